This is an optimization exercise on Yosys and OpenROAD, whose aim is small area, not a production implementation. At most, simulation tests tie the RTL to the original design; equivalence was not proved. The runs stand in the order in which they began. Some may have run side by side, so a run need not build on the results above it, and the first need not be the original design. The series may have gaps, and a smaller design here may also do less where the tests do not look. The RTL of run 2 was laid out without a check of its function.

==> design/flow/design.v <==
`default_nettype none
package aluPkg;
	localparam int operandWidth = 16;
	localparam int resultWidth = 32;
	localparam int opWidth = 4;
	localparam int opCount = 2 ** opWidth;
	localparam int mulRows = operandWidth - 1;
	typedef logic [operandWidth-1:0] operand_t;
	typedef logic [resultWidth-1:0] result_t;
	typedef enum logic [opWidth-1:0] {
		opMul = 4'd2,
		opDiv = 4'd3,
		opMod = 4'd4,
		opAdd = 4'd10,
		opSub = 4'd11
	} aluOp_e;
	typedef struct packed {
		operand_t a;
		operand_t b;
		aluOp_e op;
	} aluRequest_t;
	typedef struct packed {
		logic divideByZero;
		logic overflow;
	} aluError_t;
	typedef struct packed {
		operand_t sum;
		logic addOverflow;
		result_t product;
		operand_t quotient;
		operand_t remainder;
		logic divideByZero;
	} arithResults_t;
endpackage
`default_nettype wire
`timescale 1ns/1ps
`default_nettype none
module c_a21o (input wire logic A1, input wire logic A2, input wire logic B1, output logic X);
	assign X = (A1 & A2) | B1;
endmodule
module c_a21oi (input wire logic A1, input wire logic A2, input wire logic B1, output logic Y);
	assign Y = ~((A1 & A2) | B1);
endmodule
module c_a222oi (input wire logic A1, input wire logic A2, input wire logic B1, input wire logic B2, input wire logic C1, input wire logic C2, output logic Y);
	assign Y = ~((A1 & A2) | (B1 & B2) | (C1 & C2));
endmodule
module c_a22oi (input wire logic A1, input wire logic A2, input wire logic B1, input wire logic B2, output logic Y);
	assign Y = ~((A1 & A2) | (B1 & B2));
endmodule
module c_and2 (input wire logic A, input wire logic B, output logic X);
	assign X = A & B;
endmodule
module c_and3 (input wire logic A, input wire logic B, input wire logic C, output logic X);
	assign X = A & B & C;
endmodule
module c_fa (input wire logic A, input wire logic B, input wire logic CIN, output logic COUT, output logic SUM);
	assign COUT = (A & B) | (CIN & (A | B));
	assign SUM = A ^ B ^ CIN;
endmodule
module c_inv (input wire logic A, output logic Y);
	assign Y = ~A;
endmodule
module c_nand2 (input wire logic A, input wire logic B, output logic Y);
	assign Y = ~(A & B);
endmodule
module c_nand2b (input wire logic A_N, input wire logic B, output logic Y);
	assign Y = A_N | ~B;
endmodule
module c_nand3 (input wire logic A, input wire logic B, input wire logic C, output logic Y);
	assign Y = ~(A & B & C);
endmodule
module c_nand4 (input wire logic A, input wire logic B, input wire logic C, input wire logic D, output logic Y);
	assign Y = ~(A & B & C & D);
endmodule
module c_nor2 (input wire logic A, input wire logic B, output logic Y);
	assign Y = ~(A | B);
endmodule
module c_nor2b (input wire logic A, input wire logic B_N, output logic Y);
	assign Y = ~A & B_N;
endmodule
module c_nor3 (input wire logic A, input wire logic B, input wire logic C, output logic Y);
	assign Y = ~(A | B | C);
endmodule
module c_nor4 (input wire logic A, input wire logic B, input wire logic C, input wire logic D, output logic Y);
	assign Y = ~(A | B | C | D);
endmodule
module c_o21a (input wire logic A1, input wire logic A2, input wire logic B1, output logic X);
	assign X = (A1 | A2) & B1;
endmodule
module c_o21ai (input wire logic A1, input wire logic A2, input wire logic B1, output logic Y);
	assign Y = ~((A1 | A2) & B1);
endmodule
module c_o22ai (input wire logic A1, input wire logic A2, input wire logic B1, input wire logic B2, output logic Y);
	assign Y = ~((A1 | A2) & (B1 | B2));
endmodule
module c_or2 (input wire logic A, input wire logic B, output logic X);
	assign X = A | B;
endmodule
module c_xnor2 (input wire logic A, input wire logic B, output logic Y);
	assign Y = ~(A ^ B);
endmodule
module c_xor2 (input wire logic A, input wire logic B, output logic X);
	assign X = A ^ B;
endmodule
`default_nettype wire
`timescale 1ns/1ps
`default_nettype none
module arrayMultiplier (
	input wire logic [35:0] request,
	output logic [31:0] nxt,
	output logic [1:0] errNxt
);
	logic n_1;
	logic n_1000;
	logic n_1002;
	logic n_1004;
	logic n_1006;
	logic n_1008;
	logic n_101;
	logic n_1010;
	logic n_1012;
	logic n_1014;
	logic n_1016;
	logic n_1018;
	logic n_1020;
	logic n_1022;
	logic n_1024;
	logic n_1026;
	logic n_1027;
	logic n_1029;
	logic n_103;
	logic n_1031;
	logic n_1032;
	logic n_1034;
	logic n_1036;
	logic n_1037;
	logic n_1039;
	logic n_1041;
	logic n_1042;
	logic n_1044;
	logic n_1046;
	logic n_1047;
	logic n_1049;
	logic n_105;
	logic n_1051;
	logic n_1052;
	logic n_1054;
	logic n_1056;
	logic n_1057;
	logic n_1059;
	logic n_1061;
	logic n_1063;
	logic n_1064;
	logic n_1066;
	logic n_1068;
	logic n_107;
	logic n_1070;
	logic n_1072;
	logic n_1074;
	logic n_1076;
	logic n_1078;
	logic n_1080;
	logic n_1082;
	logic n_1084;
	logic n_1086;
	logic n_1088;
	logic n_109;
	logic n_1090;
	logic n_1092;
	logic n_1094;
	logic n_1096;
	logic n_1098;
	logic n_11;
	logic n_1100;
	logic n_1102;
	logic n_1104;
	logic n_1106;
	logic n_1108;
	logic n_111;
	logic n_1110;
	logic n_1112;
	logic n_1114;
	logic n_1116;
	logic n_1118;
	logic n_1120;
	logic n_1122;
	logic n_1124;
	logic n_1126;
	logic n_1128;
	logic n_113;
	logic n_1130;
	logic n_1132;
	logic n_1134;
	logic n_1136;
	logic n_1138;
	logic n_1140;
	logic n_1142;
	logic n_1144;
	logic n_1146;
	logic n_1148;
	logic n_115;
	logic n_1150;
	logic n_1152;
	logic n_1154;
	logic n_1156;
	logic n_1158;
	logic n_1160;
	logic n_1162;
	logic n_1164;
	logic n_1166;
	logic n_1168;
	logic n_117;
	logic n_1170;
	logic n_1172;
	logic n_1174;
	logic n_1176;
	logic n_1178;
	logic n_1180;
	logic n_1182;
	logic n_1184;
	logic n_1186;
	logic n_1188;
	logic n_119;
	logic n_1190;
	logic n_1192;
	logic n_1194;
	logic n_1196;
	logic n_1198;
	logic n_1200;
	logic n_1202;
	logic n_1204;
	logic n_1206;
	logic n_1208;
	logic n_121;
	logic n_1210;
	logic n_1211;
	logic n_1213;
	logic n_1215;
	logic n_1216;
	logic n_1218;
	logic n_1220;
	logic n_1221;
	logic n_1223;
	logic n_1225;
	logic n_1226;
	logic n_1228;
	logic n_123;
	logic n_1230;
	logic n_1231;
	logic n_1233;
	logic n_1235;
	logic n_1236;
	logic n_1238;
	logic n_1240;
	logic n_1242;
	logic n_1243;
	logic n_1245;
	logic n_1247;
	logic n_1249;
	logic n_125;
	logic n_1251;
	logic n_1253;
	logic n_1255;
	logic n_1257;
	logic n_1259;
	logic n_1261;
	logic n_1263;
	logic n_1265;
	logic n_1267;
	logic n_1269;
	logic n_127;
	logic n_1271;
	logic n_1273;
	logic n_1275;
	logic n_1277;
	logic n_1279;
	logic n_1281;
	logic n_1283;
	logic n_1285;
	logic n_1287;
	logic n_1289;
	logic n_129;
	logic n_1291;
	logic n_1293;
	logic n_1295;
	logic n_1297;
	logic n_1299;
	logic n_13;
	logic n_1301;
	logic n_1303;
	logic n_1305;
	logic n_1307;
	logic n_1309;
	logic n_131;
	logic n_1311;
	logic n_1313;
	logic n_1315;
	logic n_1317;
	logic n_1319;
	logic n_1321;
	logic n_1323;
	logic n_1325;
	logic n_1327;
	logic n_1329;
	logic n_133;
	logic n_1331;
	logic n_1333;
	logic n_1335;
	logic n_1337;
	logic n_1339;
	logic n_1341;
	logic n_1343;
	logic n_1345;
	logic n_1347;
	logic n_1349;
	logic n_135;
	logic n_1351;
	logic n_1353;
	logic n_1355;
	logic n_1357;
	logic n_1359;
	logic n_1361;
	logic n_1363;
	logic n_1365;
	logic n_1367;
	logic n_1369;
	logic n_137;
	logic n_1371;
	logic n_1373;
	logic n_1375;
	logic n_1377;
	logic n_1379;
	logic n_1381;
	logic n_1383;
	logic n_1385;
	logic n_1387;
	logic n_1389;
	logic n_139;
	logic n_1391;
	logic n_1393;
	logic n_1395;
	logic n_1397;
	logic n_1399;
	logic n_1401;
	logic n_1403;
	logic n_1405;
	logic n_1407;
	logic n_1409;
	logic n_141;
	logic n_1411;
	logic n_1413;
	logic n_1415;
	logic n_1417;
	logic n_1419;
	logic n_1420;
	logic n_1422;
	logic n_1424;
	logic n_1425;
	logic n_1427;
	logic n_1429;
	logic n_143;
	logic n_1430;
	logic n_1432;
	logic n_1434;
	logic n_1435;
	logic n_1437;
	logic n_1439;
	logic n_1440;
	logic n_1442;
	logic n_1444;
	logic n_1446;
	logic n_1447;
	logic n_1449;
	logic n_145;
	logic n_1451;
	logic n_1453;
	logic n_1455;
	logic n_1457;
	logic n_1459;
	logic n_1461;
	logic n_1463;
	logic n_1465;
	logic n_1467;
	logic n_1469;
	logic n_147;
	logic n_1471;
	logic n_1473;
	logic n_1475;
	logic n_1477;
	logic n_1479;
	logic n_1481;
	logic n_1483;
	logic n_1485;
	logic n_1487;
	logic n_1489;
	logic n_149;
	logic n_1491;
	logic n_1493;
	logic n_1495;
	logic n_1497;
	logic n_1499;
	logic n_15;
	logic n_1501;
	logic n_1503;
	logic n_1505;
	logic n_1507;
	logic n_1509;
	logic n_151;
	logic n_1511;
	logic n_1513;
	logic n_1515;
	logic n_1517;
	logic n_1519;
	logic n_1521;
	logic n_1523;
	logic n_1525;
	logic n_1527;
	logic n_1529;
	logic n_153;
	logic n_1531;
	logic n_1533;
	logic n_1535;
	logic n_1537;
	logic n_1539;
	logic n_1541;
	logic n_1543;
	logic n_1545;
	logic n_1547;
	logic n_1549;
	logic n_155;
	logic n_1551;
	logic n_1553;
	logic n_1555;
	logic n_1557;
	logic n_1559;
	logic n_1561;
	logic n_1563;
	logic n_1565;
	logic n_1567;
	logic n_1569;
	logic n_157;
	logic n_1571;
	logic n_1573;
	logic n_1575;
	logic n_1577;
	logic n_1579;
	logic n_1581;
	logic n_1583;
	logic n_1585;
	logic n_1587;
	logic n_1589;
	logic n_159;
	logic n_1591;
	logic n_1593;
	logic n_1595;
	logic n_1597;
	logic n_1599;
	logic n_1601;
	logic n_1603;
	logic n_1605;
	logic n_1607;
	logic n_1609;
	logic n_161;
	logic n_1611;
	logic n_1613;
	logic n_1615;
	logic n_1617;
	logic n_1619;
	logic n_1621;
	logic n_1623;
	logic n_1625;
	logic n_1627;
	logic n_1629;
	logic n_163;
	logic n_1631;
	logic n_1633;
	logic n_1635;
	logic n_1636;
	logic n_1638;
	logic n_1640;
	logic n_1641;
	logic n_1643;
	logic n_1645;
	logic n_1646;
	logic n_1648;
	logic n_165;
	logic n_1650;
	logic n_1651;
	logic n_1653;
	logic n_1655;
	logic n_1657;
	logic n_1658;
	logic n_1660;
	logic n_1662;
	logic n_1664;
	logic n_1666;
	logic n_1668;
	logic n_167;
	logic n_1670;
	logic n_1672;
	logic n_1674;
	logic n_1676;
	logic n_1678;
	logic n_1680;
	logic n_1682;
	logic n_1684;
	logic n_1686;
	logic n_1688;
	logic n_169;
	logic n_1690;
	logic n_1692;
	logic n_1694;
	logic n_1696;
	logic n_1698;
	logic n_17;
	logic n_1700;
	logic n_1702;
	logic n_1704;
	logic n_1706;
	logic n_1708;
	logic n_171;
	logic n_1710;
	logic n_1712;
	logic n_1714;
	logic n_1716;
	logic n_1718;
	logic n_1720;
	logic n_1722;
	logic n_1724;
	logic n_1726;
	logic n_1728;
	logic n_173;
	logic n_1730;
	logic n_1732;
	logic n_1734;
	logic n_1736;
	logic n_1738;
	logic n_1740;
	logic n_1742;
	logic n_1744;
	logic n_1746;
	logic n_1748;
	logic n_175;
	logic n_1750;
	logic n_1752;
	logic n_1754;
	logic n_1756;
	logic n_1758;
	logic n_1760;
	logic n_1762;
	logic n_1764;
	logic n_1766;
	logic n_1768;
	logic n_177;
	logic n_1770;
	logic n_1772;
	logic n_1774;
	logic n_1776;
	logic n_1778;
	logic n_1780;
	logic n_1782;
	logic n_1784;
	logic n_1786;
	logic n_1788;
	logic n_179;
	logic n_1790;
	logic n_1792;
	logic n_1794;
	logic n_1796;
	logic n_1798;
	logic n_1800;
	logic n_1802;
	logic n_1804;
	logic n_1806;
	logic n_1808;
	logic n_181;
	logic n_1810;
	logic n_1812;
	logic n_1814;
	logic n_1816;
	logic n_1818;
	logic n_1820;
	logic n_1822;
	logic n_1824;
	logic n_1826;
	logic n_1828;
	logic n_183;
	logic n_1830;
	logic n_1832;
	logic n_1834;
	logic n_1836;
	logic n_1838;
	logic n_1840;
	logic n_1842;
	logic n_1844;
	logic n_1846;
	logic n_1848;
	logic n_185;
	logic n_1850;
	logic n_1852;
	logic n_1854;
	logic n_1855;
	logic n_1857;
	logic n_1859;
	logic n_1860;
	logic n_1862;
	logic n_1864;
	logic n_1865;
	logic n_1867;
	logic n_1869;
	logic n_187;
	logic n_1871;
	logic n_1872;
	logic n_1874;
	logic n_1876;
	logic n_1878;
	logic n_1880;
	logic n_1882;
	logic n_1884;
	logic n_1886;
	logic n_1888;
	logic n_189;
	logic n_1890;
	logic n_1892;
	logic n_1894;
	logic n_1896;
	logic n_1898;
	logic n_19;
	logic n_1900;
	logic n_1902;
	logic n_1904;
	logic n_1906;
	logic n_1908;
	logic n_191;
	logic n_1910;
	logic n_1912;
	logic n_1914;
	logic n_1916;
	logic n_1918;
	logic n_1920;
	logic n_1922;
	logic n_1924;
	logic n_1926;
	logic n_1928;
	logic n_193;
	logic n_1930;
	logic n_1932;
	logic n_1934;
	logic n_1936;
	logic n_1938;
	logic n_1940;
	logic n_1942;
	logic n_1944;
	logic n_1946;
	logic n_1948;
	logic n_195;
	logic n_1950;
	logic n_1952;
	logic n_1954;
	logic n_1956;
	logic n_1958;
	logic n_1960;
	logic n_1962;
	logic n_1964;
	logic n_1966;
	logic n_1968;
	logic n_197;
	logic n_1970;
	logic n_1972;
	logic n_1974;
	logic n_1976;
	logic n_1978;
	logic n_1980;
	logic n_1982;
	logic n_1984;
	logic n_1986;
	logic n_1988;
	logic n_199;
	logic n_1990;
	logic n_1992;
	logic n_1994;
	logic n_1996;
	logic n_1998;
	logic n_200;
	logic n_2000;
	logic n_2002;
	logic n_2004;
	logic n_2006;
	logic n_2008;
	logic n_2010;
	logic n_2012;
	logic n_2014;
	logic n_2016;
	logic n_2018;
	logic n_202;
	logic n_2020;
	logic n_2022;
	logic n_2024;
	logic n_2026;
	logic n_2028;
	logic n_2030;
	logic n_2032;
	logic n_2034;
	logic n_2036;
	logic n_2038;
	logic n_204;
	logic n_2040;
	logic n_2042;
	logic n_2044;
	logic n_2046;
	logic n_2048;
	logic n_2050;
	logic n_2052;
	logic n_2054;
	logic n_2056;
	logic n_2058;
	logic n_206;
	logic n_2060;
	logic n_2062;
	logic n_2064;
	logic n_2066;
	logic n_2068;
	logic n_2070;
	logic n_2072;
	logic n_2074;
	logic n_2076;
	logic n_2078;
	logic n_208;
	logic n_2080;
	logic n_2082;
	logic n_2084;
	logic n_2086;
	logic n_2088;
	logic n_2090;
	logic n_2092;
	logic n_2093;
	logic n_2095;
	logic n_2097;
	logic n_2098;
	logic n_21;
	logic n_210;
	logic n_2100;
	logic n_2102;
	logic n_2104;
	logic n_2105;
	logic n_2107;
	logic n_2109;
	logic n_2111;
	logic n_2113;
	logic n_2115;
	logic n_2117;
	logic n_2119;
	logic n_212;
	logic n_2121;
	logic n_2123;
	logic n_2125;
	logic n_2127;
	logic n_2129;
	logic n_2131;
	logic n_2133;
	logic n_2135;
	logic n_2137;
	logic n_2139;
	logic n_214;
	logic n_2141;
	logic n_2143;
	logic n_2145;
	logic n_2147;
	logic n_2149;
	logic n_2151;
	logic n_2153;
	logic n_2155;
	logic n_2157;
	logic n_2159;
	logic n_216;
	logic n_2161;
	logic n_2163;
	logic n_2165;
	logic n_2167;
	logic n_2169;
	logic n_2171;
	logic n_2173;
	logic n_2175;
	logic n_2177;
	logic n_2179;
	logic n_218;
	logic n_2181;
	logic n_2183;
	logic n_2185;
	logic n_2187;
	logic n_2189;
	logic n_2191;
	logic n_2193;
	logic n_2195;
	logic n_2197;
	logic n_2199;
	logic n_220;
	logic n_2201;
	logic n_2203;
	logic n_2205;
	logic n_2207;
	logic n_2209;
	logic n_2211;
	logic n_2213;
	logic n_2215;
	logic n_2217;
	logic n_2219;
	logic n_222;
	logic n_2221;
	logic n_2223;
	logic n_2225;
	logic n_2227;
	logic n_2229;
	logic n_2231;
	logic n_2233;
	logic n_2235;
	logic n_2237;
	logic n_2239;
	logic n_224;
	logic n_2241;
	logic n_2243;
	logic n_2245;
	logic n_2247;
	logic n_2249;
	logic n_2251;
	logic n_2253;
	logic n_2255;
	logic n_2257;
	logic n_2259;
	logic n_226;
	logic n_2261;
	logic n_2263;
	logic n_2265;
	logic n_2267;
	logic n_2269;
	logic n_2271;
	logic n_2273;
	logic n_2275;
	logic n_2277;
	logic n_2279;
	logic n_228;
	logic n_2281;
	logic n_2283;
	logic n_2285;
	logic n_2287;
	logic n_2289;
	logic n_2291;
	logic n_2293;
	logic n_2295;
	logic n_2297;
	logic n_2299;
	logic n_23;
	logic n_230;
	logic n_2301;
	logic n_2303;
	logic n_2305;
	logic n_2307;
	logic n_2309;
	logic n_2311;
	logic n_2313;
	logic n_2315;
	logic n_2317;
	logic n_2319;
	logic n_232;
	logic n_2321;
	logic n_2323;
	logic n_2325;
	logic n_2327;
	logic n_2329;
	logic n_233;
	logic n_2331;
	logic n_2333;
	logic n_2335;
	logic n_2337;
	logic n_2339;
	logic n_2341;
	logic n_2342;
	logic n_2344;
	logic n_2346;
	logic n_2348;
	logic n_2349;
	logic n_235;
	logic n_2351;
	logic n_2353;
	logic n_2355;
	logic n_2357;
	logic n_2359;
	logic n_2361;
	logic n_2363;
	logic n_2365;
	logic n_2367;
	logic n_2369;
	logic n_237;
	logic n_2371;
	logic n_2373;
	logic n_2375;
	logic n_2377;
	logic n_2379;
	logic n_2381;
	logic n_2383;
	logic n_2385;
	logic n_2387;
	logic n_2389;
	logic n_239;
	logic n_2391;
	logic n_2393;
	logic n_2395;
	logic n_2397;
	logic n_2399;
	logic n_240;
	logic n_2401;
	logic n_2403;
	logic n_2405;
	logic n_2407;
	logic n_2409;
	logic n_2411;
	logic n_2413;
	logic n_2415;
	logic n_2417;
	logic n_2419;
	logic n_242;
	logic n_2421;
	logic n_2423;
	logic n_2425;
	logic n_2427;
	logic n_2429;
	logic n_2431;
	logic n_2433;
	logic n_2435;
	logic n_2437;
	logic n_2439;
	logic n_244;
	logic n_2441;
	logic n_2443;
	logic n_2445;
	logic n_2447;
	logic n_2449;
	logic n_2451;
	logic n_2453;
	logic n_2455;
	logic n_2457;
	logic n_2459;
	logic n_246;
	logic n_2461;
	logic n_2463;
	logic n_2465;
	logic n_2467;
	logic n_2469;
	logic n_247;
	logic n_2471;
	logic n_2473;
	logic n_2475;
	logic n_2477;
	logic n_2479;
	logic n_2481;
	logic n_2483;
	logic n_2485;
	logic n_2487;
	logic n_2489;
	logic n_249;
	logic n_2491;
	logic n_2493;
	logic n_2495;
	logic n_2497;
	logic n_2499;
	logic n_25;
	logic n_2501;
	logic n_2503;
	logic n_2505;
	logic n_2507;
	logic n_2509;
	logic n_251;
	logic n_2511;
	logic n_2513;
	logic n_2515;
	logic n_2517;
	logic n_2519;
	logic n_2521;
	logic n_2523;
	logic n_2525;
	logic n_2527;
	logic n_2529;
	logic n_253;
	logic n_2531;
	logic n_2533;
	logic n_2535;
	logic n_2537;
	logic n_2539;
	logic n_254;
	logic n_2541;
	logic n_2543;
	logic n_2545;
	logic n_2547;
	logic n_2549;
	logic n_2551;
	logic n_2553;
	logic n_2555;
	logic n_2557;
	logic n_2559;
	logic n_256;
	logic n_2561;
	logic n_2563;
	logic n_2565;
	logic n_2567;
	logic n_2569;
	logic n_2571;
	logic n_2573;
	logic n_2575;
	logic n_2577;
	logic n_2579;
	logic n_258;
	logic n_2581;
	logic n_2583;
	logic n_2585;
	logic n_2587;
	logic n_2589;
	logic n_2591;
	logic n_2593;
	logic n_2595;
	logic n_2597;
	logic n_2599;
	logic n_260;
	logic n_2600;
	logic n_2602;
	logic n_2604;
	logic n_2606;
	logic n_2607;
	logic n_2609;
	logic n_261;
	logic n_2611;
	logic n_2613;
	logic n_2615;
	logic n_2617;
	logic n_2619;
	logic n_2621;
	logic n_2623;
	logic n_2625;
	logic n_2627;
	logic n_2629;
	logic n_263;
	logic n_2631;
	logic n_2633;
	logic n_2635;
	logic n_2637;
	logic n_2639;
	logic n_2641;
	logic n_2643;
	logic n_2645;
	logic n_2647;
	logic n_2649;
	logic n_265;
	logic n_2651;
	logic n_2653;
	logic n_2655;
	logic n_2657;
	logic n_2659;
	logic n_2661;
	logic n_2663;
	logic n_2665;
	logic n_2667;
	logic n_2669;
	logic n_267;
	logic n_2671;
	logic n_2673;
	logic n_2675;
	logic n_2677;
	logic n_2679;
	logic n_268;
	logic n_2681;
	logic n_2683;
	logic n_2685;
	logic n_2687;
	logic n_2689;
	logic n_2691;
	logic n_2693;
	logic n_2695;
	logic n_2697;
	logic n_2699;
	logic n_27;
	logic n_270;
	logic n_2701;
	logic n_2703;
	logic n_2705;
	logic n_2707;
	logic n_2709;
	logic n_2711;
	logic n_2713;
	logic n_2715;
	logic n_2717;
	logic n_2719;
	logic n_272;
	logic n_2721;
	logic n_2723;
	logic n_2725;
	logic n_2727;
	logic n_2729;
	logic n_2731;
	logic n_2733;
	logic n_2735;
	logic n_2737;
	logic n_2739;
	logic n_274;
	logic n_2741;
	logic n_2743;
	logic n_2745;
	logic n_2747;
	logic n_2749;
	logic n_275;
	logic n_2751;
	logic n_2753;
	logic n_2755;
	logic n_2757;
	logic n_2759;
	logic n_2761;
	logic n_2763;
	logic n_2765;
	logic n_2767;
	logic n_2769;
	logic n_277;
	logic n_2771;
	logic n_2773;
	logic n_2775;
	logic n_2777;
	logic n_2779;
	logic n_2781;
	logic n_2783;
	logic n_2785;
	logic n_2787;
	logic n_2789;
	logic n_279;
	logic n_2791;
	logic n_2793;
	logic n_2795;
	logic n_2797;
	logic n_2799;
	logic n_2801;
	logic n_2803;
	logic n_2805;
	logic n_2807;
	logic n_2809;
	logic n_281;
	logic n_2811;
	logic n_2813;
	logic n_2815;
	logic n_2817;
	logic n_2819;
	logic n_282;
	logic n_2821;
	logic n_2823;
	logic n_2825;
	logic n_2827;
	logic n_2829;
	logic n_2831;
	logic n_2833;
	logic n_2835;
	logic n_2837;
	logic n_2839;
	logic n_284;
	logic n_2841;
	logic n_2843;
	logic n_2845;
	logic n_2847;
	logic n_2849;
	logic n_2851;
	logic n_2853;
	logic n_2855;
	logic n_2857;
	logic n_2859;
	logic n_286;
	logic n_2860;
	logic n_2862;
	logic n_2864;
	logic n_2866;
	logic n_2868;
	logic n_2869;
	logic n_2871;
	logic n_2873;
	logic n_2875;
	logic n_2877;
	logic n_2879;
	logic n_288;
	logic n_2881;
	logic n_2883;
	logic n_2885;
	logic n_2887;
	logic n_2889;
	logic n_289;
	logic n_2891;
	logic n_2893;
	logic n_2895;
	logic n_2897;
	logic n_2899;
	logic n_29;
	logic n_2901;
	logic n_2903;
	logic n_2905;
	logic n_2907;
	logic n_2909;
	logic n_291;
	logic n_2911;
	logic n_2913;
	logic n_2915;
	logic n_2917;
	logic n_2919;
	logic n_2921;
	logic n_2923;
	logic n_2925;
	logic n_2927;
	logic n_2929;
	logic n_293;
	logic n_2931;
	logic n_2933;
	logic n_2935;
	logic n_2937;
	logic n_2939;
	logic n_2941;
	logic n_2943;
	logic n_2945;
	logic n_2947;
	logic n_2949;
	logic n_295;
	logic n_2951;
	logic n_2953;
	logic n_2955;
	logic n_2957;
	logic n_2959;
	logic n_296;
	logic n_2961;
	logic n_2963;
	logic n_2965;
	logic n_2967;
	logic n_2969;
	logic n_2971;
	logic n_2973;
	logic n_2975;
	logic n_2977;
	logic n_2979;
	logic n_298;
	logic n_2981;
	logic n_2983;
	logic n_2985;
	logic n_2987;
	logic n_2989;
	logic n_2991;
	logic n_2993;
	logic n_2995;
	logic n_2997;
	logic n_2999;
	logic n_3;
	logic n_300;
	logic n_3001;
	logic n_3003;
	logic n_3005;
	logic n_3007;
	logic n_3009;
	logic n_3011;
	logic n_3013;
	logic n_3015;
	logic n_3017;
	logic n_3019;
	logic n_302;
	logic n_3021;
	logic n_3023;
	logic n_3025;
	logic n_3027;
	logic n_3029;
	logic n_303;
	logic n_3031;
	logic n_3033;
	logic n_3035;
	logic n_3037;
	logic n_3039;
	logic n_3041;
	logic n_3043;
	logic n_3045;
	logic n_3047;
	logic n_3049;
	logic n_305;
	logic n_3051;
	logic n_3053;
	logic n_3055;
	logic n_3057;
	logic n_3059;
	logic n_3061;
	logic n_3063;
	logic n_3065;
	logic n_3067;
	logic n_3069;
	logic n_307;
	logic n_3071;
	logic n_3073;
	logic n_3075;
	logic n_3077;
	logic n_3079;
	logic n_3081;
	logic n_3083;
	logic n_3085;
	logic n_3087;
	logic n_3089;
	logic n_309;
	logic n_3091;
	logic n_3093;
	logic n_3095;
	logic n_3097;
	logic n_3099;
	logic n_31;
	logic n_310;
	logic n_3101;
	logic n_3103;
	logic n_3105;
	logic n_3107;
	logic n_3109;
	logic n_3111;
	logic n_3113;
	logic n_3115;
	logic n_3117;
	logic n_3119;
	logic n_312;
	logic n_3121;
	logic n_3123;
	logic n_3125;
	logic n_3127;
	logic n_3129;
	logic n_3131;
	logic n_3133;
	logic n_3135;
	logic n_3137;
	logic n_3139;
	logic n_314;
	logic n_3141;
	logic n_3143;
	logic n_3145;
	logic n_3147;
	logic n_3149;
	logic n_3151;
	logic n_3153;
	logic n_3155;
	logic n_3157;
	logic n_3159;
	logic n_316;
	logic n_3161;
	logic n_3163;
	logic n_3165;
	logic n_3167;
	logic n_3169;
	logic n_317;
	logic n_3171;
	logic n_3173;
	logic n_3175;
	logic n_3177;
	logic n_3179;
	logic n_3181;
	logic n_3183;
	logic n_3185;
	logic n_3187;
	logic n_3189;
	logic n_319;
	logic n_3191;
	logic n_3193;
	logic n_3195;
	logic n_3197;
	logic n_3199;
	logic n_3201;
	logic n_3203;
	logic n_3205;
	logic n_3207;
	logic n_3209;
	logic n_321;
	logic n_3211;
	logic n_3213;
	logic n_3215;
	logic n_3217;
	logic n_3219;
	logic n_3221;
	logic n_3223;
	logic n_3225;
	logic n_3227;
	logic n_3229;
	logic n_323;
	logic n_3231;
	logic n_3233;
	logic n_3235;
	logic n_3237;
	logic n_3239;
	logic n_3241;
	logic n_3243;
	logic n_3245;
	logic n_3247;
	logic n_3249;
	logic n_325;
	logic n_3251;
	logic n_3253;
	logic n_3255;
	logic n_3257;
	logic n_3259;
	logic n_3261;
	logic n_3263;
	logic n_3265;
	logic n_3267;
	logic n_3269;
	logic n_327;
	logic n_3271;
	logic n_3273;
	logic n_3275;
	logic n_3277;
	logic n_3279;
	logic n_3281;
	logic n_3283;
	logic n_3285;
	logic n_329;
	logic n_33;
	logic n_330;
	logic n_332;
	logic n_334;
	logic n_336;
	logic n_338;
	logic n_340;
	logic n_342;
	logic n_344;
	logic n_346;
	logic n_348;
	logic n_35;
	logic n_350;
	logic n_352;
	logic n_354;
	logic n_356;
	logic n_358;
	logic n_360;
	logic n_362;
	logic n_364;
	logic n_366;
	logic n_368;
	logic n_37;
	logic n_370;
	logic n_372;
	logic n_374;
	logic n_376;
	logic n_378;
	logic n_380;
	logic n_382;
	logic n_384;
	logic n_386;
	logic n_388;
	logic n_39;
	logic n_390;
	logic n_392;
	logic n_394;
	logic n_396;
	logic n_398;
	logic n_400;
	logic n_402;
	logic n_403;
	logic n_405;
	logic n_407;
	logic n_408;
	logic n_41;
	logic n_410;
	logic n_412;
	logic n_413;
	logic n_415;
	logic n_417;
	logic n_418;
	logic n_420;
	logic n_422;
	logic n_423;
	logic n_425;
	logic n_427;
	logic n_428;
	logic n_43;
	logic n_430;
	logic n_432;
	logic n_433;
	logic n_435;
	logic n_437;
	logic n_438;
	logic n_440;
	logic n_442;
	logic n_443;
	logic n_445;
	logic n_447;
	logic n_448;
	logic n_45;
	logic n_450;
	logic n_452;
	logic n_453;
	logic n_455;
	logic n_457;
	logic n_459;
	logic n_460;
	logic n_462;
	logic n_464;
	logic n_466;
	logic n_468;
	logic n_47;
	logic n_470;
	logic n_472;
	logic n_474;
	logic n_476;
	logic n_478;
	logic n_480;
	logic n_482;
	logic n_484;
	logic n_486;
	logic n_488;
	logic n_49;
	logic n_490;
	logic n_492;
	logic n_494;
	logic n_496;
	logic n_498;
	logic n_5;
	logic n_500;
	logic n_502;
	logic n_504;
	logic n_506;
	logic n_508;
	logic n_51;
	logic n_510;
	logic n_512;
	logic n_514;
	logic n_516;
	logic n_518;
	logic n_520;
	logic n_522;
	logic n_524;
	logic n_526;
	logic n_528;
	logic n_53;
	logic n_530;
	logic n_532;
	logic n_534;
	logic n_536;
	logic n_538;
	logic n_539;
	logic n_541;
	logic n_543;
	logic n_544;
	logic n_546;
	logic n_548;
	logic n_549;
	logic n_55;
	logic n_551;
	logic n_553;
	logic n_554;
	logic n_556;
	logic n_558;
	logic n_559;
	logic n_561;
	logic n_563;
	logic n_564;
	logic n_566;
	logic n_568;
	logic n_569;
	logic n_57;
	logic n_571;
	logic n_573;
	logic n_574;
	logic n_576;
	logic n_578;
	logic n_579;
	logic n_581;
	logic n_583;
	logic n_584;
	logic n_586;
	logic n_588;
	logic n_59;
	logic n_590;
	logic n_591;
	logic n_593;
	logic n_595;
	logic n_597;
	logic n_599;
	logic n_601;
	logic n_603;
	logic n_605;
	logic n_607;
	logic n_609;
	logic n_61;
	logic n_611;
	logic n_613;
	logic n_615;
	logic n_617;
	logic n_619;
	logic n_621;
	logic n_623;
	logic n_625;
	logic n_627;
	logic n_629;
	logic n_63;
	logic n_631;
	logic n_633;
	logic n_635;
	logic n_637;
	logic n_639;
	logic n_641;
	logic n_643;
	logic n_645;
	logic n_647;
	logic n_649;
	logic n_65;
	logic n_651;
	logic n_653;
	logic n_655;
	logic n_657;
	logic n_659;
	logic n_661;
	logic n_663;
	logic n_665;
	logic n_667;
	logic n_669;
	logic n_67;
	logic n_671;
	logic n_673;
	logic n_675;
	logic n_677;
	logic n_679;
	logic n_681;
	logic n_683;
	logic n_685;
	logic n_687;
	logic n_689;
	logic n_69;
	logic n_690;
	logic n_692;
	logic n_694;
	logic n_695;
	logic n_697;
	logic n_699;
	logic n_7;
	logic n_700;
	logic n_702;
	logic n_704;
	logic n_705;
	logic n_707;
	logic n_709;
	logic n_71;
	logic n_710;
	logic n_712;
	logic n_714;
	logic n_715;
	logic n_717;
	logic n_719;
	logic n_720;
	logic n_722;
	logic n_724;
	logic n_725;
	logic n_727;
	logic n_729;
	logic n_73;
	logic n_730;
	logic n_732;
	logic n_734;
	logic n_736;
	logic n_737;
	logic n_739;
	logic n_741;
	logic n_743;
	logic n_745;
	logic n_747;
	logic n_749;
	logic n_75;
	logic n_751;
	logic n_753;
	logic n_755;
	logic n_757;
	logic n_759;
	logic n_761;
	logic n_763;
	logic n_765;
	logic n_767;
	logic n_769;
	logic n_77;
	logic n_771;
	logic n_773;
	logic n_775;
	logic n_777;
	logic n_779;
	logic n_781;
	logic n_783;
	logic n_785;
	logic n_787;
	logic n_789;
	logic n_79;
	logic n_791;
	logic n_793;
	logic n_795;
	logic n_797;
	logic n_799;
	logic n_801;
	logic n_803;
	logic n_805;
	logic n_807;
	logic n_809;
	logic n_81;
	logic n_811;
	logic n_813;
	logic n_815;
	logic n_817;
	logic n_819;
	logic n_821;
	logic n_823;
	logic n_825;
	logic n_827;
	logic n_829;
	logic n_83;
	logic n_831;
	logic n_833;
	logic n_835;
	logic n_837;
	logic n_839;
	logic n_841;
	logic n_843;
	logic n_844;
	logic n_846;
	logic n_848;
	logic n_849;
	logic n_85;
	logic n_851;
	logic n_853;
	logic n_854;
	logic n_856;
	logic n_858;
	logic n_859;
	logic n_861;
	logic n_863;
	logic n_864;
	logic n_866;
	logic n_868;
	logic n_869;
	logic n_87;
	logic n_871;
	logic n_873;
	logic n_874;
	logic n_876;
	logic n_878;
	logic n_879;
	logic n_881;
	logic n_883;
	logic n_885;
	logic n_886;
	logic n_888;
	logic n_89;
	logic n_890;
	logic n_892;
	logic n_894;
	logic n_896;
	logic n_898;
	logic n_9;
	logic n_900;
	logic n_902;
	logic n_904;
	logic n_906;
	logic n_908;
	logic n_91;
	logic n_910;
	logic n_912;
	logic n_914;
	logic n_916;
	logic n_918;
	logic n_920;
	logic n_922;
	logic n_924;
	logic n_926;
	logic n_928;
	logic n_93;
	logic n_930;
	logic n_932;
	logic n_934;
	logic n_936;
	logic n_938;
	logic n_940;
	logic n_942;
	logic n_944;
	logic n_946;
	logic n_948;
	logic n_95;
	logic n_950;
	logic n_952;
	logic n_954;
	logic n_956;
	logic n_958;
	logic n_960;
	logic n_962;
	logic n_964;
	logic n_966;
	logic n_968;
	logic n_97;
	logic n_970;
	logic n_972;
	logic n_974;
	logic n_976;
	logic n_978;
	logic n_980;
	logic n_982;
	logic n_984;
	logic n_986;
	logic n_988;
	logic n_99;
	logic n_990;
	logic n_992;
	logic n_994;
	logic n_996;
	logic n_998;
	c_inv g_2 (.A(request[1]), .Y(n_1));
	c_nor4 g_4 (.A(request[3]), .B(request[2]), .C(n_1), .D(request[0]), .Y(n_3));
	c_inv g_6 (.A(request[0]), .Y(n_5));
	c_nor4 g_8 (.A(request[3]), .B(request[2]), .C(n_1), .D(n_5), .Y(n_7));
	c_inv g_10 (.A(request[2]), .Y(n_9));
	c_nor4 g_12 (.A(request[3]), .B(n_9), .C(request[1]), .D(request[0]), .Y(n_11));
	c_inv g_14 (.A(request[3]), .Y(n_13));
	c_nor3 g_16 (.A(n_13), .B(request[2]), .C(n_1), .Y(n_15));
	c_or2 g_18 (.A(n_7), .B(n_11), .X(n_17));
	c_nor3 g_20 (.A(request[0]), .B(request[2]), .C(request[3]), .Y(n_19));
	c_or2 g_22 (.A(request[0]), .B(request[2]), .X(n_21));
	c_nor4 g_24 (.A(request[19]), .B(request[18]), .C(request[17]), .D(request[16]), .Y(n_23));
	c_nor4 g_26 (.A(request[15]), .B(request[14]), .C(request[13]), .D(request[12]), .Y(n_25));
	c_nor4 g_28 (.A(request[11]), .B(request[10]), .C(request[9]), .D(request[8]), .Y(n_27));
	c_nor4 g_30 (.A(request[7]), .B(request[6]), .C(request[5]), .D(request[4]), .Y(n_29));
	c_inv g_32 (.A(request[19]), .Y(n_31));
	c_nor2 g_34 (.A(request[19]), .B(request[18]), .Y(n_33));
	c_nor3 g_36 (.A(request[19]), .B(request[18]), .C(request[17]), .Y(n_35));
	c_inv g_38 (.A(request[15]), .Y(n_37));
	c_nor2 g_40 (.A(request[15]), .B(request[14]), .Y(n_39));
	c_nor3 g_42 (.A(request[15]), .B(request[14]), .C(request[13]), .Y(n_41));
	c_inv g_44 (.A(request[11]), .Y(n_43));
	c_nor2 g_46 (.A(request[11]), .B(request[10]), .Y(n_45));
	c_nor3 g_48 (.A(request[11]), .B(request[10]), .C(request[9]), .Y(n_47));
	c_inv g_50 (.A(request[7]), .Y(n_49));
	c_nor2 g_52 (.A(request[7]), .B(request[6]), .Y(n_51));
	c_nor3 g_54 (.A(request[7]), .B(request[6]), .C(request[5]), .Y(n_53));
	c_xnor2 g_56 (.A(request[4]), .B(n_21), .Y(n_55));
	c_xor2 g_58 (.A(request[5]), .B(n_21), .X(n_57));
	c_xnor2 g_60 (.A(request[6]), .B(n_21), .Y(n_59));
	c_xor2 g_62 (.A(request[7]), .B(n_21), .X(n_61));
	c_xnor2 g_64 (.A(request[8]), .B(n_21), .Y(n_63));
	c_xor2 g_66 (.A(request[9]), .B(n_21), .X(n_65));
	c_xnor2 g_68 (.A(request[10]), .B(n_21), .Y(n_67));
	c_xor2 g_70 (.A(request[11]), .B(n_21), .X(n_69));
	c_xnor2 g_72 (.A(request[12]), .B(n_21), .Y(n_71));
	c_xor2 g_74 (.A(request[13]), .B(n_21), .X(n_73));
	c_xnor2 g_76 (.A(request[14]), .B(n_21), .Y(n_75));
	c_xor2 g_78 (.A(request[15]), .B(n_21), .X(n_77));
	c_xnor2 g_80 (.A(request[16]), .B(n_21), .Y(n_79));
	c_xor2 g_82 (.A(request[17]), .B(n_21), .X(n_81));
	c_xnor2 g_84 (.A(request[18]), .B(n_21), .Y(n_83));
	c_xor2 g_86 (.A(request[19]), .B(n_21), .X(n_85));
	c_inv g_88 (.A(request[21]), .Y(n_87));
	c_nand2 g_90 (.A(n_87), .B(n_19), .Y(n_89));
	c_inv g_92 (.A(n_19), .Y(n_91));
	c_nor2 g_94 (.A(request[21]), .B(n_91), .Y(n_93));
	c_inv g_96 (.A(request[22]), .Y(n_95));
	c_nand2 g_98 (.A(n_95), .B(n_19), .Y(n_97));
	c_nor2 g_100 (.A(request[22]), .B(n_91), .Y(n_99));
	c_inv g_102 (.A(request[23]), .Y(n_101));
	c_nand2 g_104 (.A(n_101), .B(n_19), .Y(n_103));
	c_nor2 g_106 (.A(request[23]), .B(n_91), .Y(n_105));
	c_inv g_108 (.A(request[24]), .Y(n_107));
	c_nand2 g_110 (.A(n_107), .B(n_19), .Y(n_109));
	c_nor2 g_112 (.A(request[24]), .B(n_91), .Y(n_111));
	c_inv g_114 (.A(request[25]), .Y(n_113));
	c_nand2 g_116 (.A(n_113), .B(n_19), .Y(n_115));
	c_nor2 g_118 (.A(request[25]), .B(n_91), .Y(n_117));
	c_inv g_120 (.A(request[26]), .Y(n_119));
	c_nand2 g_122 (.A(n_119), .B(n_19), .Y(n_121));
	c_nor2 g_124 (.A(request[26]), .B(n_91), .Y(n_123));
	c_inv g_126 (.A(request[27]), .Y(n_125));
	c_nand2 g_128 (.A(n_125), .B(n_19), .Y(n_127));
	c_nor2 g_130 (.A(request[27]), .B(n_91), .Y(n_129));
	c_inv g_132 (.A(request[28]), .Y(n_131));
	c_nand2 g_134 (.A(n_131), .B(n_19), .Y(n_133));
	c_nor2 g_136 (.A(request[28]), .B(n_91), .Y(n_135));
	c_inv g_138 (.A(request[29]), .Y(n_137));
	c_nand2 g_140 (.A(n_137), .B(n_19), .Y(n_139));
	c_nor2 g_142 (.A(request[29]), .B(n_91), .Y(n_141));
	c_inv g_144 (.A(request[30]), .Y(n_143));
	c_nand2 g_146 (.A(n_143), .B(n_19), .Y(n_145));
	c_nor2 g_148 (.A(request[30]), .B(n_91), .Y(n_147));
	c_inv g_150 (.A(request[31]), .Y(n_149));
	c_nand2 g_152 (.A(n_149), .B(n_19), .Y(n_151));
	c_nor2 g_154 (.A(request[31]), .B(n_91), .Y(n_153));
	c_inv g_156 (.A(request[32]), .Y(n_155));
	c_nand2 g_158 (.A(n_155), .B(n_19), .Y(n_157));
	c_nor2 g_160 (.A(request[32]), .B(n_91), .Y(n_159));
	c_inv g_162 (.A(request[33]), .Y(n_161));
	c_nand2 g_164 (.A(n_161), .B(n_19), .Y(n_163));
	c_nor2 g_166 (.A(request[33]), .B(n_91), .Y(n_165));
	c_inv g_168 (.A(request[34]), .Y(n_167));
	c_nand2 g_170 (.A(n_167), .B(n_19), .Y(n_169));
	c_nor2 g_172 (.A(request[34]), .B(n_91), .Y(n_171));
	c_inv g_174 (.A(request[35]), .Y(n_173));
	c_nand2 g_176 (.A(n_173), .B(n_19), .Y(n_175));
	c_nor2 g_178 (.A(request[35]), .B(n_91), .Y(n_177));
	c_nand2 g_180 (.A(n_173), .B(request[4]), .Y(n_179));
	c_xor2 g_182 (.A(request[35]), .B(request[4]), .X(n_181));
	c_nand3 g_184 (.A(n_23), .B(n_25), .C(n_27), .Y(n_183));
	c_nand2 g_186 (.A(n_53), .B(n_17), .Y(n_185));
	c_nor2 g_188 (.A(n_183), .B(n_185), .Y(n_187));
	c_and2 g_190 (.A(n_179), .B(n_187), .X(n_189));
	c_a21oi g_192 (.A1(n_179), .A2(n_187), .B1(n_19), .Y(n_191));
	c_nand2 g_194 (.A(request[20]), .B(request[5]), .Y(n_193));
	c_a22oi g_196 (.A1(n_193), .A2(n_19), .B1(n_167), .B2(n_91), .Y(n_195));
	c_nor2 g_198 (.A(n_55), .B(n_93), .Y(n_197));
	c_fa g_201 (.A(n_195), .B(n_197), .CIN(n_21), .COUT(n_199), .SUM(n_200));
	c_and2 g_203 (.A(request[20]), .B(request[6]), .X(n_202));
	c_a222oi g_205 (.A1(n_202), .A2(n_19), .B1(n_181), .B2(n_189), .C1(request[35]), .C2(n_191), .Y(n_204));
	c_nand2 g_207 (.A(n_57), .B(n_89), .Y(n_206));
	c_nor2 g_209 (.A(n_204), .B(n_206), .Y(n_208));
	c_nand2 g_211 (.A(n_204), .B(n_206), .Y(n_210));
	c_nor2b g_213 (.A(n_208), .B_N(n_210), .Y(n_212));
	c_a21oi g_215 (.A1(n_210), .A2(n_199), .B1(n_208), .Y(n_214));
	c_xnor2 g_217 (.A(n_212), .B(n_199), .Y(n_216));
	c_nand3 g_219 (.A(n_23), .B(n_25), .C(n_27), .Y(n_218));
	c_nand2 g_221 (.A(n_51), .B(n_17), .Y(n_220));
	c_or2 g_223 (.A(n_218), .B(n_220), .X(n_222));
	c_nor2 g_225 (.A(n_214), .B(n_222), .Y(n_224));
	c_o21a g_227 (.A1(n_214), .A2(n_222), .B1(n_91), .X(n_226));
	c_nand2 g_229 (.A(request[20]), .B(request[7]), .Y(n_228));
	c_nand2 g_231 (.A(request[21]), .B(request[6]), .Y(n_230));
	c_fa g_234 (.A(n_228), .B(n_230), .CIN(n_214), .COUT(n_232), .SUM(n_233));
	c_nand2 g_236 (.A(request[20]), .B(request[8]), .Y(n_235));
	c_nand2 g_238 (.A(request[21]), .B(request[7]), .Y(n_237));
	c_fa g_241 (.A(n_235), .B(n_237), .CIN(n_232), .COUT(n_239), .SUM(n_240));
	c_nand2 g_243 (.A(request[20]), .B(request[9]), .Y(n_242));
	c_nand2 g_245 (.A(request[21]), .B(request[8]), .Y(n_244));
	c_fa g_248 (.A(n_242), .B(n_244), .CIN(n_239), .COUT(n_246), .SUM(n_247));
	c_nand2 g_250 (.A(request[20]), .B(request[10]), .Y(n_249));
	c_nand2 g_252 (.A(request[21]), .B(request[9]), .Y(n_251));
	c_fa g_255 (.A(n_249), .B(n_251), .CIN(n_246), .COUT(n_253), .SUM(n_254));
	c_nand2 g_257 (.A(request[20]), .B(request[11]), .Y(n_256));
	c_nand2 g_259 (.A(request[21]), .B(request[10]), .Y(n_258));
	c_fa g_262 (.A(n_256), .B(n_258), .CIN(n_253), .COUT(n_260), .SUM(n_261));
	c_nand2 g_264 (.A(request[20]), .B(request[12]), .Y(n_263));
	c_nand2 g_266 (.A(request[21]), .B(request[11]), .Y(n_265));
	c_fa g_269 (.A(n_263), .B(n_265), .CIN(n_260), .COUT(n_267), .SUM(n_268));
	c_nand2 g_271 (.A(request[20]), .B(request[13]), .Y(n_270));
	c_nand2 g_273 (.A(request[21]), .B(request[12]), .Y(n_272));
	c_fa g_276 (.A(n_270), .B(n_272), .CIN(n_267), .COUT(n_274), .SUM(n_275));
	c_nand2 g_278 (.A(request[20]), .B(request[14]), .Y(n_277));
	c_nand2 g_280 (.A(request[21]), .B(request[13]), .Y(n_279));
	c_fa g_283 (.A(n_277), .B(n_279), .CIN(n_274), .COUT(n_281), .SUM(n_282));
	c_nand2 g_285 (.A(request[20]), .B(request[15]), .Y(n_284));
	c_nand2 g_287 (.A(request[21]), .B(request[14]), .Y(n_286));
	c_fa g_290 (.A(n_284), .B(n_286), .CIN(n_281), .COUT(n_288), .SUM(n_289));
	c_nand2 g_292 (.A(request[20]), .B(request[16]), .Y(n_291));
	c_nand2 g_294 (.A(request[21]), .B(request[15]), .Y(n_293));
	c_fa g_297 (.A(n_291), .B(n_293), .CIN(n_288), .COUT(n_295), .SUM(n_296));
	c_nand2 g_299 (.A(request[20]), .B(request[17]), .Y(n_298));
	c_nand2 g_301 (.A(request[21]), .B(request[16]), .Y(n_300));
	c_fa g_304 (.A(n_298), .B(n_300), .CIN(n_295), .COUT(n_302), .SUM(n_303));
	c_nand2 g_306 (.A(request[20]), .B(request[18]), .Y(n_305));
	c_nand2 g_308 (.A(request[21]), .B(request[17]), .Y(n_307));
	c_fa g_311 (.A(n_305), .B(n_307), .CIN(n_302), .COUT(n_309), .SUM(n_310));
	c_nand2 g_313 (.A(request[20]), .B(request[19]), .Y(n_312));
	c_nand2 g_315 (.A(request[21]), .B(request[18]), .Y(n_314));
	c_fa g_318 (.A(n_312), .B(n_314), .CIN(n_309), .COUT(n_316), .SUM(n_317));
	c_nand2 g_320 (.A(request[21]), .B(request[19]), .Y(n_319));
	c_xnor2 g_322 (.A(n_319), .B(n_316), .Y(n_321));
	c_or2 g_324 (.A(n_319), .B(n_316), .X(n_323));
	c_a22oi g_326 (.A1(n_216), .A2(n_19), .B1(n_161), .B2(n_91), .Y(n_325));
	c_nor2 g_328 (.A(n_55), .B(n_99), .Y(n_327));
	c_fa g_331 (.A(n_325), .B(n_327), .CIN(n_21), .COUT(n_329), .SUM(n_330));
	c_inv g_333 (.A(n_233), .Y(n_332));
	c_a222oi g_335 (.A1(n_332), .A2(n_19), .B1(n_200), .B2(n_224), .C1(n_195), .C2(n_226), .Y(n_334));
	c_nand2 g_337 (.A(n_57), .B(n_97), .Y(n_336));
	c_nor2 g_339 (.A(n_334), .B(n_336), .Y(n_338));
	c_nand2 g_341 (.A(n_334), .B(n_336), .Y(n_340));
	c_nor2b g_343 (.A(n_338), .B_N(n_340), .Y(n_342));
	c_a222oi g_345 (.A1(n_240), .A2(n_19), .B1(n_216), .B2(n_224), .C1(n_204), .C2(n_226), .Y(n_344));
	c_nor2 g_347 (.A(n_59), .B(n_99), .Y(n_346));
	c_nand2 g_349 (.A(n_344), .B(n_346), .Y(n_348));
	c_nor2 g_351 (.A(n_344), .B(n_346), .Y(n_350));
	c_nor2b g_353 (.A(n_350), .B_N(n_348), .Y(n_352));
	c_a21oi g_355 (.A1(n_340), .A2(n_329), .B1(n_338), .Y(n_354));
	c_xnor2 g_357 (.A(n_342), .B(n_329), .Y(n_356));
	c_o21ai g_359 (.A1(n_350), .A2(n_354), .B1(n_348), .Y(n_358));
	c_xnor2 g_361 (.A(n_352), .B(n_354), .Y(n_360));
	c_nand3 g_363 (.A(n_23), .B(n_25), .C(n_27), .Y(n_362));
	c_nand2 g_365 (.A(n_49), .B(n_17), .Y(n_364));
	c_nor2 g_367 (.A(n_362), .B(n_364), .Y(n_366));
	c_and2 g_369 (.A(n_358), .B(n_366), .X(n_368));
	c_a21oi g_371 (.A1(n_358), .A2(n_366), .B1(n_19), .Y(n_370));
	c_nand2 g_373 (.A(request[22]), .B(request[7]), .Y(n_372));
	c_nor2 g_375 (.A(n_247), .B(n_372), .Y(n_374));
	c_nand2 g_377 (.A(n_247), .B(n_372), .Y(n_376));
	c_nor2b g_379 (.A(n_374), .B_N(n_376), .Y(n_378));
	c_a21oi g_381 (.A1(n_376), .A2(n_358), .B1(n_374), .Y(n_380));
	c_xnor2 g_383 (.A(n_378), .B(n_358), .Y(n_382));
	c_inv g_385 (.A(n_254), .Y(n_384));
	c_and2 g_387 (.A(request[22]), .B(request[8]), .X(n_386));
	c_nand2 g_389 (.A(n_384), .B(n_386), .Y(n_388));
	c_nor2 g_391 (.A(n_384), .B(n_386), .Y(n_390));
	c_nor2b g_393 (.A(n_390), .B_N(n_388), .Y(n_392));
	c_o21ai g_395 (.A1(n_390), .A2(n_380), .B1(n_388), .Y(n_394));
	c_xnor2 g_397 (.A(n_392), .B(n_380), .Y(n_396));
	c_nand2 g_399 (.A(request[22]), .B(request[9]), .Y(n_398));
	c_inv g_401 (.A(n_394), .Y(n_400));
	c_fa g_404 (.A(n_261), .B(n_398), .CIN(n_400), .COUT(n_402), .SUM(n_403));
	c_nand2 g_406 (.A(request[22]), .B(request[10]), .Y(n_405));
	c_fa g_409 (.A(n_268), .B(n_405), .CIN(n_402), .COUT(n_407), .SUM(n_408));
	c_nand2 g_411 (.A(request[22]), .B(request[11]), .Y(n_410));
	c_fa g_414 (.A(n_275), .B(n_410), .CIN(n_407), .COUT(n_412), .SUM(n_413));
	c_nand2 g_416 (.A(request[22]), .B(request[12]), .Y(n_415));
	c_fa g_419 (.A(n_282), .B(n_415), .CIN(n_412), .COUT(n_417), .SUM(n_418));
	c_nand2 g_421 (.A(request[22]), .B(request[13]), .Y(n_420));
	c_fa g_424 (.A(n_289), .B(n_420), .CIN(n_417), .COUT(n_422), .SUM(n_423));
	c_nand2 g_426 (.A(request[22]), .B(request[14]), .Y(n_425));
	c_fa g_429 (.A(n_296), .B(n_425), .CIN(n_422), .COUT(n_427), .SUM(n_428));
	c_nand2 g_431 (.A(request[22]), .B(request[15]), .Y(n_430));
	c_fa g_434 (.A(n_303), .B(n_430), .CIN(n_427), .COUT(n_432), .SUM(n_433));
	c_nand2 g_436 (.A(request[22]), .B(request[16]), .Y(n_435));
	c_fa g_439 (.A(n_310), .B(n_435), .CIN(n_432), .COUT(n_437), .SUM(n_438));
	c_nand2 g_441 (.A(request[22]), .B(request[17]), .Y(n_440));
	c_fa g_444 (.A(n_317), .B(n_440), .CIN(n_437), .COUT(n_442), .SUM(n_443));
	c_nand2 g_446 (.A(request[22]), .B(request[18]), .Y(n_445));
	c_fa g_449 (.A(n_321), .B(n_445), .CIN(n_442), .COUT(n_447), .SUM(n_448));
	c_nand2 g_451 (.A(request[22]), .B(request[19]), .Y(n_450));
	c_fa g_454 (.A(n_323), .B(n_450), .CIN(n_447), .COUT(n_452), .SUM(n_453));
	c_a22oi g_456 (.A1(n_356), .A2(n_19), .B1(n_155), .B2(n_91), .Y(n_455));
	c_nor2 g_458 (.A(n_55), .B(n_105), .Y(n_457));
	c_fa g_461 (.A(n_455), .B(n_457), .CIN(n_21), .COUT(n_459), .SUM(n_460));
	c_a222oi g_463 (.A1(n_360), .A2(n_19), .B1(n_330), .B2(n_368), .C1(n_325), .C2(n_370), .Y(n_462));
	c_nand2 g_465 (.A(n_57), .B(n_103), .Y(n_464));
	c_nor2 g_467 (.A(n_462), .B(n_464), .Y(n_466));
	c_nand2 g_469 (.A(n_462), .B(n_464), .Y(n_468));
	c_nor2b g_471 (.A(n_466), .B_N(n_468), .Y(n_470));
	c_a222oi g_473 (.A1(n_382), .A2(n_19), .B1(n_356), .B2(n_368), .C1(n_334), .C2(n_370), .Y(n_472));
	c_nor2 g_475 (.A(n_59), .B(n_105), .Y(n_474));
	c_nand2 g_477 (.A(n_472), .B(n_474), .Y(n_476));
	c_nor2 g_479 (.A(n_472), .B(n_474), .Y(n_478));
	c_nor2b g_481 (.A(n_478), .B_N(n_476), .Y(n_480));
	c_a222oi g_483 (.A1(n_396), .A2(n_19), .B1(n_360), .B2(n_368), .C1(n_344), .C2(n_370), .Y(n_482));
	c_nand2 g_485 (.A(n_61), .B(n_103), .Y(n_484));
	c_nor2 g_487 (.A(n_482), .B(n_484), .Y(n_486));
	c_nand2 g_489 (.A(n_482), .B(n_484), .Y(n_488));
	c_nor2b g_491 (.A(n_486), .B_N(n_488), .Y(n_490));
	c_a21oi g_493 (.A1(n_468), .A2(n_459), .B1(n_466), .Y(n_492));
	c_xnor2 g_495 (.A(n_470), .B(n_459), .Y(n_494));
	c_o21ai g_497 (.A1(n_478), .A2(n_492), .B1(n_476), .Y(n_496));
	c_xnor2 g_499 (.A(n_480), .B(n_492), .Y(n_498));
	c_a21oi g_501 (.A1(n_488), .A2(n_496), .B1(n_486), .Y(n_500));
	c_xnor2 g_503 (.A(n_490), .B(n_496), .Y(n_502));
	c_nand4 g_505 (.A(n_23), .B(n_25), .C(n_27), .D(n_17), .Y(n_504));
	c_nor2 g_507 (.A(n_500), .B(n_504), .Y(n_506));
	c_o21a g_509 (.A1(n_500), .A2(n_504), .B1(n_91), .X(n_508));
	c_inv g_511 (.A(n_403), .Y(n_510));
	c_and2 g_513 (.A(request[23]), .B(request[8]), .X(n_512));
	c_nand2 g_515 (.A(n_510), .B(n_512), .Y(n_514));
	c_nor2 g_517 (.A(n_510), .B(n_512), .Y(n_516));
	c_nor2b g_519 (.A(n_516), .B_N(n_514), .Y(n_518));
	c_o21ai g_521 (.A1(n_516), .A2(n_500), .B1(n_514), .Y(n_520));
	c_xnor2 g_523 (.A(n_518), .B(n_500), .Y(n_522));
	c_nand2 g_525 (.A(request[23]), .B(request[9]), .Y(n_524));
	c_nor2 g_527 (.A(n_408), .B(n_524), .Y(n_526));
	c_nand2 g_529 (.A(n_408), .B(n_524), .Y(n_528));
	c_nor2b g_531 (.A(n_526), .B_N(n_528), .Y(n_530));
	c_a21oi g_533 (.A1(n_528), .A2(n_520), .B1(n_526), .Y(n_532));
	c_xnor2 g_535 (.A(n_530), .B(n_520), .Y(n_534));
	c_nand2 g_537 (.A(request[23]), .B(request[10]), .Y(n_536));
	c_fa g_540 (.A(n_413), .B(n_536), .CIN(n_532), .COUT(n_538), .SUM(n_539));
	c_nand2 g_542 (.A(request[23]), .B(request[11]), .Y(n_541));
	c_fa g_545 (.A(n_418), .B(n_541), .CIN(n_538), .COUT(n_543), .SUM(n_544));
	c_nand2 g_547 (.A(request[23]), .B(request[12]), .Y(n_546));
	c_fa g_550 (.A(n_423), .B(n_546), .CIN(n_543), .COUT(n_548), .SUM(n_549));
	c_nand2 g_552 (.A(request[23]), .B(request[13]), .Y(n_551));
	c_fa g_555 (.A(n_428), .B(n_551), .CIN(n_548), .COUT(n_553), .SUM(n_554));
	c_nand2 g_557 (.A(request[23]), .B(request[14]), .Y(n_556));
	c_fa g_560 (.A(n_433), .B(n_556), .CIN(n_553), .COUT(n_558), .SUM(n_559));
	c_nand2 g_562 (.A(request[23]), .B(request[15]), .Y(n_561));
	c_fa g_565 (.A(n_438), .B(n_561), .CIN(n_558), .COUT(n_563), .SUM(n_564));
	c_nand2 g_567 (.A(request[23]), .B(request[16]), .Y(n_566));
	c_fa g_570 (.A(n_443), .B(n_566), .CIN(n_563), .COUT(n_568), .SUM(n_569));
	c_nand2 g_572 (.A(request[23]), .B(request[17]), .Y(n_571));
	c_fa g_575 (.A(n_448), .B(n_571), .CIN(n_568), .COUT(n_573), .SUM(n_574));
	c_nand2 g_577 (.A(request[23]), .B(request[18]), .Y(n_576));
	c_fa g_580 (.A(n_453), .B(n_576), .CIN(n_573), .COUT(n_578), .SUM(n_579));
	c_nand2 g_582 (.A(request[23]), .B(request[19]), .Y(n_581));
	c_fa g_585 (.A(n_452), .B(n_581), .CIN(n_578), .COUT(n_583), .SUM(n_584));
	c_a22oi g_587 (.A1(n_494), .A2(n_19), .B1(n_149), .B2(n_91), .Y(n_586));
	c_nor2 g_589 (.A(n_55), .B(n_111), .Y(n_588));
	c_fa g_592 (.A(n_586), .B(n_588), .CIN(n_21), .COUT(n_590), .SUM(n_591));
	c_a222oi g_594 (.A1(n_498), .A2(n_19), .B1(n_460), .B2(n_506), .C1(n_455), .C2(n_508), .Y(n_593));
	c_nand2 g_596 (.A(n_57), .B(n_109), .Y(n_595));
	c_nor2 g_598 (.A(n_593), .B(n_595), .Y(n_597));
	c_nand2 g_600 (.A(n_593), .B(n_595), .Y(n_599));
	c_nor2b g_602 (.A(n_597), .B_N(n_599), .Y(n_601));
	c_a222oi g_604 (.A1(n_502), .A2(n_19), .B1(n_494), .B2(n_506), .C1(n_462), .C2(n_508), .Y(n_603));
	c_nor2 g_606 (.A(n_59), .B(n_111), .Y(n_605));
	c_nand2 g_608 (.A(n_603), .B(n_605), .Y(n_607));
	c_nor2 g_610 (.A(n_603), .B(n_605), .Y(n_609));
	c_nor2b g_612 (.A(n_609), .B_N(n_607), .Y(n_611));
	c_a222oi g_614 (.A1(n_522), .A2(n_19), .B1(n_498), .B2(n_506), .C1(n_472), .C2(n_508), .Y(n_613));
	c_nand2 g_616 (.A(n_61), .B(n_109), .Y(n_615));
	c_nor2 g_618 (.A(n_613), .B(n_615), .Y(n_617));
	c_nand2 g_620 (.A(n_613), .B(n_615), .Y(n_619));
	c_nor2b g_622 (.A(n_617), .B_N(n_619), .Y(n_621));
	c_a222oi g_624 (.A1(n_534), .A2(n_19), .B1(n_502), .B2(n_506), .C1(n_482), .C2(n_508), .Y(n_623));
	c_nor2 g_626 (.A(n_63), .B(n_111), .Y(n_625));
	c_nand2 g_628 (.A(n_623), .B(n_625), .Y(n_627));
	c_nor2 g_630 (.A(n_623), .B(n_625), .Y(n_629));
	c_nor2b g_632 (.A(n_629), .B_N(n_627), .Y(n_631));
	c_a21oi g_634 (.A1(n_599), .A2(n_590), .B1(n_597), .Y(n_633));
	c_xnor2 g_636 (.A(n_601), .B(n_590), .Y(n_635));
	c_o21ai g_638 (.A1(n_609), .A2(n_633), .B1(n_607), .Y(n_637));
	c_xnor2 g_640 (.A(n_611), .B(n_633), .Y(n_639));
	c_a21oi g_642 (.A1(n_619), .A2(n_637), .B1(n_617), .Y(n_641));
	c_xnor2 g_644 (.A(n_621), .B(n_637), .Y(n_643));
	c_o21ai g_646 (.A1(n_629), .A2(n_641), .B1(n_627), .Y(n_645));
	c_xnor2 g_648 (.A(n_631), .B(n_641), .Y(n_647));
	c_nand2 g_650 (.A(n_23), .B(n_25), .Y(n_649));
	c_nand2 g_652 (.A(n_47), .B(n_17), .Y(n_651));
	c_nor2 g_654 (.A(n_649), .B(n_651), .Y(n_653));
	c_and2 g_656 (.A(n_645), .B(n_653), .X(n_655));
	c_a21oi g_658 (.A1(n_645), .A2(n_653), .B1(n_19), .Y(n_657));
	c_nand2 g_660 (.A(request[24]), .B(request[9]), .Y(n_659));
	c_nor2 g_662 (.A(n_539), .B(n_659), .Y(n_661));
	c_nand2 g_664 (.A(n_539), .B(n_659), .Y(n_663));
	c_nor2b g_666 (.A(n_661), .B_N(n_663), .Y(n_665));
	c_a21oi g_668 (.A1(n_663), .A2(n_645), .B1(n_661), .Y(n_667));
	c_xnor2 g_670 (.A(n_665), .B(n_645), .Y(n_669));
	c_inv g_672 (.A(n_544), .Y(n_671));
	c_and2 g_674 (.A(request[24]), .B(request[10]), .X(n_673));
	c_nand2 g_676 (.A(n_671), .B(n_673), .Y(n_675));
	c_nor2 g_678 (.A(n_671), .B(n_673), .Y(n_677));
	c_nor2b g_680 (.A(n_677), .B_N(n_675), .Y(n_679));
	c_o21ai g_682 (.A1(n_677), .A2(n_667), .B1(n_675), .Y(n_681));
	c_xnor2 g_684 (.A(n_679), .B(n_667), .Y(n_683));
	c_nand2 g_686 (.A(request[24]), .B(request[11]), .Y(n_685));
	c_inv g_688 (.A(n_681), .Y(n_687));
	c_fa g_691 (.A(n_549), .B(n_685), .CIN(n_687), .COUT(n_689), .SUM(n_690));
	c_nand2 g_693 (.A(request[24]), .B(request[12]), .Y(n_692));
	c_fa g_696 (.A(n_554), .B(n_692), .CIN(n_689), .COUT(n_694), .SUM(n_695));
	c_nand2 g_698 (.A(request[24]), .B(request[13]), .Y(n_697));
	c_fa g_701 (.A(n_559), .B(n_697), .CIN(n_694), .COUT(n_699), .SUM(n_700));
	c_nand2 g_703 (.A(request[24]), .B(request[14]), .Y(n_702));
	c_fa g_706 (.A(n_564), .B(n_702), .CIN(n_699), .COUT(n_704), .SUM(n_705));
	c_nand2 g_708 (.A(request[24]), .B(request[15]), .Y(n_707));
	c_fa g_711 (.A(n_569), .B(n_707), .CIN(n_704), .COUT(n_709), .SUM(n_710));
	c_nand2 g_713 (.A(request[24]), .B(request[16]), .Y(n_712));
	c_fa g_716 (.A(n_574), .B(n_712), .CIN(n_709), .COUT(n_714), .SUM(n_715));
	c_nand2 g_718 (.A(request[24]), .B(request[17]), .Y(n_717));
	c_fa g_721 (.A(n_579), .B(n_717), .CIN(n_714), .COUT(n_719), .SUM(n_720));
	c_nand2 g_723 (.A(request[24]), .B(request[18]), .Y(n_722));
	c_fa g_726 (.A(n_584), .B(n_722), .CIN(n_719), .COUT(n_724), .SUM(n_725));
	c_nand2 g_728 (.A(request[24]), .B(request[19]), .Y(n_727));
	c_fa g_731 (.A(n_583), .B(n_727), .CIN(n_724), .COUT(n_729), .SUM(n_730));
	c_a22oi g_733 (.A1(n_635), .A2(n_19), .B1(n_143), .B2(n_91), .Y(n_732));
	c_nor2 g_735 (.A(n_55), .B(n_117), .Y(n_734));
	c_fa g_738 (.A(n_732), .B(n_734), .CIN(n_21), .COUT(n_736), .SUM(n_737));
	c_a222oi g_740 (.A1(n_639), .A2(n_19), .B1(n_591), .B2(n_655), .C1(n_586), .C2(n_657), .Y(n_739));
	c_nand2 g_742 (.A(n_57), .B(n_115), .Y(n_741));
	c_nor2 g_744 (.A(n_739), .B(n_741), .Y(n_743));
	c_nand2 g_746 (.A(n_739), .B(n_741), .Y(n_745));
	c_nor2b g_748 (.A(n_743), .B_N(n_745), .Y(n_747));
	c_a222oi g_750 (.A1(n_643), .A2(n_19), .B1(n_635), .B2(n_655), .C1(n_593), .C2(n_657), .Y(n_749));
	c_nor2 g_752 (.A(n_59), .B(n_117), .Y(n_751));
	c_nand2 g_754 (.A(n_749), .B(n_751), .Y(n_753));
	c_nor2 g_756 (.A(n_749), .B(n_751), .Y(n_755));
	c_nor2b g_758 (.A(n_755), .B_N(n_753), .Y(n_757));
	c_a222oi g_760 (.A1(n_647), .A2(n_19), .B1(n_639), .B2(n_655), .C1(n_603), .C2(n_657), .Y(n_759));
	c_nand2 g_762 (.A(n_61), .B(n_115), .Y(n_761));
	c_nor2 g_764 (.A(n_759), .B(n_761), .Y(n_763));
	c_nand2 g_766 (.A(n_759), .B(n_761), .Y(n_765));
	c_nor2b g_768 (.A(n_763), .B_N(n_765), .Y(n_767));
	c_a222oi g_770 (.A1(n_669), .A2(n_19), .B1(n_643), .B2(n_655), .C1(n_613), .C2(n_657), .Y(n_769));
	c_nor2 g_772 (.A(n_63), .B(n_117), .Y(n_771));
	c_nand2 g_774 (.A(n_769), .B(n_771), .Y(n_773));
	c_nor2 g_776 (.A(n_769), .B(n_771), .Y(n_775));
	c_nor2b g_778 (.A(n_775), .B_N(n_773), .Y(n_777));
	c_a222oi g_780 (.A1(n_683), .A2(n_19), .B1(n_647), .B2(n_655), .C1(n_623), .C2(n_657), .Y(n_779));
	c_nand2 g_782 (.A(n_65), .B(n_115), .Y(n_781));
	c_nor2 g_784 (.A(n_779), .B(n_781), .Y(n_783));
	c_nand2 g_786 (.A(n_779), .B(n_781), .Y(n_785));
	c_nor2b g_788 (.A(n_783), .B_N(n_785), .Y(n_787));
	c_a21oi g_790 (.A1(n_745), .A2(n_736), .B1(n_743), .Y(n_789));
	c_xnor2 g_792 (.A(n_747), .B(n_736), .Y(n_791));
	c_o21ai g_794 (.A1(n_755), .A2(n_789), .B1(n_753), .Y(n_793));
	c_xnor2 g_796 (.A(n_757), .B(n_789), .Y(n_795));
	c_a21oi g_798 (.A1(n_765), .A2(n_793), .B1(n_763), .Y(n_797));
	c_xnor2 g_800 (.A(n_767), .B(n_793), .Y(n_799));
	c_o21ai g_802 (.A1(n_775), .A2(n_797), .B1(n_773), .Y(n_801));
	c_xnor2 g_804 (.A(n_777), .B(n_797), .Y(n_803));
	c_a21oi g_806 (.A1(n_785), .A2(n_801), .B1(n_783), .Y(n_805));
	c_xnor2 g_808 (.A(n_787), .B(n_801), .Y(n_807));
	c_nand4 g_810 (.A(n_23), .B(n_25), .C(n_45), .D(n_17), .Y(n_809));
	c_nor2 g_812 (.A(n_805), .B(n_809), .Y(n_811));
	c_o21a g_814 (.A1(n_805), .A2(n_809), .B1(n_91), .X(n_813));
	c_inv g_816 (.A(n_690), .Y(n_815));
	c_and2 g_818 (.A(request[25]), .B(request[10]), .X(n_817));
	c_nand2 g_820 (.A(n_815), .B(n_817), .Y(n_819));
	c_nor2 g_822 (.A(n_815), .B(n_817), .Y(n_821));
	c_nor2b g_824 (.A(n_821), .B_N(n_819), .Y(n_823));
	c_o21ai g_826 (.A1(n_821), .A2(n_805), .B1(n_819), .Y(n_825));
	c_xnor2 g_828 (.A(n_823), .B(n_805), .Y(n_827));
	c_nand2 g_830 (.A(request[25]), .B(request[11]), .Y(n_829));
	c_nor2 g_832 (.A(n_695), .B(n_829), .Y(n_831));
	c_nand2 g_834 (.A(n_695), .B(n_829), .Y(n_833));
	c_nor2b g_836 (.A(n_831), .B_N(n_833), .Y(n_835));
	c_a21oi g_838 (.A1(n_833), .A2(n_825), .B1(n_831), .Y(n_837));
	c_xnor2 g_840 (.A(n_835), .B(n_825), .Y(n_839));
	c_nand2 g_842 (.A(request[25]), .B(request[12]), .Y(n_841));
	c_fa g_845 (.A(n_700), .B(n_841), .CIN(n_837), .COUT(n_843), .SUM(n_844));
	c_nand2 g_847 (.A(request[25]), .B(request[13]), .Y(n_846));
	c_fa g_850 (.A(n_705), .B(n_846), .CIN(n_843), .COUT(n_848), .SUM(n_849));
	c_nand2 g_852 (.A(request[25]), .B(request[14]), .Y(n_851));
	c_fa g_855 (.A(n_710), .B(n_851), .CIN(n_848), .COUT(n_853), .SUM(n_854));
	c_nand2 g_857 (.A(request[25]), .B(request[15]), .Y(n_856));
	c_fa g_860 (.A(n_715), .B(n_856), .CIN(n_853), .COUT(n_858), .SUM(n_859));
	c_nand2 g_862 (.A(request[25]), .B(request[16]), .Y(n_861));
	c_fa g_865 (.A(n_720), .B(n_861), .CIN(n_858), .COUT(n_863), .SUM(n_864));
	c_nand2 g_867 (.A(request[25]), .B(request[17]), .Y(n_866));
	c_fa g_870 (.A(n_725), .B(n_866), .CIN(n_863), .COUT(n_868), .SUM(n_869));
	c_nand2 g_872 (.A(request[25]), .B(request[18]), .Y(n_871));
	c_fa g_875 (.A(n_730), .B(n_871), .CIN(n_868), .COUT(n_873), .SUM(n_874));
	c_nand2 g_877 (.A(request[25]), .B(request[19]), .Y(n_876));
	c_fa g_880 (.A(n_729), .B(n_876), .CIN(n_873), .COUT(n_878), .SUM(n_879));
	c_a22oi g_882 (.A1(n_791), .A2(n_19), .B1(n_137), .B2(n_91), .Y(n_881));
	c_nor2 g_884 (.A(n_55), .B(n_123), .Y(n_883));
	c_fa g_887 (.A(n_881), .B(n_883), .CIN(n_21), .COUT(n_885), .SUM(n_886));
	c_a222oi g_889 (.A1(n_795), .A2(n_19), .B1(n_737), .B2(n_811), .C1(n_732), .C2(n_813), .Y(n_888));
	c_nand2 g_891 (.A(n_57), .B(n_121), .Y(n_890));
	c_nor2 g_893 (.A(n_888), .B(n_890), .Y(n_892));
	c_nand2 g_895 (.A(n_888), .B(n_890), .Y(n_894));
	c_nor2b g_897 (.A(n_892), .B_N(n_894), .Y(n_896));
	c_a222oi g_899 (.A1(n_799), .A2(n_19), .B1(n_791), .B2(n_811), .C1(n_739), .C2(n_813), .Y(n_898));
	c_nor2 g_901 (.A(n_59), .B(n_123), .Y(n_900));
	c_nand2 g_903 (.A(n_898), .B(n_900), .Y(n_902));
	c_nor2 g_905 (.A(n_898), .B(n_900), .Y(n_904));
	c_nor2b g_907 (.A(n_904), .B_N(n_902), .Y(n_906));
	c_a222oi g_909 (.A1(n_803), .A2(n_19), .B1(n_795), .B2(n_811), .C1(n_749), .C2(n_813), .Y(n_908));
	c_nand2 g_911 (.A(n_61), .B(n_121), .Y(n_910));
	c_nor2 g_913 (.A(n_908), .B(n_910), .Y(n_912));
	c_nand2 g_915 (.A(n_908), .B(n_910), .Y(n_914));
	c_nor2b g_917 (.A(n_912), .B_N(n_914), .Y(n_916));
	c_a222oi g_919 (.A1(n_807), .A2(n_19), .B1(n_799), .B2(n_811), .C1(n_759), .C2(n_813), .Y(n_918));
	c_nor2 g_921 (.A(n_63), .B(n_123), .Y(n_920));
	c_nand2 g_923 (.A(n_918), .B(n_920), .Y(n_922));
	c_nor2 g_925 (.A(n_918), .B(n_920), .Y(n_924));
	c_nor2b g_927 (.A(n_924), .B_N(n_922), .Y(n_926));
	c_a222oi g_929 (.A1(n_827), .A2(n_19), .B1(n_803), .B2(n_811), .C1(n_769), .C2(n_813), .Y(n_928));
	c_nand2 g_931 (.A(n_65), .B(n_121), .Y(n_930));
	c_nor2 g_933 (.A(n_928), .B(n_930), .Y(n_932));
	c_nand2 g_935 (.A(n_928), .B(n_930), .Y(n_934));
	c_nor2b g_937 (.A(n_932), .B_N(n_934), .Y(n_936));
	c_a222oi g_939 (.A1(n_839), .A2(n_19), .B1(n_807), .B2(n_811), .C1(n_779), .C2(n_813), .Y(n_938));
	c_nor2 g_941 (.A(n_67), .B(n_123), .Y(n_940));
	c_nand2 g_943 (.A(n_938), .B(n_940), .Y(n_942));
	c_nor2 g_945 (.A(n_938), .B(n_940), .Y(n_944));
	c_nor2b g_947 (.A(n_944), .B_N(n_942), .Y(n_946));
	c_a21oi g_949 (.A1(n_894), .A2(n_885), .B1(n_892), .Y(n_948));
	c_xnor2 g_951 (.A(n_896), .B(n_885), .Y(n_950));
	c_o21ai g_953 (.A1(n_904), .A2(n_948), .B1(n_902), .Y(n_952));
	c_xnor2 g_955 (.A(n_906), .B(n_948), .Y(n_954));
	c_a21oi g_957 (.A1(n_914), .A2(n_952), .B1(n_912), .Y(n_956));
	c_xnor2 g_959 (.A(n_916), .B(n_952), .Y(n_958));
	c_inv g_961 (.A(n_922), .Y(n_960));
	c_a21oi g_963 (.A1(n_934), .A2(n_960), .B1(n_932), .Y(n_962));
	c_o21ai g_965 (.A1(n_944), .A2(n_962), .B1(n_942), .Y(n_964));
	c_inv g_967 (.A(n_934), .Y(n_966));
	c_nor3 g_969 (.A(n_924), .B(n_944), .C(n_966), .Y(n_968));
	c_inv g_971 (.A(n_968), .Y(n_970));
	c_inv g_973 (.A(n_964), .Y(n_972));
	c_o21ai g_975 (.A1(n_970), .A2(n_956), .B1(n_972), .Y(n_974));
	c_xnor2 g_977 (.A(n_926), .B(n_956), .Y(n_976));
	c_o21ai g_979 (.A1(n_924), .A2(n_956), .B1(n_922), .Y(n_978));
	c_xnor2 g_981 (.A(n_936), .B(n_978), .Y(n_980));
	c_a21oi g_983 (.A1(n_934), .A2(n_978), .B1(n_932), .Y(n_982));
	c_xnor2 g_985 (.A(n_946), .B(n_982), .Y(n_984));
	c_nand2 g_987 (.A(n_23), .B(n_25), .Y(n_986));
	c_nand2 g_989 (.A(n_43), .B(n_17), .Y(n_988));
	c_nor2 g_991 (.A(n_986), .B(n_988), .Y(n_990));
	c_and2 g_993 (.A(n_974), .B(n_990), .X(n_992));
	c_a21oi g_995 (.A1(n_974), .A2(n_990), .B1(n_19), .Y(n_994));
	c_nand2 g_997 (.A(request[26]), .B(request[11]), .Y(n_996));
	c_nor2 g_999 (.A(n_844), .B(n_996), .Y(n_998));
	c_nand2 g_1001 (.A(n_844), .B(n_996), .Y(n_1000));
	c_nor2b g_1003 (.A(n_998), .B_N(n_1000), .Y(n_1002));
	c_a21oi g_1005 (.A1(n_1000), .A2(n_974), .B1(n_998), .Y(n_1004));
	c_xnor2 g_1007 (.A(n_1002), .B(n_974), .Y(n_1006));
	c_inv g_1009 (.A(n_849), .Y(n_1008));
	c_and2 g_1011 (.A(request[26]), .B(request[12]), .X(n_1010));
	c_nand2 g_1013 (.A(n_1008), .B(n_1010), .Y(n_1012));
	c_nor2 g_1015 (.A(n_1008), .B(n_1010), .Y(n_1014));
	c_nor2b g_1017 (.A(n_1014), .B_N(n_1012), .Y(n_1016));
	c_o21ai g_1019 (.A1(n_1014), .A2(n_1004), .B1(n_1012), .Y(n_1018));
	c_xnor2 g_1021 (.A(n_1016), .B(n_1004), .Y(n_1020));
	c_nand2 g_1023 (.A(request[26]), .B(request[13]), .Y(n_1022));
	c_inv g_1025 (.A(n_1018), .Y(n_1024));
	c_fa g_1028 (.A(n_854), .B(n_1022), .CIN(n_1024), .COUT(n_1026), .SUM(n_1027));
	c_nand2 g_1030 (.A(request[26]), .B(request[14]), .Y(n_1029));
	c_fa g_1033 (.A(n_859), .B(n_1029), .CIN(n_1026), .COUT(n_1031), .SUM(n_1032));
	c_nand2 g_1035 (.A(request[26]), .B(request[15]), .Y(n_1034));
	c_fa g_1038 (.A(n_864), .B(n_1034), .CIN(n_1031), .COUT(n_1036), .SUM(n_1037));
	c_nand2 g_1040 (.A(request[26]), .B(request[16]), .Y(n_1039));
	c_fa g_1043 (.A(n_869), .B(n_1039), .CIN(n_1036), .COUT(n_1041), .SUM(n_1042));
	c_nand2 g_1045 (.A(request[26]), .B(request[17]), .Y(n_1044));
	c_fa g_1048 (.A(n_874), .B(n_1044), .CIN(n_1041), .COUT(n_1046), .SUM(n_1047));
	c_nand2 g_1050 (.A(request[26]), .B(request[18]), .Y(n_1049));
	c_fa g_1053 (.A(n_879), .B(n_1049), .CIN(n_1046), .COUT(n_1051), .SUM(n_1052));
	c_nand2 g_1055 (.A(request[26]), .B(request[19]), .Y(n_1054));
	c_fa g_1058 (.A(n_878), .B(n_1054), .CIN(n_1051), .COUT(n_1056), .SUM(n_1057));
	c_a22oi g_1060 (.A1(n_950), .A2(n_19), .B1(n_131), .B2(n_91), .Y(n_1059));
	c_nor2 g_1062 (.A(n_55), .B(n_129), .Y(n_1061));
	c_fa g_1065 (.A(n_1059), .B(n_1061), .CIN(n_21), .COUT(n_1063), .SUM(n_1064));
	c_a222oi g_1067 (.A1(n_954), .A2(n_19), .B1(n_886), .B2(n_992), .C1(n_881), .C2(n_994), .Y(n_1066));
	c_nand2 g_1069 (.A(n_57), .B(n_127), .Y(n_1068));
	c_nor2 g_1071 (.A(n_1066), .B(n_1068), .Y(n_1070));
	c_nand2 g_1073 (.A(n_1066), .B(n_1068), .Y(n_1072));
	c_nor2b g_1075 (.A(n_1070), .B_N(n_1072), .Y(n_1074));
	c_a222oi g_1077 (.A1(n_958), .A2(n_19), .B1(n_950), .B2(n_992), .C1(n_888), .C2(n_994), .Y(n_1076));
	c_nor2 g_1079 (.A(n_59), .B(n_129), .Y(n_1078));
	c_nand2 g_1081 (.A(n_1076), .B(n_1078), .Y(n_1080));
	c_nor2 g_1083 (.A(n_1076), .B(n_1078), .Y(n_1082));
	c_nor2b g_1085 (.A(n_1082), .B_N(n_1080), .Y(n_1084));
	c_a222oi g_1087 (.A1(n_976), .A2(n_19), .B1(n_954), .B2(n_992), .C1(n_898), .C2(n_994), .Y(n_1086));
	c_nand2 g_1089 (.A(n_61), .B(n_127), .Y(n_1088));
	c_nor2 g_1091 (.A(n_1086), .B(n_1088), .Y(n_1090));
	c_nand2 g_1093 (.A(n_1086), .B(n_1088), .Y(n_1092));
	c_nor2b g_1095 (.A(n_1090), .B_N(n_1092), .Y(n_1094));
	c_a222oi g_1097 (.A1(n_980), .A2(n_19), .B1(n_958), .B2(n_992), .C1(n_908), .C2(n_994), .Y(n_1096));
	c_nor2 g_1099 (.A(n_63), .B(n_129), .Y(n_1098));
	c_nand2 g_1101 (.A(n_1096), .B(n_1098), .Y(n_1100));
	c_nor2 g_1103 (.A(n_1096), .B(n_1098), .Y(n_1102));
	c_nor2b g_1105 (.A(n_1102), .B_N(n_1100), .Y(n_1104));
	c_a222oi g_1107 (.A1(n_984), .A2(n_19), .B1(n_976), .B2(n_992), .C1(n_918), .C2(n_994), .Y(n_1106));
	c_nand2 g_1109 (.A(n_65), .B(n_127), .Y(n_1108));
	c_nor2 g_1111 (.A(n_1106), .B(n_1108), .Y(n_1110));
	c_nand2 g_1113 (.A(n_1106), .B(n_1108), .Y(n_1112));
	c_nor2b g_1115 (.A(n_1110), .B_N(n_1112), .Y(n_1114));
	c_a222oi g_1117 (.A1(n_1006), .A2(n_19), .B1(n_980), .B2(n_992), .C1(n_928), .C2(n_994), .Y(n_1116));
	c_nor2 g_1119 (.A(n_67), .B(n_129), .Y(n_1118));
	c_nand2 g_1121 (.A(n_1116), .B(n_1118), .Y(n_1120));
	c_nor2 g_1123 (.A(n_1116), .B(n_1118), .Y(n_1122));
	c_nor2b g_1125 (.A(n_1122), .B_N(n_1120), .Y(n_1124));
	c_a222oi g_1127 (.A1(n_1020), .A2(n_19), .B1(n_984), .B2(n_992), .C1(n_938), .C2(n_994), .Y(n_1126));
	c_nand2 g_1129 (.A(n_69), .B(n_127), .Y(n_1128));
	c_nor2 g_1131 (.A(n_1126), .B(n_1128), .Y(n_1130));
	c_nand2 g_1133 (.A(n_1126), .B(n_1128), .Y(n_1132));
	c_nor2b g_1135 (.A(n_1130), .B_N(n_1132), .Y(n_1134));
	c_a21oi g_1137 (.A1(n_1072), .A2(n_1063), .B1(n_1070), .Y(n_1136));
	c_xnor2 g_1139 (.A(n_1074), .B(n_1063), .Y(n_1138));
	c_o21ai g_1141 (.A1(n_1082), .A2(n_1136), .B1(n_1080), .Y(n_1140));
	c_xnor2 g_1143 (.A(n_1084), .B(n_1136), .Y(n_1142));
	c_a21oi g_1145 (.A1(n_1092), .A2(n_1140), .B1(n_1090), .Y(n_1144));
	c_xnor2 g_1147 (.A(n_1094), .B(n_1140), .Y(n_1146));
	c_o21ai g_1149 (.A1(n_1102), .A2(n_1144), .B1(n_1100), .Y(n_1148));
	c_xnor2 g_1151 (.A(n_1104), .B(n_1144), .Y(n_1150));
	c_inv g_1153 (.A(n_1110), .Y(n_1152));
	c_o21ai g_1155 (.A1(n_1122), .A2(n_1152), .B1(n_1120), .Y(n_1154));
	c_a21oi g_1157 (.A1(n_1132), .A2(n_1154), .B1(n_1130), .Y(n_1156));
	c_nand2 g_1159 (.A(n_1112), .B(n_1132), .Y(n_1158));
	c_nor2 g_1161 (.A(n_1122), .B(n_1158), .Y(n_1160));
	c_inv g_1163 (.A(n_1156), .Y(n_1162));
	c_a21oi g_1165 (.A1(n_1160), .A2(n_1148), .B1(n_1162), .Y(n_1164));
	c_xnor2 g_1167 (.A(n_1114), .B(n_1148), .Y(n_1166));
	c_a21oi g_1169 (.A1(n_1112), .A2(n_1148), .B1(n_1110), .Y(n_1168));
	c_xnor2 g_1171 (.A(n_1124), .B(n_1168), .Y(n_1170));
	c_o21ai g_1173 (.A1(n_1122), .A2(n_1168), .B1(n_1120), .Y(n_1172));
	c_xnor2 g_1175 (.A(n_1134), .B(n_1172), .Y(n_1174));
	c_nand3 g_1177 (.A(n_23), .B(n_25), .C(n_17), .Y(n_1176));
	c_nor2 g_1179 (.A(n_1164), .B(n_1176), .Y(n_1178));
	c_o21a g_1181 (.A1(n_1164), .A2(n_1176), .B1(n_91), .X(n_1180));
	c_inv g_1183 (.A(n_1027), .Y(n_1182));
	c_and2 g_1185 (.A(request[27]), .B(request[12]), .X(n_1184));
	c_nand2 g_1187 (.A(n_1182), .B(n_1184), .Y(n_1186));
	c_nor2 g_1189 (.A(n_1182), .B(n_1184), .Y(n_1188));
	c_nor2b g_1191 (.A(n_1188), .B_N(n_1186), .Y(n_1190));
	c_o21ai g_1193 (.A1(n_1188), .A2(n_1164), .B1(n_1186), .Y(n_1192));
	c_xnor2 g_1195 (.A(n_1190), .B(n_1164), .Y(n_1194));
	c_nand2 g_1197 (.A(request[27]), .B(request[13]), .Y(n_1196));
	c_nor2 g_1199 (.A(n_1032), .B(n_1196), .Y(n_1198));
	c_nand2 g_1201 (.A(n_1032), .B(n_1196), .Y(n_1200));
	c_nor2b g_1203 (.A(n_1198), .B_N(n_1200), .Y(n_1202));
	c_a21oi g_1205 (.A1(n_1200), .A2(n_1192), .B1(n_1198), .Y(n_1204));
	c_xnor2 g_1207 (.A(n_1202), .B(n_1192), .Y(n_1206));
	c_nand2 g_1209 (.A(request[27]), .B(request[14]), .Y(n_1208));
	c_fa g_1212 (.A(n_1037), .B(n_1208), .CIN(n_1204), .COUT(n_1210), .SUM(n_1211));
	c_nand2 g_1214 (.A(request[27]), .B(request[15]), .Y(n_1213));
	c_fa g_1217 (.A(n_1042), .B(n_1213), .CIN(n_1210), .COUT(n_1215), .SUM(n_1216));
	c_nand2 g_1219 (.A(request[27]), .B(request[16]), .Y(n_1218));
	c_fa g_1222 (.A(n_1047), .B(n_1218), .CIN(n_1215), .COUT(n_1220), .SUM(n_1221));
	c_nand2 g_1224 (.A(request[27]), .B(request[17]), .Y(n_1223));
	c_fa g_1227 (.A(n_1052), .B(n_1223), .CIN(n_1220), .COUT(n_1225), .SUM(n_1226));
	c_nand2 g_1229 (.A(request[27]), .B(request[18]), .Y(n_1228));
	c_fa g_1232 (.A(n_1057), .B(n_1228), .CIN(n_1225), .COUT(n_1230), .SUM(n_1231));
	c_nand2 g_1234 (.A(request[27]), .B(request[19]), .Y(n_1233));
	c_fa g_1237 (.A(n_1056), .B(n_1233), .CIN(n_1230), .COUT(n_1235), .SUM(n_1236));
	c_a22oi g_1239 (.A1(n_1138), .A2(n_19), .B1(n_125), .B2(n_91), .Y(n_1238));
	c_nor2 g_1241 (.A(n_55), .B(n_135), .Y(n_1240));
	c_fa g_1244 (.A(n_1238), .B(n_1240), .CIN(n_21), .COUT(n_1242), .SUM(n_1243));
	c_a222oi g_1246 (.A1(n_1142), .A2(n_19), .B1(n_1064), .B2(n_1178), .C1(n_1059), .C2(n_1180), .Y(n_1245));
	c_nand2 g_1248 (.A(n_57), .B(n_133), .Y(n_1247));
	c_nor2 g_1250 (.A(n_1245), .B(n_1247), .Y(n_1249));
	c_nand2 g_1252 (.A(n_1245), .B(n_1247), .Y(n_1251));
	c_nor2b g_1254 (.A(n_1249), .B_N(n_1251), .Y(n_1253));
	c_a222oi g_1256 (.A1(n_1146), .A2(n_19), .B1(n_1138), .B2(n_1178), .C1(n_1066), .C2(n_1180), .Y(n_1255));
	c_nor2 g_1258 (.A(n_59), .B(n_135), .Y(n_1257));
	c_nand2 g_1260 (.A(n_1255), .B(n_1257), .Y(n_1259));
	c_nor2 g_1262 (.A(n_1255), .B(n_1257), .Y(n_1261));
	c_nor2b g_1264 (.A(n_1261), .B_N(n_1259), .Y(n_1263));
	c_a222oi g_1266 (.A1(n_1150), .A2(n_19), .B1(n_1142), .B2(n_1178), .C1(n_1076), .C2(n_1180), .Y(n_1265));
	c_nand2 g_1268 (.A(n_61), .B(n_133), .Y(n_1267));
	c_nor2 g_1270 (.A(n_1265), .B(n_1267), .Y(n_1269));
	c_nand2 g_1272 (.A(n_1265), .B(n_1267), .Y(n_1271));
	c_nor2b g_1274 (.A(n_1269), .B_N(n_1271), .Y(n_1273));
	c_a222oi g_1276 (.A1(n_1166), .A2(n_19), .B1(n_1146), .B2(n_1178), .C1(n_1086), .C2(n_1180), .Y(n_1275));
	c_nor2 g_1278 (.A(n_63), .B(n_135), .Y(n_1277));
	c_nand2 g_1280 (.A(n_1275), .B(n_1277), .Y(n_1279));
	c_nor2 g_1282 (.A(n_1275), .B(n_1277), .Y(n_1281));
	c_nor2b g_1284 (.A(n_1281), .B_N(n_1279), .Y(n_1283));
	c_a222oi g_1286 (.A1(n_1170), .A2(n_19), .B1(n_1150), .B2(n_1178), .C1(n_1096), .C2(n_1180), .Y(n_1285));
	c_nand2 g_1288 (.A(n_65), .B(n_133), .Y(n_1287));
	c_nor2 g_1290 (.A(n_1285), .B(n_1287), .Y(n_1289));
	c_nand2 g_1292 (.A(n_1285), .B(n_1287), .Y(n_1291));
	c_nor2b g_1294 (.A(n_1289), .B_N(n_1291), .Y(n_1293));
	c_a222oi g_1296 (.A1(n_1174), .A2(n_19), .B1(n_1166), .B2(n_1178), .C1(n_1106), .C2(n_1180), .Y(n_1295));
	c_nor2 g_1298 (.A(n_67), .B(n_135), .Y(n_1297));
	c_nand2 g_1300 (.A(n_1295), .B(n_1297), .Y(n_1299));
	c_nor2 g_1302 (.A(n_1295), .B(n_1297), .Y(n_1301));
	c_nor2b g_1304 (.A(n_1301), .B_N(n_1299), .Y(n_1303));
	c_a222oi g_1306 (.A1(n_1194), .A2(n_19), .B1(n_1170), .B2(n_1178), .C1(n_1116), .C2(n_1180), .Y(n_1305));
	c_nand2 g_1308 (.A(n_69), .B(n_133), .Y(n_1307));
	c_nor2 g_1310 (.A(n_1305), .B(n_1307), .Y(n_1309));
	c_nand2 g_1312 (.A(n_1305), .B(n_1307), .Y(n_1311));
	c_nor2b g_1314 (.A(n_1309), .B_N(n_1311), .Y(n_1313));
	c_a222oi g_1316 (.A1(n_1206), .A2(n_19), .B1(n_1174), .B2(n_1178), .C1(n_1126), .C2(n_1180), .Y(n_1315));
	c_nor2 g_1318 (.A(n_71), .B(n_135), .Y(n_1317));
	c_nand2 g_1320 (.A(n_1315), .B(n_1317), .Y(n_1319));
	c_nor2 g_1322 (.A(n_1315), .B(n_1317), .Y(n_1321));
	c_nor2b g_1324 (.A(n_1321), .B_N(n_1319), .Y(n_1323));
	c_a21oi g_1326 (.A1(n_1251), .A2(n_1242), .B1(n_1249), .Y(n_1325));
	c_xnor2 g_1328 (.A(n_1253), .B(n_1242), .Y(n_1327));
	c_o21ai g_1330 (.A1(n_1261), .A2(n_1325), .B1(n_1259), .Y(n_1329));
	c_xnor2 g_1332 (.A(n_1263), .B(n_1325), .Y(n_1331));
	c_inv g_1334 (.A(n_1269), .Y(n_1333));
	c_o21ai g_1336 (.A1(n_1281), .A2(n_1333), .B1(n_1279), .Y(n_1335));
	c_a21oi g_1338 (.A1(n_1291), .A2(n_1335), .B1(n_1289), .Y(n_1337));
	c_nand2 g_1340 (.A(n_1271), .B(n_1291), .Y(n_1339));
	c_nor2 g_1342 (.A(n_1281), .B(n_1339), .Y(n_1341));
	c_inv g_1344 (.A(n_1337), .Y(n_1343));
	c_a21oi g_1346 (.A1(n_1341), .A2(n_1329), .B1(n_1343), .Y(n_1345));
	c_xnor2 g_1348 (.A(n_1273), .B(n_1329), .Y(n_1347));
	c_a21oi g_1350 (.A1(n_1271), .A2(n_1329), .B1(n_1269), .Y(n_1349));
	c_xnor2 g_1352 (.A(n_1283), .B(n_1349), .Y(n_1351));
	c_o21ai g_1354 (.A1(n_1281), .A2(n_1349), .B1(n_1279), .Y(n_1353));
	c_xnor2 g_1356 (.A(n_1293), .B(n_1353), .Y(n_1355));
	c_inv g_1358 (.A(n_1299), .Y(n_1357));
	c_a21oi g_1360 (.A1(n_1311), .A2(n_1357), .B1(n_1309), .Y(n_1359));
	c_o21ai g_1362 (.A1(n_1321), .A2(n_1359), .B1(n_1319), .Y(n_1361));
	c_inv g_1364 (.A(n_1311), .Y(n_1363));
	c_nor3 g_1366 (.A(n_1301), .B(n_1321), .C(n_1363), .Y(n_1365));
	c_inv g_1368 (.A(n_1365), .Y(n_1367));
	c_inv g_1370 (.A(n_1361), .Y(n_1369));
	c_o21ai g_1372 (.A1(n_1367), .A2(n_1345), .B1(n_1369), .Y(n_1371));
	c_xnor2 g_1374 (.A(n_1303), .B(n_1345), .Y(n_1373));
	c_o21ai g_1376 (.A1(n_1301), .A2(n_1345), .B1(n_1299), .Y(n_1375));
	c_xnor2 g_1378 (.A(n_1313), .B(n_1375), .Y(n_1377));
	c_a21oi g_1380 (.A1(n_1311), .A2(n_1375), .B1(n_1309), .Y(n_1379));
	c_xnor2 g_1382 (.A(n_1323), .B(n_1379), .Y(n_1381));
	c_and3 g_1384 (.A(n_23), .B(n_41), .C(n_17), .X(n_1383));
	c_and2 g_1386 (.A(n_1371), .B(n_1383), .X(n_1385));
	c_a21oi g_1388 (.A1(n_1371), .A2(n_1383), .B1(n_19), .Y(n_1387));
	c_nand2 g_1390 (.A(request[28]), .B(request[13]), .Y(n_1389));
	c_nor2 g_1392 (.A(n_1211), .B(n_1389), .Y(n_1391));
	c_nand2 g_1394 (.A(n_1211), .B(n_1389), .Y(n_1393));
	c_nor2b g_1396 (.A(n_1391), .B_N(n_1393), .Y(n_1395));
	c_a21oi g_1398 (.A1(n_1393), .A2(n_1371), .B1(n_1391), .Y(n_1397));
	c_xnor2 g_1400 (.A(n_1395), .B(n_1371), .Y(n_1399));
	c_inv g_1402 (.A(n_1216), .Y(n_1401));
	c_and2 g_1404 (.A(request[28]), .B(request[14]), .X(n_1403));
	c_nand2 g_1406 (.A(n_1401), .B(n_1403), .Y(n_1405));
	c_nor2 g_1408 (.A(n_1401), .B(n_1403), .Y(n_1407));
	c_nor2b g_1410 (.A(n_1407), .B_N(n_1405), .Y(n_1409));
	c_o21ai g_1412 (.A1(n_1407), .A2(n_1397), .B1(n_1405), .Y(n_1411));
	c_xnor2 g_1414 (.A(n_1409), .B(n_1397), .Y(n_1413));
	c_nand2 g_1416 (.A(request[28]), .B(request[15]), .Y(n_1415));
	c_inv g_1418 (.A(n_1411), .Y(n_1417));
	c_fa g_1421 (.A(n_1221), .B(n_1415), .CIN(n_1417), .COUT(n_1419), .SUM(n_1420));
	c_nand2 g_1423 (.A(request[28]), .B(request[16]), .Y(n_1422));
	c_fa g_1426 (.A(n_1226), .B(n_1422), .CIN(n_1419), .COUT(n_1424), .SUM(n_1425));
	c_nand2 g_1428 (.A(request[28]), .B(request[17]), .Y(n_1427));
	c_fa g_1431 (.A(n_1231), .B(n_1427), .CIN(n_1424), .COUT(n_1429), .SUM(n_1430));
	c_nand2 g_1433 (.A(request[28]), .B(request[18]), .Y(n_1432));
	c_fa g_1436 (.A(n_1236), .B(n_1432), .CIN(n_1429), .COUT(n_1434), .SUM(n_1435));
	c_nand2 g_1438 (.A(request[28]), .B(request[19]), .Y(n_1437));
	c_fa g_1441 (.A(n_1235), .B(n_1437), .CIN(n_1434), .COUT(n_1439), .SUM(n_1440));
	c_a22oi g_1443 (.A1(n_1327), .A2(n_19), .B1(n_119), .B2(n_91), .Y(n_1442));
	c_nor2 g_1445 (.A(n_55), .B(n_141), .Y(n_1444));
	c_fa g_1448 (.A(n_1442), .B(n_1444), .CIN(n_21), .COUT(n_1446), .SUM(n_1447));
	c_a222oi g_1450 (.A1(n_1331), .A2(n_19), .B1(n_1243), .B2(n_1385), .C1(n_1238), .C2(n_1387), .Y(n_1449));
	c_nand2 g_1452 (.A(n_57), .B(n_139), .Y(n_1451));
	c_nor2 g_1454 (.A(n_1449), .B(n_1451), .Y(n_1453));
	c_nand2 g_1456 (.A(n_1449), .B(n_1451), .Y(n_1455));
	c_nor2b g_1458 (.A(n_1453), .B_N(n_1455), .Y(n_1457));
	c_a222oi g_1460 (.A1(n_1347), .A2(n_19), .B1(n_1327), .B2(n_1385), .C1(n_1245), .C2(n_1387), .Y(n_1459));
	c_nor2 g_1462 (.A(n_59), .B(n_141), .Y(n_1461));
	c_nand2 g_1464 (.A(n_1459), .B(n_1461), .Y(n_1463));
	c_nor2 g_1466 (.A(n_1459), .B(n_1461), .Y(n_1465));
	c_nor2b g_1468 (.A(n_1465), .B_N(n_1463), .Y(n_1467));
	c_a222oi g_1470 (.A1(n_1351), .A2(n_19), .B1(n_1331), .B2(n_1385), .C1(n_1255), .C2(n_1387), .Y(n_1469));
	c_nand2 g_1472 (.A(n_61), .B(n_139), .Y(n_1471));
	c_nor2 g_1474 (.A(n_1469), .B(n_1471), .Y(n_1473));
	c_nand2 g_1476 (.A(n_1469), .B(n_1471), .Y(n_1475));
	c_nor2b g_1478 (.A(n_1473), .B_N(n_1475), .Y(n_1477));
	c_a222oi g_1480 (.A1(n_1355), .A2(n_19), .B1(n_1347), .B2(n_1385), .C1(n_1265), .C2(n_1387), .Y(n_1479));
	c_nor2 g_1482 (.A(n_63), .B(n_141), .Y(n_1481));
	c_nand2 g_1484 (.A(n_1479), .B(n_1481), .Y(n_1483));
	c_nor2 g_1486 (.A(n_1479), .B(n_1481), .Y(n_1485));
	c_nor2b g_1488 (.A(n_1485), .B_N(n_1483), .Y(n_1487));
	c_a222oi g_1490 (.A1(n_1373), .A2(n_19), .B1(n_1351), .B2(n_1385), .C1(n_1275), .C2(n_1387), .Y(n_1489));
	c_nand2 g_1492 (.A(n_65), .B(n_139), .Y(n_1491));
	c_nor2 g_1494 (.A(n_1489), .B(n_1491), .Y(n_1493));
	c_nand2 g_1496 (.A(n_1489), .B(n_1491), .Y(n_1495));
	c_nor2b g_1498 (.A(n_1493), .B_N(n_1495), .Y(n_1497));
	c_a222oi g_1500 (.A1(n_1377), .A2(n_19), .B1(n_1355), .B2(n_1385), .C1(n_1285), .C2(n_1387), .Y(n_1499));
	c_nor2 g_1502 (.A(n_67), .B(n_141), .Y(n_1501));
	c_nand2 g_1504 (.A(n_1499), .B(n_1501), .Y(n_1503));
	c_nor2 g_1506 (.A(n_1499), .B(n_1501), .Y(n_1505));
	c_nor2b g_1508 (.A(n_1505), .B_N(n_1503), .Y(n_1507));
	c_a222oi g_1510 (.A1(n_1381), .A2(n_19), .B1(n_1373), .B2(n_1385), .C1(n_1295), .C2(n_1387), .Y(n_1509));
	c_nand2 g_1512 (.A(n_69), .B(n_139), .Y(n_1511));
	c_nor2 g_1514 (.A(n_1509), .B(n_1511), .Y(n_1513));
	c_nand2 g_1516 (.A(n_1509), .B(n_1511), .Y(n_1515));
	c_nor2b g_1518 (.A(n_1513), .B_N(n_1515), .Y(n_1517));
	c_a222oi g_1520 (.A1(n_1399), .A2(n_19), .B1(n_1377), .B2(n_1385), .C1(n_1305), .C2(n_1387), .Y(n_1519));
	c_nor2 g_1522 (.A(n_71), .B(n_141), .Y(n_1521));
	c_nand2 g_1524 (.A(n_1519), .B(n_1521), .Y(n_1523));
	c_nor2 g_1526 (.A(n_1519), .B(n_1521), .Y(n_1525));
	c_nor2b g_1528 (.A(n_1525), .B_N(n_1523), .Y(n_1527));
	c_a222oi g_1530 (.A1(n_1413), .A2(n_19), .B1(n_1381), .B2(n_1385), .C1(n_1315), .C2(n_1387), .Y(n_1529));
	c_nand2 g_1532 (.A(n_73), .B(n_139), .Y(n_1531));
	c_nor2 g_1534 (.A(n_1529), .B(n_1531), .Y(n_1533));
	c_nand2 g_1536 (.A(n_1529), .B(n_1531), .Y(n_1535));
	c_nor2b g_1538 (.A(n_1533), .B_N(n_1535), .Y(n_1537));
	c_a21oi g_1540 (.A1(n_1455), .A2(n_1446), .B1(n_1453), .Y(n_1539));
	c_xnor2 g_1542 (.A(n_1457), .B(n_1446), .Y(n_1541));
	c_o21ai g_1544 (.A1(n_1465), .A2(n_1539), .B1(n_1463), .Y(n_1543));
	c_xnor2 g_1546 (.A(n_1467), .B(n_1539), .Y(n_1545));
	c_a21oi g_1548 (.A1(n_1475), .A2(n_1543), .B1(n_1473), .Y(n_1547));
	c_xnor2 g_1550 (.A(n_1477), .B(n_1543), .Y(n_1549));
	c_inv g_1552 (.A(n_1483), .Y(n_1551));
	c_a21oi g_1554 (.A1(n_1495), .A2(n_1551), .B1(n_1493), .Y(n_1553));
	c_o21ai g_1556 (.A1(n_1505), .A2(n_1553), .B1(n_1503), .Y(n_1555));
	c_inv g_1558 (.A(n_1495), .Y(n_1557));
	c_nor3 g_1560 (.A(n_1485), .B(n_1505), .C(n_1557), .Y(n_1559));
	c_inv g_1562 (.A(n_1559), .Y(n_1561));
	c_inv g_1564 (.A(n_1555), .Y(n_1563));
	c_o21ai g_1566 (.A1(n_1561), .A2(n_1547), .B1(n_1563), .Y(n_1565));
	c_xnor2 g_1568 (.A(n_1487), .B(n_1547), .Y(n_1567));
	c_o21ai g_1570 (.A1(n_1485), .A2(n_1547), .B1(n_1483), .Y(n_1569));
	c_xnor2 g_1572 (.A(n_1497), .B(n_1569), .Y(n_1571));
	c_a21oi g_1574 (.A1(n_1495), .A2(n_1569), .B1(n_1493), .Y(n_1573));
	c_xnor2 g_1576 (.A(n_1507), .B(n_1573), .Y(n_1575));
	c_inv g_1578 (.A(n_1513), .Y(n_1577));
	c_o21ai g_1580 (.A1(n_1525), .A2(n_1577), .B1(n_1523), .Y(n_1579));
	c_a21oi g_1582 (.A1(n_1535), .A2(n_1579), .B1(n_1533), .Y(n_1581));
	c_nand2 g_1584 (.A(n_1515), .B(n_1535), .Y(n_1583));
	c_nor2 g_1586 (.A(n_1525), .B(n_1583), .Y(n_1585));
	c_inv g_1588 (.A(n_1581), .Y(n_1587));
	c_a21oi g_1590 (.A1(n_1585), .A2(n_1565), .B1(n_1587), .Y(n_1589));
	c_xnor2 g_1592 (.A(n_1517), .B(n_1565), .Y(n_1591));
	c_a21oi g_1594 (.A1(n_1515), .A2(n_1565), .B1(n_1513), .Y(n_1593));
	c_xnor2 g_1596 (.A(n_1527), .B(n_1593), .Y(n_1595));
	c_o21ai g_1598 (.A1(n_1525), .A2(n_1593), .B1(n_1523), .Y(n_1597));
	c_xnor2 g_1600 (.A(n_1537), .B(n_1597), .Y(n_1599));
	c_nand3 g_1602 (.A(n_23), .B(n_39), .C(n_17), .Y(n_1601));
	c_nor2 g_1604 (.A(n_1589), .B(n_1601), .Y(n_1603));
	c_o21a g_1606 (.A1(n_1589), .A2(n_1601), .B1(n_91), .X(n_1605));
	c_inv g_1608 (.A(n_1420), .Y(n_1607));
	c_and2 g_1610 (.A(request[29]), .B(request[14]), .X(n_1609));
	c_nand2 g_1612 (.A(n_1607), .B(n_1609), .Y(n_1611));
	c_nor2 g_1614 (.A(n_1607), .B(n_1609), .Y(n_1613));
	c_nor2b g_1616 (.A(n_1613), .B_N(n_1611), .Y(n_1615));
	c_o21ai g_1618 (.A1(n_1613), .A2(n_1589), .B1(n_1611), .Y(n_1617));
	c_xnor2 g_1620 (.A(n_1615), .B(n_1589), .Y(n_1619));
	c_nand2 g_1622 (.A(request[29]), .B(request[15]), .Y(n_1621));
	c_nor2 g_1624 (.A(n_1425), .B(n_1621), .Y(n_1623));
	c_nand2 g_1626 (.A(n_1425), .B(n_1621), .Y(n_1625));
	c_nor2b g_1628 (.A(n_1623), .B_N(n_1625), .Y(n_1627));
	c_a21oi g_1630 (.A1(n_1625), .A2(n_1617), .B1(n_1623), .Y(n_1629));
	c_xnor2 g_1632 (.A(n_1627), .B(n_1617), .Y(n_1631));
	c_nand2 g_1634 (.A(request[29]), .B(request[16]), .Y(n_1633));
	c_fa g_1637 (.A(n_1430), .B(n_1633), .CIN(n_1629), .COUT(n_1635), .SUM(n_1636));
	c_nand2 g_1639 (.A(request[29]), .B(request[17]), .Y(n_1638));
	c_fa g_1642 (.A(n_1435), .B(n_1638), .CIN(n_1635), .COUT(n_1640), .SUM(n_1641));
	c_nand2 g_1644 (.A(request[29]), .B(request[18]), .Y(n_1643));
	c_fa g_1647 (.A(n_1440), .B(n_1643), .CIN(n_1640), .COUT(n_1645), .SUM(n_1646));
	c_nand2 g_1649 (.A(request[29]), .B(request[19]), .Y(n_1648));
	c_fa g_1652 (.A(n_1439), .B(n_1648), .CIN(n_1645), .COUT(n_1650), .SUM(n_1651));
	c_a22oi g_1654 (.A1(n_1541), .A2(n_19), .B1(n_113), .B2(n_91), .Y(n_1653));
	c_nor2 g_1656 (.A(n_55), .B(n_147), .Y(n_1655));
	c_fa g_1659 (.A(n_1653), .B(n_1655), .CIN(n_21), .COUT(n_1657), .SUM(n_1658));
	c_a222oi g_1661 (.A1(n_1545), .A2(n_19), .B1(n_1447), .B2(n_1603), .C1(n_1442), .C2(n_1605), .Y(n_1660));
	c_nand2 g_1663 (.A(n_57), .B(n_145), .Y(n_1662));
	c_nor2 g_1665 (.A(n_1660), .B(n_1662), .Y(n_1664));
	c_nand2 g_1667 (.A(n_1660), .B(n_1662), .Y(n_1666));
	c_nor2b g_1669 (.A(n_1664), .B_N(n_1666), .Y(n_1668));
	c_a222oi g_1671 (.A1(n_1549), .A2(n_19), .B1(n_1541), .B2(n_1603), .C1(n_1449), .C2(n_1605), .Y(n_1670));
	c_nor2 g_1673 (.A(n_59), .B(n_147), .Y(n_1672));
	c_nand2 g_1675 (.A(n_1670), .B(n_1672), .Y(n_1674));
	c_nor2 g_1677 (.A(n_1670), .B(n_1672), .Y(n_1676));
	c_nor2b g_1679 (.A(n_1676), .B_N(n_1674), .Y(n_1678));
	c_a222oi g_1681 (.A1(n_1567), .A2(n_19), .B1(n_1545), .B2(n_1603), .C1(n_1459), .C2(n_1605), .Y(n_1680));
	c_nand2 g_1683 (.A(n_61), .B(n_145), .Y(n_1682));
	c_nor2 g_1685 (.A(n_1680), .B(n_1682), .Y(n_1684));
	c_nand2 g_1687 (.A(n_1680), .B(n_1682), .Y(n_1686));
	c_nor2b g_1689 (.A(n_1684), .B_N(n_1686), .Y(n_1688));
	c_a222oi g_1691 (.A1(n_1571), .A2(n_19), .B1(n_1549), .B2(n_1603), .C1(n_1469), .C2(n_1605), .Y(n_1690));
	c_nor2 g_1693 (.A(n_63), .B(n_147), .Y(n_1692));
	c_nand2 g_1695 (.A(n_1690), .B(n_1692), .Y(n_1694));
	c_nor2 g_1697 (.A(n_1690), .B(n_1692), .Y(n_1696));
	c_nor2b g_1699 (.A(n_1696), .B_N(n_1694), .Y(n_1698));
	c_a222oi g_1701 (.A1(n_1575), .A2(n_19), .B1(n_1567), .B2(n_1603), .C1(n_1479), .C2(n_1605), .Y(n_1700));
	c_nand2 g_1703 (.A(n_65), .B(n_145), .Y(n_1702));
	c_nor2 g_1705 (.A(n_1700), .B(n_1702), .Y(n_1704));
	c_nand2 g_1707 (.A(n_1700), .B(n_1702), .Y(n_1706));
	c_nor2b g_1709 (.A(n_1704), .B_N(n_1706), .Y(n_1708));
	c_a222oi g_1711 (.A1(n_1591), .A2(n_19), .B1(n_1571), .B2(n_1603), .C1(n_1489), .C2(n_1605), .Y(n_1710));
	c_nor2 g_1713 (.A(n_67), .B(n_147), .Y(n_1712));
	c_nand2 g_1715 (.A(n_1710), .B(n_1712), .Y(n_1714));
	c_nor2 g_1717 (.A(n_1710), .B(n_1712), .Y(n_1716));
	c_nor2b g_1719 (.A(n_1716), .B_N(n_1714), .Y(n_1718));
	c_a222oi g_1721 (.A1(n_1595), .A2(n_19), .B1(n_1575), .B2(n_1603), .C1(n_1499), .C2(n_1605), .Y(n_1720));
	c_nand2 g_1723 (.A(n_69), .B(n_145), .Y(n_1722));
	c_nor2 g_1725 (.A(n_1720), .B(n_1722), .Y(n_1724));
	c_nand2 g_1727 (.A(n_1720), .B(n_1722), .Y(n_1726));
	c_nor2b g_1729 (.A(n_1724), .B_N(n_1726), .Y(n_1728));
	c_a222oi g_1731 (.A1(n_1599), .A2(n_19), .B1(n_1591), .B2(n_1603), .C1(n_1509), .C2(n_1605), .Y(n_1730));
	c_nor2 g_1733 (.A(n_71), .B(n_147), .Y(n_1732));
	c_nand2 g_1735 (.A(n_1730), .B(n_1732), .Y(n_1734));
	c_nor2 g_1737 (.A(n_1730), .B(n_1732), .Y(n_1736));
	c_nor2b g_1739 (.A(n_1736), .B_N(n_1734), .Y(n_1738));
	c_a222oi g_1741 (.A1(n_1619), .A2(n_19), .B1(n_1595), .B2(n_1603), .C1(n_1519), .C2(n_1605), .Y(n_1740));
	c_nand2 g_1743 (.A(n_73), .B(n_145), .Y(n_1742));
	c_nor2 g_1745 (.A(n_1740), .B(n_1742), .Y(n_1744));
	c_nand2 g_1747 (.A(n_1740), .B(n_1742), .Y(n_1746));
	c_nor2b g_1749 (.A(n_1744), .B_N(n_1746), .Y(n_1748));
	c_a222oi g_1751 (.A1(n_1631), .A2(n_19), .B1(n_1599), .B2(n_1603), .C1(n_1529), .C2(n_1605), .Y(n_1750));
	c_nor2 g_1753 (.A(n_75), .B(n_147), .Y(n_1752));
	c_nand2 g_1755 (.A(n_1750), .B(n_1752), .Y(n_1754));
	c_nor2 g_1757 (.A(n_1750), .B(n_1752), .Y(n_1756));
	c_nor2b g_1759 (.A(n_1756), .B_N(n_1754), .Y(n_1758));
	c_a21oi g_1761 (.A1(n_1666), .A2(n_1657), .B1(n_1664), .Y(n_1760));
	c_xnor2 g_1763 (.A(n_1668), .B(n_1657), .Y(n_1762));
	c_o21ai g_1765 (.A1(n_1676), .A2(n_1760), .B1(n_1674), .Y(n_1764));
	c_xnor2 g_1767 (.A(n_1678), .B(n_1760), .Y(n_1766));
	c_a21oi g_1769 (.A1(n_1686), .A2(n_1764), .B1(n_1684), .Y(n_1768));
	c_xnor2 g_1771 (.A(n_1688), .B(n_1764), .Y(n_1770));
	c_o21ai g_1773 (.A1(n_1696), .A2(n_1768), .B1(n_1694), .Y(n_1772));
	c_xnor2 g_1775 (.A(n_1698), .B(n_1768), .Y(n_1774));
	c_a21oi g_1777 (.A1(n_1706), .A2(n_1772), .B1(n_1704), .Y(n_1776));
	c_xnor2 g_1779 (.A(n_1708), .B(n_1772), .Y(n_1778));
	c_inv g_1781 (.A(n_1714), .Y(n_1780));
	c_a21oi g_1783 (.A1(n_1726), .A2(n_1780), .B1(n_1724), .Y(n_1782));
	c_o21ai g_1785 (.A1(n_1736), .A2(n_1782), .B1(n_1734), .Y(n_1784));
	c_a21oi g_1787 (.A1(n_1746), .A2(n_1784), .B1(n_1744), .Y(n_1786));
	c_o21ai g_1789 (.A1(n_1756), .A2(n_1786), .B1(n_1754), .Y(n_1788));
	c_nand2 g_1791 (.A(n_1726), .B(n_1746), .Y(n_1790));
	c_nor4 g_1793 (.A(n_1716), .B(n_1736), .C(n_1756), .D(n_1790), .Y(n_1792));
	c_inv g_1795 (.A(n_1792), .Y(n_1794));
	c_inv g_1797 (.A(n_1788), .Y(n_1796));
	c_o21ai g_1799 (.A1(n_1794), .A2(n_1776), .B1(n_1796), .Y(n_1798));
	c_xnor2 g_1801 (.A(n_1718), .B(n_1776), .Y(n_1800));
	c_o21ai g_1803 (.A1(n_1716), .A2(n_1776), .B1(n_1714), .Y(n_1802));
	c_xnor2 g_1805 (.A(n_1728), .B(n_1802), .Y(n_1804));
	c_a21oi g_1807 (.A1(n_1726), .A2(n_1802), .B1(n_1724), .Y(n_1806));
	c_xnor2 g_1809 (.A(n_1738), .B(n_1806), .Y(n_1808));
	c_o21ai g_1811 (.A1(n_1736), .A2(n_1806), .B1(n_1734), .Y(n_1810));
	c_xnor2 g_1813 (.A(n_1748), .B(n_1810), .Y(n_1812));
	c_a21oi g_1815 (.A1(n_1746), .A2(n_1810), .B1(n_1744), .Y(n_1814));
	c_xnor2 g_1817 (.A(n_1758), .B(n_1814), .Y(n_1816));
	c_and3 g_1819 (.A(n_23), .B(n_37), .C(n_17), .X(n_1818));
	c_and2 g_1821 (.A(n_1798), .B(n_1818), .X(n_1820));
	c_a21oi g_1823 (.A1(n_1798), .A2(n_1818), .B1(n_19), .Y(n_1822));
	c_nand2 g_1825 (.A(request[30]), .B(request[15]), .Y(n_1824));
	c_nor2 g_1827 (.A(n_1636), .B(n_1824), .Y(n_1826));
	c_nand2 g_1829 (.A(n_1636), .B(n_1824), .Y(n_1828));
	c_nor2b g_1831 (.A(n_1826), .B_N(n_1828), .Y(n_1830));
	c_a21oi g_1833 (.A1(n_1828), .A2(n_1798), .B1(n_1826), .Y(n_1832));
	c_xnor2 g_1835 (.A(n_1830), .B(n_1798), .Y(n_1834));
	c_inv g_1837 (.A(n_1641), .Y(n_1836));
	c_and2 g_1839 (.A(request[30]), .B(request[16]), .X(n_1838));
	c_nand2 g_1841 (.A(n_1836), .B(n_1838), .Y(n_1840));
	c_nor2 g_1843 (.A(n_1836), .B(n_1838), .Y(n_1842));
	c_nor2b g_1845 (.A(n_1842), .B_N(n_1840), .Y(n_1844));
	c_o21ai g_1847 (.A1(n_1842), .A2(n_1832), .B1(n_1840), .Y(n_1846));
	c_xnor2 g_1849 (.A(n_1844), .B(n_1832), .Y(n_1848));
	c_nand2 g_1851 (.A(request[30]), .B(request[17]), .Y(n_1850));
	c_inv g_1853 (.A(n_1846), .Y(n_1852));
	c_fa g_1856 (.A(n_1646), .B(n_1850), .CIN(n_1852), .COUT(n_1854), .SUM(n_1855));
	c_nand2 g_1858 (.A(request[30]), .B(request[18]), .Y(n_1857));
	c_fa g_1861 (.A(n_1651), .B(n_1857), .CIN(n_1854), .COUT(n_1859), .SUM(n_1860));
	c_nand2 g_1863 (.A(request[30]), .B(request[19]), .Y(n_1862));
	c_fa g_1866 (.A(n_1650), .B(n_1862), .CIN(n_1859), .COUT(n_1864), .SUM(n_1865));
	c_a22oi g_1868 (.A1(n_1762), .A2(n_19), .B1(n_107), .B2(n_91), .Y(n_1867));
	c_nor2 g_1870 (.A(n_55), .B(n_153), .Y(n_1869));
	c_fa g_1873 (.A(n_1867), .B(n_1869), .CIN(n_21), .COUT(n_1871), .SUM(n_1872));
	c_a222oi g_1875 (.A1(n_1766), .A2(n_19), .B1(n_1658), .B2(n_1820), .C1(n_1653), .C2(n_1822), .Y(n_1874));
	c_nand2 g_1877 (.A(n_57), .B(n_151), .Y(n_1876));
	c_nor2 g_1879 (.A(n_1874), .B(n_1876), .Y(n_1878));
	c_nand2 g_1881 (.A(n_1874), .B(n_1876), .Y(n_1880));
	c_nor2b g_1883 (.A(n_1878), .B_N(n_1880), .Y(n_1882));
	c_a222oi g_1885 (.A1(n_1770), .A2(n_19), .B1(n_1762), .B2(n_1820), .C1(n_1660), .C2(n_1822), .Y(n_1884));
	c_nor2 g_1887 (.A(n_59), .B(n_153), .Y(n_1886));
	c_nand2 g_1889 (.A(n_1884), .B(n_1886), .Y(n_1888));
	c_nor2 g_1891 (.A(n_1884), .B(n_1886), .Y(n_1890));
	c_nor2b g_1893 (.A(n_1890), .B_N(n_1888), .Y(n_1892));
	c_a222oi g_1895 (.A1(n_1774), .A2(n_19), .B1(n_1766), .B2(n_1820), .C1(n_1670), .C2(n_1822), .Y(n_1894));
	c_nand2 g_1897 (.A(n_61), .B(n_151), .Y(n_1896));
	c_nor2 g_1899 (.A(n_1894), .B(n_1896), .Y(n_1898));
	c_nand2 g_1901 (.A(n_1894), .B(n_1896), .Y(n_1900));
	c_nor2b g_1903 (.A(n_1898), .B_N(n_1900), .Y(n_1902));
	c_a222oi g_1905 (.A1(n_1778), .A2(n_19), .B1(n_1770), .B2(n_1820), .C1(n_1680), .C2(n_1822), .Y(n_1904));
	c_nor2 g_1907 (.A(n_63), .B(n_153), .Y(n_1906));
	c_nand2 g_1909 (.A(n_1904), .B(n_1906), .Y(n_1908));
	c_nor2 g_1911 (.A(n_1904), .B(n_1906), .Y(n_1910));
	c_nor2b g_1913 (.A(n_1910), .B_N(n_1908), .Y(n_1912));
	c_a222oi g_1915 (.A1(n_1800), .A2(n_19), .B1(n_1774), .B2(n_1820), .C1(n_1690), .C2(n_1822), .Y(n_1914));
	c_nand2 g_1917 (.A(n_65), .B(n_151), .Y(n_1916));
	c_nor2 g_1919 (.A(n_1914), .B(n_1916), .Y(n_1918));
	c_nand2 g_1921 (.A(n_1914), .B(n_1916), .Y(n_1920));
	c_nor2b g_1923 (.A(n_1918), .B_N(n_1920), .Y(n_1922));
	c_a222oi g_1925 (.A1(n_1804), .A2(n_19), .B1(n_1778), .B2(n_1820), .C1(n_1700), .C2(n_1822), .Y(n_1924));
	c_nor2 g_1927 (.A(n_67), .B(n_153), .Y(n_1926));
	c_nand2 g_1929 (.A(n_1924), .B(n_1926), .Y(n_1928));
	c_nor2 g_1931 (.A(n_1924), .B(n_1926), .Y(n_1930));
	c_nor2b g_1933 (.A(n_1930), .B_N(n_1928), .Y(n_1932));
	c_a222oi g_1935 (.A1(n_1808), .A2(n_19), .B1(n_1800), .B2(n_1820), .C1(n_1710), .C2(n_1822), .Y(n_1934));
	c_nand2 g_1937 (.A(n_69), .B(n_151), .Y(n_1936));
	c_nor2 g_1939 (.A(n_1934), .B(n_1936), .Y(n_1938));
	c_nand2 g_1941 (.A(n_1934), .B(n_1936), .Y(n_1940));
	c_nor2b g_1943 (.A(n_1938), .B_N(n_1940), .Y(n_1942));
	c_a222oi g_1945 (.A1(n_1812), .A2(n_19), .B1(n_1804), .B2(n_1820), .C1(n_1720), .C2(n_1822), .Y(n_1944));
	c_nor2 g_1947 (.A(n_71), .B(n_153), .Y(n_1946));
	c_nand2 g_1949 (.A(n_1944), .B(n_1946), .Y(n_1948));
	c_nor2 g_1951 (.A(n_1944), .B(n_1946), .Y(n_1950));
	c_nor2b g_1953 (.A(n_1950), .B_N(n_1948), .Y(n_1952));
	c_a222oi g_1955 (.A1(n_1816), .A2(n_19), .B1(n_1808), .B2(n_1820), .C1(n_1730), .C2(n_1822), .Y(n_1954));
	c_nand2 g_1957 (.A(n_73), .B(n_151), .Y(n_1956));
	c_nor2 g_1959 (.A(n_1954), .B(n_1956), .Y(n_1958));
	c_nand2 g_1961 (.A(n_1954), .B(n_1956), .Y(n_1960));
	c_nor2b g_1963 (.A(n_1958), .B_N(n_1960), .Y(n_1962));
	c_a222oi g_1965 (.A1(n_1834), .A2(n_19), .B1(n_1812), .B2(n_1820), .C1(n_1740), .C2(n_1822), .Y(n_1964));
	c_nor2 g_1967 (.A(n_75), .B(n_153), .Y(n_1966));
	c_nand2 g_1969 (.A(n_1964), .B(n_1966), .Y(n_1968));
	c_nor2 g_1971 (.A(n_1964), .B(n_1966), .Y(n_1970));
	c_nor2b g_1973 (.A(n_1970), .B_N(n_1968), .Y(n_1972));
	c_a222oi g_1975 (.A1(n_1848), .A2(n_19), .B1(n_1816), .B2(n_1820), .C1(n_1750), .C2(n_1822), .Y(n_1974));
	c_nand2 g_1977 (.A(n_77), .B(n_151), .Y(n_1976));
	c_nor2 g_1979 (.A(n_1974), .B(n_1976), .Y(n_1978));
	c_nand2 g_1981 (.A(n_1974), .B(n_1976), .Y(n_1980));
	c_nor2b g_1983 (.A(n_1978), .B_N(n_1980), .Y(n_1982));
	c_a21oi g_1985 (.A1(n_1880), .A2(n_1871), .B1(n_1878), .Y(n_1984));
	c_xnor2 g_1987 (.A(n_1882), .B(n_1871), .Y(n_1986));
	c_o21ai g_1989 (.A1(n_1890), .A2(n_1984), .B1(n_1888), .Y(n_1988));
	c_xnor2 g_1991 (.A(n_1892), .B(n_1984), .Y(n_1990));
	c_a21oi g_1993 (.A1(n_1900), .A2(n_1988), .B1(n_1898), .Y(n_1992));
	c_xnor2 g_1995 (.A(n_1902), .B(n_1988), .Y(n_1994));
	c_inv g_1997 (.A(n_1908), .Y(n_1996));
	c_a21oi g_1999 (.A1(n_1920), .A2(n_1996), .B1(n_1918), .Y(n_1998));
	c_o21ai g_2001 (.A1(n_1930), .A2(n_1998), .B1(n_1928), .Y(n_2000));
	c_inv g_2003 (.A(n_1920), .Y(n_2002));
	c_nor3 g_2005 (.A(n_1910), .B(n_1930), .C(n_2002), .Y(n_2004));
	c_inv g_2007 (.A(n_2004), .Y(n_2006));
	c_inv g_2009 (.A(n_2000), .Y(n_2008));
	c_o21ai g_2011 (.A1(n_2006), .A2(n_1992), .B1(n_2008), .Y(n_2010));
	c_xnor2 g_2013 (.A(n_1912), .B(n_1992), .Y(n_2012));
	c_o21ai g_2015 (.A1(n_1910), .A2(n_1992), .B1(n_1908), .Y(n_2014));
	c_xnor2 g_2017 (.A(n_1922), .B(n_2014), .Y(n_2016));
	c_a21oi g_2019 (.A1(n_1920), .A2(n_2014), .B1(n_1918), .Y(n_2018));
	c_xnor2 g_2021 (.A(n_1932), .B(n_2018), .Y(n_2020));
	c_inv g_2023 (.A(n_1938), .Y(n_2022));
	c_o21ai g_2025 (.A1(n_1950), .A2(n_2022), .B1(n_1948), .Y(n_2024));
	c_a21oi g_2027 (.A1(n_1960), .A2(n_2024), .B1(n_1958), .Y(n_2026));
	c_o21ai g_2029 (.A1(n_1970), .A2(n_2026), .B1(n_1968), .Y(n_2028));
	c_a21oi g_2031 (.A1(n_1980), .A2(n_2028), .B1(n_1978), .Y(n_2030));
	c_nand3 g_2033 (.A(n_1940), .B(n_1960), .C(n_1980), .Y(n_2032));
	c_nor3 g_2035 (.A(n_1950), .B(n_1970), .C(n_2032), .Y(n_2034));
	c_inv g_2037 (.A(n_2030), .Y(n_2036));
	c_a21oi g_2039 (.A1(n_2034), .A2(n_2010), .B1(n_2036), .Y(n_2038));
	c_xnor2 g_2041 (.A(n_1942), .B(n_2010), .Y(n_2040));
	c_a21oi g_2043 (.A1(n_1940), .A2(n_2010), .B1(n_1938), .Y(n_2042));
	c_xnor2 g_2045 (.A(n_1952), .B(n_2042), .Y(n_2044));
	c_o21ai g_2047 (.A1(n_1950), .A2(n_2042), .B1(n_1948), .Y(n_2046));
	c_xnor2 g_2049 (.A(n_1962), .B(n_2046), .Y(n_2048));
	c_a21oi g_2051 (.A1(n_1960), .A2(n_2046), .B1(n_1958), .Y(n_2050));
	c_xnor2 g_2053 (.A(n_1972), .B(n_2050), .Y(n_2052));
	c_o21ai g_2055 (.A1(n_1970), .A2(n_2050), .B1(n_1968), .Y(n_2054));
	c_xnor2 g_2057 (.A(n_1982), .B(n_2054), .Y(n_2056));
	c_nand2 g_2059 (.A(n_23), .B(n_17), .Y(n_2058));
	c_nor2 g_2061 (.A(n_2038), .B(n_2058), .Y(n_2060));
	c_o21a g_2063 (.A1(n_2038), .A2(n_2058), .B1(n_91), .X(n_2062));
	c_inv g_2065 (.A(n_1855), .Y(n_2064));
	c_and2 g_2067 (.A(request[31]), .B(request[16]), .X(n_2066));
	c_nand2 g_2069 (.A(n_2064), .B(n_2066), .Y(n_2068));
	c_nor2 g_2071 (.A(n_2064), .B(n_2066), .Y(n_2070));
	c_nor2b g_2073 (.A(n_2070), .B_N(n_2068), .Y(n_2072));
	c_o21ai g_2075 (.A1(n_2070), .A2(n_2038), .B1(n_2068), .Y(n_2074));
	c_xnor2 g_2077 (.A(n_2072), .B(n_2038), .Y(n_2076));
	c_nand2 g_2079 (.A(request[31]), .B(request[17]), .Y(n_2078));
	c_nor2 g_2081 (.A(n_1860), .B(n_2078), .Y(n_2080));
	c_nand2 g_2083 (.A(n_1860), .B(n_2078), .Y(n_2082));
	c_nor2b g_2085 (.A(n_2080), .B_N(n_2082), .Y(n_2084));
	c_a21oi g_2087 (.A1(n_2082), .A2(n_2074), .B1(n_2080), .Y(n_2086));
	c_xnor2 g_2089 (.A(n_2084), .B(n_2074), .Y(n_2088));
	c_nand2 g_2091 (.A(request[31]), .B(request[18]), .Y(n_2090));
	c_fa g_2094 (.A(n_1865), .B(n_2090), .CIN(n_2086), .COUT(n_2092), .SUM(n_2093));
	c_nand2 g_2096 (.A(request[31]), .B(request[19]), .Y(n_2095));
	c_fa g_2099 (.A(n_1864), .B(n_2095), .CIN(n_2092), .COUT(n_2097), .SUM(n_2098));
	c_a22oi g_2101 (.A1(n_1986), .A2(n_19), .B1(n_101), .B2(n_91), .Y(n_2100));
	c_nor2 g_2103 (.A(n_55), .B(n_159), .Y(n_2102));
	c_fa g_2106 (.A(n_2100), .B(n_2102), .CIN(n_21), .COUT(n_2104), .SUM(n_2105));
	c_a222oi g_2108 (.A1(n_1990), .A2(n_19), .B1(n_1872), .B2(n_2060), .C1(n_1867), .C2(n_2062), .Y(n_2107));
	c_nand2 g_2110 (.A(n_57), .B(n_157), .Y(n_2109));
	c_nor2 g_2112 (.A(n_2107), .B(n_2109), .Y(n_2111));
	c_nand2 g_2114 (.A(n_2107), .B(n_2109), .Y(n_2113));
	c_nor2b g_2116 (.A(n_2111), .B_N(n_2113), .Y(n_2115));
	c_a222oi g_2118 (.A1(n_1994), .A2(n_19), .B1(n_1986), .B2(n_2060), .C1(n_1874), .C2(n_2062), .Y(n_2117));
	c_nor2 g_2120 (.A(n_59), .B(n_159), .Y(n_2119));
	c_nand2 g_2122 (.A(n_2117), .B(n_2119), .Y(n_2121));
	c_nor2 g_2124 (.A(n_2117), .B(n_2119), .Y(n_2123));
	c_nor2b g_2126 (.A(n_2123), .B_N(n_2121), .Y(n_2125));
	c_a222oi g_2128 (.A1(n_2012), .A2(n_19), .B1(n_1990), .B2(n_2060), .C1(n_1884), .C2(n_2062), .Y(n_2127));
	c_nand2 g_2130 (.A(n_61), .B(n_157), .Y(n_2129));
	c_nor2 g_2132 (.A(n_2127), .B(n_2129), .Y(n_2131));
	c_nand2 g_2134 (.A(n_2127), .B(n_2129), .Y(n_2133));
	c_nor2b g_2136 (.A(n_2131), .B_N(n_2133), .Y(n_2135));
	c_a222oi g_2138 (.A1(n_2016), .A2(n_19), .B1(n_1994), .B2(n_2060), .C1(n_1894), .C2(n_2062), .Y(n_2137));
	c_nor2 g_2140 (.A(n_63), .B(n_159), .Y(n_2139));
	c_nand2 g_2142 (.A(n_2137), .B(n_2139), .Y(n_2141));
	c_nor2 g_2144 (.A(n_2137), .B(n_2139), .Y(n_2143));
	c_nor2b g_2146 (.A(n_2143), .B_N(n_2141), .Y(n_2145));
	c_a222oi g_2148 (.A1(n_2020), .A2(n_19), .B1(n_2012), .B2(n_2060), .C1(n_1904), .C2(n_2062), .Y(n_2147));
	c_nand2 g_2150 (.A(n_65), .B(n_157), .Y(n_2149));
	c_nor2 g_2152 (.A(n_2147), .B(n_2149), .Y(n_2151));
	c_nand2 g_2154 (.A(n_2147), .B(n_2149), .Y(n_2153));
	c_nor2b g_2156 (.A(n_2151), .B_N(n_2153), .Y(n_2155));
	c_a222oi g_2158 (.A1(n_2040), .A2(n_19), .B1(n_2016), .B2(n_2060), .C1(n_1914), .C2(n_2062), .Y(n_2157));
	c_nor2 g_2160 (.A(n_67), .B(n_159), .Y(n_2159));
	c_nand2 g_2162 (.A(n_2157), .B(n_2159), .Y(n_2161));
	c_nor2 g_2164 (.A(n_2157), .B(n_2159), .Y(n_2163));
	c_nor2b g_2166 (.A(n_2163), .B_N(n_2161), .Y(n_2165));
	c_a222oi g_2168 (.A1(n_2044), .A2(n_19), .B1(n_2020), .B2(n_2060), .C1(n_1924), .C2(n_2062), .Y(n_2167));
	c_nand2 g_2170 (.A(n_69), .B(n_157), .Y(n_2169));
	c_nor2 g_2172 (.A(n_2167), .B(n_2169), .Y(n_2171));
	c_nand2 g_2174 (.A(n_2167), .B(n_2169), .Y(n_2173));
	c_nor2b g_2176 (.A(n_2171), .B_N(n_2173), .Y(n_2175));
	c_a222oi g_2178 (.A1(n_2048), .A2(n_19), .B1(n_2040), .B2(n_2060), .C1(n_1934), .C2(n_2062), .Y(n_2177));
	c_nor2 g_2180 (.A(n_71), .B(n_159), .Y(n_2179));
	c_nand2 g_2182 (.A(n_2177), .B(n_2179), .Y(n_2181));
	c_nor2 g_2184 (.A(n_2177), .B(n_2179), .Y(n_2183));
	c_nor2b g_2186 (.A(n_2183), .B_N(n_2181), .Y(n_2185));
	c_a222oi g_2188 (.A1(n_2052), .A2(n_19), .B1(n_2044), .B2(n_2060), .C1(n_1944), .C2(n_2062), .Y(n_2187));
	c_nand2 g_2190 (.A(n_73), .B(n_157), .Y(n_2189));
	c_nor2 g_2192 (.A(n_2187), .B(n_2189), .Y(n_2191));
	c_nand2 g_2194 (.A(n_2187), .B(n_2189), .Y(n_2193));
	c_nor2b g_2196 (.A(n_2191), .B_N(n_2193), .Y(n_2195));
	c_a222oi g_2198 (.A1(n_2056), .A2(n_19), .B1(n_2048), .B2(n_2060), .C1(n_1954), .C2(n_2062), .Y(n_2197));
	c_nor2 g_2200 (.A(n_75), .B(n_159), .Y(n_2199));
	c_nand2 g_2202 (.A(n_2197), .B(n_2199), .Y(n_2201));
	c_nor2 g_2204 (.A(n_2197), .B(n_2199), .Y(n_2203));
	c_nor2b g_2206 (.A(n_2203), .B_N(n_2201), .Y(n_2205));
	c_a222oi g_2208 (.A1(n_2076), .A2(n_19), .B1(n_2052), .B2(n_2060), .C1(n_1964), .C2(n_2062), .Y(n_2207));
	c_nand2 g_2210 (.A(n_77), .B(n_157), .Y(n_2209));
	c_nor2 g_2212 (.A(n_2207), .B(n_2209), .Y(n_2211));
	c_nand2 g_2214 (.A(n_2207), .B(n_2209), .Y(n_2213));
	c_nor2b g_2216 (.A(n_2211), .B_N(n_2213), .Y(n_2215));
	c_a222oi g_2218 (.A1(n_2088), .A2(n_19), .B1(n_2056), .B2(n_2060), .C1(n_1974), .C2(n_2062), .Y(n_2217));
	c_nor2 g_2220 (.A(n_79), .B(n_159), .Y(n_2219));
	c_nand2 g_2222 (.A(n_2217), .B(n_2219), .Y(n_2221));
	c_nor2 g_2224 (.A(n_2217), .B(n_2219), .Y(n_2223));
	c_nor2b g_2226 (.A(n_2223), .B_N(n_2221), .Y(n_2225));
	c_a21oi g_2228 (.A1(n_2113), .A2(n_2104), .B1(n_2111), .Y(n_2227));
	c_xnor2 g_2230 (.A(n_2115), .B(n_2104), .Y(n_2229));
	c_o21ai g_2232 (.A1(n_2123), .A2(n_2227), .B1(n_2121), .Y(n_2231));
	c_xnor2 g_2234 (.A(n_2125), .B(n_2227), .Y(n_2233));
	c_a21oi g_2236 (.A1(n_2133), .A2(n_2231), .B1(n_2131), .Y(n_2235));
	c_xnor2 g_2238 (.A(n_2135), .B(n_2231), .Y(n_2237));
	c_o21ai g_2240 (.A1(n_2143), .A2(n_2235), .B1(n_2141), .Y(n_2239));
	c_xnor2 g_2242 (.A(n_2145), .B(n_2235), .Y(n_2241));
	c_inv g_2244 (.A(n_2151), .Y(n_2243));
	c_o21ai g_2246 (.A1(n_2163), .A2(n_2243), .B1(n_2161), .Y(n_2245));
	c_a21oi g_2248 (.A1(n_2173), .A2(n_2245), .B1(n_2171), .Y(n_2247));
	c_nand2 g_2250 (.A(n_2153), .B(n_2173), .Y(n_2249));
	c_nor2 g_2252 (.A(n_2163), .B(n_2249), .Y(n_2251));
	c_inv g_2254 (.A(n_2247), .Y(n_2253));
	c_a21oi g_2256 (.A1(n_2251), .A2(n_2239), .B1(n_2253), .Y(n_2255));
	c_xnor2 g_2258 (.A(n_2155), .B(n_2239), .Y(n_2257));
	c_a21oi g_2260 (.A1(n_2153), .A2(n_2239), .B1(n_2151), .Y(n_2259));
	c_xnor2 g_2262 (.A(n_2165), .B(n_2259), .Y(n_2261));
	c_o21ai g_2264 (.A1(n_2163), .A2(n_2259), .B1(n_2161), .Y(n_2263));
	c_xnor2 g_2266 (.A(n_2175), .B(n_2263), .Y(n_2265));
	c_inv g_2268 (.A(n_2181), .Y(n_2267));
	c_a21oi g_2270 (.A1(n_2193), .A2(n_2267), .B1(n_2191), .Y(n_2269));
	c_o21ai g_2272 (.A1(n_2203), .A2(n_2269), .B1(n_2201), .Y(n_2271));
	c_a21oi g_2274 (.A1(n_2213), .A2(n_2271), .B1(n_2211), .Y(n_2273));
	c_o21ai g_2276 (.A1(n_2223), .A2(n_2273), .B1(n_2221), .Y(n_2275));
	c_nand2 g_2278 (.A(n_2193), .B(n_2213), .Y(n_2277));
	c_nor4 g_2280 (.A(n_2183), .B(n_2203), .C(n_2223), .D(n_2277), .Y(n_2279));
	c_inv g_2282 (.A(n_2279), .Y(n_2281));
	c_inv g_2284 (.A(n_2275), .Y(n_2283));
	c_o21ai g_2286 (.A1(n_2281), .A2(n_2255), .B1(n_2283), .Y(n_2285));
	c_xnor2 g_2288 (.A(n_2185), .B(n_2255), .Y(n_2287));
	c_o21ai g_2290 (.A1(n_2183), .A2(n_2255), .B1(n_2181), .Y(n_2289));
	c_xnor2 g_2292 (.A(n_2195), .B(n_2289), .Y(n_2291));
	c_a21oi g_2294 (.A1(n_2193), .A2(n_2289), .B1(n_2191), .Y(n_2293));
	c_xnor2 g_2296 (.A(n_2205), .B(n_2293), .Y(n_2295));
	c_o21ai g_2298 (.A1(n_2203), .A2(n_2293), .B1(n_2201), .Y(n_2297));
	c_xnor2 g_2300 (.A(n_2215), .B(n_2297), .Y(n_2299));
	c_a21oi g_2302 (.A1(n_2213), .A2(n_2297), .B1(n_2211), .Y(n_2301));
	c_xnor2 g_2304 (.A(n_2225), .B(n_2301), .Y(n_2303));
	c_and2 g_2306 (.A(n_35), .B(n_17), .X(n_2305));
	c_and2 g_2308 (.A(n_2285), .B(n_2305), .X(n_2307));
	c_a21oi g_2310 (.A1(n_2285), .A2(n_2305), .B1(n_19), .Y(n_2309));
	c_nand2 g_2312 (.A(request[32]), .B(request[17]), .Y(n_2311));
	c_nor2 g_2314 (.A(n_2093), .B(n_2311), .Y(n_2313));
	c_nand2 g_2316 (.A(n_2093), .B(n_2311), .Y(n_2315));
	c_nor2b g_2318 (.A(n_2313), .B_N(n_2315), .Y(n_2317));
	c_a21oi g_2320 (.A1(n_2315), .A2(n_2285), .B1(n_2313), .Y(n_2319));
	c_xnor2 g_2322 (.A(n_2317), .B(n_2285), .Y(n_2321));
	c_inv g_2324 (.A(n_2098), .Y(n_2323));
	c_and2 g_2326 (.A(request[32]), .B(request[18]), .X(n_2325));
	c_nand2 g_2328 (.A(n_2323), .B(n_2325), .Y(n_2327));
	c_nor2 g_2330 (.A(n_2323), .B(n_2325), .Y(n_2329));
	c_nor2b g_2332 (.A(n_2329), .B_N(n_2327), .Y(n_2331));
	c_o21ai g_2334 (.A1(n_2329), .A2(n_2319), .B1(n_2327), .Y(n_2333));
	c_xnor2 g_2336 (.A(n_2331), .B(n_2319), .Y(n_2335));
	c_nand2 g_2338 (.A(request[32]), .B(request[19]), .Y(n_2337));
	c_inv g_2340 (.A(n_2333), .Y(n_2339));
	c_fa g_2343 (.A(n_2097), .B(n_2337), .CIN(n_2339), .COUT(n_2341), .SUM(n_2342));
	c_a22oi g_2345 (.A1(n_2229), .A2(n_19), .B1(n_95), .B2(n_91), .Y(n_2344));
	c_nor2 g_2347 (.A(n_55), .B(n_165), .Y(n_2346));
	c_fa g_2350 (.A(n_2344), .B(n_2346), .CIN(n_21), .COUT(n_2348), .SUM(n_2349));
	c_a222oi g_2352 (.A1(n_2233), .A2(n_19), .B1(n_2105), .B2(n_2307), .C1(n_2100), .C2(n_2309), .Y(n_2351));
	c_nand2 g_2354 (.A(n_57), .B(n_163), .Y(n_2353));
	c_nor2 g_2356 (.A(n_2351), .B(n_2353), .Y(n_2355));
	c_nand2 g_2358 (.A(n_2351), .B(n_2353), .Y(n_2357));
	c_nor2b g_2360 (.A(n_2355), .B_N(n_2357), .Y(n_2359));
	c_a222oi g_2362 (.A1(n_2237), .A2(n_19), .B1(n_2229), .B2(n_2307), .C1(n_2107), .C2(n_2309), .Y(n_2361));
	c_nor2 g_2364 (.A(n_59), .B(n_165), .Y(n_2363));
	c_nand2 g_2366 (.A(n_2361), .B(n_2363), .Y(n_2365));
	c_nor2 g_2368 (.A(n_2361), .B(n_2363), .Y(n_2367));
	c_nor2b g_2370 (.A(n_2367), .B_N(n_2365), .Y(n_2369));
	c_a222oi g_2372 (.A1(n_2241), .A2(n_19), .B1(n_2233), .B2(n_2307), .C1(n_2117), .C2(n_2309), .Y(n_2371));
	c_nand2 g_2374 (.A(n_61), .B(n_163), .Y(n_2373));
	c_nor2 g_2376 (.A(n_2371), .B(n_2373), .Y(n_2375));
	c_nand2 g_2378 (.A(n_2371), .B(n_2373), .Y(n_2377));
	c_nor2b g_2380 (.A(n_2375), .B_N(n_2377), .Y(n_2379));
	c_a222oi g_2382 (.A1(n_2257), .A2(n_19), .B1(n_2237), .B2(n_2307), .C1(n_2127), .C2(n_2309), .Y(n_2381));
	c_nor2 g_2384 (.A(n_63), .B(n_165), .Y(n_2383));
	c_nand2 g_2386 (.A(n_2381), .B(n_2383), .Y(n_2385));
	c_nor2 g_2388 (.A(n_2381), .B(n_2383), .Y(n_2387));
	c_nor2b g_2390 (.A(n_2387), .B_N(n_2385), .Y(n_2389));
	c_a222oi g_2392 (.A1(n_2261), .A2(n_19), .B1(n_2241), .B2(n_2307), .C1(n_2137), .C2(n_2309), .Y(n_2391));
	c_nand2 g_2394 (.A(n_65), .B(n_163), .Y(n_2393));
	c_nor2 g_2396 (.A(n_2391), .B(n_2393), .Y(n_2395));
	c_nand2 g_2398 (.A(n_2391), .B(n_2393), .Y(n_2397));
	c_nor2b g_2400 (.A(n_2395), .B_N(n_2397), .Y(n_2399));
	c_a222oi g_2402 (.A1(n_2265), .A2(n_19), .B1(n_2257), .B2(n_2307), .C1(n_2147), .C2(n_2309), .Y(n_2401));
	c_nor2 g_2404 (.A(n_67), .B(n_165), .Y(n_2403));
	c_nand2 g_2406 (.A(n_2401), .B(n_2403), .Y(n_2405));
	c_nor2 g_2408 (.A(n_2401), .B(n_2403), .Y(n_2407));
	c_nor2b g_2410 (.A(n_2407), .B_N(n_2405), .Y(n_2409));
	c_a222oi g_2412 (.A1(n_2287), .A2(n_19), .B1(n_2261), .B2(n_2307), .C1(n_2157), .C2(n_2309), .Y(n_2411));
	c_nand2 g_2414 (.A(n_69), .B(n_163), .Y(n_2413));
	c_nor2 g_2416 (.A(n_2411), .B(n_2413), .Y(n_2415));
	c_nand2 g_2418 (.A(n_2411), .B(n_2413), .Y(n_2417));
	c_nor2b g_2420 (.A(n_2415), .B_N(n_2417), .Y(n_2419));
	c_a222oi g_2422 (.A1(n_2291), .A2(n_19), .B1(n_2265), .B2(n_2307), .C1(n_2167), .C2(n_2309), .Y(n_2421));
	c_nor2 g_2424 (.A(n_71), .B(n_165), .Y(n_2423));
	c_nand2 g_2426 (.A(n_2421), .B(n_2423), .Y(n_2425));
	c_nor2 g_2428 (.A(n_2421), .B(n_2423), .Y(n_2427));
	c_nor2b g_2430 (.A(n_2427), .B_N(n_2425), .Y(n_2429));
	c_a222oi g_2432 (.A1(n_2295), .A2(n_19), .B1(n_2287), .B2(n_2307), .C1(n_2177), .C2(n_2309), .Y(n_2431));
	c_nand2 g_2434 (.A(n_73), .B(n_163), .Y(n_2433));
	c_nor2 g_2436 (.A(n_2431), .B(n_2433), .Y(n_2435));
	c_nand2 g_2438 (.A(n_2431), .B(n_2433), .Y(n_2437));
	c_nor2b g_2440 (.A(n_2435), .B_N(n_2437), .Y(n_2439));
	c_a222oi g_2442 (.A1(n_2299), .A2(n_19), .B1(n_2291), .B2(n_2307), .C1(n_2187), .C2(n_2309), .Y(n_2441));
	c_nor2 g_2444 (.A(n_75), .B(n_165), .Y(n_2443));
	c_nand2 g_2446 (.A(n_2441), .B(n_2443), .Y(n_2445));
	c_nor2 g_2448 (.A(n_2441), .B(n_2443), .Y(n_2447));
	c_nor2b g_2450 (.A(n_2447), .B_N(n_2445), .Y(n_2449));
	c_a222oi g_2452 (.A1(n_2303), .A2(n_19), .B1(n_2295), .B2(n_2307), .C1(n_2197), .C2(n_2309), .Y(n_2451));
	c_nand2 g_2454 (.A(n_77), .B(n_163), .Y(n_2453));
	c_nor2 g_2456 (.A(n_2451), .B(n_2453), .Y(n_2455));
	c_nand2 g_2458 (.A(n_2451), .B(n_2453), .Y(n_2457));
	c_nor2b g_2460 (.A(n_2455), .B_N(n_2457), .Y(n_2459));
	c_a222oi g_2462 (.A1(n_2321), .A2(n_19), .B1(n_2299), .B2(n_2307), .C1(n_2207), .C2(n_2309), .Y(n_2461));
	c_nor2 g_2464 (.A(n_79), .B(n_165), .Y(n_2463));
	c_nand2 g_2466 (.A(n_2461), .B(n_2463), .Y(n_2465));
	c_nor2 g_2468 (.A(n_2461), .B(n_2463), .Y(n_2467));
	c_nor2b g_2470 (.A(n_2467), .B_N(n_2465), .Y(n_2469));
	c_a222oi g_2472 (.A1(n_2335), .A2(n_19), .B1(n_2303), .B2(n_2307), .C1(n_2217), .C2(n_2309), .Y(n_2471));
	c_nand2 g_2474 (.A(n_81), .B(n_163), .Y(n_2473));
	c_nor2 g_2476 (.A(n_2471), .B(n_2473), .Y(n_2475));
	c_nand2 g_2478 (.A(n_2471), .B(n_2473), .Y(n_2477));
	c_nor2b g_2480 (.A(n_2475), .B_N(n_2477), .Y(n_2479));
	c_a21oi g_2482 (.A1(n_2357), .A2(n_2348), .B1(n_2355), .Y(n_2481));
	c_xnor2 g_2484 (.A(n_2359), .B(n_2348), .Y(n_2483));
	c_o21ai g_2486 (.A1(n_2367), .A2(n_2481), .B1(n_2365), .Y(n_2485));
	c_xnor2 g_2488 (.A(n_2369), .B(n_2481), .Y(n_2487));
	c_inv g_2490 (.A(n_2375), .Y(n_2489));
	c_o21ai g_2492 (.A1(n_2387), .A2(n_2489), .B1(n_2385), .Y(n_2491));
	c_a21oi g_2494 (.A1(n_2397), .A2(n_2491), .B1(n_2395), .Y(n_2493));
	c_nand2 g_2496 (.A(n_2377), .B(n_2397), .Y(n_2495));
	c_nor2 g_2498 (.A(n_2387), .B(n_2495), .Y(n_2497));
	c_inv g_2500 (.A(n_2493), .Y(n_2499));
	c_a21oi g_2502 (.A1(n_2497), .A2(n_2485), .B1(n_2499), .Y(n_2501));
	c_xnor2 g_2504 (.A(n_2379), .B(n_2485), .Y(n_2503));
	c_a21oi g_2506 (.A1(n_2377), .A2(n_2485), .B1(n_2375), .Y(n_2505));
	c_xnor2 g_2508 (.A(n_2389), .B(n_2505), .Y(n_2507));
	c_o21ai g_2510 (.A1(n_2387), .A2(n_2505), .B1(n_2385), .Y(n_2509));
	c_xnor2 g_2512 (.A(n_2399), .B(n_2509), .Y(n_2511));
	c_inv g_2514 (.A(n_2405), .Y(n_2513));
	c_a21oi g_2516 (.A1(n_2417), .A2(n_2513), .B1(n_2415), .Y(n_2515));
	c_o21ai g_2518 (.A1(n_2427), .A2(n_2515), .B1(n_2425), .Y(n_2517));
	c_inv g_2520 (.A(n_2417), .Y(n_2519));
	c_nor3 g_2522 (.A(n_2407), .B(n_2427), .C(n_2519), .Y(n_2521));
	c_inv g_2524 (.A(n_2521), .Y(n_2523));
	c_inv g_2526 (.A(n_2517), .Y(n_2525));
	c_o21ai g_2528 (.A1(n_2523), .A2(n_2501), .B1(n_2525), .Y(n_2527));
	c_xnor2 g_2530 (.A(n_2409), .B(n_2501), .Y(n_2529));
	c_o21ai g_2532 (.A1(n_2407), .A2(n_2501), .B1(n_2405), .Y(n_2531));
	c_xnor2 g_2534 (.A(n_2419), .B(n_2531), .Y(n_2533));
	c_a21oi g_2536 (.A1(n_2417), .A2(n_2531), .B1(n_2415), .Y(n_2535));
	c_xnor2 g_2538 (.A(n_2429), .B(n_2535), .Y(n_2537));
	c_inv g_2540 (.A(n_2435), .Y(n_2539));
	c_o21ai g_2542 (.A1(n_2447), .A2(n_2539), .B1(n_2445), .Y(n_2541));
	c_a21oi g_2544 (.A1(n_2457), .A2(n_2541), .B1(n_2455), .Y(n_2543));
	c_o21ai g_2546 (.A1(n_2467), .A2(n_2543), .B1(n_2465), .Y(n_2545));
	c_a21oi g_2548 (.A1(n_2477), .A2(n_2545), .B1(n_2475), .Y(n_2547));
	c_nand3 g_2550 (.A(n_2437), .B(n_2457), .C(n_2477), .Y(n_2549));
	c_nor3 g_2552 (.A(n_2447), .B(n_2467), .C(n_2549), .Y(n_2551));
	c_inv g_2554 (.A(n_2547), .Y(n_2553));
	c_a21oi g_2556 (.A1(n_2551), .A2(n_2527), .B1(n_2553), .Y(n_2555));
	c_xnor2 g_2558 (.A(n_2439), .B(n_2527), .Y(n_2557));
	c_a21oi g_2560 (.A1(n_2437), .A2(n_2527), .B1(n_2435), .Y(n_2559));
	c_xnor2 g_2562 (.A(n_2449), .B(n_2559), .Y(n_2561));
	c_o21ai g_2564 (.A1(n_2447), .A2(n_2559), .B1(n_2445), .Y(n_2563));
	c_xnor2 g_2566 (.A(n_2459), .B(n_2563), .Y(n_2565));
	c_a21oi g_2568 (.A1(n_2457), .A2(n_2563), .B1(n_2455), .Y(n_2567));
	c_xnor2 g_2570 (.A(n_2469), .B(n_2567), .Y(n_2569));
	c_o21ai g_2572 (.A1(n_2467), .A2(n_2567), .B1(n_2465), .Y(n_2571));
	c_xnor2 g_2574 (.A(n_2479), .B(n_2571), .Y(n_2573));
	c_nand2 g_2576 (.A(n_33), .B(n_17), .Y(n_2575));
	c_nor2 g_2578 (.A(n_2555), .B(n_2575), .Y(n_2577));
	c_o21a g_2580 (.A1(n_2555), .A2(n_2575), .B1(n_91), .X(n_2579));
	c_inv g_2582 (.A(n_2342), .Y(n_2581));
	c_and2 g_2584 (.A(request[33]), .B(request[18]), .X(n_2583));
	c_nand2 g_2586 (.A(n_2581), .B(n_2583), .Y(n_2585));
	c_nor2 g_2588 (.A(n_2581), .B(n_2583), .Y(n_2587));
	c_nor2b g_2590 (.A(n_2587), .B_N(n_2585), .Y(n_2589));
	c_o21ai g_2592 (.A1(n_2587), .A2(n_2555), .B1(n_2585), .Y(n_2591));
	c_xnor2 g_2594 (.A(n_2589), .B(n_2555), .Y(n_2593));
	c_nand2 g_2596 (.A(request[33]), .B(request[19]), .Y(n_2595));
	c_inv g_2598 (.A(n_2591), .Y(n_2597));
	c_fa g_2601 (.A(n_2341), .B(n_2595), .CIN(n_2597), .COUT(n_2599), .SUM(n_2600));
	c_a22oi g_2603 (.A1(n_2483), .A2(n_19), .B1(n_87), .B2(n_91), .Y(n_2602));
	c_nor2 g_2605 (.A(n_55), .B(n_171), .Y(n_2604));
	c_fa g_2608 (.A(n_2602), .B(n_2604), .CIN(n_21), .COUT(n_2606), .SUM(n_2607));
	c_a222oi g_2610 (.A1(n_2487), .A2(n_19), .B1(n_2349), .B2(n_2577), .C1(n_2344), .C2(n_2579), .Y(n_2609));
	c_nand2 g_2612 (.A(n_57), .B(n_169), .Y(n_2611));
	c_nor2 g_2614 (.A(n_2609), .B(n_2611), .Y(n_2613));
	c_nand2 g_2616 (.A(n_2609), .B(n_2611), .Y(n_2615));
	c_nor2b g_2618 (.A(n_2613), .B_N(n_2615), .Y(n_2617));
	c_a222oi g_2620 (.A1(n_2503), .A2(n_19), .B1(n_2483), .B2(n_2577), .C1(n_2351), .C2(n_2579), .Y(n_2619));
	c_nor2 g_2622 (.A(n_59), .B(n_171), .Y(n_2621));
	c_nand2 g_2624 (.A(n_2619), .B(n_2621), .Y(n_2623));
	c_nor2 g_2626 (.A(n_2619), .B(n_2621), .Y(n_2625));
	c_nor2b g_2628 (.A(n_2625), .B_N(n_2623), .Y(n_2627));
	c_a222oi g_2630 (.A1(n_2507), .A2(n_19), .B1(n_2487), .B2(n_2577), .C1(n_2361), .C2(n_2579), .Y(n_2629));
	c_nand2 g_2632 (.A(n_61), .B(n_169), .Y(n_2631));
	c_nor2 g_2634 (.A(n_2629), .B(n_2631), .Y(n_2633));
	c_nand2 g_2636 (.A(n_2629), .B(n_2631), .Y(n_2635));
	c_nor2b g_2638 (.A(n_2633), .B_N(n_2635), .Y(n_2637));
	c_a222oi g_2640 (.A1(n_2511), .A2(n_19), .B1(n_2503), .B2(n_2577), .C1(n_2371), .C2(n_2579), .Y(n_2639));
	c_nor2 g_2642 (.A(n_63), .B(n_171), .Y(n_2641));
	c_nand2 g_2644 (.A(n_2639), .B(n_2641), .Y(n_2643));
	c_nor2 g_2646 (.A(n_2639), .B(n_2641), .Y(n_2645));
	c_nor2b g_2648 (.A(n_2645), .B_N(n_2643), .Y(n_2647));
	c_a222oi g_2650 (.A1(n_2529), .A2(n_19), .B1(n_2507), .B2(n_2577), .C1(n_2381), .C2(n_2579), .Y(n_2649));
	c_nand2 g_2652 (.A(n_65), .B(n_169), .Y(n_2651));
	c_nor2 g_2654 (.A(n_2649), .B(n_2651), .Y(n_2653));
	c_nand2 g_2656 (.A(n_2649), .B(n_2651), .Y(n_2655));
	c_nor2b g_2658 (.A(n_2653), .B_N(n_2655), .Y(n_2657));
	c_a222oi g_2660 (.A1(n_2533), .A2(n_19), .B1(n_2511), .B2(n_2577), .C1(n_2391), .C2(n_2579), .Y(n_2659));
	c_nor2 g_2662 (.A(n_67), .B(n_171), .Y(n_2661));
	c_nand2 g_2664 (.A(n_2659), .B(n_2661), .Y(n_2663));
	c_nor2 g_2666 (.A(n_2659), .B(n_2661), .Y(n_2665));
	c_nor2b g_2668 (.A(n_2665), .B_N(n_2663), .Y(n_2667));
	c_a222oi g_2670 (.A1(n_2537), .A2(n_19), .B1(n_2529), .B2(n_2577), .C1(n_2401), .C2(n_2579), .Y(n_2669));
	c_nand2 g_2672 (.A(n_69), .B(n_169), .Y(n_2671));
	c_nor2 g_2674 (.A(n_2669), .B(n_2671), .Y(n_2673));
	c_nand2 g_2676 (.A(n_2669), .B(n_2671), .Y(n_2675));
	c_nor2b g_2678 (.A(n_2673), .B_N(n_2675), .Y(n_2677));
	c_a222oi g_2680 (.A1(n_2557), .A2(n_19), .B1(n_2533), .B2(n_2577), .C1(n_2411), .C2(n_2579), .Y(n_2679));
	c_nor2 g_2682 (.A(n_71), .B(n_171), .Y(n_2681));
	c_nand2 g_2684 (.A(n_2679), .B(n_2681), .Y(n_2683));
	c_nor2 g_2686 (.A(n_2679), .B(n_2681), .Y(n_2685));
	c_nor2b g_2688 (.A(n_2685), .B_N(n_2683), .Y(n_2687));
	c_a222oi g_2690 (.A1(n_2561), .A2(n_19), .B1(n_2537), .B2(n_2577), .C1(n_2421), .C2(n_2579), .Y(n_2689));
	c_nand2 g_2692 (.A(n_73), .B(n_169), .Y(n_2691));
	c_nor2 g_2694 (.A(n_2689), .B(n_2691), .Y(n_2693));
	c_nand2 g_2696 (.A(n_2689), .B(n_2691), .Y(n_2695));
	c_nor2b g_2698 (.A(n_2693), .B_N(n_2695), .Y(n_2697));
	c_a222oi g_2700 (.A1(n_2565), .A2(n_19), .B1(n_2557), .B2(n_2577), .C1(n_2431), .C2(n_2579), .Y(n_2699));
	c_nor2 g_2702 (.A(n_75), .B(n_171), .Y(n_2701));
	c_nand2 g_2704 (.A(n_2699), .B(n_2701), .Y(n_2703));
	c_nor2 g_2706 (.A(n_2699), .B(n_2701), .Y(n_2705));
	c_nor2b g_2708 (.A(n_2705), .B_N(n_2703), .Y(n_2707));
	c_a222oi g_2710 (.A1(n_2569), .A2(n_19), .B1(n_2561), .B2(n_2577), .C1(n_2441), .C2(n_2579), .Y(n_2709));
	c_nand2 g_2712 (.A(n_77), .B(n_169), .Y(n_2711));
	c_nor2 g_2714 (.A(n_2709), .B(n_2711), .Y(n_2713));
	c_nand2 g_2716 (.A(n_2709), .B(n_2711), .Y(n_2715));
	c_nor2b g_2718 (.A(n_2713), .B_N(n_2715), .Y(n_2717));
	c_a222oi g_2720 (.A1(n_2573), .A2(n_19), .B1(n_2565), .B2(n_2577), .C1(n_2451), .C2(n_2579), .Y(n_2719));
	c_nor2 g_2722 (.A(n_79), .B(n_171), .Y(n_2721));
	c_nand2 g_2724 (.A(n_2719), .B(n_2721), .Y(n_2723));
	c_nor2 g_2726 (.A(n_2719), .B(n_2721), .Y(n_2725));
	c_nor2b g_2728 (.A(n_2725), .B_N(n_2723), .Y(n_2727));
	c_a222oi g_2730 (.A1(n_2593), .A2(n_19), .B1(n_2569), .B2(n_2577), .C1(n_2461), .C2(n_2579), .Y(n_2729));
	c_nand2 g_2732 (.A(n_81), .B(n_169), .Y(n_2731));
	c_nor2 g_2734 (.A(n_2729), .B(n_2731), .Y(n_2733));
	c_nand2 g_2736 (.A(n_2729), .B(n_2731), .Y(n_2735));
	c_nor2b g_2738 (.A(n_2733), .B_N(n_2735), .Y(n_2737));
	c_a222oi g_2740 (.A1(n_2600), .A2(n_19), .B1(n_2573), .B2(n_2577), .C1(n_2471), .C2(n_2579), .Y(n_2739));
	c_nor2 g_2742 (.A(n_83), .B(n_171), .Y(n_2741));
	c_nand2 g_2744 (.A(n_2739), .B(n_2741), .Y(n_2743));
	c_nor2 g_2746 (.A(n_2739), .B(n_2741), .Y(n_2745));
	c_nor2b g_2748 (.A(n_2745), .B_N(n_2743), .Y(n_2747));
	c_a21oi g_2750 (.A1(n_2615), .A2(n_2606), .B1(n_2613), .Y(n_2749));
	c_xnor2 g_2752 (.A(n_2617), .B(n_2606), .Y(n_2751));
	c_o21ai g_2754 (.A1(n_2625), .A2(n_2749), .B1(n_2623), .Y(n_2753));
	c_xnor2 g_2756 (.A(n_2627), .B(n_2749), .Y(n_2755));
	c_a21oi g_2758 (.A1(n_2635), .A2(n_2753), .B1(n_2633), .Y(n_2757));
	c_xnor2 g_2760 (.A(n_2637), .B(n_2753), .Y(n_2759));
	c_inv g_2762 (.A(n_2643), .Y(n_2761));
	c_a21oi g_2764 (.A1(n_2655), .A2(n_2761), .B1(n_2653), .Y(n_2763));
	c_o21ai g_2766 (.A1(n_2665), .A2(n_2763), .B1(n_2663), .Y(n_2765));
	c_inv g_2768 (.A(n_2655), .Y(n_2767));
	c_nor3 g_2770 (.A(n_2645), .B(n_2665), .C(n_2767), .Y(n_2769));
	c_inv g_2772 (.A(n_2769), .Y(n_2771));
	c_inv g_2774 (.A(n_2765), .Y(n_2773));
	c_o21ai g_2776 (.A1(n_2771), .A2(n_2757), .B1(n_2773), .Y(n_2775));
	c_xnor2 g_2778 (.A(n_2647), .B(n_2757), .Y(n_2777));
	c_o21ai g_2780 (.A1(n_2645), .A2(n_2757), .B1(n_2643), .Y(n_2779));
	c_xnor2 g_2782 (.A(n_2657), .B(n_2779), .Y(n_2781));
	c_a21oi g_2784 (.A1(n_2655), .A2(n_2779), .B1(n_2653), .Y(n_2783));
	c_xnor2 g_2786 (.A(n_2667), .B(n_2783), .Y(n_2785));
	c_inv g_2788 (.A(n_2673), .Y(n_2787));
	c_o21ai g_2790 (.A1(n_2685), .A2(n_2787), .B1(n_2683), .Y(n_2789));
	c_a21oi g_2792 (.A1(n_2695), .A2(n_2789), .B1(n_2693), .Y(n_2791));
	c_nand2 g_2794 (.A(n_2675), .B(n_2695), .Y(n_2793));
	c_nor2 g_2796 (.A(n_2685), .B(n_2793), .Y(n_2795));
	c_inv g_2798 (.A(n_2791), .Y(n_2797));
	c_a21oi g_2800 (.A1(n_2795), .A2(n_2775), .B1(n_2797), .Y(n_2799));
	c_xnor2 g_2802 (.A(n_2677), .B(n_2775), .Y(n_2801));
	c_a21oi g_2804 (.A1(n_2675), .A2(n_2775), .B1(n_2673), .Y(n_2803));
	c_xnor2 g_2806 (.A(n_2687), .B(n_2803), .Y(n_2805));
	c_o21ai g_2808 (.A1(n_2685), .A2(n_2803), .B1(n_2683), .Y(n_2807));
	c_xnor2 g_2810 (.A(n_2697), .B(n_2807), .Y(n_2809));
	c_inv g_2812 (.A(n_2703), .Y(n_2811));
	c_a21oi g_2814 (.A1(n_2715), .A2(n_2811), .B1(n_2713), .Y(n_2813));
	c_o21ai g_2816 (.A1(n_2725), .A2(n_2813), .B1(n_2723), .Y(n_2815));
	c_a21oi g_2818 (.A1(n_2735), .A2(n_2815), .B1(n_2733), .Y(n_2817));
	c_o21ai g_2820 (.A1(n_2745), .A2(n_2817), .B1(n_2743), .Y(n_2819));
	c_nand2 g_2822 (.A(n_2715), .B(n_2735), .Y(n_2821));
	c_nor4 g_2824 (.A(n_2705), .B(n_2725), .C(n_2745), .D(n_2821), .Y(n_2823));
	c_inv g_2826 (.A(n_2823), .Y(n_2825));
	c_inv g_2828 (.A(n_2819), .Y(n_2827));
	c_o21ai g_2830 (.A1(n_2825), .A2(n_2799), .B1(n_2827), .Y(n_2829));
	c_xnor2 g_2832 (.A(n_2707), .B(n_2799), .Y(n_2831));
	c_o21ai g_2834 (.A1(n_2705), .A2(n_2799), .B1(n_2703), .Y(n_2833));
	c_xnor2 g_2836 (.A(n_2717), .B(n_2833), .Y(n_2835));
	c_a21oi g_2838 (.A1(n_2715), .A2(n_2833), .B1(n_2713), .Y(n_2837));
	c_xnor2 g_2840 (.A(n_2727), .B(n_2837), .Y(n_2839));
	c_o21ai g_2842 (.A1(n_2725), .A2(n_2837), .B1(n_2723), .Y(n_2841));
	c_xnor2 g_2844 (.A(n_2737), .B(n_2841), .Y(n_2843));
	c_a21oi g_2846 (.A1(n_2735), .A2(n_2841), .B1(n_2733), .Y(n_2845));
	c_xnor2 g_2848 (.A(n_2747), .B(n_2845), .Y(n_2847));
	c_and2 g_2850 (.A(n_31), .B(n_17), .X(n_2849));
	c_and2 g_2852 (.A(n_2829), .B(n_2849), .X(n_2851));
	c_a21oi g_2854 (.A1(n_2829), .A2(n_2849), .B1(n_19), .Y(n_2853));
	c_nand2 g_2856 (.A(request[34]), .B(request[19]), .Y(n_2855));
	c_inv g_2858 (.A(n_2829), .Y(n_2857));
	c_fa g_2861 (.A(n_2599), .B(n_2855), .CIN(n_2857), .COUT(n_2859), .SUM(n_2860));
	c_inv g_2863 (.A(request[20]), .Y(n_2862));
	c_a22oi g_2865 (.A1(n_2751), .A2(n_19), .B1(n_2862), .B2(n_91), .Y(n_2864));
	c_nor2 g_2867 (.A(n_55), .B(n_177), .Y(n_2866));
	c_fa g_2870 (.A(n_2864), .B(n_2866), .CIN(n_21), .COUT(n_2868), .SUM(n_2869));
	c_a222oi g_2872 (.A1(n_2755), .A2(n_19), .B1(n_2607), .B2(n_2851), .C1(n_2602), .C2(n_2853), .Y(n_2871));
	c_nand2 g_2874 (.A(n_57), .B(n_175), .Y(n_2873));
	c_nor2 g_2876 (.A(n_2871), .B(n_2873), .Y(n_2875));
	c_nand2 g_2878 (.A(n_2871), .B(n_2873), .Y(n_2877));
	c_nor2b g_2880 (.A(n_2875), .B_N(n_2877), .Y(n_2879));
	c_a222oi g_2882 (.A1(n_2759), .A2(n_19), .B1(n_2751), .B2(n_2851), .C1(n_2609), .C2(n_2853), .Y(n_2881));
	c_nor2 g_2884 (.A(n_59), .B(n_177), .Y(n_2883));
	c_nand2 g_2886 (.A(n_2881), .B(n_2883), .Y(n_2885));
	c_nor2 g_2888 (.A(n_2881), .B(n_2883), .Y(n_2887));
	c_nor2b g_2890 (.A(n_2887), .B_N(n_2885), .Y(n_2889));
	c_a222oi g_2892 (.A1(n_2777), .A2(n_19), .B1(n_2755), .B2(n_2851), .C1(n_2619), .C2(n_2853), .Y(n_2891));
	c_nand2 g_2894 (.A(n_61), .B(n_175), .Y(n_2893));
	c_nor2 g_2896 (.A(n_2891), .B(n_2893), .Y(n_2895));
	c_nand2 g_2898 (.A(n_2891), .B(n_2893), .Y(n_2897));
	c_nor2b g_2900 (.A(n_2895), .B_N(n_2897), .Y(n_2899));
	c_a222oi g_2902 (.A1(n_2781), .A2(n_19), .B1(n_2759), .B2(n_2851), .C1(n_2629), .C2(n_2853), .Y(n_2901));
	c_nor2 g_2904 (.A(n_63), .B(n_177), .Y(n_2903));
	c_nand2 g_2906 (.A(n_2901), .B(n_2903), .Y(n_2905));
	c_nor2 g_2908 (.A(n_2901), .B(n_2903), .Y(n_2907));
	c_nor2b g_2910 (.A(n_2907), .B_N(n_2905), .Y(n_2909));
	c_a222oi g_2912 (.A1(n_2785), .A2(n_19), .B1(n_2777), .B2(n_2851), .C1(n_2639), .C2(n_2853), .Y(n_2911));
	c_nand2 g_2914 (.A(n_65), .B(n_175), .Y(n_2913));
	c_nor2 g_2916 (.A(n_2911), .B(n_2913), .Y(n_2915));
	c_nand2 g_2918 (.A(n_2911), .B(n_2913), .Y(n_2917));
	c_nor2b g_2920 (.A(n_2915), .B_N(n_2917), .Y(n_2919));
	c_a222oi g_2922 (.A1(n_2801), .A2(n_19), .B1(n_2781), .B2(n_2851), .C1(n_2649), .C2(n_2853), .Y(n_2921));
	c_nor2 g_2924 (.A(n_67), .B(n_177), .Y(n_2923));
	c_nand2 g_2926 (.A(n_2921), .B(n_2923), .Y(n_2925));
	c_nor2 g_2928 (.A(n_2921), .B(n_2923), .Y(n_2927));
	c_nor2b g_2930 (.A(n_2927), .B_N(n_2925), .Y(n_2929));
	c_a222oi g_2932 (.A1(n_2805), .A2(n_19), .B1(n_2785), .B2(n_2851), .C1(n_2659), .C2(n_2853), .Y(n_2931));
	c_nand2 g_2934 (.A(n_69), .B(n_175), .Y(n_2933));
	c_nor2 g_2936 (.A(n_2931), .B(n_2933), .Y(n_2935));
	c_nand2 g_2938 (.A(n_2931), .B(n_2933), .Y(n_2937));
	c_nor2b g_2940 (.A(n_2935), .B_N(n_2937), .Y(n_2939));
	c_a222oi g_2942 (.A1(n_2809), .A2(n_19), .B1(n_2801), .B2(n_2851), .C1(n_2669), .C2(n_2853), .Y(n_2941));
	c_nor2 g_2944 (.A(n_71), .B(n_177), .Y(n_2943));
	c_nand2 g_2946 (.A(n_2941), .B(n_2943), .Y(n_2945));
	c_nor2 g_2948 (.A(n_2941), .B(n_2943), .Y(n_2947));
	c_nor2b g_2950 (.A(n_2947), .B_N(n_2945), .Y(n_2949));
	c_a222oi g_2952 (.A1(n_2831), .A2(n_19), .B1(n_2805), .B2(n_2851), .C1(n_2679), .C2(n_2853), .Y(n_2951));
	c_nand2 g_2954 (.A(n_73), .B(n_175), .Y(n_2953));
	c_nor2 g_2956 (.A(n_2951), .B(n_2953), .Y(n_2955));
	c_nand2 g_2958 (.A(n_2951), .B(n_2953), .Y(n_2957));
	c_nor2b g_2960 (.A(n_2955), .B_N(n_2957), .Y(n_2959));
	c_a222oi g_2962 (.A1(n_2835), .A2(n_19), .B1(n_2809), .B2(n_2851), .C1(n_2689), .C2(n_2853), .Y(n_2961));
	c_nor2 g_2964 (.A(n_75), .B(n_177), .Y(n_2963));
	c_nand2 g_2966 (.A(n_2961), .B(n_2963), .Y(n_2965));
	c_nor2 g_2968 (.A(n_2961), .B(n_2963), .Y(n_2967));
	c_nor2b g_2970 (.A(n_2967), .B_N(n_2965), .Y(n_2969));
	c_a222oi g_2972 (.A1(n_2839), .A2(n_19), .B1(n_2831), .B2(n_2851), .C1(n_2699), .C2(n_2853), .Y(n_2971));
	c_nand2 g_2974 (.A(n_77), .B(n_175), .Y(n_2973));
	c_nor2 g_2976 (.A(n_2971), .B(n_2973), .Y(n_2975));
	c_nand2 g_2978 (.A(n_2971), .B(n_2973), .Y(n_2977));
	c_nor2b g_2980 (.A(n_2975), .B_N(n_2977), .Y(n_2979));
	c_a222oi g_2982 (.A1(n_2843), .A2(n_19), .B1(n_2835), .B2(n_2851), .C1(n_2709), .C2(n_2853), .Y(n_2981));
	c_nor2 g_2984 (.A(n_79), .B(n_177), .Y(n_2983));
	c_nand2 g_2986 (.A(n_2981), .B(n_2983), .Y(n_2985));
	c_nor2 g_2988 (.A(n_2981), .B(n_2983), .Y(n_2987));
	c_nor2b g_2990 (.A(n_2987), .B_N(n_2985), .Y(n_2989));
	c_a222oi g_2992 (.A1(n_2847), .A2(n_19), .B1(n_2839), .B2(n_2851), .C1(n_2719), .C2(n_2853), .Y(n_2991));
	c_nand2 g_2994 (.A(n_81), .B(n_175), .Y(n_2993));
	c_nor2 g_2996 (.A(n_2991), .B(n_2993), .Y(n_2995));
	c_nand2 g_2998 (.A(n_2991), .B(n_2993), .Y(n_2997));
	c_nor2b g_3000 (.A(n_2995), .B_N(n_2997), .Y(n_2999));
	c_a222oi g_3002 (.A1(n_2860), .A2(n_19), .B1(n_2843), .B2(n_2851), .C1(n_2729), .C2(n_2853), .Y(n_3001));
	c_nor2 g_3004 (.A(n_83), .B(n_177), .Y(n_3003));
	c_nand2 g_3006 (.A(n_3001), .B(n_3003), .Y(n_3005));
	c_nor2 g_3008 (.A(n_3001), .B(n_3003), .Y(n_3007));
	c_nor2b g_3010 (.A(n_3007), .B_N(n_3005), .Y(n_3009));
	c_inv g_3012 (.A(n_2859), .Y(n_3011));
	c_a222oi g_3014 (.A1(n_3011), .A2(n_19), .B1(n_2847), .B2(n_2851), .C1(n_2739), .C2(n_2853), .Y(n_3013));
	c_nand2 g_3016 (.A(n_85), .B(n_175), .Y(n_3015));
	c_nor2 g_3018 (.A(n_3013), .B(n_3015), .Y(n_3017));
	c_nand2 g_3020 (.A(n_3013), .B(n_3015), .Y(n_3019));
	c_nor2b g_3022 (.A(n_3017), .B_N(n_3019), .Y(n_3021));
	c_a21oi g_3024 (.A1(n_2877), .A2(n_2868), .B1(n_2875), .Y(n_3023));
	c_xnor2 g_3026 (.A(n_2879), .B(n_2868), .Y(n_3025));
	c_o21ai g_3028 (.A1(n_2887), .A2(n_3023), .B1(n_2885), .Y(n_3027));
	c_xnor2 g_3030 (.A(n_2889), .B(n_3023), .Y(n_3029));
	c_a21oi g_3032 (.A1(n_2897), .A2(n_3027), .B1(n_2895), .Y(n_3031));
	c_xnor2 g_3034 (.A(n_2899), .B(n_3027), .Y(n_3033));
	c_o21ai g_3036 (.A1(n_2907), .A2(n_3031), .B1(n_2905), .Y(n_3035));
	c_xnor2 g_3038 (.A(n_2909), .B(n_3031), .Y(n_3037));
	c_a21oi g_3040 (.A1(n_2917), .A2(n_3035), .B1(n_2915), .Y(n_3039));
	c_xnor2 g_3042 (.A(n_2919), .B(n_3035), .Y(n_3041));
	c_inv g_3044 (.A(n_2925), .Y(n_3043));
	c_a21oi g_3046 (.A1(n_2937), .A2(n_3043), .B1(n_2935), .Y(n_3045));
	c_o21ai g_3048 (.A1(n_2947), .A2(n_3045), .B1(n_2945), .Y(n_3047));
	c_a21oi g_3050 (.A1(n_2957), .A2(n_3047), .B1(n_2955), .Y(n_3049));
	c_o21ai g_3052 (.A1(n_2967), .A2(n_3049), .B1(n_2965), .Y(n_3051));
	c_nand2 g_3054 (.A(n_2937), .B(n_2957), .Y(n_3053));
	c_nor4 g_3056 (.A(n_2927), .B(n_2947), .C(n_2967), .D(n_3053), .Y(n_3055));
	c_inv g_3058 (.A(n_3055), .Y(n_3057));
	c_inv g_3060 (.A(n_3051), .Y(n_3059));
	c_o21ai g_3062 (.A1(n_3057), .A2(n_3039), .B1(n_3059), .Y(n_3061));
	c_xnor2 g_3064 (.A(n_2929), .B(n_3039), .Y(n_3063));
	c_o21ai g_3066 (.A1(n_2927), .A2(n_3039), .B1(n_2925), .Y(n_3065));
	c_xnor2 g_3068 (.A(n_2939), .B(n_3065), .Y(n_3067));
	c_a21oi g_3070 (.A1(n_2937), .A2(n_3065), .B1(n_2935), .Y(n_3069));
	c_xnor2 g_3072 (.A(n_2949), .B(n_3069), .Y(n_3071));
	c_o21ai g_3074 (.A1(n_2947), .A2(n_3069), .B1(n_2945), .Y(n_3073));
	c_xnor2 g_3076 (.A(n_2959), .B(n_3073), .Y(n_3075));
	c_a21oi g_3078 (.A1(n_2957), .A2(n_3073), .B1(n_2955), .Y(n_3077));
	c_xnor2 g_3080 (.A(n_2969), .B(n_3077), .Y(n_3079));
	c_inv g_3082 (.A(n_2975), .Y(n_3081));
	c_o21ai g_3084 (.A1(n_2987), .A2(n_3081), .B1(n_2985), .Y(n_3083));
	c_a21oi g_3086 (.A1(n_2997), .A2(n_3083), .B1(n_2995), .Y(n_3085));
	c_o21ai g_3088 (.A1(n_3007), .A2(n_3085), .B1(n_3005), .Y(n_3087));
	c_a21oi g_3090 (.A1(n_3019), .A2(n_3087), .B1(n_3017), .Y(n_3089));
	c_nand3 g_3092 (.A(n_2977), .B(n_2997), .C(n_3019), .Y(n_3091));
	c_nor3 g_3094 (.A(n_2987), .B(n_3007), .C(n_3091), .Y(n_3093));
	c_inv g_3096 (.A(n_3089), .Y(n_3095));
	c_a21oi g_3098 (.A1(n_3093), .A2(n_3061), .B1(n_3095), .Y(n_3097));
	c_xnor2 g_3100 (.A(n_2979), .B(n_3061), .Y(n_3099));
	c_a21oi g_3102 (.A1(n_2977), .A2(n_3061), .B1(n_2975), .Y(n_3101));
	c_xnor2 g_3104 (.A(n_2989), .B(n_3101), .Y(n_3103));
	c_o21ai g_3106 (.A1(n_2987), .A2(n_3101), .B1(n_2985), .Y(n_3105));
	c_xnor2 g_3108 (.A(n_2999), .B(n_3105), .Y(n_3107));
	c_a21oi g_3110 (.A1(n_2997), .A2(n_3105), .B1(n_2995), .Y(n_3109));
	c_xnor2 g_3112 (.A(n_3009), .B(n_3109), .Y(n_3111));
	c_o21ai g_3114 (.A1(n_3007), .A2(n_3109), .B1(n_3005), .Y(n_3113));
	c_xnor2 g_3116 (.A(n_3021), .B(n_3113), .Y(n_3115));
	c_inv g_3118 (.A(n_17), .Y(n_3117));
	c_nor2 g_3120 (.A(n_3097), .B(n_3117), .Y(n_3119));
	c_o21a g_3122 (.A1(n_3097), .A2(n_3117), .B1(n_91), .X(n_3121));
	c_nand3 g_3124 (.A(n_23), .B(n_25), .C(n_27), .Y(n_3123));
	c_nand2 g_3126 (.A(n_29), .B(n_17), .Y(n_3125));
	c_nor2 g_3128 (.A(n_3123), .B(n_3125), .Y(n_3127));
	c_nor2b g_3130 (.A(n_3127), .B_N(n_7), .Y(n_3129));
	c_nor2b g_3132 (.A(n_3127), .B_N(n_11), .Y(n_3131));
	c_inv g_3134 (.A(n_3131), .Y(n_3133));
	c_inv g_3136 (.A(n_15), .Y(n_3135));
	c_o21ai g_3138 (.A1(n_3097), .A2(n_3133), .B1(n_3135), .Y(n_3137));
	c_and2 g_3140 (.A(n_3097), .B(n_3131), .X(n_3139));
	c_and2 g_3142 (.A(request[20]), .B(request[4]), .X(n_3141));
	c_a22oi g_3144 (.A1(n_3141), .A2(n_3), .B1(n_3119), .B2(n_3129), .Y(n_3143));
	c_a22oi g_3146 (.A1(n_2869), .A2(n_3137), .B1(n_2864), .B2(n_3139), .Y(n_3145));
	c_nand2 g_3148 (.A(n_3143), .B(n_3145), .Y(n_3147));
	c_a22oi g_3150 (.A1(n_200), .A2(n_3), .B1(n_2851), .B2(n_3129), .Y(n_3149));
	c_inv g_3152 (.A(n_3137), .Y(n_3151));
	c_inv g_3154 (.A(n_3139), .Y(n_3153));
	c_o22ai g_3156 (.A1(n_3025), .A2(n_3151), .B1(n_2871), .B2(n_3153), .Y(n_3155));
	c_nand2b g_3158 (.A_N(n_3155), .B(n_3149), .Y(n_3157));
	c_a22oi g_3160 (.A1(n_330), .A2(n_3), .B1(n_2577), .B2(n_3129), .Y(n_3159));
	c_a22oi g_3162 (.A1(n_3029), .A2(n_3137), .B1(n_2881), .B2(n_3139), .Y(n_3161));
	c_nand2 g_3164 (.A(n_3159), .B(n_3161), .Y(n_3163));
	c_a22oi g_3166 (.A1(n_460), .A2(n_3), .B1(n_2307), .B2(n_3129), .Y(n_3165));
	c_o22ai g_3168 (.A1(n_3033), .A2(n_3151), .B1(n_2891), .B2(n_3153), .Y(n_3167));
	c_nand2b g_3170 (.A_N(n_3167), .B(n_3165), .Y(n_3169));
	c_a22oi g_3172 (.A1(n_591), .A2(n_3), .B1(n_2060), .B2(n_3129), .Y(n_3171));
	c_a22oi g_3174 (.A1(n_3037), .A2(n_3137), .B1(n_2901), .B2(n_3139), .Y(n_3173));
	c_nand2 g_3176 (.A(n_3171), .B(n_3173), .Y(n_3175));
	c_a22oi g_3178 (.A1(n_737), .A2(n_3), .B1(n_1820), .B2(n_3129), .Y(n_3177));
	c_o22ai g_3180 (.A1(n_3041), .A2(n_3151), .B1(n_2911), .B2(n_3153), .Y(n_3179));
	c_nand2b g_3182 (.A_N(n_3179), .B(n_3177), .Y(n_3181));
	c_a22oi g_3184 (.A1(n_886), .A2(n_3), .B1(n_1603), .B2(n_3129), .Y(n_3183));
	c_a22oi g_3186 (.A1(n_3063), .A2(n_3137), .B1(n_2921), .B2(n_3139), .Y(n_3185));
	c_nand2 g_3188 (.A(n_3183), .B(n_3185), .Y(n_3187));
	c_a22oi g_3190 (.A1(n_1064), .A2(n_3), .B1(n_1385), .B2(n_3129), .Y(n_3189));
	c_o22ai g_3192 (.A1(n_3067), .A2(n_3151), .B1(n_2931), .B2(n_3153), .Y(n_3191));
	c_nand2b g_3194 (.A_N(n_3191), .B(n_3189), .Y(n_3193));
	c_a22oi g_3196 (.A1(n_1243), .A2(n_3), .B1(n_1178), .B2(n_3129), .Y(n_3195));
	c_a22oi g_3198 (.A1(n_3071), .A2(n_3137), .B1(n_2941), .B2(n_3139), .Y(n_3197));
	c_nand2 g_3200 (.A(n_3195), .B(n_3197), .Y(n_3199));
	c_a22oi g_3202 (.A1(n_1447), .A2(n_3), .B1(n_992), .B2(n_3129), .Y(n_3201));
	c_o22ai g_3204 (.A1(n_3075), .A2(n_3151), .B1(n_2951), .B2(n_3153), .Y(n_3203));
	c_nand2b g_3206 (.A_N(n_3203), .B(n_3201), .Y(n_3205));
	c_a22oi g_3208 (.A1(n_1658), .A2(n_3), .B1(n_811), .B2(n_3129), .Y(n_3207));
	c_a22oi g_3210 (.A1(n_3079), .A2(n_3137), .B1(n_2961), .B2(n_3139), .Y(n_3209));
	c_nand2 g_3212 (.A(n_3207), .B(n_3209), .Y(n_3211));
	c_a22oi g_3214 (.A1(n_1872), .A2(n_3), .B1(n_655), .B2(n_3129), .Y(n_3213));
	c_o22ai g_3216 (.A1(n_3099), .A2(n_3151), .B1(n_2971), .B2(n_3153), .Y(n_3215));
	c_nand2b g_3218 (.A_N(n_3215), .B(n_3213), .Y(n_3217));
	c_a22oi g_3220 (.A1(n_2105), .A2(n_3), .B1(n_506), .B2(n_3129), .Y(n_3219));
	c_a22oi g_3222 (.A1(n_3103), .A2(n_3137), .B1(n_2981), .B2(n_3139), .Y(n_3221));
	c_nand2 g_3224 (.A(n_3219), .B(n_3221), .Y(n_3223));
	c_a22oi g_3226 (.A1(n_2349), .A2(n_3), .B1(n_368), .B2(n_3129), .Y(n_3225));
	c_o22ai g_3228 (.A1(n_3107), .A2(n_3151), .B1(n_2991), .B2(n_3153), .Y(n_3227));
	c_nand2b g_3230 (.A_N(n_3227), .B(n_3225), .Y(n_3229));
	c_a22oi g_3232 (.A1(n_2607), .A2(n_3), .B1(n_224), .B2(n_3129), .Y(n_3231));
	c_a22oi g_3234 (.A1(n_3111), .A2(n_3137), .B1(n_3001), .B2(n_3139), .Y(n_3233));
	c_nand2 g_3236 (.A(n_3231), .B(n_3233), .Y(n_3235));
	c_a22oi g_3238 (.A1(n_2869), .A2(n_3), .B1(n_189), .B2(n_3129), .Y(n_3237));
	c_o22ai g_3240 (.A1(n_3115), .A2(n_3151), .B1(n_3013), .B2(n_3153), .Y(n_3239));
	c_nand2b g_3242 (.A_N(n_3239), .B(n_3237), .Y(n_3241));
	c_and2 g_3244 (.A(request[0]), .B(n_3113), .X(n_3243));
	c_inv g_3246 (.A(n_3097), .Y(n_3245));
	c_xor2 g_3248 (.A(n_3245), .B(n_3243), .X(n_3247));
	c_and2 g_3250 (.A(n_3247), .B(n_15), .X(n_3249));
	c_inv g_3252 (.A(n_3025), .Y(n_3251));
	c_a21o g_3254 (.A1(n_3251), .A2(n_3), .B1(n_3249), .X(n_3253));
	c_and2 g_3256 (.A(n_3029), .B(n_3), .X(n_3255));
	c_inv g_3258 (.A(n_3), .Y(n_3257));
	c_nor2 g_3260 (.A(n_3033), .B(n_3257), .Y(n_3259));
	c_and2 g_3262 (.A(n_3037), .B(n_3), .X(n_3261));
	c_nor2 g_3264 (.A(n_3041), .B(n_3257), .Y(n_3263));
	c_and2 g_3266 (.A(n_3063), .B(n_3), .X(n_3265));
	c_nor2 g_3268 (.A(n_3067), .B(n_3257), .Y(n_3267));
	c_and2 g_3270 (.A(n_3071), .B(n_3), .X(n_3269));
	c_nor2 g_3272 (.A(n_3075), .B(n_3257), .Y(n_3271));
	c_and2 g_3274 (.A(n_3079), .B(n_3), .X(n_3273));
	c_nor2 g_3276 (.A(n_3099), .B(n_3257), .Y(n_3275));
	c_and2 g_3278 (.A(n_3103), .B(n_3), .X(n_3277));
	c_nor2 g_3280 (.A(n_3107), .B(n_3257), .Y(n_3279));
	c_and2 g_3282 (.A(n_3111), .B(n_3), .X(n_3281));
	c_nor2 g_3284 (.A(n_3115), .B(n_3257), .Y(n_3283));
	c_nor2 g_3286 (.A(n_3097), .B(n_3257), .Y(n_3285));
	assign nxt[0] = n_3147;
	assign nxt[1] = n_3157;
	assign nxt[2] = n_3163;
	assign nxt[3] = n_3169;
	assign nxt[4] = n_3175;
	assign nxt[5] = n_3181;
	assign nxt[6] = n_3187;
	assign nxt[7] = n_3193;
	assign nxt[8] = n_3199;
	assign nxt[9] = n_3205;
	assign nxt[10] = n_3211;
	assign nxt[11] = n_3217;
	assign nxt[12] = n_3223;
	assign nxt[13] = n_3229;
	assign nxt[14] = n_3235;
	assign nxt[15] = n_3241;
	assign nxt[16] = n_3253;
	assign nxt[17] = n_3255;
	assign nxt[18] = n_3259;
	assign nxt[19] = n_3261;
	assign nxt[20] = n_3263;
	assign nxt[21] = n_3265;
	assign nxt[22] = n_3267;
	assign nxt[23] = n_3269;
	assign nxt[24] = n_3271;
	assign nxt[25] = n_3273;
	assign nxt[26] = n_3275;
	assign nxt[27] = n_3277;
	assign nxt[28] = n_3279;
	assign nxt[29] = n_3281;
	assign nxt[30] = n_3283;
	assign nxt[31] = n_3285;
	assign errNxt[0] = n_3249;
	assign errNxt[1] = n_3127;
endmodule
`default_nettype wire
`timescale 1ns/1ps
`default_nettype none
module resultSelect (
	input wire logic clk,
	input wire logic rstN,
	input wire aluPkg::result_t nxt,
	input wire aluPkg::aluError_t errNxt,
	output aluPkg::result_t result,
	output aluPkg::aluError_t error
);
	always_ff @(posedge clk or negedge rstN)
	begin
		if (!rstN)
		begin
			result <= '0;
			error <= '0;
		end
		else
		begin
			result <= nxt;
			error <= errNxt;
		end
	end
endmodule
`default_nettype wire
`timescale 1ns/1ps
`default_nettype none
module aluCalc (
	input wire logic clk,
	input wire logic rstN,
	input wire aluPkg::aluRequest_t request,
	output aluPkg::result_t result,
	output aluPkg::aluError_t error
);
	aluPkg::result_t nxt;
	aluPkg::aluError_t errNxt;
	arrayMultiplier uDatapath (
		.request(request),
		.nxt(nxt),
		.errNxt(errNxt)
	);
	resultSelect uSel (
		.clk(clk),
		.rstN(rstN),
		.nxt(nxt),
		.errNxt(errNxt),
		.result(result),
		.error(error)
	);
endmodule
`default_nettype wire
==> design/flow/flow/run.sh <==
#!/bin/bash
# Layout flow: the standard ORFS flow, except that the datapath's gate modules
# (c_* in rtl/multiplierRow.sv) are read as the standard cells they describe,
# so synthesis keeps the hand-built gate netlist of the datapath.
set -euo pipefail
python3 flow/subst.py design.v flow/cells.v design_cells.v > subst.log 2>&1
sed "s#^export VERILOG_FILES = .*#export VERILOG_FILES = $PWD/design_cells.v#" config.mk > config_cells.mk
grep -q "design_cells.v" config_cells.mk
sed "s#DESIGN_CONFIG=[^ ]*#DESIGN_CONFIG=$PWD/config_cells.mk#" standard.sh > standard_cells.sh
grep -q "config_cells.mk" standard_cells.sh
bash standard_cells.sh finish > orfs_make.log 2>&1
==> design/flow/flow/cells.v <==
// c_* gate modules as sky130hd cells; read by flow/run.sh in place of rtl/multiplierRow.sv.
module c_a21o (input A1, input A2, input B1, output X); sky130_fd_sc_hd__a21o_1 u (.A1(A1), .A2(A2), .B1(B1), .X(X)); endmodule
module c_a21oi (input A1, input A2, input B1, output Y); sky130_fd_sc_hd__a21oi_1 u (.A1(A1), .A2(A2), .B1(B1), .Y(Y)); endmodule
module c_a222oi (input A1, input A2, input B1, input B2, input C1, input C2, output Y); sky130_fd_sc_hd__a222oi_1 u (.A1(A1), .A2(A2), .B1(B1), .B2(B2), .C1(C1), .C2(C2), .Y(Y)); endmodule
module c_a22oi (input A1, input A2, input B1, input B2, output Y); sky130_fd_sc_hd__a22oi_1 u (.A1(A1), .A2(A2), .B1(B1), .B2(B2), .Y(Y)); endmodule
module c_and2 (input A, input B, output X); sky130_fd_sc_hd__and2_1 u (.A(A), .B(B), .X(X)); endmodule
module c_and3 (input A, input B, input C, output X); sky130_fd_sc_hd__and3_1 u (.A(A), .B(B), .C(C), .X(X)); endmodule
module c_fa (input A, input B, input CIN, output COUT, output SUM); sky130_fd_sc_hd__fa_1 u (.A(A), .B(B), .CIN(CIN), .COUT(COUT), .SUM(SUM)); endmodule
module c_inv (input A, output Y); sky130_fd_sc_hd__inv_1 u (.A(A), .Y(Y)); endmodule
module c_nand2 (input A, input B, output Y); sky130_fd_sc_hd__nand2_1 u (.A(A), .B(B), .Y(Y)); endmodule
module c_nand2b (input A_N, input B, output Y); sky130_fd_sc_hd__nand2b_1 u (.A_N(A_N), .B(B), .Y(Y)); endmodule
module c_nand3 (input A, input B, input C, output Y); sky130_fd_sc_hd__nand3_1 u (.A(A), .B(B), .C(C), .Y(Y)); endmodule
module c_nand4 (input A, input B, input C, input D, output Y); sky130_fd_sc_hd__nand4_1 u (.A(A), .B(B), .C(C), .D(D), .Y(Y)); endmodule
module c_nor2 (input A, input B, output Y); sky130_fd_sc_hd__nor2_1 u (.A(A), .B(B), .Y(Y)); endmodule
module c_nor2b (input A, input B_N, output Y); sky130_fd_sc_hd__nor2b_1 u (.A(A), .B_N(B_N), .Y(Y)); endmodule
module c_nor3 (input A, input B, input C, output Y); sky130_fd_sc_hd__nor3_1 u (.A(A), .B(B), .C(C), .Y(Y)); endmodule
module c_nor4 (input A, input B, input C, input D, output Y); sky130_fd_sc_hd__nor4_1 u (.A(A), .B(B), .C(C), .D(D), .Y(Y)); endmodule
module c_o21a (input A1, input A2, input B1, output X); sky130_fd_sc_hd__o21a_1 u (.A1(A1), .A2(A2), .B1(B1), .X(X)); endmodule
module c_o21ai (input A1, input A2, input B1, output Y); sky130_fd_sc_hd__o21ai_1 u (.A1(A1), .A2(A2), .B1(B1), .Y(Y)); endmodule
module c_o22ai (input A1, input A2, input B1, input B2, output Y); sky130_fd_sc_hd__o22ai_1 u (.A1(A1), .A2(A2), .B1(B1), .B2(B2), .Y(Y)); endmodule
module c_or2 (input A, input B, output X); sky130_fd_sc_hd__or2_1 u (.A(A), .B(B), .X(X)); endmodule
module c_xnor2 (input A, input B, output Y); sky130_fd_sc_hd__xnor2_1 u (.A(A), .B(B), .Y(Y)); endmodule
module c_xor2 (input A, input B, output X); sky130_fd_sc_hd__xor2_1 u (.A(A), .B(B), .X(X)); endmodule
==> design/flow/flow/subst.py <==
#!/usr/bin/env python3
"""Replace the behavioural c_* gate modules in design.v by their standard-cell versions."""
import re, sys
design, cells, out = sys.argv[1:4]
src = open(design).read()
cell_src = open(cells).read()
names = set(re.findall(r'^module\s+(c_\w+)', cell_src, re.M))
pat = re.compile(r'^\s*module\s+(c_\w+)\b.*?^\s*endmodule\b[^\n]*\n', re.S | re.M)
removed = []
def drop(m):
    if m.group(1) in names:
        removed.append(m.group(1))
        return ''
    return m.group(0)
src = pat.sub(drop, src)
missing = names - set(removed)
used = set(re.findall(r'^\s*(c_\w+)\s+\w+\s*\(', src, re.M))
assert not (used - names), used - names
open(out, 'w').write(src + "\n" + cell_src)
print("replaced", len(removed), "gate modules; not found in design:", sorted(missing))
==> design/flow/standard.sh <==
#!/bin/bash
# synth_recipe.tcl (not shown) runs the flow's synth.tcl, then flattens the netlist and writes it again
# the make line also repeats each setting of config.mk as NAME=value (left out here)
make -C /OpenROAD-flow-scripts/flow DESIGN_CONFIG=/design/flow/config.mk WORK_HOME=/design/flow/orfs CLKGATE_MAP_FILE= SYNTH_SCRIPT=/design/flow/synth_recipe.tcl "${@:-finish}"
==> design/flow/config.mk <==
export PLATFORM = sky130hd
export DESIGN_NAME = aluCalc
export DESIGN_NICKNAME = aluCalc
export VERILOG_FILES = /design/flow/design.v
export SDC_FILE = /design/flow/constraint.sdc
export NUM_CORES = 4
export LEC_CHECK = 0
export CAP_MARGIN = 20
export CORE_MARGIN = 2
export CORE_UTILIZATION = 40
export SLEW_MARGIN = 20
==> design/flow/constraint.sdc <==
create_clock -name core_clock -period 34.0 [get_ports {clk}]
set_input_delay 6.8000 -clock core_clock [delete_from_list [all_inputs] [get_ports {clk}]]
set_output_delay 6.8000 -clock core_clock [all_outputs]
set_load 0.01 [all_outputs]
==> results.sh, run 1 <==
export IMPL_worst_path_max_delay_cell="a222oi_1"
export IMPL_worst_pin_slew_ns=1.07
export IMPL_crit_top_cell="a21oi_2"
export IMPL_insertedDiodeCount=0
export IMPL_hp_class="in -> async"
export IMPL_crit_family="compound AO/OA/AOI/OAI gates"
export IMPL_synth_seq_cells=34
export IMPL_setup_violations=0
export IMPL_critPathRequiredTime_ns=34.17
export IMPL_place_gp_congestion=0.950
export IMPL_stdcell_count=2156
export IMPL_port_buffers=71
export IMPL_dr_total_vias=12600
export IMPL_syn_avg_cell_area_um2=6.73
export IMPL_grtUsageMet3_pct=1.56
export IMPL_numCtsBuffers=5
export IMPL_max_freq_mhz=30.5
export IMPL_place_inst=2084
export IMPL_wirelength_mm=40.1
export IMPL_layout_drive_gt1_share_pct=12.0
export IMPL_dieWidth_um=169
export IMPL_grt_busiest_layer="met2"
export IMPL_end_kind="register"
export IMPL_critical_path_max_stage_delay_ns=0.55
export IMPL_fin_util_pct=50.5
export IMPL_outcome="finished clean"
export IMPL_slew_violations=0
export IMPL_hold_viol_final=0
export IMPL_arrival_ns=32.96
export IMPL_clockBufferDepth=2
export IMPL_fin_crit_sh_pct=96.5
export IMPL_crit_path_max_fanout=12
export IMPL_worstPathBufferInverterCount=14
export IMPL_final_nets=1949
export IMPL_clkSlewWorstSetupHoldPaths_ns=0.06
export IMPL_ys_warnings_count=1
export IMPL_ant_nets=0
export IMPL_viasPerCell=5.85
export IMPL_layout_common_cells="nand2_1 (358), nor2_1 (254), xnor2_1 (149)"
export IMPL_drv_cap=0
export IMPL_grt_pass1_wl_mm=62.5
export IMPL_synth_area_um2=11000
export IMPL_start_util_pct=40.6
export IMPL_critical_path_class="in -> reg"
export IMPL_syn_nets=1762
export IMPL_grtUsageMet1_pct=34.4
export IMPL_core_area_um2=27000
export IMPL_cts_root_buf="clkbuf_16"
export IMPL_syn_to_final_growth_pct=24.1
export IMPL_n_fill_cell=2687
export IMPL_grt_max_degree=151
export IMPL_htree_levels=2
export IMPL_synth_seq_area_share_pct=7.77
export IMPL_hpwl_mm=30.8
export IMPL_cts_tree="done"
export IMPL_grt_use_total_pct=27.1
export IMPL_ys_types=23
export IMPL_layout_commonest_cell="nand2_1"
export IMPL_drtIter0Drc=1705
export IMPL_whs_ns=6.94
export IMPL_wl_per_cell_um=18.6
export IMPL_drt_first_pass_iters=14
export IMPL_clock_sinks=34
export IMPL_gr_total_overflow=0
export IMPL_io_pins=72
export IMPL_dieArea_um2=28700
export IMPL_grtUsageMet2_pct=49.3
export IMPL_grt_pass1_vias=12000
export IMPL_num_rows=60
export IMPL_synth_cells=1628
export IMPL_min_period_ns=32.80
export IMPL_relSlewSlack_pct=28.3
export IMPL_antenna_found_initial=0
export IMPL_die_h_um=169
export IMPL_drcViolationCount=0
export IMPL_cp_start_kind="input port"
[layout make-up]
| cell class | instances | area [um2] | area share (%) |
|---|---|---|---|
| Tap cell | 341 | 427 | 3.14 |
| Timing Repair Buffer | 180 | 1550 | 11.4 |
| Inverter | 109 | 409 | 3.01 |
| Clock buffer | 6 | 139 | 1.02 |
| Sequential cell | 34 | 851 | 6.26 |
| Multi-Input combinational cell | 1485 | 10200 | 74.9 |
| Clock inverter | 1 | 30.0 | 0.221 |
[per-stage QoR]
stage / TNS [ns] / cell area [um2] / setup slack (ns)
finish: 0 / 13600 / 1.20
global route: -3.97 / 13600 / -0.331
CTS: 0 / 13000 / 0.166
detailed placement: -2.10 / 12800 / -0.391
global placement: 0 / 12800 / 0.330
floorplan: 0 / 11300 / 0.00449
[layer usage]
| layer | vias to the layer above | routed length (um) | share of wire (%) |
|---|---|---|---|
| met3 | 84 | 2020 | 5.0 |
| li1 | 6049 | - | - |
| met1 | 6019 | 17000 | 42 |
| met5 | - | 0 | 0 |
| met2 | 465 | 19700 | 49 |
| met4 | 0 | 1380 | 3.4 |
[cells in the mapped netlist]
cell	instances	area [um2]
dfrtp_1	34	851
inv_1	109	409
fa_1	96	1920
nor2b_1	145	907
a21oi_1	109	546
nor3_1	15	75.1
o22ai_1	8	50.1
a22oi_1	39	293
a21o_1	1	7.51
nand4_1	2	12.5
nand3_1	9	45.0
nand2_1	358	1340
nor4_1	11	68.8
and3_1	2	12.5
o21ai_1	95	475
and2_1	34	213
or2_1	4	25.0
o21a_1	7	52.6
nor2_1	260	976
xor2_1	10	87.6
nand2b_1	8	50.1
a222oi_1	120	1200
xnor2_1	152	1330
[repair_timing]
action,in CTS,in global routing
hold buffers,0,0
endpoints found under the setup margin,2,33
gates resized for setup,2,33
pin swaps,0,79
setup buffers,0,65
[sequential cells by signal (all words and copies together) (netlist names)]
name,cells
uSel.error,2
uSel.result,32
[worst max path at each step]
stage | from | to | slack (ns) | cells past startpoint
detailed placement | request[10] | uSel.result[15] | -0.39 | 129
global placement | request[10] | uSel.result[15] | 0.33 | 131
finish | request[16] | uSel.result[16] | 1.20 | 136
floorplan | request[2] | uSel.result[16] | 0.004 | 122
global route | request[16] | uSel.result[16] | -0.33 | 138
CTS | request[19] | uSel.result[15] | 0.17 | 130
[cells by family (layout without fill, tap and decap cells)]
group,after synthesis,in the layout,synth area share [%]
xor gates and xnor gates,162,162,13.0
buffers and inverters,109,296,3.73
adders and majority gates,96,96,17.5
AOI/OAI and AO/OA,379,379,24.0
and+or+nand+nor,848,848,34.0
DFF,34,34,7.77
Power of run 1 is left out: the tool's default activity adds up to more than one toggle a clock period on the data nets, which glitch-free logic cannot reach.
--- run 2: outline of the changes from run 1 ---
design/flow/design.v: 3485 -> 3523 lines; modules unchanged: 24
  arrayMultiplier: edited, 3326 -> 3364 lines, shown in part
==> module arrayMultiplier, changes in run 2, first 111 of 2462 lines <==
@@ -128,25 +128,25 @@
 	logic n_1210;
-	logic n_1211;
-	logic n_1213;
-	logic n_1215;
+	logic n_1212;
+	logic n_1214;
 	logic n_1216;
-	logic n_1218;
-	logic n_1220;
+	logic n_1217;
+	logic n_1219;
 	logic n_1221;
-	logic n_1223;
-	logic n_1225;
+	logic n_1222;
+	logic n_1224;
 	logic n_1226;
-	logic n_1228;
+	logic n_1227;
+	logic n_1229;
 	logic n_123;
-	logic n_1230;
 	logic n_1231;
-	logic n_1233;
-	logic n_1235;
+	logic n_1232;
+	logic n_1234;
 	logic n_1236;
-	logic n_1238;
-	logic n_1240;
+	logic n_1237;
+	logic n_1239;
+	logic n_1241;
 	logic n_1242;
-	logic n_1243;
-	logic n_1245;
-	logic n_1247;
+	logic n_1244;
+	logic n_1246;
+	logic n_1248;
 	logic n_1249;
@@ -247,23 +247,23 @@
 	logic n_1419;
-	logic n_1420;
-	logic n_1422;
-	logic n_1424;
+	logic n_1421;
+	logic n_1423;
 	logic n_1425;
-	logic n_1427;
-	logic n_1429;
+	logic n_1426;
+	logic n_1428;
 	logic n_143;
 	logic n_1430;
-	logic n_1432;
-	logic n_1434;
+	logic n_1431;
+	logic n_1433;
 	logic n_1435;
-	logic n_1437;
-	logic n_1439;
+	logic n_1436;
+	logic n_1438;
 	logic n_1440;
-	logic n_1442;
-	logic n_1444;
+	logic n_1441;
+	logic n_1443;
+	logic n_1445;
 	logic n_1446;
-	logic n_1447;
-	logic n_1449;
+	logic n_1448;
 	logic n_145;
-	logic n_1451;
+	logic n_1450;
+	logic n_1452;
 	logic n_1453;
@@ -370,19 +370,19 @@
 	logic n_1635;
-	logic n_1636;
-	logic n_1638;
-	logic n_1640;
+	logic n_1637;
+	logic n_1639;
 	logic n_1641;
-	logic n_1643;
-	logic n_1645;
+	logic n_1642;
+	logic n_1644;
 	logic n_1646;
-	logic n_1648;
+	logic n_1647;
+	logic n_1649;
 	logic n_165;
-	logic n_1650;
 	logic n_1651;
-	logic n_1653;
-	logic n_1655;
+	logic n_1652;
+	logic n_1654;
+	logic n_1656;
 	logic n_1657;
-	logic n_1658;
-	logic n_1660;
-	logic n_1662;
+	logic n_1659;
+	logic n_1661;
+	logic n_1663;
==> design/flow/flow/run.sh (replaced) <==
#!/bin/bash
# Layout flow: the standard ORFS flow, except that
#  - the datapath's gate modules (c_* in rtl/multiplierRow.sv) are read as the
#    standard cells they describe, so synthesis keeps the hand-built gate netlist;
#  - the port buffers are sky130_fd_sc_hd__buf_1 (they drive one gate or the
#    0.01 pF output load; the resizer still upsizes them where timing needs it).
set -euo pipefail
python3 flow/subst.py design.v flow/cells.v design_cells.v > subst.log 2>&1
sed "s#^export VERILOG_FILES = .*#export VERILOG_FILES = $PWD/design_cells.v#" config.mk > config_cells.mk
grep -q "design_cells.v" config_cells.mk
sed "s#DESIGN_CONFIG=[^ ]*#DESIGN_CONFIG=$PWD/config_cells.mk#" standard.sh > standard_cells.sh
grep -q "config_cells.mk" standard_cells.sh
export BUFFER_PORTS_ARGS="-buffer_cell sky130_fd_sc_hd__buf_1"
bash standard_cells.sh finish > orfs_make.log 2>&1
--- a/design/flow/config.mk
+++ b/design/flow/config.mk
@@ -9,3 +9,3 @@
 export CORE_MARGIN = 2
-export CORE_UTILIZATION = 40
+export CORE_UTILIZATION = 60
 export SLEW_MARGIN = 20
==> run 2 against run 1 <==
Against the previous run:
- critical path depth fell by 3
- clock-buffer cell count did not move
- area after synthesis rose by 0.59%
- critical endpoint is now uSel.result[7]
- fmax rose by 0.58%
- worst hold slack got worse by 0.32 ns
- via count rose by 3.5%
==> results.sh, run 2 <==
export IMPL_grt_use_total_pct=37.9
export IMPL_end_kind="register"
export IMPL_timing_final_ws_setup_ns=1.39
export IMPL_max_freq_mhz=30.7
export IMPL_dr_total_vias=13100
export IMPL_htree_levels=2
export IMPL_final_nets=1948
export IMPL_synth_top_cells_by_area="fa_1 (17%), nand2_1 (12%), xnor2_1 (12%)"
export IMPL_relSlewSlack_pct=36.4
export IMPL_synth_seq_area_share_pct=7.72
export IMPL_hp_class="in -> async"
export IMPL_dieArea_um2=19500
export IMPL_yosysTopAreaCell="fa_1"
export IMPL_cp_num_cells=133
export IMPL_ctsHoldBuffers=0
export IMPL_wl_per_cell_um=19.0
export IMPL_hold_viol_final=0
export IMPL_grt_max_degree=82
export IMPL_crit_path_max_fanout=17
export IMPL_drt_first_pass_iters=13
export IMPL_slew_violations=0
export IMPL_syn_nets=1781
export IMPL_critical_path_class="in -> reg"
export IMPL_ys_types=23
export IMPL_antenna_found_initial=0
export IMPL_syn_to_final_growth_pct=16.7
export IMPL_layout_commonest_cell="nand2_1"
export IMPL_drv_cap=0
export IMPL_synth_common_cells="nand2_1 (358), nor2_1 (262), xnor2_1 (152), nor2b_1 (145), inv_1 (129)"
export IMPL_synth_area_um2=11000
export IMPL_synth_cells=1647
export IMPL_arrival_ns=32.75
export IMPL_place_gp_congestion=0.956
export IMPL_cts_tree="done"
export IMPL_cts_root_buf="clkbuf_16"
export IMPL_layout_drive_gt1_share_pct=10.7
export IMPL_hpwl_mm=29.1
export IMPL_clkSlewWorstSetupHoldPaths_ns=0.06
export IMPL_die_h_um=140
export IMPL_crit_top_cell="a21oi_2"
export IMPL_insertedDiodeCount=0
export IMPL_clock_sinks=34
export IMPL_dieWidth_um=140
export IMPL_synth_seq_cells=34
export IMPL_ys_warnings_count=1
export IMPL_critical_path_max_stage_delay_ns=0.62
export IMPL_numCtsBuffers=5
export IMPL_cp_start_kind="input port"
export IMPL_drtIter0Drc=2076
export IMPL_synth_edf_count=0
export IMPL_grt_pass1_wl_mm=60.1
export IMPL_outcome="finished clean"
export IMPL_viasPerCell=6.39
export IMPL_yosysMostFrequentCell="nand2_1"
export IMPL_worst_path_max_delay_cell="a222oi_1"
export IMPL_port_buffers=71
export IMPL_start_util_pct=61.3
export IMPL_wirelength_mm=38.9
export IMPL_clockBufferDepth=2
export IMPL_pre_cts_ws_ns=-0.0814
export IMPL_min_period_ns=32.61
export IMPL_layout_common_cells="nand2_1 (358), nor2_1 (257), xnor2_1 (150)"
export IMPL_ant_nets=0
export IMPL_worstPathBufferInverterCount=12
export IMPL_critPathRequiredTime_ns=34.14
export IMPL_synthArstFlopShare_pct=100
export IMPL_num_rows=49
export IMPL_grt_pass1_vias=12100
export IMPL_crit_family="compound AO/OA/AOI/OAI gates"
export IMPL_io_pins=72
export IMPL_core_area_um2=18000
export IMPL_drcViolationCount=0
export IMPL_yosysTopAreaCellShare_pct=17.4
export IMPL_largest_reg_flops=32
export IMPL_fin_crit_sh_pct=95.9
export IMPL_syn_avg_cell_area_um2=6.69
export IMPL_largest_register="uSel.result"
export IMPL_worst_pin_slew_ns=0.951
export IMPL_reg_top3="uSel.result (32), uSel.error (2)"
export IMPL_ys_flop_type="dfrtp_1"
export IMPL_setup_violations=0
export IMPL_gr_total_overflow=0
[run 2: changes by cell type after synthesis]
cell	previous run	this run
nor3_1	15	18
o21ai_1	95	94
nand3_1	9	7
a21oi_1	109	108
nor4_1	11	9
nor2_1	260	262
inv_1	109	129
[run 2: what timing repair did]
| item | 4_1_cts | 5_1_grt |
|---|---|---|
| resized for setup | 0 | 35 |
| setup endpoints to repair | 0 | 33 |
| setup buffers | 0 | 60 |
[run 2: cell type report]
class	count	area, um2
multi-input combinational	1484	10100
clock inverter	2	12.5
clock buffer	6	139
inverter	129	484
fill	1571	5100
tap	229	287
sequential	34	851
timing repair buffer	160	946
[run 2: cell families after synthesis]
logic type | count (synthesis) | share of synthesized area (%)
flops | 34 | 7.72
simple gates | 849 | 33.8
buf+inv | 129 | 4.39
compound gates | 377 | 23.7
xor+xnor | 162 | 12.9
fa+ha+maj | 96 | 17.4
[run 2: stage by stage]
stage / utilization (%) / cells / setup TNS (ns) / instance area, um2 / hold WS, ns
after floorplan: - / 1647 / 0 / 11300 / 6.50
after global placement: 67.4 / 1976 / 0 / 12100 / 6.91
after detailed placement: 67.4 / 1976 / -0.451 / 12100 / 6.92
after CTS: 68.3 / 1984 / 0 / 12300 / 6.63
after global routing: 71.6 / 2044 / -2.36 / 12900 / 6.69
final: 71.6 / 2044 / 0 / 12900 / 6.61
[run 2: final timing paths]
kind	start	endpoint
min in group core_clock	request[5]	uSel.error[1]
worst max-delay path	request[3]	uSel.result[7]
max in group asynchronous	rstN	uSel.result[27]
worst min-delay path	rstN	uSel.result[24]
[run 2: per-layer routing]
layer / track usage (%) / vias to the layer above / share of wire, % / routed length [um]
li1: - / 6049 / - / -
met1: 48.1 / 6070 / 38 / 14700
met2: 64.9 / 791 / 47 / 18400
met3: 3.34 / 153 / 9.5 / 3690
met4: 18.4 / 0 / 5.4 / 2100
met5: 0 / - / 0 / 0
Power of run 2 is left out for the same reason.
--- run 3: outline of the changes from run 2 ---
design/flow/design.v: 3523 -> 3472 lines; modules unchanged: 24
  c_a21boi: new, 3 lines
  c_a2bb2oi: new, 3 lines
  c_o21bai: new, 3 lines
  arrayMultiplier: edited, 3364 -> 3304 lines, shown in part
==> module c_a21boi as of run 3 <==
module c_a21boi (input wire logic A1, input wire logic A2, input wire logic B1_N, output logic Y);
	assign Y = ~((A1 & A2) | ~B1_N);
endmodule
==> module c_a2bb2oi as of run 3 <==
module c_a2bb2oi (input wire logic A1_N, input wire logic A2_N, input wire logic B1, input wire logic B2, output logic Y);
	assign Y = ~((~A1_N & ~A2_N) | (B1 & B2));
endmodule
==> module c_o21bai as of run 3 <==
module c_o21bai (input wire logic A1, input wire logic A2, input wire logic B1_N, output logic Y);
	assign Y = ~((A1 | A2) & ~B1_N);
endmodule
==> module arrayMultiplier, changes in run 3, first 110 of 4102 lines <==
@@ -13,4 +13,5 @@
 	logic n_1010;
-	logic n_1012;
-	logic n_1014;
+	logic n_1011;
+	logic n_1013;
+	logic n_1015;
 	logic n_1016;
@@ -18,22 +19,22 @@
 	logic n_1020;
-	logic n_1022;
-	logic n_1024;
+	logic n_1021;
+	logic n_1023;
+	logic n_1025;
 	logic n_1026;
-	logic n_1027;
-	logic n_1029;
+	logic n_1028;
 	logic n_103;
+	logic n_1030;
 	logic n_1031;
-	logic n_1032;
-	logic n_1034;
+	logic n_1033;
+	logic n_1035;
 	logic n_1036;
-	logic n_1037;
-	logic n_1039;
+	logic n_1038;
+	logic n_1040;
 	logic n_1041;
-	logic n_1042;
-	logic n_1044;
-	logic n_1046;
+	logic n_1043;
+	logic n_1045;
 	logic n_1047;
-	logic n_1049;
+	logic n_1048;
 	logic n_105;
-	logic n_1051;
+	logic n_1050;
 	logic n_1052;
@@ -41,6 +42,5 @@
 	logic n_1056;
-	logic n_1057;
-	logic n_1059;
-	logic n_1061;
-	logic n_1063;
+	logic n_1058;
+	logic n_1060;
+	logic n_1062;
 	logic n_1064;
@@ -121,4 +121,5 @@
 	logic n_1198;
-	logic n_1200;
-	logic n_1202;
+	logic n_1199;
+	logic n_1201;
+	logic n_1203;
 	logic n_1204;
@@ -126,20 +127,20 @@
 	logic n_1208;
+	logic n_1209;
 	logic n_121;
-	logic n_1210;
-	logic n_1212;
+	logic n_1211;
+	logic n_1213;
 	logic n_1214;
 	logic n_1216;
-	logic n_1217;
+	logic n_1218;
 	logic n_1219;
 	logic n_1221;
-	logic n_1222;
+	logic n_1223;
 	logic n_1224;
 	logic n_1226;
-	logic n_1227;
-	logic n_1229;
+	logic n_1228;
 	logic n_123;
+	logic n_1230;
 	logic n_1231;
-	logic n_1232;
-	logic n_1234;
-	logic n_1236;
+	logic n_1233;
+	logic n_1235;
 	logic n_1237;
@@ -147,6 +148,5 @@
 	logic n_1241;
-	logic n_1242;
-	logic n_1244;
-	logic n_1246;
-	logic n_1248;
+	logic n_1243;
+	logic n_1245;
+	logic n_1247;
 	logic n_1249;
@@ -238,4 +238,5 @@
 	logic n_1403;
-	logic n_1405;
-	logic n_1407;
+	logic n_1404;
+	logic n_1406;
+	logic n_1408;
 	logic n_1409;
--- a/design/flow/flow/cells.v
+++ b/design/flow/flow/cells.v
@@ -1,2 +1,3 @@
 // c_* gate modules as sky130hd cells; read by flow/run.sh in place of rtl/multiplierRow.sv.
+module c_a21boi (input A1, input A2, input B1_N, output Y); sky130_fd_sc_hd__a21boi_0 u (.A1(A1), .A2(A2), .B1_N(B1_N), .Y(Y)); endmodule
 module c_a21o (input A1, input A2, input B1, output X); sky130_fd_sc_hd__a21o_1 u (.A1(A1), .A2(A2), .B1(B1), .X(X)); endmodule
@@ -5,2 +6,3 @@
 module c_a22oi (input A1, input A2, input B1, input B2, output Y); sky130_fd_sc_hd__a22oi_1 u (.A1(A1), .A2(A2), .B1(B1), .B2(B2), .Y(Y)); endmodule
+module c_a2bb2oi (input A1_N, input A2_N, input B1, input B2, output Y); sky130_fd_sc_hd__a2bb2oi_1 u (.A1_N(A1_N), .A2_N(A2_N), .B1(B1), .B2(B2), .Y(Y)); endmodule
 module c_and2 (input A, input B, output X); sky130_fd_sc_hd__and2_1 u (.A(A), .B(B), .X(X)); endmodule
@@ -19,2 +21,3 @@
 module c_o21ai (input A1, input A2, input B1, output Y); sky130_fd_sc_hd__o21ai_1 u (.A1(A1), .A2(A2), .B1(B1), .Y(Y)); endmodule
+module c_o21bai (input A1, input A2, input B1_N, output Y); sky130_fd_sc_hd__o21bai_1 u (.A1(A1), .A2(A2), .B1_N(B1_N), .Y(Y)); endmodule
 module c_o22ai (input A1, input A2, input B1, input B2, output Y); sky130_fd_sc_hd__o22ai_1 u (.A1(A1), .A2(A2), .B1(B1), .B2(B2), .Y(Y)); endmodule
==> run 3 against run 2 <==
Against the previous run:
- still clean
- wire length rose by 1.9%
- critical path depth fell by 7
- first-iteration DRC count rose by 8.9%
- non-clock buffer count fell by 2
- critical endpoint is now uSel.result[13]
- largest cell class unchanged
==> results.sh, run 3 <==
export IMPL_wl_per_cell_um=19.7
export IMPL_cts_root_buf="clkbuf_16"
export IMPL_dieArea_um2=19500
export IMPL_end_kind="register"
export IMPL_n_fill_cell=1588
export IMPL_synth_edf_count=0
export IMPL_port_buffers=71
export IMPL_synth_common_cells="nand2_1 (342), nor2_1 (266), xnor2_1 (154), nor2b_1 (147), a222oi_1 (120)"
export IMPL_register_area_um2=851
export IMPL_clock_sinks=34
export IMPL_viasPerCell=6.48
export IMPL_hpwl_mm=29.3
export IMPL_crit_top_cell="a21oi_2"
export IMPL_drt_first_pass_iters=12
export IMPL_die_h_um=139
export IMPL_outcome="finished clean"
export IMPL_grt_max_degree=76
export IMPL_syn_to_final_growth_pct=16.2
export IMPL_synth_seq_cells=34
export IMPL_fin_crit_sh_pct=96.3
export IMPL_worst_pin_slew_ns=1.17
export IMPL_place_gp_congestion=1.03
export IMPL_whs_ns=6.61
export IMPL_grt_use_total_pct=38.4
export IMPL_synth_adder_area_share_pct=17.1
export IMPL_largest_reg_flops=32
export IMPL_clkSlewWorstSetupHoldPaths_ns=0.05
export IMPL_htree_levels=2
export IMPL_drcViolationCount=0
export IMPL_synth_comb_area_leader="simple AND/OR/NAND/NOR gates"
export IMPL_multi_input_area_um2=10300
export IMPL_ctsHoldBuffers=0
export IMPL_cts_tree="done"
export IMPL_layout_drive_gt1_share_pct=10.7
export IMPL_ant_nets=0
export IMPL_critical_path_max_stage_delay_ns=0.68
export IMPL_synth_xor_area_share_pct=13.0
export IMPL_synth_area_um2=11000
export IMPL_synth_simple_gate_area_share_pct=34.6
export IMPL_dr_total_vias=13000
export IMPL_numCtsBuffers=5
export IMPL_critPathRequiredTime_ns=34.14
export IMPL_critical_path_class="in -> reg"
export IMPL_synth_top_cells_by_area="fa_1 (17%), xnor2_1 (12%), nand2_1 (12%)"
export IMPL_dieWidth_um=139
export IMPL_clockBufferDepth=2
export IMPL_antenna_found_initial=0
export IMPL_slew_violations=0
export IMPL_io_pins=72
export IMPL_ys_types=26
export IMPL_synth_seq_area_share_pct=7.72
export IMPL_ys_flop_type="dfrtp_1"
export IMPL_yosysTopAreaCell="fa_1"
export IMPL_layout_commonest_cell="nand2_1"
export IMPL_relSlewSlack_pct=21.7
export IMPL_hp_class="in -> async"
export IMPL_grt_pass1_vias=12000
export IMPL_min_period_ns=32.73
export IMPL_setup_violations=0
export IMPL_yosysMostFrequentCell="nand2_1"
export IMPL_syn_nets=1750
export IMPL_hold_viol_final=0
export IMPL_grt_pass1_wl_mm=60.4
export IMPL_reg_top3="uSel.result (32), uSel.error (2)"
export IMPL_num_rows=49
export IMPL_max_freq_mhz=30.6
export IMPL_insertedDiodeCount=0
export IMPL_drtIter0Drc=2261
export IMPL_syn_avg_cell_area_um2=6.81
export IMPL_arrival_ns=32.87
export IMPL_core_area_um2=18000
export IMPL_gr_total_overflow=0
export IMPL_ys_warnings_count=1
export IMPL_final_nets=1915
export IMPL_synthMuxAreaShare_pct=0
export IMPL_start_util_pct=61.3
export IMPL_drv_cap=0
export IMPL_layout_common_cells="nand2_1 (342), nor2_1 (261), xnor2_1 (153)"
export IMPL_yosysTopAreaCellShare_pct=17.1
export IMPL_synth_compound_area_share_pct=24.5
export IMPL_synth_cells=1618
export IMPL_crit_path_max_fanout=15
export IMPL_wirelength_mm=39.6
export IMPL_cp_start_kind="input port"
export IMPL_worst_path_max_delay_cell="a222oi_1"
export IMPL_synthArstFlopShare_pct=100
export IMPL_largest_register="uSel.result"
run 3: changes by cell type after synthesis, moves of 4 or more:
| cell | previous run | this run |
|---|---|---|
| nand2_1 | 358 | 342 |
| a21oi_1 | 108 | 100 |
| a22oi_1 | 39 | 24 |
| inv_1 | 129 | 90 |
| nor2_1 | 262 | 266 |
| nand2b_1 | 8 | 24 |
| a2bb2oi_1 | 0 | 15 |
| o21bai_1 | 0 | 13 |
| a21boi_0 | 0 | 9 |
| o21ai_1 | 94 | 82 |
run 3: repair_timing:
action,4_1_cts,5_1_grt
resized for setup,5,29
setup buffers,1,55
endpoints found under the setup margin,18,33
gates cloned,0,0
pin swaps,1,60
run 3: layer usage:
metal	routed length, um	track usage [%]
met1	14600	48.0
met2	18200	64.2
met3	4340	5.09
met4	2530	21.4
met5	0	0
run 3: path summary, 6_finish.rpt:
check | start | to | slack (ns)
max | request[13] | uSel.result[13] | 1.27
min | rstN | uSel.result[18] | 6.61
max in group asynchronous | rstN | uSel.result[24] | 26.89
min in group core_clock | request[5] | uSel.error[1] | 6.95
run 3: kinds of logic (layout without fill, tap and decap cells):
family / after synthesis / count (layout)
and+or+nand+nor: 857 / 857
AOI/OAI and AO/OA: 379 / 379
xor gates and xnor gates: 164 / 164
adders and majority gates: 94 / 94
buffers and inverters: 90 / 255
DFF: 34 / 34
run 3: layout make-up:
type	count	share of cell area [%]
tap	229	2.24
clock inverter	2	0.0782
clock buffer	5	0.978
inverter	90	2.64
timing repair buffer	158	7.21
sequential	34	6.65
multi-input combinational	1494	80.2
run 3: per-stage QoR:
step	util (%)	setup TNS, ns	setup slack (ns)	std cells	cell area, um2
3_5_place_dp	67.4	-6.69	-0.469	1949	12100
5_1_grt	71.2	-6.26	-0.410	2012	12800
6_report	71.2	0	1.27	2012	12800
3_3_place_gp	67.4	0	0.582	1949	12100
2_1_floorplan	-	0	0.0115	1618	11300
4_1_cts	68.3	0	0.0501	1957	12300
run 3: critical path, delay by kind of cell:
kind                       cells  cell delay, ns
buffers and inverters         10            1.94
AOI/OAI and AO/OA             84           18.37
and+or+nand+nor               29            4.91
adders and majority gates      1            0.43
xor gates and xnor gates       2            0.41
Power of run 3 is left out for the same reason.
==> run 4: too many edits to list; what changed since run 3 <==
design/flow/design.v: 3472 -> 3196 lines; modules unchanged: 27
  arrayMultiplier: edited, 3304 -> 3028 lines, shown in part
==> module arrayMultiplier, changes in run 4, first 111 of 4002 lines <==
@@ -6,5 +6,5 @@
 	logic n_1;
-	logic n_1000;
-	logic n_1002;
-	logic n_1004;
+	logic n_1001;
+	logic n_1003;
+	logic n_1005;
 	logic n_1006;
@@ -13,5 +13,4 @@
 	logic n_1010;
-	logic n_1011;
-	logic n_1013;
-	logic n_1015;
+	logic n_1012;
+	logic n_1014;
 	logic n_1016;
@@ -19,5 +18,4 @@
 	logic n_1020;
-	logic n_1021;
-	logic n_1023;
-	logic n_1025;
+	logic n_1022;
+	logic n_1024;
 	logic n_1026;
@@ -26,5 +24,4 @@
 	logic n_1030;
-	logic n_1031;
-	logic n_1033;
-	logic n_1035;
+	logic n_1032;
+	logic n_1034;
 	logic n_1036;
@@ -32,6 +29,5 @@
 	logic n_1040;
-	logic n_1041;
-	logic n_1043;
-	logic n_1045;
-	logic n_1047;
+	logic n_1042;
+	logic n_1044;
+	logic n_1046;
 	logic n_1048;
@@ -87,4 +83,5 @@
 	logic n_1136;
-	logic n_1138;
-	logic n_1140;
+	logic n_1137;
+	logic n_1139;
+	logic n_1141;
 	logic n_1142;
@@ -92,5 +89,6 @@
 	logic n_1146;
-	logic n_1148;
+	logic n_1147;
+	logic n_1149;
 	logic n_115;
-	logic n_1150;
+	logic n_1151;
 	logic n_1152;
@@ -98,4 +96,5 @@
 	logic n_1156;
-	logic n_1158;
-	logic n_1160;
+	logic n_1157;
+	logic n_1159;
+	logic n_1161;
 	logic n_1162;
@@ -104,19 +103,19 @@
 	logic n_1168;
+	logic n_1169;
 	logic n_117;
-	logic n_1170;
-	logic n_1172;
-	logic n_1174;
-	logic n_1176;
-	logic n_1178;
-	logic n_1180;
-	logic n_1182;
-	logic n_1184;
-	logic n_1186;
-	logic n_1188;
+	logic n_1171;
+	logic n_1173;
+	logic n_1175;
+	logic n_1177;
+	logic n_1179;
+	logic n_1181;
+	logic n_1183;
+	logic n_1185;
+	logic n_1187;
+	logic n_1189;
 	logic n_119;
-	logic n_1190;
-	logic n_1192;
-	logic n_1194;
-	logic n_1196;
-	logic n_1198;
+	logic n_1191;
+	logic n_1193;
+	logic n_1195;
+	logic n_1197;
 	logic n_1199;
@@ -124,5 +123,4 @@
 	logic n_1203;
-	logic n_1204;
-	logic n_1206;
-	logic n_1208;
+	logic n_1205;
+	logic n_1207;
 	logic n_1209;
--- a/design/flow/config.mk
+++ b/design/flow/config.mk
@@ -9,3 +9,4 @@
 export CORE_MARGIN = 2
-export CORE_UTILIZATION = 60
+export CORE_UTILIZATION = 55
+export CTS_BUF_LIST = sky130_fd_sc_hd__clkbuf_4
 export SLEW_MARGIN = 20
==> run 4 against run 3 <==
Against the previous run:
- still clean on timing, DRC and antenna
- sequential share of layout area hardly changed
- wire length is 2.1% lower
- core utilization shrank 5.4 points
- non-clock buffer count down 1
- synthesized cell count down 8.6%
- worst setup slack got worse by 0.14 ns
- design area is 0.47% lower
- flip-flop and latch count stayed put
- critical path type unchanged
- critical endpoint is now uSel.result[15]
==> results.sh, run 4 <==
export IMPL_num_rows=51
export IMPL_die_h_um=144
export IMPL_synth_area_um2=10800
export IMPL_dieArea_um2=20700
export IMPL_drv_cap=0
export IMPL_clkSlewWorstSetupHoldPaths_ns=0.10
export IMPL_gr_total_overflow=0
export IMPL_synth_seq_area_share_pct=7.89
export IMPL_wirelength_mm=38.8
export IMPL_critical_path_max_stage_delay_ns=0.52
export IMPL_layout_commonest_cell="nand2_1"
export IMPL_port_buffers=71
export IMPL_outcome="finished clean"
export IMPL_ys_types=26
export IMPL_crit_path_start="request[11]"
export IMPL_end_kind="register"
export IMPL_max_freq_mhz=30.4
export IMPL_grt_pass1_vias=11300
export IMPL_cts_tree="done"
export IMPL_ctsHoldBuffers=0
export IMPL_syn_nets=1611
export IMPL_critPathRequiredTime_ns=34.20
export IMPL_io_pins=72
export IMPL_synthArstFlopShare_pct=100
export IMPL_drtIter0Drc=2009
export IMPL_timing_final_ws_setup_ns=1.13
export IMPL_hp_class="in -> async"
export IMPL_viasPerCell=6.66
export IMPL_insertedDiodeCount=0
export IMPL_hold_viol_final=0
export IMPL_yosysTopAreaCellShare_pct=17.4
export IMPL_grt_use_total_pct=36.0
export IMPL_place_gp_congestion=1.08
export IMPL_synth_common_cells="nand2_1 (157), a21oi_1 (156), xnor2_1 (155), o21ai_1 (149), nor2b_1 (147)"
export IMPL_fin_crit_sh_pct=96.7
export IMPL_numCtsBuffers=5
export IMPL_synth_edf_count=0
export IMPL_yosysTopAreaCell="fa_1"
export IMPL_drt_first_pass_iters=13
export IMPL_min_period_ns=32.87
export IMPL_clockBufferDepth=2
export IMPL_crit_top_cell="a21oi_2"
export IMPL_worst_path_max_delay_cell="a222oi_1"
export IMPL_critPathCapture="uSel.result[15]"
export IMPL_syn_to_final_growth_pct=18.1
export IMPL_ys_warnings_count=1
export IMPL_dr_total_vias=12700
export IMPL_final_nets=1775
export IMPL_n_fill_cell=1768
export IMPL_ys_flop_type="dfrtp_1"
export IMPL_wl_per_cell_um=20.3
export IMPL_synth_top_cells_by_area="fa_1 (17%), xnor2_1 (13%), a222oi_1 (11%)"
export IMPL_largest_register="uSel.result"
export IMPL_layout_drive_gt1_share_pct=13.6
export IMPL_start_util_pct=55.8
export IMPL_setup_violations=0
export IMPL_ant_nets=0
export IMPL_arrival_ns=33.07
export IMPL_relSlewSlack_pct=28.7
export IMPL_hpwl_mm=29.2
export IMPL_clock_sinks=34
export IMPL_worstPathBufferInverterCount=7
export IMPL_layout_common_cells="nand2_1 (157), xnor2_1 (148), nor2b_1 (146)"
export IMPL_cts_root_buf="clkbuf_4"
export IMPL_largest_reg_flops=32
export IMPL_critical_path_class="in -> reg"
export IMPL_crit_path_max_fanout=14
export IMPL_synth_seq_cells=34
export IMPL_grt_max_degree=166
export IMPL_dieWidth_um=144
export IMPL_core_area_um2=19300
export IMPL_slew_violations=0
export IMPL_antenna_found_initial=0
export IMPL_drcViolationCount=0
export IMPL_pre_cts_ws_ns=-0.0336
export IMPL_whs_ns=6.53
export IMPL_grt_pass1_wl_mm=58.7
export IMPL_htree_levels=2
export IMPL_crit_family="compound AO/OA/AOI/OAI gates"
export IMPL_reg_top3="uSel.result (32), uSel.error (2)"
export IMPL_worst_pin_slew_ns=1.07
export IMPL_yosysMostFrequentCell="nand2_1"
export IMPL_syn_avg_cell_area_um2=7.29
export IMPL_synth_cells=1479
export IMPL_cp_start_kind="input port"
export IMPL_cp_num_cells=127
## run 4: layout make-up
type                    instances  area (um2)  area share, %
clock inverters                 2        10.0         0.0786
repair buffers                157         928           7.29
flip-flops and latches         34         851           6.68
well taps                     265         332           2.60
multi-input cells            1371       10300           80.9
inverters                      74         278           2.18
clock buffers                   5        37.5          0.295
## run 4: cell families (layout without fill, tap and decap cells)
family,after synthesis,after routing,synth area share [%]
adders and majority gates,94,94,17.4
AOI/OAI and AO/OA,499,499,30.5
DFF,34,34,7.89
xor gates and xnor gates,164,164,13.3
buffers and inverters,74,238,2.58
and+or+nand+nor,614,614,28.2
## run 4: worst min path at each step
stage	from	end	slack, ns	cells after the start
floorplan	rstN	uSel.error[0]	6.50	0
global placement	rstN	uSel.result[15]	6.90	1
detailed placement	rstN	uSel.result[16]	6.89	1
CTS	rstN	uSel.error[1]	6.54	1
global route	rstN	uSel.error[0]	6.60	1
finish	rstN	uSel.error[1]	6.53	1
## run 4: timing repair
action	4_1_cts	5_1_grt
setup endpoints to repair	0	33
resized for setup	0	35
setup buffers	0	51
## run 4: stage by stage
| stage | setup TNS [ns] | cell area, um2 | util (%) | cells |
|---|---|---|---|---|
| after floorplan | -16.05 | 11200 | - | 1479 |
| after global placement | 0 | 12100 | 62.8 | 1850 |
| after detailed placement | -0.0336 | 12100 | 62.8 | 1850 |
| after CTS | 0 | 12200 | 63.0 | 1857 |
| after global routing | -5.73 | 12700 | 65.9 | 1908 |
| final | 0 | 12700 | 65.9 | 1908 |
## run 4: metal layers
metal	routed length [um]	track usage, %
met5	0	0
met2	18200	61.3
met3	3110	2.91
met4	2020	16.0
met1	15500	46.8
Power of run 4 is left out for the same reason.
==> run 5: changes to the inputs <==
--- a/design/flow/config.mk
+++ b/design/flow/config.mk
@@ -9,3 +9,3 @@
 export CORE_MARGIN = 2
-export CORE_UTILIZATION = 55
+export CORE_UTILIZATION = 50
 export CTS_BUF_LIST = sky130_fd_sc_hd__clkbuf_4
==> run 5 against run 4 <==
Against the previous run:
- wire length increased by 1.1%
- non-clock buffer count down 5
- fmax rose by 0.95%
- core utilization is 5.8 points lower
- global-route usage is 2.2 points lower
- synthesized cell count did not move
- flip-flop and latch count unchanged
- final cell count up 0.37%
- critical path depth rose by 5
- design area is 0.59% lower
==> results.sh, run 5 <==
export IMPL_layout_drive_gt1_share_pct=12.7
export IMPL_num_rows=53
export IMPL_cp_start_kind="input port"
export IMPL_htree_levels=2
export IMPL_hpwl_mm=29.7
export IMPL_io_pins=72
export IMPL_synth_top_cells_by_area="fa_1 (17%), xnor2_1 (13%), a222oi_1 (11%)"
export IMPL_relSlewSlack_pct=31.1
export IMPL_drcViolationCount=0
export IMPL_synth_edf_count=0
export IMPL_layout_common_cells="nand2_1 (157), xnor2_1 (149), nor2b_1 (146)"
export IMPL_yosysTopAreaCellShare_pct=17.4
export IMPL_place_inst=1864
export IMPL_slew_violations=0
export IMPL_reg_top3="uSel.result (32), uSel.error (2)"
export IMPL_yosysMostFrequentCell="nand2_1"
export IMPL_yosysTopAreaCell="fa_1"
export IMPL_ant_nets=0
export IMPL_crit_top_cell="a21oi_2"
export IMPL_dr_total_vias=12600
export IMPL_synth_seq_cells=34
export IMPL_antenna_found_initial=1
export IMPL_drv_cap=0
export IMPL_critical_path_max_stage_delay_ns=0.54
export IMPL_dieWidth_um=151
export IMPL_dieArea_um2=22800
export IMPL_die_h_um=151
export IMPL_max_freq_mhz=30.7
export IMPL_grt_use_total_pct=33.8
export IMPL_whs_ns=6.52
export IMPL_grt_pass1_vias=11400
export IMPL_hold_viol_final=0
export IMPL_grt_pass1_wl_mm=60.4
export IMPL_port_buffers=71
export IMPL_synth_cells=1479
export IMPL_min_period_ns=32.56
export IMPL_setup_violations=0
export IMPL_crit_path_max_fanout=15
export IMPL_crit_family="compound AO/OA/AOI/OAI gates"
export IMPL_n_fill_cell=2016
export IMPL_outcome="finished clean"
export IMPL_stdcell_count=1915
export IMPL_syn_nets=1611
export IMPL_hp_class="in -> async"
export IMPL_largest_register="uSel.result"
export IMPL_final_nets=1770
export IMPL_cts_root_buf="clkbuf_4"
export IMPL_synth_common_cells="nand2_1 (157), a21oi_1 (156), xnor2_1 (155), o21ai_1 (149), nor2b_1 (147)"
export IMPL_critPathRequiredTime_ns=34.28
export IMPL_end_kind="register"
export IMPL_drt_first_pass_iters=12
export IMPL_wirelength_mm=39.2
export IMPL_numCtsBuffers=5
export IMPL_clkSlewWorstSetupHoldPaths_ns=0.10
export IMPL_worst_pin_slew_ns=1.03
export IMPL_ys_flop_type="dfrtp_1"
export IMPL_largest_reg_flops=32
export IMPL_worst_path_max_delay_cell="a21oi_2"
export IMPL_core_area_um2=21100
export IMPL_ys_warnings_count=1
export IMPL_wl_per_cell_um=20.5
export IMPL_place_gp_congestion=0.950
export IMPL_critical_path_class="in -> reg"
export IMPL_synth_seq_area_share_pct=7.89
export IMPL_ctsHoldBuffers=0
export IMPL_drtIter0Drc=1896
export IMPL_ys_types=26
export IMPL_fin_crit_sh_pct=95.8
export IMPL_arrival_ns=32.84
export IMPL_viasPerCell=6.56
export IMPL_syn_to_final_growth_pct=17.4
export IMPL_synth_area_um2=10800
export IMPL_start_util_pct=51.1
export IMPL_grt_max_degree=166
export IMPL_worstPathBufferInverterCount=11
export IMPL_gr_total_overflow=0
export IMPL_clockBufferDepth=2
export IMPL_clock_sinks=34
export IMPL_syn_avg_cell_area_um2=7.29
export IMPL_synthArstFlopShare_pct=100
export IMPL_cts_tree="done"
export IMPL_fin_util_pct=60.1
export IMPL_layout_commonest_cell="nand2_1"
==> run 5: path summary, 6_finish.rpt <==
check / from / end / slack [ns] / cells past startpoint
max in group asynchronous: rstN / uSel.result[13] / 26.97 / 1
setup / recovery: request[12] / uSel.result[15] / 1.44 / 132
hold / removal: rstN / uSel.result[16] / 6.52 / 1
min in group core_clock: request[5] / uSel.error[1] / 6.92 / 4
==> run 5: layer usage <==
| metal | share of wire [%] | routed length [um] | GRT usage, % |
|---|---|---|---|
| met5 | 0 | 0 | 0 |
| met1 | 41 | 16100 | 44.6 |
| met2 | 48 | 18800 | 58.5 |
| met4 | 3.6 | 1410 | 12.6 |
| met3 | 7.4 | 2910 | 1.87 |
==> run 5: final cells by class <==
cell class                 count  area [um2]  area share [%]
sequential                    34         851            6.72
tap                          275         344            2.72
multi-input combinational   1371       10200            80.9
antenna                        1        2.50          0.0198
inverter                      74         278            2.19
clock inverter                 2        8.76          0.0692
clock buffer                   6        45.0           0.356
timing repair buffer         152         890            7.02
==> run 5: repair_timing <==
action	in CTS	in global routing
hold endpoints to repair	0	0
cloned	0	0
resized for setup	1	23
pin swaps	0	45
setup buffers	0	42
setup endpoints to repair	11	33
==> run 5: cell families after synthesis <==
logic type	count (synthesis)	share of synthesized area, %
AND/OR/NAND/NOR	614	28.2
XOR/XNOR	164	13.3
adder cells (fa/ha/maj)	94	17.4
AO/OA/AOI/OAI	499	30.5
flip-flops	34	7.89
buffers and inverters	74	2.58
==> run 5: through the flow <==
stage | instance area [um2] | TNS [ns] | setup WS, ns
global placement | 12200 | 0 | 0.186
global route | 12700 | -1.36 | -0.182
detailed placement | 12200 | -4.76 | -0.405
CTS | 12200 | 0 | 0.108
floorplan | 11200 | -16.05 | -0.822
finish | 12700 | 0 | 1.44
Power of run 5 is left out for the same reason.

==> afterwards: timing with drivers on the ports <==
Ports are ideal in the flow. The routed layouts listed here were re-timed in OpenROAD.
Step 1 (the two cells are an assumption about what drives the block):
set clk [get_ports {clk}]
set_driving_cell -lib_cell sky130_fd_sc_hd__clkbuf_16 $clk
set_driving_cell -lib_cell sky130_fd_sc_hd__buf_2 [delete_from_list [all_inputs] $clk]
Step 2 times the ports against the registers' clock, not the clock port: input delays grow and output delays shrink by t, the midpoint of the rising clock arrivals with the driver on.
Three values: ideal, step 1, step 2; two values: the first two.
| run | t, ns | slack for setup (ns) | hold WS [ns] | latest minus earliest clock arrival (ns) |
|---|---|---|---|---|
| run 1 | 0.306 | 1.205 / 1.215 / 0.909 | 6.939 / 6.933 / 7.240 | 0.009 / 0.009 |
| run 2 | 0.311 | 1.392 / 1.409 / 1.098 | 6.614 / 6.599 / 6.911 | 0.005 / 0.005 |
| run 3 | 0.316 | 1.272 / 1.289 / 0.973 | 6.610 / 6.595 / 6.911 | 0.005 / 0.006 |
| run 4 | 0.343 | 1.129 / 1.136 / 0.793 | 6.526 / 6.519 / 6.862 | 0.008 / 0.008 |
| run 5 | 0.366 | 1.439 / 1.453 / 1.087 | 6.523 / 6.512 / 6.878 | 0.012 / 0.011 |
After both steps every run listed still meets setup and hold. The setup slack of run 5, which loses most, moves by +0.014 ns with the drivers and by -0.352 ns with both steps.
